This is an optimization exercise on Yosys and OpenROAD, whose aim is small area, a short achievable clock period and few clock cycles per item, not a production implementation. At most, simulation tests tie the RTL to the original design; equivalence was not proved. Order is by start time. A run may have started before the one above it ended, and the first run may already hold edits. The series may have gaps, and a smaller design here may also do less where the tests do not look. For runs 3 to 5, 11, 15 and 16, only the layout was checked, not whether the RTL still works.

$ cat design/flow/config.mk
export PLATFORM = sky130hd
export DESIGN_NAME = projection_char_segmenter
export DESIGN_NICKNAME = projection_char_segmenter
export VERILOG_FILES = /design/flow/design.v
export SDC_FILE = /design/flow/constraint.sdc
export NUM_CORES = 4
export LEC_CHECK = 0
export CAP_MARGIN = 20
export CORE_MARGIN = 2
export CORE_UTILIZATION = 40
export SLEW_MARGIN = 20
$ cat design/flow/constraint.sdc
create_clock -name core_clock -period 7.0 [get_ports {aclk}]
set_input_delay 1.4000 -clock core_clock [delete_from_list [all_inputs] [get_ports {aclk}]]
set_output_delay 1.4000 -clock core_clock [all_outputs]
set_load 0.01 [all_outputs]
$ cat design/flow/design.v
package pcs_pkg;
    localparam int MAX_WIDTH_DEF  = 256;
    localparam int MAX_HEIGHT_DEF = 64;
    localparam int NUM_CHARS_DEF  = 7;
    localparam int IMG_W_W      = 9;
    localparam int IMG_H_W      = 7;
    localparam int ROW_THR_W    = 9;
    localparam int COL_THR_W    = 7;
    localparam int CFG_DATA_W   = 9;
    localparam int CFG_INDEX_W  = 3;
    localparam logic [CFG_INDEX_W-1:0] REG_IMAGE_WIDTH   = 3'd0;
    localparam logic [CFG_INDEX_W-1:0] REG_IMAGE_HEIGHT  = 3'd1;
    localparam logic [CFG_INDEX_W-1:0] REG_ROW_THRESHOLD = 3'd2;
    localparam logic [CFG_INDEX_W-1:0] REG_COL_THRESHOLD = 3'd3;
    localparam logic [IMG_W_W-1:0]   IMAGE_WIDTH_RST   = 9'd256;
    localparam logic [IMG_H_W-1:0]   IMAGE_HEIGHT_RST  = 7'd64;
    localparam logic [ROW_THR_W-1:0] ROW_THRESHOLD_RST = 9'd10;
    localparam logic [COL_THR_W-1:0] COL_THRESHOLD_RST = 7'd5;
    localparam int PIXEL_W      = 8;
    localparam int CHAR_INDEX_W = 3;
    localparam int LEFT_W       = 8;
    localparam int TOP_W        = 7;
    localparam int BOX_WIDTH_W  = 9;
    localparam int BOX_HEIGHT_W = 7;
    typedef struct packed {
        logic start;
        logic eval;
    } scan_ctl_t;
    typedef struct packed {
        logic busy;
        logic done;
        logic report;
    } scan_stat_t;
endpackage
module pcs_ram #(
    parameter int WIDTH = 8,
    parameter int DEPTH = 256
) (
    input  logic                     aclk,
    input  logic                     we,
    input  logic [$clog2(DEPTH)-1:0] waddr,
    input  logic [WIDTH-1:0]         wdata,
    input  logic [$clog2(DEPTH)-1:0] raddr,
    output logic [WIDTH-1:0]         rdata
);
    logic [WIDTH-1:0] mem [DEPTH];
    logic [WIDTH-1:0] rdata_reg;
    always_ff @(posedge aclk) begin
        if (we) begin
            mem[waddr] <= wdata;
        end
        rdata_reg <= mem[raddr];
    end
    assign rdata = rdata_reg;
endmodule
import pcs_pkg::*;
module pcs_accum #(
    parameter int MAX_WIDTH  = pcs_pkg::MAX_WIDTH_DEF,
    parameter int MAX_HEIGHT = pcs_pkg::MAX_HEIGHT_DEF
) (
    input  logic                              aclk,
    input  logic                              aresetn,
    input  logic                              accept,
    input  logic [pcs_pkg::PIXEL_W-1:0]       pixel,
    input  logic                              flush,
    input  logic [pcs_pkg::IMG_W_W-1:0]       image_width,
    input  logic [pcs_pkg::IMG_H_W-1:0]       image_height,
    output logic [$clog2(MAX_WIDTH)-1:0]      col_raddr,
    output logic                              col_we,
    output logic [$clog2(MAX_WIDTH)-1:0]      col_waddr,
    output logic [$clog2(MAX_HEIGHT+1)-1:0]   col_wdata,
    input  logic [$clog2(MAX_HEIGHT+1)-1:0]   col_rdata,
    output logic                              row_we,
    output logic [$clog2(MAX_HEIGHT)-1:0]     row_waddr,
    output logic [$clog2(MAX_WIDTH+1)-1:0]    row_wdata,
    output logic                              image_end
);
    localparam int CAW = $clog2(MAX_WIDTH);
    localparam int RAW = $clog2(MAX_HEIGHT);
    localparam int CCW = $clog2(MAX_HEIGHT + 1);
    localparam int RCW = $clog2(MAX_WIDTH + 1);
    logic [CAW-1:0] col_pos_reg;
    logic [RAW-1:0] row_pos_reg;
    logic [RCW-1:0] row_acc_reg;
    logic           s1_valid_reg;
    logic [CAW-1:0] s1_addr_reg;
    logic           s1_fg_reg;
    logic           lw_valid_reg;
    logic [CAW-1:0] lw_addr_reg;
    logic [CCW-1:0] lw_data_reg;
    logic           fg;
    logic           col_last;
    logic           row_last;
    logic [RCW-1:0] row_sum;
    logic [CCW-1:0] col_base;
    logic [CCW-1:0] col_sum;
    int             w_int;
    int             h_int;
    always_comb begin
        w_int = (image_width == '0) ? 1 : ((int'(image_width) > MAX_WIDTH) ? MAX_WIDTH : int'(image_width));
        h_int = (image_height == '0) ? 1 : ((int'(image_height) > MAX_HEIGHT) ? MAX_HEIGHT : int'(image_height));
        fg       = |pixel;
        col_last = (int'(col_pos_reg) + 1) >= w_int;
        row_last = (int'(row_pos_reg) + 1) >= h_int;
        row_sum  = row_acc_reg + RCW'(fg);
        if (lw_valid_reg && (lw_addr_reg == s1_addr_reg)) begin
            col_base = lw_data_reg;
        end else begin
            col_base = col_rdata;
        end
        col_sum = col_base + CCW'(s1_fg_reg);
    end
    assign col_raddr = col_pos_reg;
    assign col_we    = s1_valid_reg;
    assign col_waddr = s1_addr_reg;
    assign col_wdata = col_sum;
    assign row_we    = accept && col_last;
    assign row_waddr = row_pos_reg;
    assign row_wdata = row_sum;
    assign image_end = accept && col_last && row_last;
    always_ff @(posedge aclk) begin
        if (!aresetn) begin
            col_pos_reg  <= '0;
            row_pos_reg  <= '0;
            row_acc_reg  <= '0;
            s1_valid_reg <= 1'b0;
            lw_valid_reg <= 1'b0;
        end else begin
            s1_valid_reg <= accept;
            if (flush) begin
                lw_valid_reg <= 1'b0;
            end else if (s1_valid_reg) begin
                lw_valid_reg <= 1'b1;
            end
            if (accept) begin
                if (col_last) begin
                    col_pos_reg <= '0;
                    row_acc_reg <= '0;
                    if (row_last) begin
                        row_pos_reg <= '0;
                    end else begin
                        row_pos_reg <= row_pos_reg + RAW'(1);
                    end
                end else begin
                    col_pos_reg <= col_pos_reg + CAW'(1);
                    row_acc_reg <= row_sum;
                end
            end
        end
    end
    always_ff @(posedge aclk) begin
        if (accept) begin
            s1_addr_reg <= col_pos_reg;
            s1_fg_reg   <= fg;
        end
        if (s1_valid_reg) begin
            lw_addr_reg <= s1_addr_reg;
            lw_data_reg <= col_sum;
        end
    end
endmodule
import pcs_pkg::*;
module pcs_scan #(
    parameter int MAX_WIDTH  = pcs_pkg::MAX_WIDTH_DEF,
    parameter int MAX_HEIGHT = pcs_pkg::MAX_HEIGHT_DEF,
    parameter int NUM_CHARS  = pcs_pkg::NUM_CHARS_DEF
) (
    input  logic                              aclk,
    input  logic                              aresetn,
    input  pcs_pkg::scan_ctl_t                ctl,
    input  logic [pcs_pkg::IMG_W_W-1:0]       image_width,
    input  logic [pcs_pkg::IMG_H_W-1:0]       image_height,
    input  logic [pcs_pkg::ROW_THR_W-1:0]     row_threshold,
    input  logic [pcs_pkg::COL_THR_W-1:0]     col_threshold,
    output logic [$clog2(MAX_WIDTH)-1:0]      col_raddr,
    output logic                              col_we,
    output logic [$clog2(MAX_WIDTH)-1:0]      col_waddr,
    output logic [$clog2(MAX_HEIGHT+1)-1:0]   col_wdata,
    input  logic [$clog2(MAX_HEIGHT+1)-1:0]   col_rdata,
    output logic [$clog2(MAX_HEIGHT)-1:0]     row_raddr,
    input  logic [$clog2(MAX_WIDTH+1)-1:0]    row_rdata,
    output logic [NUM_CHARS-1:0][$clog2(MAX_WIDTH)-1:0] edge_start,
    output logic [NUM_CHARS-1:0][$clog2(MAX_WIDTH)-1:0] edge_end,
    output logic [$clog2(MAX_HEIGHT+1)-1:0]   top_offset,
    output logic [$clog2(MAX_HEIGHT+1)-1:0]   band_height,
    output pcs_pkg::scan_stat_t               stat
);
    localparam int CAW       = $clog2(MAX_WIDTH);
    localparam int RAW       = $clog2(MAX_HEIGHT);
    localparam int HCW       = $clog2(MAX_HEIGHT + 1);
    localparam int SWEEP_LEN = (MAX_WIDTH > MAX_HEIGHT) ? MAX_WIDTH : MAX_HEIGHT;
    localparam int IW        = $clog2(SWEEP_LEN + 1);
    localparam int NUM_EDGES = 2 * NUM_CHARS;
    localparam int EW        = $clog2(NUM_EDGES + 1);
    localparam int CIW       = (NUM_CHARS > 1) ? $clog2(NUM_CHARS) : 1;
    logic           busy_reg;
    logic           eval_reg;
    logic [IW-1:0]  idx_reg;
    logic           p_valid_reg;
    logic [IW-1:0]  p_idx_reg;
    logic [EW-1:0]  ecnt_reg;
    logic           inside_reg;
    logic [HCW-1:0] top_reg;
    logic [HCW-1:0] band_reg;
    logic [NUM_CHARS-1:0][CAW-1:0] start_reg;
    logic [NUM_CHARS-1:0][CAW-1:0] end_reg;
    logic           issue;
    logic           last_p;
    logic           col_live;
    logic           row_live;
    logic           rise;
    logic           fall;
    logic [CIW-1:0] pair_sel;
    int             w_int;
    int             h_int;
    always_comb begin
        w_int = (image_width == '0) ? 1 : ((int'(image_width) > MAX_WIDTH) ? MAX_WIDTH : int'(image_width));
        h_int = (image_height == '0) ? 1 : ((int'(image_height) > MAX_HEIGHT) ? MAX_HEIGHT : int'(image_height));
        issue    = busy_reg && (int'(idx_reg) < SWEEP_LEN);
        last_p   = p_valid_reg && (int'(p_idx_reg) == SWEEP_LEN - 1);
        col_live = eval_reg && p_valid_reg && (int'(p_idx_reg) < w_int)
                   && (int'(ecnt_reg) < NUM_EDGES);
        row_live = eval_reg && p_valid_reg && (int'(p_idx_reg) < h_int);
        rise     = col_live && !inside_reg
                   && (int'(col_rdata) > int'(col_threshold));
        fall     = col_live && inside_reg
                   && (int'(col_rdata) < int'(col_threshold));
        pair_sel = CIW'(ecnt_reg >> 1);
    end
    assign col_raddr   = CAW'(idx_reg);
    assign row_raddr   = RAW'(idx_reg);
    assign col_we      = p_valid_reg && (int'(p_idx_reg) < MAX_WIDTH);
    assign col_waddr   = CAW'(p_idx_reg);
    assign col_wdata   = '0;
    assign edge_start  = start_reg;
    assign edge_end    = end_reg;
    assign top_offset  = top_reg;
    assign band_height = band_reg;
    assign stat.busy   = busy_reg;
    assign stat.done   = last_p;
    assign stat.report = last_p && eval_reg;
    always_ff @(posedge aclk) begin
        if (!aresetn) begin
            busy_reg    <= 1'b0;
            eval_reg    <= 1'b0;
            idx_reg     <= '0;
            p_valid_reg <= 1'b0;
            ecnt_reg    <= '0;
            inside_reg  <= 1'b0;
        end else begin
            p_valid_reg <= issue;
            if (ctl.start) begin
                busy_reg   <= 1'b1;
                eval_reg   <= ctl.eval;
                idx_reg    <= '0;
                ecnt_reg   <= '0;
                inside_reg <= 1'b0;
            end else begin
                if (last_p) begin
                    busy_reg <= 1'b0;
                end
                if (issue) begin
                    idx_reg <= idx_reg + IW'(1);
                end
                if (rise || fall) begin
                    ecnt_reg   <= ecnt_reg + EW'(1);
                    inside_reg <= rise;
                end
            end
        end
    end
    always_ff @(posedge aclk) begin
        p_idx_reg <= idx_reg;
        if (ctl.start) begin
            top_reg  <= '0;
            band_reg <= '0;
            for (int i = 0; i < NUM_CHARS; i++) begin
                start_reg[i] <= '0;
                end_reg[i]   <= '0;
            end
        end else begin
            if (rise) begin
                start_reg[pair_sel] <= CAW'(p_idx_reg);
            end
            if (fall) begin
                end_reg[pair_sel] <= CAW'(p_idx_reg);
            end
            if (row_live) begin
                if (int'(row_rdata) > int'(row_threshold)) begin
                    band_reg <= band_reg + HCW'(1);
                end
                if ((int'(p_idx_reg) <= (h_int >> 1))
                        && (int'(row_rdata) < int'(row_threshold))) begin
                    top_reg <= top_reg + HCW'(1);
                end
            end
        end
    end
endmodule
import pcs_pkg::*;
module projection_char_segmenter #(
    parameter int MAX_WIDTH  = pcs_pkg::MAX_WIDTH_DEF,
    parameter int MAX_HEIGHT = pcs_pkg::MAX_HEIGHT_DEF,
    parameter int NUM_CHARS  = pcs_pkg::NUM_CHARS_DEF
) (
    input  logic                                aclk,
    input  logic                                aresetn,
    input  logic                                s_valid,
    output logic                                s_ready,
    input  logic [pcs_pkg::PIXEL_W-1:0]         s_pixel,
    output logic                                m_valid,
    input  logic                                m_ready,
    output logic [pcs_pkg::CHAR_INDEX_W-1:0]    m_char_index,
    output logic [pcs_pkg::LEFT_W-1:0]          m_left,
    output logic [pcs_pkg::TOP_W-1:0]           m_top,
    output logic [pcs_pkg::BOX_WIDTH_W-1:0]     m_box_width,
    output logic [pcs_pkg::BOX_HEIGHT_W-1:0]    m_box_height,
    output logic                                m_last,
    input  logic                                cfg_valid,
    output logic                                cfg_ready,
    input  logic [pcs_pkg::CFG_INDEX_W-1:0]     cfg_index,
    input  logic [pcs_pkg::CFG_DATA_W-1:0]      cfg_data
);
    localparam int CAW = $clog2(MAX_WIDTH);
    localparam int RAW = $clog2(MAX_HEIGHT);
    localparam int CCW = $clog2(MAX_HEIGHT + 1);
    localparam int RCW = $clog2(MAX_WIDTH + 1);
    localparam int HCW = $clog2(MAX_HEIGHT + 1);
    localparam int CIW = (NUM_CHARS > 1) ? $clog2(NUM_CHARS) : 1;
    localparam logic [CIW-1:0] LAST_K = CIW'(NUM_CHARS - 1);
    localparam logic [2:0] ST_INIT  = 3'd0;
    localparam logic [2:0] ST_RUN   = 3'd1;
    localparam logic [2:0] ST_DRAIN = 3'd2;
    localparam logic [2:0] ST_SWEEP = 3'd3;
    localparam logic [2:0] ST_LOAD  = 3'd4;
    localparam logic [2:0] ST_OUT   = 3'd5;
    logic [2:0]             state_reg;
    logic [2:0]             state_next;
    logic [IMG_W_W-1:0]     image_width_reg;
    logic [IMG_H_W-1:0]     image_height_reg;
    logic [ROW_THR_W-1:0]   row_threshold_reg;
    logic [COL_THR_W-1:0]   col_threshold_reg;
    logic                   m_valid_reg;
    logic [CIW-1:0]         k_reg;
    logic [CHAR_INDEX_W-1:0] m_char_index_reg;
    logic [LEFT_W-1:0]      m_left_reg;
    logic [TOP_W-1:0]       m_top_reg;
    logic [BOX_WIDTH_W-1:0] m_box_width_reg;
    logic [BOX_HEIGHT_W-1:0] m_box_height_reg;
    logic                   m_last_reg;
    logic                   s_accept;
    logic                   m_accept;
    logic                   box_load;
    logic [CIW-1:0]         box_sel;
    logic [CAW-1:0]         sel_start;
    logic [CAW-1:0]         sel_end;
    logic [BOX_WIDTH_W-1:0] sel_width;
    pcs_pkg::scan_ctl_t     scan_ctl;
    pcs_pkg::scan_stat_t    scan_stat;
    logic [CAW-1:0]         acc_col_raddr;
    logic                   acc_col_we;
    logic [CAW-1:0]         acc_col_waddr;
    logic [CCW-1:0]         acc_col_wdata;
    logic                   row_we;
    logic [RAW-1:0]         row_waddr;
    logic [RCW-1:0]         row_wdata;
    logic                   image_end;
    logic [CAW-1:0]         scn_col_raddr;
    logic                   scn_col_we;
    logic [CAW-1:0]         scn_col_waddr;
    logic [CCW-1:0]         scn_col_wdata;
    logic [RAW-1:0]         row_raddr;
    logic [CAW-1:0]         col_raddr;
    logic                   col_we;
    logic [CAW-1:0]         col_waddr;
    logic [CCW-1:0]         col_wdata;
    logic [CCW-1:0]         col_rdata;
    logic [RCW-1:0]         row_rdata;
    logic [NUM_CHARS-1:0][CAW-1:0] edge_start;
    logic [NUM_CHARS-1:0][CAW-1:0] edge_end;
    logic [HCW-1:0]         top_offset;
    logic [HCW-1:0]         band_height;
    assign s_ready   = (state_reg == ST_RUN);
    assign s_accept  = s_valid && s_ready;
    assign m_accept  = m_valid_reg && m_ready;
    assign cfg_ready = 1'b1;
    assign scan_ctl.start = (state_reg == ST_INIT) || (state_reg == ST_DRAIN);
    assign scan_ctl.eval  = (state_reg == ST_DRAIN);
    always_comb begin
        state_next = state_reg;
        case (state_reg)
            ST_INIT: begin
                state_next = ST_SWEEP;
            end
            ST_RUN: begin
                if (image_end) begin
                    state_next = ST_DRAIN;
                end
            end
            ST_DRAIN: begin
                state_next = ST_SWEEP;
            end
            ST_SWEEP: begin
                if (scan_stat.report) begin
                    state_next = ST_LOAD;
                end else if (scan_stat.done) begin
                    state_next = ST_RUN;
                end
            end
            ST_LOAD: begin
                state_next = ST_OUT;
            end
            ST_OUT: begin
                if (m_accept && (k_reg == LAST_K)) begin
                    state_next = ST_RUN;
                end
            end
            default: begin
                state_next = ST_INIT;
            end
        endcase
    end
    always_comb begin
        box_load  = (state_reg == ST_LOAD)
                    || ((state_reg == ST_OUT) && m_accept && (k_reg != LAST_K));
        box_sel   = (state_reg == ST_LOAD) ? '0 : k_reg + CIW'(1);
        sel_start = edge_start[box_sel];
        sel_end   = edge_end[box_sel];
        if (sel_end > sel_start) begin
            sel_width = BOX_WIDTH_W'(sel_end - sel_start);
        end else begin
            sel_width = '0;
        end
    end
    always_ff @(posedge aclk) begin
        if (!aresetn) begin
            state_reg         <= ST_INIT;
            m_valid_reg       <= 1'b0;
            k_reg             <= '0;
            image_width_reg   <= IMAGE_WIDTH_RST;
            image_height_reg  <= IMAGE_HEIGHT_RST;
            row_threshold_reg <= ROW_THRESHOLD_RST;
            col_threshold_reg <= COL_THRESHOLD_RST;
        end else begin
            state_reg <= state_next;
            if (cfg_valid && cfg_ready) begin
                case (cfg_index)
                    REG_IMAGE_WIDTH:   image_width_reg   <= cfg_data[IMG_W_W-1:0];
                    REG_IMAGE_HEIGHT:  image_height_reg  <= cfg_data[IMG_H_W-1:0];
                    REG_ROW_THRESHOLD: row_threshold_reg <= cfg_data[ROW_THR_W-1:0];
                    REG_COL_THRESHOLD: col_threshold_reg <= cfg_data[COL_THR_W-1:0];
                    default: begin
                    end
                endcase
            end
            if (box_load) begin
                m_valid_reg <= 1'b1;
                k_reg       <= box_sel;
            end else if (m_accept) begin
                m_valid_reg <= 1'b0;
            end
        end
    end
    always_ff @(posedge aclk) begin
        if (box_load) begin
            m_char_index_reg <= CHAR_INDEX_W'(box_sel);
            m_left_reg       <= LEFT_W'(sel_start);
            m_top_reg        <= TOP_W'(top_offset);
            m_box_width_reg  <= sel_width;
            m_box_height_reg <= BOX_HEIGHT_W'(band_height);
            m_last_reg       <= (box_sel == LAST_K);
        end
    end
    assign m_valid      = m_valid_reg;
    assign m_char_index = m_char_index_reg;
    assign m_left       = m_left_reg;
    assign m_top        = m_top_reg;
    assign m_box_width  = m_box_width_reg;
    assign m_box_height = m_box_height_reg;
    assign m_last       = m_last_reg;
    always_comb begin
        if (scan_stat.busy) begin
            col_raddr = scn_col_raddr;
            col_we    = scn_col_we;
            col_waddr = scn_col_waddr;
            col_wdata = scn_col_wdata;
        end else begin
            col_raddr = acc_col_raddr;
            col_we    = acc_col_we;
            col_waddr = acc_col_waddr;
            col_wdata = acc_col_wdata;
        end
    end
    pcs_accum #(
        .MAX_WIDTH  (MAX_WIDTH),
        .MAX_HEIGHT (MAX_HEIGHT)
    ) u_accum (
        .aclk         (aclk),
        .aresetn      (aresetn),
        .accept       (s_accept),
        .pixel        (s_pixel),
        .flush        (scan_ctl.start),
        .image_width  (image_width_reg),
        .image_height (image_height_reg),
        .col_raddr    (acc_col_raddr),
        .col_we       (acc_col_we),
        .col_waddr    (acc_col_waddr),
        .col_wdata    (acc_col_wdata),
        .col_rdata    (col_rdata),
        .row_we       (row_we),
        .row_waddr    (row_waddr),
        .row_wdata    (row_wdata),
        .image_end    (image_end)
    );
    pcs_scan #(
        .MAX_WIDTH  (MAX_WIDTH),
        .MAX_HEIGHT (MAX_HEIGHT),
        .NUM_CHARS  (NUM_CHARS)
    ) u_scan (
        .aclk          (aclk),
        .aresetn       (aresetn),
        .ctl           (scan_ctl),
        .image_width   (image_width_reg),
        .image_height  (image_height_reg),
        .row_threshold (row_threshold_reg),
        .col_threshold (col_threshold_reg),
        .col_raddr     (scn_col_raddr),
        .col_we        (scn_col_we),
        .col_waddr     (scn_col_waddr),
        .col_wdata     (scn_col_wdata),
        .col_rdata     (col_rdata),
        .row_raddr     (row_raddr),
        .row_rdata     (row_rdata),
        .edge_start    (edge_start),
        .edge_end      (edge_end),
        .top_offset    (top_offset),
        .band_height   (band_height),
        .stat          (scan_stat)
    );
    pcs_ram #(
        .WIDTH (CCW),
        .DEPTH (MAX_WIDTH)
    ) u_col_ram (
        .aclk  (aclk),
        .we    (col_we),
        .waddr (col_waddr),
        .wdata (col_wdata),
        .raddr (col_raddr),
        .rdata (col_rdata)
    );
    pcs_ram #(
        .WIDTH (RCW),
        .DEPTH (MAX_HEIGHT)
    ) u_row_ram (
        .aclk  (aclk),
        .we    (row_we),
        .waddr (row_waddr),
        .wdata (row_wdata),
        .raddr (row_raddr),
        .rdata (row_rdata)
    );
endmodule
$ cat design/flow/run.sh
#!/bin/bash
# synth_recipe.tcl (not shown) runs the flow's synth.tcl, then flattens the netlist and writes it again
# the make line also repeats each setting of config.mk as NAME=value (left out here)
make -C /OpenROAD-flow-scripts/flow DESIGN_CONFIG=/design/flow/config.mk WORK_HOME=/design/flow/orfs CLKGATE_MAP_FILE= SYNTH_SCRIPT=/design/flow/synth_recipe.tcl finish
==> impl_metrics.ini, run 1 <==
[worst_setup_path]
crit_arrival_ns = 6.01
endpoint_kind = register
crit_type = register to register
critPathLaunchType = register
cp_max_fo = 28
critPathRequiredTime_ns = 7.62
rr_worst_depth = 19

[cts]
cts_tree = done
numCtsBuffers = 287
clockBufferDepth = 4
cts_resized = 0
cts_setup_buffers = 0
h-tree-depth = 5
hold_buffers = 0
root_buffer = clkbuf_16
cts_sinks = 2659
clk_latency_ns = 0.94
clkTransAtPathRegs_ns = 0.06

[die]
ios = 63
rows = 189
core_um2 = 265000
die_h_um = 519
die_x_um = 519
start_util = 0.401
dieArea_um2 = 270000

[drt]
drc = 0
wl_met3_um = 20400
drt-pass1-iter-count = 6
met2WireLength_um = 132000
top_layer = met4
wirelength_um = 277000
vias_per_cell = 5.68
vias = 61585
antenna_left = 0
drt-met1-wl_um = 116000
wire_per_inst_um = 25.6
initialDrtViolationCount = 6278

[layout]
drive_gt1_frac = 0.108
nets = 7220
fillers = 22797
multi_input_area_um2 = 27000
area_delta_synth_final_pct = 12.6
mostFrequentLayoutCells = edfxtp_1, nand2_1, nor2_1
largest_register_ffs = 1792
max_flop_register = u_col_ram.mem
mostFrequentLayoutCell = edfxtp_1
final-seq-area_um2 = 77500

[logic_synthesis]
synth-seq-cells = 2659
ys_seq_area_frac = 0.730
yosysTopAreaCellShare = 0.686
yosysTopAreaCell = edfxtp_1
synth_cell_types = 83
syn_inst = 7100
syn_area_per_cell_um2 = 15.0
syn_area_um2 = 106000
synth-edff-count = 2427
synth_warnings = 5
synth-async-reset-ratio = 0
synth_area_leaders = edfxtp_1, mux4_2, dfxtp_1
yosys_most_used_dff = edfxtp_1

[timing]
min_period_ns = 5.39
fin_crit_sh = 0.771
setup_viol = 0
tightest_slew_ns = 1.08
hold_viol = 0
rsz0062_at_grt = no
relSlewSlack = 0.263
hold_ws_ns = 0.433
drv_slew = 0
max_freq_mhz = 185
fin_skew_ns = 0.0544

[placed_design]
portBuffers = 61
place.gp.congestion = 0.873
hpwlAfterDp_um = 162000

[status]
status = complete, no violations

[worst_hold_path]
hold_depth = 0
hp-class = register to register

[global_route]
antenna_found_initial = 4
grt_max_degree = 213
grt_pass1_vias = 60350
grt_pass1_wl_um = 409000
grt.overflow.total = 0
globalRouteTotalUtil = 0.201

[job]
cap_violations = 0
[routing by layer]
layer / track usage / up-vias
met1: 0.277 / 31429
met4: 0.0648 / 0
met2: 0.324 / 2445
met3: 0.0351 / 454
li1: - / 27257
met5: 0 / -
[synthesized netlist by cell type, drive strengths merged (36+ instances only)]
cell,count
inv,67
mux4,231
nor2,420
a32oi,67
a2111oi,57
a31oi,138
dfxtp,232
nand3,387
o2bb2ai,96
clkbuf,281
nand2,1169
a21oi,187
buf,163
ha,77
edfxtp,2427
xnor2,36
nor3,57
o22ai,181
mux2i,376
o21ai,72
[worst max-delay path, stage by stage, from the launching register on]
cell and delay [ns]:
dfxtp_1 0.31, buf_4 0.31, inv_2 0.13, ha_1 0.54
inv_1 0.25, nand2_1 0.38, inv_2 0.42, nand2_1 0.09
a31oi_1 0.19, a21oi_1 0.11, a21oi_1 0.33, ha_1 0.31
nor2b_1 0.13, o21ai_0 0.25, a21oi_1 0.14, o21ai_0 0.23
a21oi_1 0.13, o21a_1 0.19, o21ai_1 0.43, a2111oi_0 0.21
[cells by family (layout without fill, tap and decap cells)]
group	after synthesis	count (layout)	share of synthesized area
flip-flops	2659	2659	0.730
AND/OR/NAND/NOR	2200	2200	0.0878
AO/OA/AOI/OAI	984	984	0.0635
multiplexers	615	615	0.0853
buffers and inverters	513	724	0.0201
adder cells (fa/ha/maj)	78	78	0.00926
XOR/XNOR	50	50	0.00412
other	1	2	0.0000353
[final timing paths]
| path | slack (ns) | to | from |
|---|---|---|---|
| setup / recovery | 1.61 | m_box_width_reg[3]$_SDFFCE_PP0P_ | k_reg[0]$_SDFFE_PN0P_ |
| hold / removal | 0.43 | u_scan.p_idx_reg[8]$_DFF_P_ | u_scan.idx_reg[8]$_SDFFE_PP0P_ |
| setup reg to reg | 1.61 | m_box_width_reg[3]$_SDFFCE_PP0P_ | k_reg[0]$_SDFFE_PN0P_ |
| hold reg to reg | 0.43 | u_scan.p_idx_reg[8]$_DFF_P_ | u_scan.idx_reg[8]$_SDFFE_PP0P_ |
[final cells by class]
type                            count  area share
Clock inverter                    121     0.00741
Tap cell                         3533      0.0370
Clock buffer                      362      0.0645
Inverter                           69     0.00217
Multi-Input combinational cell   3928       0.225
Timing Repair Buffer              172      0.0151
Antenna cell                        1   0.0000209
Sequential cell                  2659       0.648
[through the flow]
step / std cells / utilization / setup slack, ns / cell area (µm²) / setup TNS, ns
6_report: 10845 / 0.452 / 1.61 / 120000 / 0
5_1_grt: 10845 / 0.452 / 1.20 / 120000 / 0
4_1_cts: 10841 / 0.452 / 1.75 / 119000 / 0
3_5_place_dp: 10358 / 0.419 / 1.76 / 111000 / 0
3_3_place_gp: 10358 / 0.419 / 1.88 / 111000 / 0
2_1_floorplan: 7100 / - / -2.62 / 106000 / -670.97
Testbench counts, summed over its fixed seeds: cycles 386,136, images 160.
Power of run 1 is not shown: the default activity estimate is doubtful for this run.
==> inputs of run 2 (changes only) <==
==> design/flow/design.v (replaced) <==
package pcs_pkg;
    localparam int MAX_WIDTH_DEF  = 256;
    localparam int MAX_HEIGHT_DEF = 64;
    localparam int NUM_CHARS_DEF  = 7;
    localparam int IMG_W_W      = 9;
    localparam int IMG_H_W      = 7;
    localparam int ROW_THR_W    = 9;
    localparam int COL_THR_W    = 7;
    localparam int CFG_DATA_W   = 9;
    localparam int CFG_INDEX_W  = 3;
    localparam logic [CFG_INDEX_W-1:0] REG_IMAGE_WIDTH   = 3'd0;
    localparam logic [CFG_INDEX_W-1:0] REG_IMAGE_HEIGHT  = 3'd1;
    localparam logic [CFG_INDEX_W-1:0] REG_ROW_THRESHOLD = 3'd2;
    localparam logic [CFG_INDEX_W-1:0] REG_COL_THRESHOLD = 3'd3;
    localparam logic [IMG_W_W-1:0]   IMAGE_WIDTH_RST   = 9'd256;
    localparam logic [IMG_H_W-1:0]   IMAGE_HEIGHT_RST  = 7'd64;
    localparam logic [ROW_THR_W-1:0] ROW_THRESHOLD_RST = 9'd10;
    localparam logic [COL_THR_W-1:0] COL_THRESHOLD_RST = 7'd5;
    localparam int PIXEL_W      = 8;
    localparam int CHAR_INDEX_W = 3;
    localparam int LEFT_W       = 8;
    localparam int TOP_W        = 7;
    localparam int BOX_WIDTH_W  = 9;
    localparam int BOX_HEIGHT_W = 7;
    typedef struct packed {
        logic start;
        logic eval;
    } scan_ctl_t;
    typedef struct packed {
        logic busy;
        logic done;
        logic report;
    } scan_stat_t;
endpackage
module pcs_ring #(
    parameter int DW = 6
) (
    input  logic          aclk,
    input  logic [7:0]    wm1,    
    input  logic [DW-1:0] din,    
    output logic [DW-1:0] head
);
    logic [254:0][DW-1:0] sr;
    logic [7:0][DW-1:0]   seg_in;
    logic [7:0]           wm2;
    logic                 w_one;
    logic [DW-1:0]        tail_reg;
    logic [DW-1:0]        head_reg;
    logic [DW-1:0]        head_in;
    assign wm2   = wm1 - 8'd1;
    assign w_one = (wm1 == 8'd0);
    always_comb begin
        seg_in[7] = tail_reg;
        for (int k = 6; k >= 0; k--) begin
            seg_in[k] = wm2[k+1] ? sr[(2 << (k+1)) - 2] : seg_in[k+1];
        end
        head_in = wm2[0] ? sr[0] : seg_in[0];
    end
    always_ff @(posedge aclk) begin
        for (int k = 0; k < 8; k++) begin
            sr[(1 << k) - 1] <= seg_in[k];
            for (int i = (1 << k); i < (2 << k) - 1; i++) begin
                sr[i] <= sr[i-1];
            end
        end
        tail_reg <= din;
        head_reg <= w_one ? din : head_in;
    end
    assign head = head_reg;
endmodule
import pcs_pkg::*;
module projection_char_segmenter #(
    parameter int MAX_WIDTH  = pcs_pkg::MAX_WIDTH_DEF,
    parameter int MAX_HEIGHT = pcs_pkg::MAX_HEIGHT_DEF,
    parameter int NUM_CHARS  = pcs_pkg::NUM_CHARS_DEF
) (
    input  logic                                aclk,
    input  logic                                aresetn,
    input  logic                                s_valid,
    output logic                                s_ready,
    input  logic [pcs_pkg::PIXEL_W-1:0]         s_pixel,
    output logic                                m_valid,
    input  logic                                m_ready,
    output logic [pcs_pkg::CHAR_INDEX_W-1:0]    m_char_index,
    output logic [pcs_pkg::LEFT_W-1:0]          m_left,
    output logic [pcs_pkg::TOP_W-1:0]           m_top,
    output logic [pcs_pkg::BOX_WIDTH_W-1:0]     m_box_width,
    output logic [pcs_pkg::BOX_HEIGHT_W-1:0]    m_box_height,
    output logic                                m_last,
    input  logic                                cfg_valid,
    output logic                                cfg_ready,
    input  logic [pcs_pkg::CFG_INDEX_W-1:0]     cfg_index,
    input  logic [pcs_pkg::CFG_DATA_W-1:0]      cfg_data
);
    localparam logic [1:0] ST_SCAN = 2'd0;
    localparam logic [1:0] ST_FILL = 2'd1;
    localparam logic [1:0] ST_OUT  = 2'd2;
    logic [7:0] wm1_reg;
    logic [5:0] hm1_reg;
    logic [8:0] rt_reg;
    logic [6:0] ct_reg;
    always_ff @(posedge aclk) begin
        if (!aresetn) begin
            wm1_reg <= 8'd255;
            hm1_reg <= 6'd63;
            rt_reg  <= ROW_THRESHOLD_RST;
            ct_reg  <= COL_THRESHOLD_RST;
        end else if (cfg_valid) begin
            case (cfg_index)
                REG_IMAGE_WIDTH: begin
                    if (cfg_data == 9'd0)        wm1_reg <= 8'd0;
                    else if (cfg_data > 9'd256)  wm1_reg <= 8'd255;
                    else                         wm1_reg <= 8'(cfg_data - 9'd1);
                end
                REG_IMAGE_HEIGHT: begin
                    if (cfg_data[6:0] == 7'd0)       hm1_reg <= 6'd0;
                    else if (cfg_data[6:0] > 7'd64)  hm1_reg <= 6'd63;
                    else                             hm1_reg <= 6'(cfg_data[6:0] - 7'd1);
                end
                REG_ROW_THRESHOLD: rt_reg <= cfg_data;
                REG_COL_THRESHOLD: ct_reg <= cfg_data[6:0];
                default: begin
                end
            endcase
        end
    end
    assign cfg_ready = 1'b1;
    localparam int QD  = 4;
    localparam int QCW = $clog2(QD + 1);
    logic           s_ready_reg;
    logic           acc;
    logic [QD-1:0]  q_reg;        
    logic [QCW-1:0] qn_reg;       
    logic [QCW-1:0] qn_left;
    logic [7:0]     pc_reg;       
    logic [5:0]     pr_reg;       
    logic [7:0]     d_reg;        
    logic           busy_reg;     
    logic           pop_last;
    logic           last_col;
    logic           last_row;
    logic           at_start;
    logic           use_px;       
    assign acc = s_valid && s_ready_reg;
    always_comb begin
        last_col = (pc_reg == wm1_reg);
        last_row = (pr_reg == hm1_reg);
        at_start = (pc_reg == 8'd0) && (pr_reg == 6'd0);
        use_px   = (qn_reg != '0) && (at_start || (d_reg == 8'd0))
                   && !(last_row && busy_reg);
        qn_left  = qn_reg - QCW'(use_px);
    end
    always_ff @(posedge aclk) begin
        if (!aresetn) begin
            s_ready_reg <= 1'b0;
            qn_reg      <= '0;
            pc_reg      <= '0;
            pr_reg      <= '0;
            d_reg       <= '0;
            busy_reg    <= 1'b0;
        end else begin
            s_ready_reg <= acc ? (qn_left < QCW'(QD - 1)) : (qn_left < QCW'(QD));
            qn_reg      <= qn_left + QCW'(acc);
            if (use_px && last_col && last_row) begin
                busy_reg <= 1'b1;
            end else if (pop_last) begin
                busy_reg <= 1'b0;
            end
            if (use_px || (d_reg == wm1_reg)) begin
                d_reg <= '0;
            end else begin
                d_reg <= d_reg + 8'd1;
            end
            if (use_px) begin
                if (last_col) begin
                    pc_reg <= '0;
                    pr_reg <= last_row ? 6'd0 : pr_reg + 6'd1;
                end else begin
                    pc_reg <= pc_reg + 8'd1;
                end
            end
        end
    end
    always_ff @(posedge aclk) begin
        for (int i = 0; i < QD; i++) begin
            if (acc && (QCW'(i) == qn_left)) begin
                q_reg[i] <= |s_pixel;
            end else if (use_px) begin
                q_reg[i] <= (i < QD - 1) ? q_reg[(i < QD - 1) ? i + 1 : i] : 1'b0;
            end
        end
    end
    assign s_ready = s_ready_reg;
    logic acc_q;
    logic fg_q;
    logic row0_q;
    logic lastrow_q;
    logic rowend_q;
    logic rowstart_q;
    logic inhalf_q;
    always_ff @(posedge aclk) begin
        if (!aresetn) begin
            acc_q <= 1'b0;
        end else begin
            acc_q <= use_px;
        end
        fg_q       <= q_reg[0];
        row0_q     <= (pr_reg == 6'd0);
        lastrow_q  <= last_row;
        rowend_q   <= last_col;
        rowstart_q <= (pc_reg == 8'd0);
        inhalf_q   <= ({pr_reg, 1'b0} <= ({1'b0, hm1_reg} + 7'd1));
    end
    logic [5:0] head;
    logic [5:0] col_base;
    logic [6:0] col_sum;
    logic [5:0] ring_din;
    logic [8:0] racc_reg;
    logic [8:0] row_sum;
    assign col_base = row0_q ? 6'd0 : head;
    assign col_sum  = {1'b0, col_base} + 7'(fg_q);
    assign ring_din = acc_q ? col_sum[5:0] : head;
    assign row_sum  = (rowstart_q ? 9'd0 : racc_reg) + 9'(fg_q);
    pcs_ring #(.DW(6)) u_ring (
        .aclk (aclk),
        .wm1  (wm1_reg),
        .din  (ring_din),
        .head (head)
    );
    logic cv_q;      
    logic cend_q;    
    logic cgt_q;
    logic clt_q;
    logic rv_q;      
    logic rgt_q;
    logic rlt_q;
    logic rhalf_q;
    logic rfirst_q;
    logic rlast_q;
    always_ff @(posedge aclk) begin
        if (!aresetn) begin
            cv_q   <= 1'b0;
            cend_q <= 1'b0;
            rv_q   <= 1'b0;
        end else begin
            cv_q   <= acc_q && lastrow_q;
            cend_q <= acc_q && lastrow_q && rowend_q;
            rv_q   <= acc_q && rowend_q;
        end
        if (acc_q) begin
            racc_reg <= row_sum;
        end
        cgt_q    <= col_sum > 7'(ct_reg);
        clt_q    <= col_sum < 7'(ct_reg);
        rgt_q    <= row_sum > rt_reg;
        rlt_q    <= row_sum < rt_reg;
        rhalf_q  <= inhalf_q;
        rfirst_q <= row0_q;
        rlast_q  <= lastrow_q;
    end
    logic [5:0] top_acc;
    logic [6:0] band_acc;
    logic [5:0] top_sum;
    logic [6:0] band_sum;
    logic [5:0] m_top_reg;
    logic [6:0] m_band_reg;
    assign top_sum  = (rfirst_q ? 6'd0 : top_acc) + 6'(rhalf_q && rlt_q);
    assign band_sum = (rfirst_q ? 7'd0 : band_acc) + 7'(rgt_q);
    always_ff @(posedge aclk) begin
        if (rv_q) begin
            top_acc  <= top_sum;
            band_acc <= band_sum;
            if (rlast_q) begin
                m_top_reg  <= top_sum;
                m_band_reg <= band_sum;
            end
        end
    end
    logic [1:0] st_reg;
    logic [2:0] k_reg;
    logic       inside_reg;
    logic [7:0] scan_x;
    logic [7:0] cur_left;
    logic       m_valid_reg;
    logic       m_last_reg;
    logic       push;
    logic       pop;
    logic [7:0] push_left;
    logic [7:0] push_width;
    logic [6:0][7:0] b_left;
    logic [6:0][7:0] b_width;
    always_comb begin
        push       = 1'b0;
        push_left  = cur_left;
        push_width = scan_x - cur_left;
        if (st_reg == ST_SCAN) begin
            push = cv_q && (k_reg != 3'd7) && inside_reg && clt_q;
        end else if (st_reg == ST_FILL) begin
            push       = (k_reg != 3'd7);
            push_left  = inside_reg ? cur_left : 8'd0;
            push_width = 8'd0;
        end
        pop      = (st_reg == ST_OUT) && m_ready;
        pop_last = pop && (k_reg == 3'd6);
    end
    always_ff @(posedge aclk) begin
        if (!aresetn) begin
            st_reg      <= ST_SCAN;
            k_reg       <= '0;
            inside_reg  <= 1'b0;
            scan_x      <= '0;
            m_valid_reg <= 1'b0;
            m_last_reg  <= 1'b0;
        end else begin
            case (st_reg)
                ST_SCAN: begin
                    if (cv_q) begin
                        scan_x <= cend_q ? 8'd0 : scan_x + 8'd1;
                        if (k_reg != 3'd7) begin
                            if (!inside_reg && cgt_q) begin
                                inside_reg <= 1'b1;
                            end else if (inside_reg && clt_q) begin
                                inside_reg <= 1'b0;
                                k_reg      <= k_reg + 3'd1;
                            end
                        end
                        if (cend_q) begin
                            st_reg <= ST_FILL;
                        end
                    end
                end
                ST_FILL: begin
                    inside_reg <= 1'b0;
                    if (k_reg[2:1] == 2'b11) begin
                        st_reg      <= ST_OUT;
                        k_reg       <= '0;
                        m_valid_reg <= 1'b1;
                        m_last_reg  <= 1'b0;
                    end else begin
                        k_reg <= k_reg + 3'd1;
                    end
                end
                default: begin
                    if (m_ready) begin
                        k_reg      <= k_reg + 3'd1;
                        m_last_reg <= (k_reg == 3'd5);
                        if (k_reg == 3'd6) begin
                            st_reg      <= ST_SCAN;
                            k_reg       <= '0;
                            m_valid_reg <= 1'b0;
                        end
                    end
                end
            endcase
        end
    end
    always_ff @(posedge aclk) begin
        if (cv_q && !inside_reg && cgt_q) begin
            cur_left <= scan_x;
        end
        if (push || pop) begin
            for (int i = 0; i < 6; i++) begin
                b_left[i]  <= b_left[i+1];
                b_width[i] <= b_width[i+1];
            end
            b_left[6]  <= push_left;
            b_width[6] <= push_width;
        end
    end
    assign m_valid      = m_valid_reg;
    assign m_char_index = k_reg;
    assign m_left       = b_left[0];
    assign m_top        = {1'b0, m_top_reg};
    assign m_box_width  = {1'b0, b_width[0]};
    assign m_box_height = m_band_reg;
    assign m_last       = m_last_reg;
endmodule
==> run 2 against run 1 <==
Net effect:
- still clean
- via count is 71% lower
- cell count is 60% lower
- design area fell by 58%
- synthesized cell count fell by 63%
- core utilization is 2.5 points higher
- non-clock buffer count decreased by 111
- clock-buffer cell count shrank 132
- die area fell by 59%
- critical endpoint is now u_ring.sr[6]$_DFF_P_
==> impl_metrics.ini, run 2 <==
[status]
status = complete, no violations

[timing]
rsz0062_at_grt = no
relSlewSlack = 0.322
fin_skew_ns = 0.0373
fin_tns_setup_ns = 0
hold_ws_ns = 0.298
drv_slew = 0
fin_crit_sh = 0.522
max_freq_mhz = 274
hold_viol = 0
min_period_ns = 3.65
setup_viol = 0
tightest_slew_ns = 1.01

[logic_synthesis]
synth-seq-cells = 1791
yosys_most_used_dff = dfxtp_1
synth-edff-count = 159
synth-async-reset-ratio = 0
synth_cell_types = 69
syn_area_per_cell_um2 = 16.2
ys_top_cells_by_count = dfxtp_1, edfxtp_1, nand2_1, nor2_1, inv_1
synth.most_common_cell = dfxtp_1
synth_area_leaders = dfxtp_1, edfxtp_1, ha_1
synth_warnings = 2
yosysTopAreaCell = dfxtp_1
ys_seq_area_frac = 0.877
syn_area_um2 = 42700
syn_inst = 2633
yosysTopAreaCellShare = 0.765

[worst_setup_path]
crit_type = register to register
endpoint_kind = register
critPathRequiredTime_ns = 7.56
cp_max_fo = 17
critPathLaunchType = register
rr_worst_depth = 11
startpoint = wm1_reg[0]$_SDFFE_PN1P_
crit_arrival_ns = 4.21
ff2ff_setup_slack_ns = 3.35
r2r-start = wm1_reg[0]$_SDFFE_PN1P_
cp-endpoint = u_ring.sr[6]$_DFF_P_
r2r-end = u_ring.sr[6]$_DFF_P_

[layout]
area_delta_synth_final_pct = 17.9
mostFrequentLayoutCell = dfxtp_1
nets = 2889
max_flop_register = u_ring.sr
largest_register_ffs = 1530
drive_gt1_frac = 0.0998
mostFrequentLayoutCells = dfxtp_1, clkbuf_16, edfxtp_1
final-instance-count-excl-fill = 4329

[global_route]
grt.overflow.total = 0
globalRouteTotalUtil = 0.109
grt_max_degree = 73
grt_pass1_vias = 18647
antenna_found_initial = 2
grt_pass1_wl_um = 95900

[die]
dieArea_um2 = 109000
rows = 119
die_x_um = 331
core_um2 = 106000
ios = 63
start_util = 0.404
die_h_um = 331

[cts]
cts_sinks = 1791
cts_setup_buffers = 0
clkTransAtPathRegs_ns = 0.06
root_buffer = clkbuf_16
clk_latency_ns = 0.74
cts_tree = done
clockBufferDepth = 3
numCtsBuffers = 161
hold_buffers = 0
cts_resized = 0
h-tree-depth = 4

[job]
cap_violations = 0

[drt]
vias_per_cell = 4.16
antenna_left = 0
wire_per_inst_um = 13.3
drt-pass1-iter-count = 5
vias = 18019
initialDrtViolationCount = 922
wirelength_um = 57600
drc = 0

[worst_hold_path]
hp-class = register to register

[placed_design]
portBuffers = 59
hpwlAfterDp_um = 33200
place.gp.congestion = 0.820
dp.cells = 4035
## run 2: changes by cell type in the layout (fill, tap and decap cells not counted), sizes merged, moves of 67 or more
cell     previous run  this run
a21oi             187        42
a31oi             138         2
a32oi              67         0
buf               111         3
clkbuf            363       230
dfxtp             232      1632
edfxtp           2427       159
mux2i             376         4
mux4              231         0
nand2            1169       113
nand3             387        44
nor2              420       101
o22ai             181         4
o2bb2ai            96         0
## run 2: worst min-delay path by stage
stage                       startpoint                      end  slack, ns  cells after the start
2_1_floorplan         inhalf_q$_DFF_P_          rhalf_q$_DFF_P_       0.31                      0
3_3_place_gp   u_ring.sr[1435]$_DFF_P_  u_ring.sr[1441]$_DFF_P_       0.31                      0
3_5_place_dp   u_ring.sr[1043]$_DFF_P_  u_ring.sr[1049]$_DFF_P_       0.31                      0
4_1_cts         u_ring.sr[155]$_DFF_P_   u_ring.sr[161]$_DFF_P_       0.29                      0
5_1_grt         u_ring.sr[174]$_DFF_P_   u_ring.sr[180]$_DFF_P_       0.30                      0
6_report        u_ring.sr[155]$_DFF_P_   u_ring.sr[161]$_DFF_P_       0.30                      0
## run 2: kinds of logic (layout without fill, tap and decap cells)
logic type	after synthesis	count (layout)	synth area share
AO/OA/AOI/OAI	170	170	0.0261
other	2	5	0.000176
AND/OR/NAND/NOR	387	387	0.0439
flip-flops	1791	1791	0.877
adder cells (fa/ha/maj)	57	57	0.0169
XOR/XNOR	87	87	0.0178
multiplexers	17	17	0.00519
buffers and inverters	122	424	0.0128
## run 2: metrics by stage
step                      setup slack, ns  cell area, µm²   util
after floorplan                     0.771           42700      -
after CTS                            3.43           50300  0.477
after global routing                 3.13           50300  0.477
after global placement               3.22           44800  0.424
after detailed placement             3.15           44800  0.424
final                                3.35           50300  0.477
## run 2: layer usage
layer	routed length, µm	GRT usage	up-vias	part of all wire
met3	2610	0.0277	170	0.045
met1	28000	0.146	8555	0.49
li1	-	-	8952	-
met5	0	0	-	0
met4	2270	0.0585	0	0.039
met2	24700	0.161	342	0.43
## run 2: worst max-delay path, stage by stage (launching register included)
cell	delay, ns
dfxtp_1	0.85
inv_1	0.22
ha_1	0.36
or4b_2	0.26
nor2_1	0.05
xnor2_1	0.82
o211a_1	0.29
nor2_2	0.06
a21boi_0	0.19
inv_1	0.11
mux2i_1	0.18
o21ai_0	0.11
## run 2: area by class of cell
type	instances	area [µm²]
repair buffers	61	601
clock buffers	230	4670
diodes	2	5.00
inverters	71	267
flip-flops and latches	1791	37400
multi-input cells	721	4720
fillers	8731	55200
clock inverters	62	883
well taps	1391	1740
Testbench counts for the RTL of run 2, summed over its fixed seeds: cycles 344,059, images 160.
Power of run 2 is not shown: the default activity estimate is doubtful for this run.
==> inputs of run 3 (changes only) <==
--- a/design/flow/design.v
+++ b/design/flow/design.v
@@ -49,4 +49,6 @@
     logic [DW-1:0]        head_in;
-    assign wm2   = wm1 - 8'd1;
-    assign w_one = (wm1 == 8'd0);
+    always_ff @(posedge aclk) begin
+        wm2   <= wm1 - 8'd1;
+        w_one <= (wm1 == 8'd0);
+    end
     always_comb begin
@@ -94,5 +96,5 @@
 );
-    localparam logic [1:0] ST_SCAN = 2'd0;
-    localparam logic [1:0] ST_FILL = 2'd1;
-    localparam logic [1:0] ST_OUT  = 2'd2;
+    localparam logic [1:0] SC_IDLE = 2'd0;
+    localparam logic [1:0] SC_SCAN = 2'd1;
+    localparam logic [1:0] SC_TAIL = 2'd2;
     logic [7:0] wm1_reg;
@@ -127,2 +129,111 @@
     assign cfg_ready = 1'b1;
+    logic [5:0] head;
+    logic [5:0] ring_din;
+    logic [7:0] hcol_reg;     
+    logic [7:0] hcol_inc;     
+    pcs_ring #(.DW(6)) u_ring (
+        .aclk (aclk),
+        .wm1  (wm1_reg),
+        .din  (ring_din),
+        .head (head)
+    );
+    assign hcol_inc = (hcol_reg == wm1_reg) ? 8'd0 : hcol_reg + 8'd1;
+    logic [1:0] sc_reg;
+    logic [7:0] sx_reg;       
+    logic       inside_reg;
+    logic [2:0] k_reg;        
+    logic [7:0] cur_left;
+    logic       pend_reg;     
+    logic       m_valid_reg;
+    logic [2:0] m_idx_reg;
+    logic [7:0] m_left_reg;
+    logic [7:0] m_width_reg;
+    logic       m_last_reg;
+    logic       img_end;      
+    logic       s_al;
+    logic       rise;
+    logic       fall;
+    logic       adv;
+    logic       scan_end;
+    logic       load;
+    logic [7:0] load_left;
+    logic [7:0] load_width;
+    logic       tail_end;
+    logic       mv_next;
+    logic       spend_next;
+    logic [7:0] sx_next;
+    logic       inside_next;
+    always_comb begin
+        s_al     = (sc_reg == SC_SCAN) && (sx_reg == hcol_reg);
+        rise     = !inside_reg && head[1];
+        fall     = inside_reg && head[0];
+        adv      = s_al && !(fall && m_valid_reg && !m_ready);
+        scan_end = adv && ((sx_reg == wm1_reg) || (fall && (k_reg == 3'd6)));
+        tail_end = 1'b0;
+        load     = 1'b0;
+        load_left  = cur_left;
+        load_width = sx_reg - cur_left;
+        if (sc_reg == SC_SCAN) begin
+            load = adv && fall;
+        end else if (sc_reg == SC_TAIL) begin
+            load       = !m_valid_reg || m_ready;
+            load_left  = inside_reg ? cur_left : 8'd0;
+            load_width = 8'd0;
+            tail_end   = load && (k_reg == 3'd6);
+        end
+        mv_next     = load || (m_valid_reg && !m_ready);
+        spend_next  = img_end || ((sc_reg == SC_SCAN) && !scan_end);
+        sx_next     = img_end ? 8'd0 : (adv ? sx_reg + 8'd1 : sx_reg);
+        if (img_end) begin
+            inside_next = 1'b0;
+        end else if (adv && rise) begin
+            inside_next = 1'b1;
+        end else if ((adv && fall) || (sc_reg == SC_TAIL)) begin
+            inside_next = 1'b0;
+        end else begin
+            inside_next = inside_reg;
+        end
+    end
+    always_ff @(posedge aclk) begin
+        if (!aresetn) begin
+            sc_reg      <= SC_IDLE;
+            sx_reg      <= '0;
+            inside_reg  <= 1'b0;
+            k_reg       <= '0;
+            m_valid_reg <= 1'b0;
+        end else begin
+            sx_reg      <= sx_next;
+            inside_reg  <= inside_next;
+            m_valid_reg <= mv_next;
+            if (img_end) begin
+                sc_reg <= SC_SCAN;
+                k_reg  <= '0;
+            end else begin
+                if (load) begin
+                    k_reg <= k_reg + 3'd1;
+                end
+                if (scan_end) begin
+                    sc_reg <= (fall && (k_reg == 3'd6)) ? SC_IDLE : SC_TAIL;
+                end else if (tail_end) begin
+                    sc_reg <= SC_IDLE;
+                end
+            end
+        end
+    end
+    always_ff @(posedge aclk) begin
+        if (adv && rise) begin
+            cur_left <= sx_reg;
+        end
+        if (load) begin
+            m_idx_reg   <= k_reg;
+            m_left_reg  <= load_left;
+            m_width_reg <= load_width;
+            m_last_reg  <= (k_reg == 3'd6);
+        end
+    end
+    assign m_valid      = m_valid_reg;
+    assign m_char_index = m_idx_reg;
+    assign m_left       = m_left_reg;
+    assign m_box_width  = {1'b0, m_width_reg};
+    assign m_last       = m_last_reg;
     localparam int QD  = 4;
@@ -136,5 +247,2 @@
     logic [5:0]     pr_reg;       
-    logic [7:0]     d_reg;        
-    logic           busy_reg;     
-    logic           pop_last;
     logic           last_col;
@@ -142,2 +250,4 @@
     logic           at_start;
+    logic           relabel;
+    logic           row0_ok;
     logic           use_px;       
@@ -148,4 +258,7 @@
         at_start = (pc_reg == 8'd0) && (pr_reg == 6'd0);
-        use_px   = (qn_reg != '0) && (at_start || (d_reg == 8'd0))
-                   && !(last_row && busy_reg);
+        relabel  = at_start && !spend_next;
+        row0_ok  = (pr_reg != 6'd0) || !spend_next || (pc_reg != sx_next)
+                   || !inside_next || !mv_next;
+        use_px   = (qn_reg != '0) && (relabel || (hcol_inc == pc_reg)) && row0_ok
+                   && !(last_col && last_row && pend_reg);
         qn_left  = qn_reg - QCW'(use_px);
@@ -158,4 +271,4 @@
             pr_reg      <= '0;
-            d_reg       <= '0;
-            busy_reg    <= 1'b0;
+            hcol_reg    <= '0;
+            pend_reg    <= 1'b0;
         end else begin
@@ -163,11 +276,7 @@
             qn_reg      <= qn_left + QCW'(acc);
+            hcol_reg    <= (use_px && relabel) ? 8'd0 : hcol_inc;
             if (use_px && last_col && last_row) begin
-                busy_reg <= 1'b1;
-            end else if (pop_last) begin
-                busy_reg <= 1'b0;
-            end
-            if (use_px || (d_reg == wm1_reg)) begin
-                d_reg <= '0;
-            end else begin
-                d_reg <= d_reg + 8'd1;
+                pend_reg <= 1'b1;
+            end else if (m_valid_reg && m_ready && m_last_reg) begin
+                pend_reg <= 1'b0;
             end
@@ -193,3 +302,3 @@
     assign s_ready = s_ready_reg;
-    logic acc_q;
+    logic use_q;
     logic fg_q;
@@ -202,5 +311,5 @@
         if (!aresetn) begin
-            acc_q <= 1'b0;
+            use_q <= 1'b0;
         end else begin
-            acc_q <= use_px;
+            use_q <= use_px;
         end
@@ -213,6 +322,4 @@
     end
-    logic [5:0] head;
     logic [5:0] col_base;
     logic [6:0] col_sum;
-    logic [5:0] ring_din;
     logic [8:0] racc_reg;
@@ -221,14 +328,13 @@
     assign col_sum  = {1'b0, col_base} + 7'(fg_q);
-    assign ring_din = acc_q ? col_sum[5:0] : head;
     assign row_sum  = (rowstart_q ? 9'd0 : racc_reg) + 9'(fg_q);
-    pcs_ring #(.DW(6)) u_ring (
-        .aclk (aclk),
-        .wm1  (wm1_reg),
-        .din  (ring_din),
-        .head (head)
-    );
-    logic cv_q;      
-    logic cend_q;    
-    logic cgt_q;
-    logic clt_q;
+    assign img_end  = use_q && lastrow_q && rowend_q;
+    always_comb begin
+        if (!use_q) begin
+            ring_din = head;
+        end else if (lastrow_q) begin
+            ring_din = {4'd0, (col_sum > 7'(ct_reg)), (col_sum < 7'(ct_reg))};
+        end else begin
+            ring_din = col_sum[5:0];
+        end
+    end
     logic rv_q;      
@@ -241,15 +347,9 @@
         if (!aresetn) begin
-            cv_q   <= 1'b0;
-            cend_q <= 1'b0;
-            rv_q   <= 1'b0;
+            rv_q <= 1'b0;
         end else begin
-            cv_q   <= acc_q && lastrow_q;
-            cend_q <= acc_q && lastrow_q && rowend_q;
-            rv_q   <= acc_q && rowend_q;
+            rv_q <= use_q && rowend_q;
         end
-        if (acc_q) begin
+        if (use_q) begin
             racc_reg <= row_sum;
         end
-        cgt_q    <= col_sum > 7'(ct_reg);
-        clt_q    <= col_sum < 7'(ct_reg);
         rgt_q    <= row_sum > rt_reg;
@@ -278,100 +378,4 @@
     end
-    logic [1:0] st_reg;
-    logic [2:0] k_reg;
-    logic       inside_reg;
-    logic [7:0] scan_x;
-    logic [7:0] cur_left;
-    logic       m_valid_reg;
-    logic       m_last_reg;
-    logic       push;
-    logic       pop;
-    logic [7:0] push_left;
-    logic [7:0] push_width;
-    logic [6:0][7:0] b_left;
-    logic [6:0][7:0] b_width;
-    always_comb begin
-        push       = 1'b0;
-        push_left  = cur_left;
-        push_width = scan_x - cur_left;
-        if (st_reg == ST_SCAN) begin
-            push = cv_q && (k_reg != 3'd7) && inside_reg && clt_q;
-        end else if (st_reg == ST_FILL) begin
-            push       = (k_reg != 3'd7);
-            push_left  = inside_reg ? cur_left : 8'd0;
-            push_width = 8'd0;
-        end
-        pop      = (st_reg == ST_OUT) && m_ready;
-        pop_last = pop && (k_reg == 3'd6);
-    end
-    always_ff @(posedge aclk) begin
-        if (!aresetn) begin
-            st_reg      <= ST_SCAN;
-            k_reg       <= '0;
-            inside_reg  <= 1'b0;
-            scan_x      <= '0;
-            m_valid_reg <= 1'b0;
-            m_last_reg  <= 1'b0;
-        end else begin
-            case (st_reg)
-                ST_SCAN: begin
-                    if (cv_q) begin
-                        scan_x <= cend_q ? 8'd0 : scan_x + 8'd1;
-                        if (k_reg != 3'd7) begin
-                            if (!inside_reg && cgt_q) begin
-                                inside_reg <= 1'b1;
-                            end else if (inside_reg && clt_q) begin
-                                inside_reg <= 1'b0;
-                                k_reg      <= k_reg + 3'd1;
-                            end
-                        end
-                        if (cend_q) begin
-                            st_reg <= ST_FILL;
-                        end
-                    end
-                end
-                ST_FILL: begin
-                    inside_reg <= 1'b0;
-                    if (k_reg[2:1] == 2'b11) begin
-                        st_reg      <= ST_OUT;
-                        k_reg       <= '0;
-                        m_valid_reg <= 1'b1;
-                        m_last_reg  <= 1'b0;
-                    end else begin
-                        k_reg <= k_reg + 3'd1;
-                    end
-                end
-                default: begin
-                    if (m_ready) begin
-                        k_reg      <= k_reg + 3'd1;
-                        m_last_reg <= (k_reg == 3'd5);
-                        if (k_reg == 3'd6) begin
-                            st_reg      <= ST_SCAN;
-                            k_reg       <= '0;
-                            m_valid_reg <= 1'b0;
-                        end
-                    end
-                end
-            endcase
-        end
-    end
-    always_ff @(posedge aclk) begin
-        if (cv_q && !inside_reg && cgt_q) begin
-            cur_left <= scan_x;
-        end
-        if (push || pop) begin
-            for (int i = 0; i < 6; i++) begin
-                b_left[i]  <= b_left[i+1];
-                b_width[i] <= b_width[i+1];
-            end
-            b_left[6]  <= push_left;
-            b_width[6] <= push_width;
-        end
-    end
-    assign m_valid      = m_valid_reg;
-    assign m_char_index = k_reg;
-    assign m_left       = b_left[0];
     assign m_top        = {1'b0, m_top_reg};
-    assign m_box_width  = {1'b0, b_width[0]};
     assign m_box_height = m_band_reg;
-    assign m_last       = m_last_reg;
 endmodule
--- a/design/flow/config.mk
+++ b/design/flow/config.mk
@@ -9,3 +9,7 @@
 export CORE_MARGIN = 2
-export CORE_UTILIZATION = 40
+export CORE_UTILIZATION = 65
+export CTS_BUF_LIST = sky130_fd_sc_hd__clkbuf_8
+export CTS_CLUSTER_SIZE = 30
+export SETUP_SLACK_MARGIN = 4.4
 export SLEW_MARGIN = 20
+export TNS_END_PERCENT = 100
==> run 3 against run 2 <==
Net effect:
- non-clock buffer count rose by 40
- setup slack got worse by 0.55 ns
- sequential share of layout area fell by 1.6 points
- clock-buffer cell count rose by 71
- global-route usage rose by 14 points
- synthesized cell count fell by 1.4%
- the layout now fails its checks (antenna violations)
- worst hold slack got worse by 0.040 ns
- clock skew rose by 0.036 ns
- fmax fell by 13%
==> impl_metrics.ini, run 3 <==
[worst_setup_path]
ff2ff_setup_slack_ns = 2.92
rr_worst_depth = 16
critPathRequiredTime_ns = 7.58
crit_arrival_ns = 4.78
cp-endpoint = q_reg[1]$_DFFE_PP_
crit_type = input pin to register
startpoint = m_ready
r2r-start = sx_reg[1]$_SDFF_PN0_
endpoint_kind = register
r2r-end = q_reg[1]$_DFFE_PP_
cp_max_fo = 4
critPathLaunchType = input pin

[layout]
largest_register_ffs = 1530
multi_input_area_um2 = 6040
mostFrequentLayoutCell = dfxtp_1
final-seq-area_um2 = 34800
mostFrequentLayoutCells = dfxtp_1, clkbuf_8, inv_1
nets = 2943
fillers = 3113
drive_gt1_frac = 0.188
area_delta_synth_final_pct = 17.8

[timing]
relSlewSlack = 0.419
hold_viol = 0
fin_crit_sh = 0.601
min_period_ns = 4.21
max_freq_mhz = 238
fin_tns_setup_ns = 0
tightest_slew_ns = 0.871
fin_skew_ns = 0.0732
setup_viol = 0
drv_slew = 0
rsz0062_at_grt = yes

[job]
cap_violations = 0

[cts]
clkTransAtPathRegs_ns = 0.08
root_buffer = clkbuf_8
cts_tree = done
clockBufferDepth = 3
numCtsBuffers = 223
h-tree-depth = 4
hold_buffers = 0
clk_latency_ns = 0.88
cts_sinks = 1703

[logic_synthesis]
synth-seq-cells = 1703
synth_mux_area_frac = 0.0148
synth_comb_area_leader = simple AND/OR/NAND/NOR gates
synth_cell_types = 73
synth-edff-count = 67
synth.most_common_cell = dfxtp_1
synth-async-reset-ratio = 0
yosysTopAreaCell = dfxtp_1
synthSimpleGateAreaFrac = 0.0457
syn_area_per_cell_um2 = 15.6
syn_area_um2 = 40600
synth_xor_area_frac = 0.0232
ys_seq_area_frac = 0.856
yosysTopAreaCellShare = 0.807
synth_area_leaders = dfxtp_1, edfxtp_1, ha_1
synthAdderAreaFrac = 0.0168
syn_inst = 2597
synth_compound_area_frac = 0.0308
ys_top_cells_by_count = dfxtp_1, nor2_1, nand2_1, edfxtp_1, inv_1
synth_warnings = 2
yosys_most_used_dff = dfxtp_1

[drt]
vias_per_cell = 4.82
drc = 0
wirelength_um = 76400
antenna_left = 1
initialDrtViolationCount = 1121
vias = 18764
wire_per_inst_um = 19.6
drt-pass1-iter-count = 5

[die]
start_util = 0.658
die_x_um = 254
core_um2 = 61700
dieArea_um2 = 64500
ios = 63
die_h_um = 254
rows = 91

[global_route]
antenna_found_initial = 3
grt_pass1_vias = 20497
grt_pass1_wl_um = 118000
globalRouteTotalUtil = 0.244
grt.overflow.total = 0
grt_max_degree = 40

[placed_design]
place.gp.congestion = 0.806
hpwlAfterDp_um = 38000
portBuffers = 59

[status]
failed_checks = antenna violations
status = complete, but fails checks

[worst_hold_path]
hp-class = register to register
==> run 3: cell types whose count changed in the layout (fill, tap and decap cells not counted), moves of 32 or more <==
cell / change
clkbuf_8: +267
clkbuf_16: -163
edfxtp_1: -92
inv_1: +58
nand2_1: -36
clkdlybuf4s50_1: -35
clkbuf_1: -33
mux2_4: +32
==> run 3: what timing repair did <==
item                       CTS  global route
resized for setup          253            54
pin swaps                   27            30
setup endpoints to repair  109            99
setup buffers               26            14
gates cloned                 1             0
==> run 3: critical path, stage by stage <==
cell     delay, ns
buf_8         0.08
and4b_1       0.20
or3_4         0.42
nor4_4        0.20
mux2_4        0.33
or4_4         0.42
o211a_4       0.18
o41ai_4       0.39
inv_2         0.10
ha_4          0.18
ha_4          0.17
xnor2_4       0.15
nand2_2       0.10
inv_2         0.08
nand3_2       0.08
mux2_4        0.30
==> run 3: per-stage QoR <==
step	instance area [µm²]	hold slack (ns)	setup WS (ns)	utilization	cells
5_1_grt	47800	0.279	2.68	0.775	3889
3_3_place_gp	42200	0.310	1.06	0.683	3435
3_5_place_dp	42200	0.312	1.05	0.683	3435
6_report	47800	0.257	2.79	0.775	3894
4_1_cts	47500	0.262	2.73	0.769	3873
2_1_floorplan	40800	0.310	2.11	-	2598
==> run 3: layer usage <==
layer  track usage  wire length, µm  up-vias
li1              -                -     9080
met1         0.313            33600     9214
met2         0.419            38800      357
met3        0.0519             2800      113
met4        0.0687             1200        0
met5             0                0        -
==> run 3: worst min-delay path by stage <==
| stage | start | to | cells past startpoint |
|---|---|---|---|
| after CTS | u_ring.sr[785]$_DFF_P_ | u_ring.sr[791]$_DFF_P_ | 0 |
| final | u_ring.sr[79]$_DFF_P_ | u_ring.sr[85]$_DFF_P_ | 0 |
| after detailed placement | u_ring.sr[1005]$_DFF_P_ | u_ring.sr[1011]$_DFF_P_ | 0 |
| after global placement | u_ring.sr[709]$_DFF_P_ | u_ring.sr[715]$_DFF_P_ | 0 |
| after floorplan | inhalf_q$_DFF_P_ | rhalf_q$_DFF_P_ | 0 |
| after global routing | u_ring.sr[79]$_DFF_P_ | u_ring.sr[85]$_DFF_P_ | 0 |
==> run 3: logic make-up after synthesis <==
logic type | after synthesis
other cells | 2
flops | 1703
fa+ha+maj | 54
mux | 52
simple gates | 369
compound gates | 192
buf+inv | 119
xor+xnor | 106
==> run 3: area by class of cell <==
cell class / instances / share of cell area
clock buffers: 301 / 0.0866
multi-input cells: 777 / 0.126
inverters: 58 / 0.00484
well taps: 837 / 0.0219
diodes: 7 / 0.000366
clock inverters: 110 / 0.0151
repair buffers: 101 / 0.0172
flip-flops and latches: 1703 / 0.728
Power of run 3 is not shown: the default activity estimate is doubtful for this run.
==> inputs of run 4 (changes only) <==
--- a/design/flow/design.v
+++ b/design/flow/design.v
@@ -44,10 +44,14 @@
     logic [7:0][DW-1:0]   seg_in;
-    logic [7:0]           wm2;
+    logic [7:0]           wm3;
     logic                 w_one;
+    logic                 w_two;
     logic [DW-1:0]        tail_reg;
+    logic [DW-1:0]        mid_reg;
     logic [DW-1:0]        head_reg;
+    logic [DW-1:0]        mid_in;
     logic [DW-1:0]        head_in;
     always_ff @(posedge aclk) begin
-        wm2   <= wm1 - 8'd1;
+        wm3   <= (wm1 >= 8'd2) ? wm1 - 8'd2 : 8'd0;
         w_one <= (wm1 == 8'd0);
+        w_two <= (wm1 == 8'd1);
     end
@@ -55,6 +59,11 @@
         seg_in[7] = tail_reg;
-        for (int k = 6; k >= 0; k--) begin
-            seg_in[k] = wm2[k+1] ? sr[(2 << (k+1)) - 2] : seg_in[k+1];
+        for (int k = 6; k >= 4; k--) begin
+            seg_in[k] = wm3[k+1] ? sr[(2 << (k+1)) - 2] : seg_in[k+1];
         end
-        head_in = wm2[0] ? sr[0] : seg_in[0];
+        mid_in = w_two ? din : (wm3[4] ? sr[(2 << 4) - 2] : seg_in[4]);
+        seg_in[3] = mid_reg;
+        for (int k = 2; k >= 0; k--) begin
+            seg_in[k] = wm3[k+1] ? sr[(2 << (k+1)) - 2] : seg_in[k+1];
+        end
+        head_in = w_one ? din : (wm3[0] ? sr[0] : seg_in[0]);
     end
@@ -68,3 +77,4 @@
         tail_reg <= din;
-        head_reg <= w_one ? din : head_in;
+        mid_reg  <= mid_in;
+        head_reg <= head_in;
     end
@@ -259,4 +269,5 @@
         relabel  = at_start && !spend_next;
-        row0_ok  = (pr_reg != 6'd0) || !spend_next || (pc_reg != sx_next)
-                   || !inside_next || !mv_next;
+        row0_ok  = (pr_reg != 6'd0) || !((sc_reg == SC_SCAN) || img_end)
+                   || !((pc_reg == sx_reg) || (pc_reg == sx_reg + 8'd1))
+                   || !(inside_reg || (s_al && head[1])) || !m_valid_reg;
         use_px   = (qn_reg != '0) && (relabel || (hcol_inc == pc_reg)) && row0_ok
--- a/design/flow/config.mk
+++ b/design/flow/config.mk
@@ -9,4 +9,4 @@
 export CORE_MARGIN = 2
-export CORE_UTILIZATION = 65
-export CTS_BUF_LIST = sky130_fd_sc_hd__clkbuf_8
+export CORE_UTILIZATION = 40
+export CTS_CLUSTER_DIAMETER = 60
 export CTS_CLUSTER_SIZE = 30
==> run 4 against run 3 <==
Net effect:
- die area grew 61%
- clock skew shrank 0.029 ns
- core utilization shrank 31 points
- clock-buffer cell count shrank 203
- largest cell class unchanged
- critical path depth grew 1
- area after synthesis shrank 0.39%
- now clean on timing, DRC and antenna
- worst hold slack gained 0.046 ns
- setup slack gained 0.83 ns
- critical path type unchanged
- sequential cell count grew 7
==> impl_metrics.ini, run 4 <==
[worst_setup_path]
rr_worst_depth = 18
r2r-start = sx_reg[1]$_SDFFE_PP0P_
r2r-end = pc_reg[6]$_SDFFE_PN0P_
ff2ff_setup_slack_ns = 3.63
crit_type = input pin to register
critPathRequiredTime_ns = 7.57
critPathLaunchType = input pin
crit_arrival_ns = 3.95
cp_max_fo = 8
endpoint_kind = register

[timing]
hold_viol = 0
fin_crit_sh = 0.483
drv_slew = 0
fin_tns_setup_ns = 0
fin_skew_ns = 0.0447
min_period_ns = 3.38
setup_viol = 0
relSlewSlack = 0.408
tightest_slew_ns = 0.879
max_freq_mhz = 296
rsz0062_at_grt = yes

[cts]
numCtsBuffers = 90
cts_tree = done
cts_sinks = 1710
clkTransAtPathRegs_ns = 0.10
clockBufferDepth = 3
h-tree-depth = 3
clk_latency_ns = 0.68
root_buffer = clkbuf_16

[drt]
vias = 17245
antenna_left = 0
wirelength_um = 58500
drc = 0
initialDrtViolationCount = 762
vias_per_cell = 4.20
drt-pass1-iter-count = 5
wire_per_inst_um = 14.3

[logic_synthesis]
syn_inst = 2580
synth.most_common_cell = dfxtp_1
syn_area_per_cell_um2 = 15.7
synth-seq-cells = 1710
ys_seq_area_frac = 0.863
yosysTopAreaCellShare = 0.813
synth_cell_types = 67
synth_area_leaders = dfxtp_1, edfxtp_1, xnor2_1
yosysTopAreaCell = dfxtp_1
synth_warnings = 2
syn_area_um2 = 40400
synth-edff-count = 67
synth-async-reset-ratio = 0
ys_top_cells_by_count = dfxtp_1, nand2_1, nor2_1, xnor2_1, edfxtp_1
yosys_most_used_dff = dfxtp_1

[job]
cap_violations = 0

[layout]
mostFrequentLayoutCells = dfxtp_1, nand2_1, clkbuf_16
nets = 2811
final-seq-area_um2 = 35000
area_delta_synth_final_pct = 15.7
fillers = 8571
mostFrequentLayoutCell = dfxtp_1
largest_register_ffs = 1530
multi_input_area_um2 = 5670
drive_gt1_frac = 0.155

[die]
ios = 63
dieArea_um2 = 104000
die_h_um = 322
rows = 116
core_um2 = 100000
die_x_um = 322
start_util = 0.404

[status]
status = complete, no violations

[global_route]
antenna_found_initial = 10
gr-usage-met2 = 0.163
grt_use_met1 = 0.168
grt.overflow.total = 0
grt_pass1_wl_um = 94700
globalRouteTotalUtil = 0.114
use_met3 = 0.0280
busiest_layer = met1
grt_max_degree = 45
grt_pass1_vias = 17299

[placed_design]
hpwlAfterDp_um = 35200
place.gp.congestion = 0.796
portBuffers = 59

[worst_hold_path]
min_to = u_ring.sr[343]$_DFF_P_
hold_depth = 0
hp-class = register to register
worstHoldStart = u_ring.sr[337]$_DFF_P_
## run 4: stage by stage
stage	hold slack, ns	cells	utilization	cell area, µm²	setup WS [ns]
6_report	0.303	4105	0.467	46800	3.62
3_3_place_gp	0.310	3878	0.424	42400	2.03
3_5_place_dp	0.312	3878	0.424	42400	1.98
5_1_grt	0.307	4105	0.467	46800	3.50
2_1_floorplan	0.310	2581	-	40500	3.31
4_1_cts	0.309	4082	0.462	46300	3.63
## run 4: worst max-delay path: stages
cell           delay, ns
dlygate4sd2_1       0.26
nand2b_4            0.17
nor2_2              0.05
nor4_4              0.16
nand2_1             0.12
a21o_1              0.23
o21ai_4             0.09
nand2_4             0.10
buf_4               0.15
buf_6               0.10
buf_6               0.10
buf_6               0.10
buf_6               0.10
buf_4               0.12
buf_8               0.13
or4_4               0.42
a21oi_2             0.13
## run 4: logic make-up (layout without fill, tap and decap cells)
kind of cell | after synthesis | count (layout) | share of synthesized area
compound gates | 165 | 165 | 0.0250
fa+ha+maj | 55 | 55 | 0.0171
simple gates | 367 | 368 | 0.0438
other cells | 2 | 6 | 0.000186
flops | 1710 | 1710 | 0.863
mux | 48 | 48 | 0.0131
buf+inv | 123 | 345 | 0.0136
xor+xnor | 110 | 110 | 0.0242
## run 4: layout make-up
class / instances / area share
Multi-Input combinational cell: 749 / 0.121
Clock inverter: 65 / 0.0181
Clock buffer: 98 / 0.0506
Inverter: 59 / 0.00506
Antenna cell: 3 / 0.000160
Sequential cell: 1710 / 0.749
Tap cell: 1298 / 0.0347
Timing Repair Buffer: 123 / 0.0216
## run 4: what timing repair did
item | 4_1_cts | 5_1_grt
resized for setup | 263 | 82
endpoints found under the setup margin | 101 | 116
hold buffers | 0 | 0
pin swaps | 33 | 37
cloned | 1 | 0
setup buffers | 40 | 20
## run 4: metal layers
metal / up-vias / part of all wire
met4: 8 / 0.024
met1: 8210 / 0.52
met2: 296 / 0.40
met5: - / 0.00097
li1: 8623 / -
met3: 108 / 0.054
## run 4: worst max-delay path by stage
stage | start | endpoint | depth (start not counted)
final | m_ready | pc_reg[6]$_SDFFE_PN0P_ | 17
after global routing | pc_reg[7]$_SDFFE_PN0P_ | q_reg[2]$_DFFE_PP_ | 15
after CTS | sx_reg[0]$_SDFFE_PP0P_ | q_reg[2]$_DFFE_PP_ | 15
after detailed placement | m_ready | q_reg[2]$_DFFE_PP_ | 16
after global placement | m_ready | q_reg[2]$_DFFE_PP_ | 16
after floorplan | m_ready | q_reg[2]$_DFFE_PP_ | 15
Power of run 4 is not shown: the default activity estimate is doubtful for this run.
==> inputs of run 5 (changes only) <==
--- a/design/flow/config.mk
+++ b/design/flow/config.mk
@@ -9,5 +9,5 @@
 export CORE_MARGIN = 2
-export CORE_UTILIZATION = 40
-export CTS_CLUSTER_DIAMETER = 60
-export CTS_CLUSTER_SIZE = 30
+export CORE_UTILIZATION = 55
+export CTS_CLUSTER_DIAMETER = 80
+export CTS_CLUSTER_SIZE = 24
 export SETUP_SLACK_MARGIN = 4.4
==> run 5 against run 4 <==
Net effect:
- area after synthesis unchanged
- critical endpoint is now q_reg[1]$_DFFE_PP_
- first-iteration DRC count up 13%
- largest cell class unchanged
- core utilization up 16 points
- highest routed layer unchanged
- sequential cell count unchanged
==> impl_metrics.ini, run 5 <==
[cts]
clockBufferDepth = 3
root_buffer = clkbuf_16
hold_buffers = 0
numCtsBuffers = 82
clk_latency_ns = 0.66
cts_sinks = 1710
clkTransAtPathRegs_ns = 0.10
cts_tree = done
h-tree-depth = 3

[logic_synthesis]
syn_area_um2 = 40400
yosysTopAreaCell = dfxtp_1
syn_inst = 2580
synth-edff-count = 67
synth_warnings = 2
synth_cell_types = 67
ys_seq_area_frac = 0.863
synth-async-reset-ratio = 0
yosys_most_used_dff = dfxtp_1
syn_area_per_cell_um2 = 15.7
yosysTopAreaCellShare = 0.813
synth_area_leaders = dfxtp_1, edfxtp_1, xnor2_1
synth.most_common_cell = dfxtp_1
synth-seq-cells = 1710
ys_top_cells_by_count = dfxtp_1, nand2_1, nor2_1, xnor2_1, edfxtp_1

[timing]
hold_viol = 0
fin_skew_ns = 0.0359
rsz0062_at_grt = yes
min_period_ns = 3.38
fin_tns_setup_ns = 0
relSlewSlack = 0.406
fin_crit_sh = 0.483
max_freq_mhz = 296
setup_viol = 0
tightest_slew_ns = 0.889
drv_slew = 0

[layout]
fin_area_um2 = 45600
mostFrequentLayoutCell = dfxtp_1
final-seq-area_um2 = 35000
mostFrequentLayoutCells = dfxtp_1, nand2_1, nor2_1
multi_input_area_um2 = 5710
drive_gt1_frac = 0.139
area_delta_synth_final_pct = 12.7
nets = 2816
fillers = 5338
largest_register_ffs = 1530

[die]
rows = 99
die_h_um = 275
ios = 63
core_um2 = 72800
dieArea_um2 = 75700
start_util = 0.555
die_x_um = 275

[global_route]
antenna_found_initial = 2
grt_max_degree = 33
grt.overflow.total = 0
globalRouteTotalUtil = 0.155
grt_pass1_vias = 17173
grt_pass1_wl_um = 92700

[drt]
drt-pass1-iter-count = 5
antenna_left = 0
drc = 0
wirelength_um = 57200
met2WireLength_um = 23300
initialDrtViolationCount = 862
drt-met1-wl_um = 29700
wire_per_inst_um = 15.4
vias_per_cell = 4.60
top_layer = met5
wl_met3_um = 2440
vias = 17109

[worst_setup_path]
crit_arrival_ns = 3.81
crit_type = register to register
critPathRequiredTime_ns = 7.42
critPathLaunchType = register
endpoint_kind = register
r2r-start = sx_reg[7]$_SDFFE_PP0P_
cp_max_fo = 2
startpoint = sx_reg[7]$_SDFFE_PP0P_

[worst_hold_path]
hp-class = register to register
worstHoldStart = u_ring.sr[133]$_DFF_P_

[job]
cap_violations = 0

[placed_design]
portBuffers = 59
place.gp.congestion = 0.789
placed_cell_area_um2 = 42000
hpwlAfterDp_um = 33200

[status]
status = complete, no violations
## run 5: cell counts after synthesis
No cell type changed its count.
## run 5: final timing paths
kind	to	slack, ns	depth (start not counted)
max reg2reg	q_reg[1]$_DFFE_PP_	3.62	15
min reg2reg	u_ring.sr[139]$_DFF_P_	0.32	0
max	q_reg[1]$_DFFE_PP_	3.62	15
min	u_ring.sr[139]$_DFF_P_	0.32	0
## run 5: worst max-delay path: stages, from the launching register on
cell and delay, ns:
dfxtp_4 0.37, xnor2_2 0.14, or3_1 0.35, a2111o_1 0.43, a311oi_4 0.27, o211a_1 0.27, nor2_4 0.07, nand2_4 0.12
inv_8 0.04, ha_4 0.15, ha_4 0.17, xnor2_4 0.18, nand2_2 0.10, inv_1 0.12, nand3_2 0.10, mux2_2 0.27
## run 5: cell families (layout without fill, tap and decap cells)
logic type      count (synthesis)  after routing  share of synthesized area
xor+xnor                      110            110                     0.0242
mux                            48             48                     0.0131
fa+ha+maj                      55             55                     0.0171
flops                        1710           1710                      0.863
compound gates                165            165                     0.0250
simple gates                  367            368                     0.0438
buf+inv                       123            302                     0.0136
other cells                     2              4                   0.000186
## run 5: final cells by class
class | count | area share
clock buffer | 98 | 0.0473
clock inverter | 9 | 0.00343
inverter | 59 | 0.00519
antenna | 1 | 0.0000549
timing repair buffer | 136 | 0.0244
tap | 959 | 0.0263
sequential | 1710 | 0.768
multi-input combinational | 749 | 0.125
## run 5: through the flow
stage	worst slack, ns	std cells	hold slack (ns)	utilization
2_1_floorplan	3.31	2581	0.310	-
3_3_place_gp	2.16	3538	0.310	0.577
6_report	3.62	3721	0.319	0.626
4_1_cts	3.66	3711	0.311	0.621
5_1_grt	3.49	3720	0.318	0.626
3_5_place_dp	2.12	3538	0.312	0.577
## run 5: what timing repair did
item | CTS | global route
pin swaps | 41 | 27
setup endpoints to repair | 92 | 106
cloned | 1 | 0
setup buffers | 65 | 9
gates resized for setup | 308 | 71
## run 5: per-layer routing
layer	GRT usage	vias up
li1	-	8588
met4	0.0596	2
met2	0.224	286
met3	0.0304	100
met1	0.232	8133
met5	0	-
Power of run 5 is not shown: the default activity estimate is doubtful for this run.
==> inputs of run 6 (changes only) <==
--- a/design/flow/design.v
+++ b/design/flow/design.v
@@ -141,4 +141,6 @@
     logic [5:0] ring_din;
-    logic [7:0] hcol_reg;     
-    logic [7:0] hcol_inc;     
+    logic [7:0] qlag_reg;
+    logic       q_al_reg;     
+    logic [7:0] slag_reg;
+    logic       s_al_reg;     
     pcs_ring #(.DW(6)) u_ring (
@@ -149,3 +151,2 @@
     );
-    assign hcol_inc = (hcol_reg == wm1_reg) ? 8'd0 : hcol_reg + 8'd1;
     logic [1:0] sc_reg;
@@ -176,3 +177,3 @@
     always_comb begin
-        s_al     = (sc_reg == SC_SCAN) && (sx_reg == hcol_reg);
+        s_al     = (sc_reg == SC_SCAN) && s_al_reg;
         rise     = !inside_reg && head[1];
@@ -210,2 +211,4 @@
             sx_reg      <= '0;
+            slag_reg    <= '0;
+            s_al_reg    <= 1'b0;
             inside_reg  <= 1'b0;
@@ -216,2 +219,9 @@
             inside_reg  <= inside_next;
+            if (img_end || adv || (slag_reg == wm1_reg)) begin
+                slag_reg <= '0;
+                s_al_reg <= 1'b1;
+            end else begin
+                slag_reg <= slag_reg + 8'd1;
+                s_al_reg <= 1'b0;
+            end
             m_valid_reg <= mv_next;
@@ -249,3 +259,2 @@
     localparam int QD  = 4;
-    localparam int QCW = $clog2(QD + 1);
     logic           s_ready_reg;
@@ -253,4 +262,5 @@
     logic [QD-1:0]  q_reg;        
-    logic [QCW-1:0] qn_reg;       
-    logic [QCW-1:0] qn_left;
+    logic [QD-1:0]  qt_reg;       
+    logic [QD-1:0]  q_wr;         
+    logic [QD-1:0]  q_wr_pop;     
     logic [7:0]     pc_reg;       
@@ -272,5 +282,8 @@
                    || !(inside_reg || (s_al && head[1])) || !m_valid_reg;
-        use_px   = (qn_reg != '0) && (relabel || (hcol_inc == pc_reg)) && row0_ok
+        use_px   = qt_reg[0] && (relabel || q_al_reg) && row0_ok
                    && !(last_col && last_row && pend_reg);
-        qn_left  = qn_reg - QCW'(use_px);
+        for (int i = 0; i < QD; i++) begin
+            q_wr[i]     = !qt_reg[i] && ((i == 0) || qt_reg[(i > 0) ? i - 1 : 0]);
+            q_wr_pop[i] = (i < QD - 1) ? q_wr[(i < QD - 1) ? i + 1 : i] : 1'b0;
+        end
     end
@@ -279,11 +292,23 @@
             s_ready_reg <= 1'b0;
-            qn_reg      <= '0;
+            qt_reg      <= '0;
             pc_reg      <= '0;
             pr_reg      <= '0;
-            hcol_reg    <= '0;
+            qlag_reg    <= '0;
+            q_al_reg    <= 1'b0;
             pend_reg    <= 1'b0;
         end else begin
-            s_ready_reg <= acc ? (qn_left < QCW'(QD - 1)) : (qn_left < QCW'(QD));
-            qn_reg      <= qn_left + QCW'(acc);
-            hcol_reg    <= (use_px && relabel) ? 8'd0 : hcol_inc;
+            if (use_px) begin
+                s_ready_reg <= !(acc && qt_reg[QD-1]);
+                qt_reg      <= acc ? qt_reg : (qt_reg >> 1);
+            end else begin
+                s_ready_reg <= acc ? !qt_reg[QD-2] : !qt_reg[QD-1];
+                qt_reg      <= acc ? {qt_reg[QD-2:0], 1'b1} : qt_reg;
+            end
+            if (use_px || (qlag_reg == wm1_reg)) begin
+                qlag_reg <= '0;
+                q_al_reg <= 1'b1;
+            end else begin
+                qlag_reg <= qlag_reg + 8'd1;
+                q_al_reg <= 1'b0;
+            end
             if (use_px && last_col && last_row) begin
@@ -305,6 +330,10 @@
         for (int i = 0; i < QD; i++) begin
-            if (acc && (QCW'(i) == qn_left)) begin
+            if (use_px) begin
+                if (acc && q_wr_pop[i]) begin
+                    q_reg[i] <= |s_pixel;
+                end else begin
+                    q_reg[i] <= (i < QD - 1) ? q_reg[(i < QD - 1) ? i + 1 : i] : 1'b0;
+                end
+            end else if (acc && q_wr[i]) begin
                 q_reg[i] <= |s_pixel;
-            end else if (use_px) begin
-                q_reg[i] <= (i < QD - 1) ? q_reg[(i < QD - 1) ? i + 1 : i] : 1'b0;
             end
==> run 6 against run 5 <==
Net effect:
- non-clock buffer count shrank 37
- register-to-register slack better by 0.69 ns
- sequential share of layout area rose by 1.1 points
- wire length decreased by 5.5%
- setup slack better by 0.69 ns
- critical path type unchanged
- critical endpoint is now q_reg[0]$_DFFE_PP_
- highest routed layer is now met4
==> impl_metrics.ini, run 6 <==
[timing]
fin_skew_ns = 0.0379
setup_viol = 0
tightest_slew_ns = 0.950
fin_crit_sh = 0.385
hold_viol = 0
setup_slack_ns = 4.30
max_freq_mhz = 371
rsz0062_at_grt = yes
min_period_ns = 2.70
drv_slew = 0
fin_tns_setup_ns = 0
relSlewSlack = 0.366

[die]
die_x_um = 275
rows = 99
start_util = 0.555
ios = 63
dieArea_um2 = 75800
core_um2 = 73000
die_h_um = 275

[worst_setup_path]
endpoint_kind = register
rr_worst_depth = 10
critPathLaunchType = register
r2r-end = q_reg[0]$_DFFE_PP_
cp_max_fo = 5
r2r-start = pc_reg[1]$_SDFFE_PN0P_
cp-endpoint = q_reg[0]$_DFFE_PP_
startpoint = pc_reg[1]$_SDFFE_PN0P_
ff2ff_setup_slack_ns = 4.30
crit_type = register to register
critPathRequiredTime_ns = 7.42
crit_arrival_ns = 3.12

[placed_design]
dp_slack_ns = 2.78
portBuffers = 59
hpwlAfterDp_um = 31600
place.gp.congestion = 0.801

[layout]
drive_gt1_frac = 0.113
multi_input_area_um2 = 5440
area_delta_synth_final_pct = 11.3
largest_register_ffs = 1530
mostFrequentLayoutCells = dfxtp_1, nor2_1, nand2_1, clkbuf_16, edfxtp_1
fillers = 5435
fin_util = 0.618
final-seq-area_um2 = 35100
mostFrequentLayoutCell = dfxtp_1
nets = 2767

[logic_synthesis]
ys_top_cells_by_count = dfxtp_1, nor2_1, nand2_1, edfxtp_1, xnor2_1
synth_cell_types = 63
synth-async-reset-ratio = 0
yosysTopAreaCellShare = 0.819
syn_inst = 2561
synth-seq-cells = 1721
syn_area_per_cell_um2 = 15.8
syn_area_um2 = 40500
synth_warnings = 2
synth.most_common_cell = dfxtp_1
synth-edff-count = 64
yosys_most_used_dff = dfxtp_1
synth_area_leaders = dfxtp_1, edfxtp_1, ha_1
ys_seq_area_frac = 0.866
yosysTopAreaCell = dfxtp_1

[drt]
wirelength_um = 54000
drc = 0
initialDrtViolationCount = 770
antenna_left = 0
vias = 16652
wire_per_inst_um = 14.7
vias_per_cell = 4.54
drt-pass1-iter-count = 5

[cts]
clockBufferDepth = 3
hold_buffers = 0
root_buffer = clkbuf_16
h-tree-depth = 3
cts_sinks = 1721
clkTransAtPathRegs_ns = 0.09
cts_tree = done
clk_latency_ns = 0.66
numCtsBuffers = 83

[global_route]
globalRouteTotalUtil = 0.145
grt_max_degree = 36
grt_pass1_vias = 16635
antenna_found_initial = 1
grt.overflow.total = 0
grt_pass1_wl_um = 87900

[worst_hold_path]
hp-class = register to register

[status]
status = complete, no violations

[job]
cap_violations = 0
## run 6: layer usage
metal  global-route usage  vias up  wire (µm)
li1                     -     8465          -
met1                0.211     7911      28000
met2                0.218      182      23100
met3               0.0257       94       1500
met4               0.0521        0       1490
met5                    0        -          0
## run 6: cells by family (layout without fill, tap and decap cells)
family / count (synthesis) / in the layout / synth area share
AO/OA/AOI/OAI: 144 / 144 / 0.0222
XOR/XNOR: 116 / 116 / 0.0251
adder cells (fa/ha/maj): 53 / 53 / 0.0164
buffers and inverters: 104 / 249 / 0.0105
flip-flops: 1721 / 1721 / 0.866
multiplexers: 56 / 56 / 0.0150
other: 2 / 4 / 0.000185
AND/OR/NAND/NOR: 365 / 365 / 0.0442
## run 6: area by class of cell
type | count | share of cell area
Sequential cell | 1721 | 0.779
Clock inverter | 11 | 0.00372
Tap cell | 959 | 0.0266
Timing Repair Buffer | 99 | 0.0178
Clock buffer | 90 | 0.0476
Antenna cell | 1 | 0.0000555
Multi-Input combinational cell | 737 | 0.121
Inverter | 49 | 0.00430
## run 6: how the worst min path moves through the flow
stage	end	startpoint	cells after the start
global route	u_ring.sr[759]$_DFF_P_	u_ring.sr[753]$_DFF_P_	0
detailed placement	u_ring.sr[1158]$_DFF_P_	u_ring.sr[1152]$_DFF_P_	0
global placement	u_ring.sr[768]$_DFF_P_	u_ring.sr[762]$_DFF_P_	0
CTS	u_ring.sr[411]$_DFF_P_	u_ring.sr[405]$_DFF_P_	0
finish	u_ring.sr[711]$_DFF_P_	u_ring.sr[705]$_DFF_P_	0
floorplan	rhalf_q$_DFF_P_	inhalf_q$_DFF_P_	0
## run 6: critical path, stage by stage, from the launching register on
cell     delay [ns]
dfxtp_4        0.37
inv_4          0.05
ha_4           0.13
or4b_4         0.46
or4_4          0.51
nor3_2         0.11
a211o_2        0.21
nand2_4        0.08
nor2_4         0.17
nand2_2        0.07
mux2_4         0.29
## run 6: through the flow
stage	instances	cell area, µm²	hold WS [ns]
after floorplan	2562	40600	0.310
after global placement	3530	42100	0.310
after detailed placement	3530	42100	0.312
after CTS	3653	44800	0.304
after global routing	3667	45100	0.319
final	3667	45100	0.301
## run 6: repair_timing
item	CTS	global route
setup buffers	22	13
pin swaps	21	34
resized for setup	225	52
endpoints found under the setup margin	141	84
Testbench counts for the RTL of run 6, summed over its fixed seeds: cycles 349,737, images 160.
Power of run 6 is not shown: the default activity estimate is doubtful for this run.
==> inputs of run 7 (changes only) <==
--- a/design/flow/config.mk
+++ b/design/flow/config.mk
@@ -9,6 +9,7 @@
 export CORE_MARGIN = 2
-export CORE_UTILIZATION = 55
+export CORE_UTILIZATION = 65
 export CTS_CLUSTER_DIAMETER = 80
 export CTS_CLUSTER_SIZE = 24
-export SETUP_SLACK_MARGIN = 4.4
+export PLACE_DENSITY = 0.72
+export SETUP_SLACK_MARGIN = 4.5
 export SLEW_MARGIN = 20
==> run 7 against run 6 <==
Net effect:
- design area shrank 0.65%
- sequential share of layout area rose by 0.52 points
- cell count is 3.4% lower
- via count up 1.1%
- first-iteration DRC count increased by 23%
- setup slack lost 0.0024 ns
- non-clock buffer count is 6 lower
- largest cell class unchanged
- area after synthesis stayed put
- clock skew down 0.011 ns
- global-route usage rose by 3.9 points
- fmax barely moved
==> impl_metrics.ini, run 7 <==
[logic_synthesis]
synth_cell_types = 63
synth-seq-cells = 1721
synth.most_common_cell = dfxtp_1
syn_area_um2 = 40500
yosys_most_used_dff = dfxtp_1
yosysTopAreaCellShare = 0.819
synth-edff-count = 64
ys_top_cells_by_count = dfxtp_1, nor2_1, nand2_1, edfxtp_1, xnor2_1
yosysTopAreaCell = dfxtp_1
synth-async-reset-ratio = 0
syn_inst = 2561
ys_seq_area_frac = 0.866
synth_warnings = 2
syn_area_per_cell_um2 = 15.8
synth_area_leaders = dfxtp_1, edfxtp_1, ha_1

[cts]
root_buffer = clkbuf_16
h-tree-depth = 3
clk_latency_ns = 0.65
numCtsBuffers = 82
clkTransAtPathRegs_ns = 0.09
cts_tree = done
cts_sinks = 1721
clockBufferDepth = 3
hold_buffers = 0

[die]
die_h_um = 254
core_um2 = 61700
start_util = 0.656
rows = 91
die_x_um = 254
ios = 63
dieArea_um2 = 64300

[timing]
relSlewSlack = 0.425
hold_ws_ns = 0.318
min_period_ns = 2.70
rsz0062_at_grt = yes
fin_skew_ns = 0.0265
hold_viol = 0
max_freq_mhz = 371
fin_tns_setup_ns = 0
drv_slew = 0
setup_viol = 0
tightest_slew_ns = 0.860
fin_crit_sh = 0.386

[drt]
drt-pass1-iter-count = 5
drc = 0
vias = 16836
initialDrtViolationCount = 946
vias_per_cell = 4.75
wire_per_inst_um = 16.2
wirelength_um = 57400
antenna_left = 0

[layout]
drive_gt1_frac = 0.110
mostFrequentLayoutCells = dfxtp_1, nor2_1, nand2_1, clkbuf_16, edfxtp_1
mostFrequentLayoutCell = dfxtp_1
nets = 2761
fillers = 3855
area_delta_synth_final_pct = 10.6
largest_register_ffs = 1530
antenna_cells = 0
fin_util = 0.726
final-instance-count-excl-fill = 3541

[worst_setup_path]
crit_arrival_ns = 1.30
crit_type = register to output port
path_delay_family = flip-flops
cp_max_fo = 1
crit_buf_inv = 1
crit_path_cell_trace = buf_6
critPathLaunchType = register
ff2ff_setup_slack_ns = 4.38
cp_slowest_stage_delay_ns = 0.49
cpMaxStageDelayCell = edfxtp_1
endpoint_kind = output port
critPathRequiredTime_ns = 5.60

[global_route]
grt_max_degree = 35
grt_pass1_wl_um = 92800
antenna_found_initial = 0
grt_pass1_vias = 17430
globalRouteTotalUtil = 0.184
grt.overflow.total = 0

[placed_design]
place.gp.congestion = 0.789
hpwlAfterDp_um = 31800
dp.cells = 3406
portBuffers = 59

[worst_hold_path]
hp-class = register to register

[status]
status = complete, no violations

[job]
cap_violations = 0
run 7: cell counts after synthesis:
No cell type changed its count.
run 7: kinds of logic after synthesis:
family / after synthesis / synth area share
DFF: 1721 / 0.866
and+or+nand+nor: 365 / 0.0442
AOI/OAI and AO/OA: 144 / 0.0222
xor gates and xnor gates: 116 / 0.0251
buffers and inverters: 104 / 0.0105
muxes: 56 / 0.0150
adders and majority gates: 53 / 0.0164
other: 2 / 0.000185
run 7: metrics by stage:
stage | worst slack (ns) | instance area (µm²)
floorplan | 4.07 | 40600
global placement | 2.94 | 42000
detailed placement | 2.88 | 42000
CTS | 4.27 | 44600
global route | 4.28 | 44800
finish | 4.30 | 44800
run 7: routing by layer:
metal	vias up	part of all wire	global-route usage
li1	8456	-	-
met1	8081	0.48	0.255
met2	218	0.47	0.298
met3	81	0.035	0.0311
met4	0	0.022	0.0587
met5	-	0	0
run 7: cell type report:
class,instances,area (µm²),share of cell area
multi-input cells,738,5420,0.121
clock buffers,95,2160,0.0483
well taps,837,1050,0.0234
clock inverters,8,100,0.00223
flip-flops and latches,1721,35100,0.784
repair buffers,93,741,0.0165
inverters,49,184,0.00410
run 7: timing repair:
item	CTS	global route
resized for setup	215	49
setup buffers	22	9
pin swaps	36	17
endpoints found under the hold margin	0	0
cloned	1	0
setup endpoints to repair	116	83
run 7: final timing paths:
kind / startpoint / endpoint / depth (start not counted)
setup reg to reg: pc_reg[0]$_SDFFE_PN0P_ / q_reg[0]$_DFFE_PP_ / 10
hold reg to reg: u_ring.sr[307]$_DFF_P_ / u_ring.sr[313]$_DFF_P_ / 0
hold / removal: u_ring.sr[307]$_DFF_P_ / u_ring.sr[313]$_DFF_P_ / 0
setup / recovery: m_width_reg[2]$_DFFE_PP_ / m_box_width[2] / 1
Power of run 7 is not shown: the default activity estimate is doubtful for this run.
==> inputs of run 8 (changes only) <==
--- a/design/flow/config.mk
+++ b/design/flow/config.mk
@@ -9,7 +9,7 @@
 export CORE_MARGIN = 2
-export CORE_UTILIZATION = 65
+export CORE_UTILIZATION = 80
 export CTS_CLUSTER_DIAMETER = 80
 export CTS_CLUSTER_SIZE = 24
-export PLACE_DENSITY = 0.72
-export SETUP_SLACK_MARGIN = 4.5
+export PLACE_DENSITY = 0.86
+export SETUP_SLACK_MARGIN = 4.6
 export SLEW_MARGIN = 20
==> run 8 against run 7 <==
Net effect:
- the flow now stops in clock tree synthesis (4_1_cts)
- synthesized cell count is the same
- area after synthesis is the same
==> impl_metrics.ini, run 8 <==
[status]
status = stopped before the end
failed_stage = clock tree synthesis (4_1_cts)
tool.error = [ERROR DPL-0033] detailed placement checks failed during check placement.

[logic_synthesis]
synth-edff-count = 64
synth_comb_area_leader = simple AND/OR/NAND/NOR gates
synth_mux_area_frac = 0.0150
yosys_most_used_dff = dfxtp_1
yosysTopAreaCell = dfxtp_1
syn_area_um2 = 40500
synth_xor_area_frac = 0.0251
syn_inst = 2561
syn_area_per_cell_um2 = 15.8
ys_top_cells_by_count = dfxtp_1, nor2_1, nand2_1, edfxtp_1, xnor2_1
synth_cell_types = 63
synth_area_leaders = dfxtp_1, edfxtp_1, ha_1
synth.most_common_cell = dfxtp_1
synth_compound_area_frac = 0.0222
synth_warnings = 2
yosysTopAreaCellShare = 0.819
synthSimpleGateAreaFrac = 0.0442
synthAdderAreaFrac = 0.0164
synth-async-reset-ratio = 0
synth-seq-cells = 1721
ys_seq_area_frac = 0.866

[placed_design]
portBuffers = 59
hpwlAfterDp_um = 49700
place.gp.congestion = 0.847
dp.cells = 3242

[die]
die_x_um = 229
start_util = 0.809
rows = 82
ios = 63
die_h_um = 229

[cts]
h-tree-depth = 3
cts_resized = 372
root_buffer = clkbuf_16
hold_buffers = 0
clockBufferDepth = 3
cts_setup_buffers = 45
numCtsBuffers = 81
cts_sinks = 1721
[run 8: cell families after synthesis]
group | after synthesis
adder cells (fa/ha/maj) | 53
multiplexers | 56
other | 2
AO/OA/AOI/OAI | 144
AND/OR/NAND/NOR | 365
buffers and inverters | 104
XOR/XNOR | 116
flip-flops | 1721
[run 8: per-stage QoR]
stage | instance area [µm²] | worst slack [ns]
2_1_floorplan | 40700 | 4.07
3_3_place_gp | 41900 | 2.81
3_5_place_dp | 41900 | 2.76
[run 8: worst min path at each step]
stage	start	endpoint	slack (ns)
after floorplan	inhalf_q$_DFF_P_	rhalf_q$_DFF_P_	0.31
after global placement	u_ring.sr[45]$_DFF_P_	u_ring.sr[51]$_DFF_P_	0.31
after detailed placement	u_ring.sr[1150]$_DFF_P_	u_ring.sr[1156]$_DFF_P_	0.31
==> inputs of run 9 (changes only) <==
--- a/design/flow/design.v
+++ b/design/flow/design.v
@@ -267,4 +267,6 @@
     logic [5:0]     pr_reg;       
-    logic           last_col;
-    logic           last_row;
+    logic           last_col;     
+    logic           last_row;     
+    logic           col0;         
+    logic           row0;         
     logic           at_start;
@@ -275,7 +277,5 @@
     always_comb begin
-        last_col = (pc_reg == wm1_reg);
-        last_row = (pr_reg == hm1_reg);
-        at_start = (pc_reg == 8'd0) && (pr_reg == 6'd0);
-        relabel  = at_start && !spend_next;
-        row0_ok  = (pr_reg != 6'd0) || !((sc_reg == SC_SCAN) || img_end)
+        at_start = col0 && row0;
+        relabel  = at_start && !((sc_reg == SC_SCAN) || img_end);
+        row0_ok  = !row0 || !((sc_reg == SC_SCAN) || img_end)
                    || !((pc_reg == sx_reg) || (pc_reg == sx_reg + 8'd1))
@@ -295,2 +295,6 @@
             pr_reg      <= '0;
+            last_col    <= 1'b0;
+            last_row    <= 1'b0;
+            col0        <= 1'b1;
+            row0        <= 1'b1;
             qlag_reg    <= '0;
@@ -320,7 +324,16 @@
                 if (last_col) begin
-                    pc_reg <= '0;
-                    pr_reg <= last_row ? 6'd0 : pr_reg + 6'd1;
+                    pc_reg   <= '0;
+                    last_col <= (wm1_reg == 8'd0);
+                    col0     <= 1'b1;
+                    pr_reg   <= last_row ? 6'd0 : pr_reg + 6'd1;
+                    last_row <= last_row ? (hm1_reg == 6'd0) : ((pr_reg + 6'd1) == hm1_reg);
+                    row0     <= last_row;
                 end else begin
-                    pc_reg <= pc_reg + 8'd1;
+                    pc_reg   <= pc_reg + 8'd1;
+                    last_col <= ((pc_reg + 8'd1) == wm1_reg);
+                    col0     <= 1'b0;
                 end
+            end else begin
+                last_col <= (pc_reg == wm1_reg);
+                last_row <= (pr_reg == hm1_reg);
             end
@@ -356,6 +369,6 @@
         fg_q       <= q_reg[0];
-        row0_q     <= (pr_reg == 6'd0);
+        row0_q     <= row0;
         lastrow_q  <= last_row;
         rowend_q   <= last_col;
-        rowstart_q <= (pc_reg == 8'd0);
+        rowstart_q <= col0;
         inhalf_q   <= ({pr_reg, 1'b0} <= ({1'b0, hm1_reg} + 7'd1));
--- a/design/flow/config.mk
+++ b/design/flow/config.mk
@@ -9,6 +9,6 @@
 export CORE_MARGIN = 2
-export CORE_UTILIZATION = 80
+export CORE_UTILIZATION = 70
 export CTS_CLUSTER_DIAMETER = 80
 export CTS_CLUSTER_SIZE = 24
-export PLACE_DENSITY = 0.86
+export PLACE_DENSITY = 0.78
 export SETUP_SLACK_MARGIN = 4.6
==> run 9 against run 8 <==
Net effect:
- the run now finishes clean
- synthesized cell count increased by 2.3%
- area after synthesis is 1.0% higher
==> impl_metrics.ini, run 9 <==
[drt]
drc = 0
initialDrtViolationCount = 1708
wire_per_inst_um = 25.2
antenna_left = 0
drt-pass1-iter-count = 6
vias = 19374
vias_per_cell = 5.45
wirelength_um = 89500

[die]
ios = 63
core_um2 = 57700
start_util = 0.709
rows = 88
die_x_um = 246
dieArea_um2 = 60400
die_h_um = 246

[logic_synthesis]
syn_area_per_cell_um2 = 15.6
synth-seq-cells = 1725
synth-async-reset-ratio = 0
synth.most_common_cell = dfxtp_1
syn_inst = 2619
yosysTopAreaCellShare = 0.813
synth-edff-count = 64
synth_warnings = 2
syn_area_um2 = 40900
ys_top_cells_by_count = dfxtp_1, nor2_1, nand2_1, edfxtp_1
ys_seq_area_frac = 0.860
yosysTopAreaCell = dfxtp_1
yosys_most_used_dff = dfxtp_1
synth_area_leaders = dfxtp_1, edfxtp_1, ha_1
synth_cell_types = 60

[worst_setup_path]
path_delay_family = flip-flops
r2r-start = racc_reg[0]$_DFFE_PP_
crit_arrival_ns = 1.36
cp_slowest_stage_delay_ns = 0.51
critPathLaunchType = register
critPathRequiredTime_ns = 5.60
endpoint_kind = output port
crit_path_cell_trace = buf_6
crit_buf_inv = 1
startpoint = m_left_reg[4]$_DFFE_PP_
cpMaxStageDelayCell = edfxtp_1
cp_max_fo = 1
crit_type = register to output port

[cts]
clkTransAtPathRegs_ns = 0.12
clockBufferDepth = 3
h-tree-depth = 3
hold_buffers = 0
root_buffer = clkbuf_16
clk_latency_ns = 0.67
cts_sinks = 1725
numCtsBuffers = 83
cts_tree = done

[placed_design]
hpwlAfterDp_um = 38200
place.gp.congestion = 0.804
dp.cells = 3380
dp_slack_ns = 3.18
portBuffers = 59

[timing]
fin_skew_ns = 0.0358
relSlewSlack = 0.341
max_freq_mhz = 363
rsz0062_at_grt = yes
setup_slack_ns = 4.24
fin_tns_setup_ns = 0
setup_viol = 0
min_period_ns = 2.76
drv_slew = 0
fin_crit_sh = 0.394
tightest_slew_ns = 0.987
hold_viol = 0

[job]
cap_violations = 0

[layout]
final-seq-area_um2 = 35200
fillers = 2802
multi_input_area_um2 = 5850
largest_register_ffs = 1530
mostFrequentLayoutCell = dfxtp_1
mostFrequentLayoutCells = dfxtp_1, nor2_1, clkbuf_16
nets = 2841
area_delta_synth_final_pct = 11.7
drive_gt1_frac = 0.132
final-instance-count-excl-fill = 3555

[status]
status = complete, no violations

[global_route]
globalRouteTotalUtil = 0.269
grt.overflow.total = 0
grt_max_degree = 26
grt_pass1_wl_um = 121000
grt_pass1_vias = 19720
antenna_found_initial = 6

[worst_hold_path]
worstHoldStart = u_ring.sr[567]$_DFF_P_
hp-class = register to register
-- run 9: worst paths after layout --
path,endpoint,slack [ns],cells after the start
min,u_ring.sr[573]$_DFF_P_,0.30,0
max reg2reg,rgt_q$_DFF_P_,4.33,12
min reg2reg,u_ring.sr[573]$_DFF_P_,0.30,0
max,m_left[4],4.24,1
-- run 9: final cells by class --
cell class | instances | share of cell area
antenna | 3 | 0.000164
clock buffer | 95 | 0.0469
clock inverter | 11 | 0.00372
inverter | 47 | 0.00394
multi-input combinational | 781 | 0.128
sequential | 1725 | 0.771
tap | 765 | 0.0209
timing repair buffer | 127 | 0.0250
timing repair inverter | 1 | 0.000110
-- run 9: metrics by stage --
| step | util | hold WS (ns) | instance area (µm²) |
|---|---|---|---|
| 6_report | 0.792 | 0.301 | 45700 |
| 5_1_grt | 0.792 | 0.312 | 45700 |
| 4_1_cts | 0.783 | 0.319 | 45200 |
| 3_5_place_dp | 0.734 | 0.312 | 42300 |
| 3_3_place_gp | 0.734 | 0.310 | 42300 |
| 2_1_floorplan | - | 0.310 | 41100 |
-- run 9: logic make-up (layout without fill, tap and decap cells) --
| group | count (synthesis) | count (layout) | share of synthesized area |
|---|---|---|---|
| flops | 1725 | 1725 | 0.860 |
| simple gates | 388 | 389 | 0.0465 |
| mux | 65 | 65 | 0.0173 |
| fa+ha+maj | 52 | 52 | 0.0160 |
| compound gates | 158 | 158 | 0.0247 |
| xor+xnor | 114 | 114 | 0.0244 |
| buf+inv | 115 | 281 | 0.0114 |
| other cells | 2 | 6 | 0.000184 |
-- run 9: per-layer routing --
metal	GRT usage	routed length [µm]	share of wire
met1	0.349	35200	0.39
met2	0.457	44300	0.50
met3	0.0414	5160	0.058
met4	0.103	4730	0.053
met5	0	8	0.000089
-- run 9: timing repair --
action / CTS / global route
setup endpoints to repair: 114 / 93
pin swaps: 26 / 29
setup buffers: 31 / 29
resized for setup: 247 / 66
cloned: 3 / 3
Testbench counts for the RTL of run 9, summed over its fixed seeds: cycles 349,737, images 160.
Power of run 9 is not shown: the default activity estimate is doubtful for this run.
==> inputs of run 10 (changes only) <==
--- a/design/flow/config.mk
+++ b/design/flow/config.mk
@@ -9,7 +9,7 @@
 export CORE_MARGIN = 2
-export CORE_UTILIZATION = 70
+export CORE_UTILIZATION = 65
 export CTS_CLUSTER_DIAMETER = 80
 export CTS_CLUSTER_SIZE = 24
-export PLACE_DENSITY = 0.78
-export SETUP_SLACK_MARGIN = 4.6
+export PLACE_DENSITY = 0.72
+export SETUP_SLACK_MARGIN = 4.5
 export SLEW_MARGIN = 20
==> run 10 against run 9 <==
Net effect:
- wire length decreased by 37%
- die area increased by 7.6%
- core utilization decreased by 6.5 points
- design area decreased by 1.4%
- worst hold slack improved by 0.020 ns
- synthesized cell count unchanged
- register-to-register slack improved by 0.09 ns
- clock skew decreased by 0.011 ns
- via count decreased by 11%
- sequential share of layout area increased by 1.1 points
- highest routed layer is now met4
==> impl_metrics.ini, run 10 <==
[timing]
fin_tns_setup_ns = 0
relSlewSlack = 0.511
setup_viol = 0
tightest_slew_ns = 0.730
fin_skew_ns = 0.0252
hold_viol = 0
fin_crit_sh = 0.371
max_freq_mhz = 386
hold_ws_ns = 0.321
min_period_ns = 2.59
rsz0062_at_grt = yes
drv_slew = 0

[logic_synthesis]
synth_warnings = 2
synth-edff-count = 64
synth.most_common_cell = dfxtp_1
synth_cell_types = 60
ys_top_cells_by_count = dfxtp_1, nor2_1, nand2_1, edfxtp_1
yosys_most_used_dff = dfxtp_1
synth-seq-cells = 1725
syn_area_um2 = 40900
yosysTopAreaCellShare = 0.813
yosysTopAreaCell = dfxtp_1
synth_area_leaders = dfxtp_1, edfxtp_1, ha_1
ys_seq_area_frac = 0.860
synth-async-reset-ratio = 0
syn_inst = 2619
syn_area_per_cell_um2 = 15.6

[global_route]
grt_pass1_vias = 17639
antenna_found_initial = 1
grt.overflow.total = 0
grt_pass1_wl_um = 90800
grt_max_degree = 31
globalRouteTotalUtil = 0.175

[worst_setup_path]
cpMaxStageDelayCell = edfxtp_1
path_delay_family = flip-flops
crit_path_cell_trace = buf_2
cp.depth = 1
crit_arrival_ns = 1.19
critPathLaunchType = register
crit_type = register to output port
cp_slowest_stage_delay_ns = 0.39
endpoint_kind = output port
critPathRequiredTime_ns = 5.60
rr_worst_depth = 13
crit_buf_inv = 1
cp_max_fo = 1

[drt]
initialDrtViolationCount = 797
drc = 0
wirelength_um = 56100
vias = 17286
wire_per_inst_um = 15.7
vias_per_cell = 4.83
antenna_left = 0
drt-pass1-iter-count = 6

[layout]
nets = 2802
multi_input_area_um2 = 5570
largest_register_ffs = 1530
drive_gt1_frac = 0.101
fillers = 3833
area_delta_synth_final_pct = 10.1
mostFrequentLayoutCell = dfxtp_1
final-seq-area_um2 = 35200
mostFrequentLayoutCells = dfxtp_1, nor2_1, nand2_1

[cts]
h-tree-depth = 3
clk_latency_ns = 0.64
hold_buffers = 0
numCtsBuffers = 83
clkTransAtPathRegs_ns = 0.09
root_buffer = clkbuf_16
cts_sinks = 1725
clockBufferDepth = 3
cts_tree = done

[placed_design]
portBuffers = 59
place.gp.congestion = 0.832
hpwlAfterDp_um = 31300

[job]
cap_violations = 0

[die]
core_um2 = 61900
die_h_um = 255
die_x_um = 255
start_util = 0.661
rows = 91
ios = 63
dieArea_um2 = 65000

[worst_hold_path]
hp-class = register to register
hold_depth = 0

[status]
status = complete, no violations
-- run 10: cell counts after synthesis --
No cell type changed its count.
-- run 10: metal layers --
layer  vias to the layer above  share of wire  GRT usage
met1                      8251           0.49      0.244
met2                       281           0.45      0.281
li1                       8644              -          -
met3                       110          0.030     0.0294
met4                         0          0.028     0.0613
met5                         -              0          0
-- run 10: metrics by stage --
stage / std cells / worst slack (ns) / cell area, µm² / utilization
after CTS: 3569 / 4.35 / 44800 / 0.723
after global routing: 3581 / 4.23 / 45000 / 0.727
final: 3582 / 4.41 / 45000 / 0.727
after floorplan: 2620 / 4.48 / 41000 / -
after global placement: 3454 / 3.35 / 42400 / 0.684
after detailed placement: 3454 / 3.27 / 42400 / 0.684
-- run 10: logic make-up (layout without fill, tap and decap cells) --
| logic type | after synthesis | after routing | synth area share |
|---|---|---|---|
| flops | 1725 | 1725 | 0.860 |
| simple gates | 388 | 389 | 0.0465 |
| compound gates | 158 | 158 | 0.0247 |
| buf+inv | 115 | 238 | 0.0114 |
| xor+xnor | 114 | 114 | 0.0244 |
| mux | 65 | 65 | 0.0173 |
| fa+ha+maj | 52 | 52 | 0.0160 |
| other cells | 2 | 4 | 0.000184 |
-- run 10: timing repair --
action,4_1_cts,5_1_grt
setup buffers,12,10
cloned,1,2
gates resized for setup,189,38
setup endpoints to repair,96,94
pin swaps,4,15
-- run 10: layout make-up --
cell class | instances | share of cell area
Timing Repair Buffer | 88 | 0.0159
Sequential cell | 1725 | 0.782
Timing Repair inverter | 1 | 0.000111
Clock inverter | 10 | 0.00389
Antenna cell | 1 | 0.0000556
Clock buffer | 92 | 0.0472
Inverter | 47 | 0.00400
Multi-Input combinational cell | 781 | 0.124
Tap cell | 837 | 0.0232
-- run 10: final timing paths --
| kind | startpoint | end | slack, ns |
|---|---|---|---|
| worst max register to register | racc_reg[0]$_DFFE_PP_ | rgt_q$_DFF_P_ | 4.42 |
| worst max-delay path | m_band_reg[0]$_DFFE_PP_ | m_box_height[0] | 4.41 |
| worst min register to register | u_ring.sr[978]$_DFF_P_ | u_ring.sr[984]$_DFF_P_ | 0.32 |
| worst min-delay path | u_ring.sr[978]$_DFF_P_ | u_ring.sr[984]$_DFF_P_ | 0.32 |
Power of run 10 is not shown: the default activity estimate is doubtful for this run.
==> inputs of run 11 (changes only) <==
--- a/design/flow/design.v
+++ b/design/flow/design.v
@@ -162,2 +162,6 @@
     logic       m_last_reg;
+    logic [2:0] m_idx_hold;
+    logic [7:0] m_left_hold;
+    logic [7:0] m_width_hold;
+    logic       m_last_hold;
     logic       img_end;      
@@ -247,2 +251,8 @@
         if (load) begin
+            m_idx_hold   <= k_reg;
+            m_left_hold  <= load_left;
+            m_width_hold <= load_width;
+            m_last_hold  <= (k_reg == 3'd6);
+        end
+        if (load) begin
             m_idx_reg   <= k_reg;
@@ -251,2 +261,12 @@
             m_last_reg  <= (k_reg == 3'd6);
+        end else if (m_valid_reg) begin
+            m_idx_reg   <= m_idx_hold;
+            m_left_reg  <= m_left_hold;
+            m_width_reg <= m_width_hold;
+            m_last_reg  <= m_last_hold;
+        end else begin
+            m_idx_reg   <= '0;
+            m_left_reg  <= '0;
+            m_width_reg <= '0;
+            m_last_reg  <= 1'b0;
         end
@@ -393,4 +413,3 @@
     logic rv_q;      
-    logic rgt_q;
-    logic rlt_q;
+    logic [8:0] rsum_q;
     logic rhalf_q;
@@ -407,4 +426,3 @@
         end
-        rgt_q    <= row_sum > rt_reg;
-        rlt_q    <= row_sum < rt_reg;
+        rsum_q   <= row_sum;
         rhalf_q  <= inhalf_q;
@@ -419,4 +437,8 @@
     logic [6:0] m_band_reg;
-    assign top_sum  = (rfirst_q ? 6'd0 : top_acc) + 6'(rhalf_q && rlt_q);
-    assign band_sum = (rfirst_q ? 7'd0 : band_acc) + 7'(rgt_q);
+    logic [5:0] m_top_hold;
+    logic [6:0] m_band_hold;
+    logic       rend;
+    assign top_sum  = (rfirst_q ? 6'd0 : top_acc) + 6'(rhalf_q && (rsum_q < rt_reg));
+    assign band_sum = (rfirst_q ? 7'd0 : band_acc) + 7'(rsum_q > rt_reg);
+    assign rend     = rv_q && rlast_q;
     always_ff @(posedge aclk) begin
@@ -425,6 +447,14 @@
             band_acc <= band_sum;
-            if (rlast_q) begin
-                m_top_reg  <= top_sum;
-                m_band_reg <= band_sum;
-            end
+        end
+        if (rend) begin
+            m_top_hold  <= top_sum;
+            m_band_hold <= band_sum;
+            m_top_reg   <= top_sum;
+            m_band_reg  <= band_sum;
+        end else if (pend_reg) begin
+            m_top_reg   <= m_top_hold;
+            m_band_reg  <= m_band_hold;
+        end else begin
+            m_top_reg   <= '0;
+            m_band_reg  <= '0;
         end
==> run 11 against run 10 <==
Net effect:
- still clean on timing, DRC and antenna
- wire length increased by 20%
- area after synthesis increased by 3.7%
- die area up 3.7%
- synthesized cell count up 6.3%
- critical path depth increased by 13
- cell count rose by 4.9%
- register-to-register slack worse by 0.19 ns
- fmax decreased by 6.5%
- core utilization rose by 0.18 points
- sequential share of layout area decreased by 1.5 points
- first-iteration DRC count rose by 29%
- worst hold slack got worse by 0.014 ns
- critical endpoint is now m_top_hold[5]$_DFFE_PP_
==> impl_metrics.ini, run 11 <==
[status]
status = complete, no violations

[timing]
hold_viol = 0
setup_viol = 0
tightest_slew_ns = 0.909
relSlewSlack = 0.392
fin_skew_ns = 0.0294
rsz0062_at_grt = yes
fin_crit_sh = 0.396
drv_slew = 0
min_period_ns = 2.77
fin_tns_setup_ns = 0
max_freq_mhz = 361

[die]
die_h_um = 260
rows = 93
core_um2 = 64500
dieArea_um2 = 67400
die_x_um = 260
start_util = 0.658
ios = 63

[placed_design]
portBuffers = 59
place.gp.congestion = 0.830
hpwlAfterDp_um = 34300

[worst_setup_path]
ff2ff_setup_slack_ns = 4.23
cp_max_fo = 2
crit_type = register to register
rr_worst_depth = 14
critPathRequiredTime_ns = 7.36
startpoint = rt_reg[1]$_SDFFE_PN1P_
r2r-end = m_top_hold[5]$_DFFE_PP_
endpoint_kind = register
crit_arrival_ns = 3.13
cp-endpoint = m_top_hold[5]$_DFFE_PP_
r2r-start = rt_reg[1]$_SDFFE_PN1P_
critPathLaunchType = register

[cts]
cts_tree = done
clk_latency_ns = 0.65
clockBufferDepth = 3
cts_sinks = 1765
h-tree-depth = 3
hold_buffers = 0
root_buffer = clkbuf_16
clkTransAtPathRegs_ns = 0.09
numCtsBuffers = 84

[logic_synthesis]
syn_area_per_cell_um2 = 15.3
synth_warnings = 2
syn_inst = 2783
ys_seq_area_frac = 0.848
synth_area_leaders = dfxtp_1, edfxtp_1, ha_1
yosysTopAreaCellShare = 0.802
ys_top_cells_by_count = dfxtp_1, nand2_1, nor2_1, nand3_1, edfxtp_1
synth_cell_types = 73
synth-async-reset-ratio = 0
synth-seq-cells = 1765
synth-edff-count = 64
yosys_most_used_dff = dfxtp_1
yosysTopAreaCell = dfxtp_1
syn_area_um2 = 42400
synth.most_common_cell = dfxtp_1

[global_route]
globalRouteTotalUtil = 0.205
grt_pass1_vias = 19347
grt.overflow.total = 0
grt_pass1_wl_um = 108000
grt_max_degree = 74
antenna_found_initial = 1

[layout]
mostFrequentLayoutCells = dfxtp_1, nand2_1, nor2_1
largest_register_ffs = 1530
max_flop_register = u_ring.sr
antenna_cells = 0
final-seq-area_um2 = 36100
multi_input_area_um2 = 6460
mostFrequentLayoutCell = dfxtp_1
nets = 2960
drive_gt1_frac = 0.112
fillers = 3830
area_delta_synth_final_pct = 10.7

[drt]
drc = 0
wire_per_inst_um = 17.9
antenna_left = 0
initialDrtViolationCount = 1030
vias_per_cell = 4.89
drt-pass1-iter-count = 5
wirelength_um = 67300
vias = 18372

[job]
cap_violations = 0

[worst_hold_path]
hp-class = register to register
[run 11: worst min-delay path by stage]
| stage | start | endpoint | slack, ns | cells after the start |
|---|---|---|---|---|
| CTS | u_ring.sr[409]$_DFF_P_ | u_ring.sr[415]$_DFF_P_ | 0.31 | 0 |
| floorplan | inhalf_q$_DFF_P_ | rhalf_q$_DFF_P_ | 0.31 | 0 |
| global route | u_ring.sr[409]$_DFF_P_ | u_ring.sr[415]$_DFF_P_ | 0.31 | 0 |
| detailed placement | u_ring.sr[1070]$_DFF_P_ | u_ring.sr[1076]$_DFF_P_ | 0.31 | 0 |
| global placement | u_ring.sr[382]$_DFF_P_ | u_ring.sr[388]$_DFF_P_ | 0.31 | 0 |
| finish | u_ring.sr[91]$_DFF_P_ | u_ring.sr[97]$_DFF_P_ | 0.31 | 0 |
[run 11: per-layer routing]
metal  wire [µm]  share of wire  vias up  global-route usage
li1            -              -     9172                   -
met1       30400           0.45     8853               0.273
met2       33100           0.49      224               0.345
met3        1810          0.027      121              0.0324
met4        1970          0.029        2              0.0663
met5          13        0.00019        -                   0
[run 11: critical path, stage by stage (launching register included)]
cell and delay (ns):
dfxtp_2 0.35, inv_2 0.05, ha_4 0.21, nor2b_4 0.12, o21a_1 0.16, o21a_1 0.16, o21a_1 0.16, o211ai_1 0.17
a21o_1 0.18, and3_4 0.23, ha_4 0.15, and3_4 0.20, nand3_4 0.09, xor2_2 0.18, nor2_1 0.07
[run 11: stage by stage]
step           setup WS, ns   util  cells  instance area [µm²]  hold WS, ns
3_5_place_dp           3.26  0.680   3624                43800        0.312
3_3_place_gp           3.24  0.680   3624                43800        0.310
6_report               4.23  0.729   3756                47000        0.307
4_1_cts                4.23  0.723   3741                46600        0.310
2_1_floorplan          4.36      -   2784                42500        0.310
5_1_grt                4.11  0.729   3756                47000        0.312
[run 11: cells by family (layout without fill, tap and decap cells)]
family                   after synthesis  count (layout)  share of synthesized area
AO/OA/AOI/OAI                        178             178                     0.0285
XOR/XNOR                             113             113                     0.0235
adder cells (fa/ha/maj)               51              51                     0.0152
buffers and inverters                125             242                     0.0124
flip-flops                          1765            1765                      0.848
multiplexers                          66              66                     0.0168
other                                  2               3                   0.000177
AND/OR/NAND/NOR                      483             483                     0.0559
[run 11: area by class of cell]
| type | instances | area share |
|---|---|---|
| multi-input combinational | 894 | 0.137 |
| timing repair buffer | 92 | 0.0200 |
| tap | 855 | 0.0228 |
| clock buffer | 91 | 0.0453 |
| inverter | 47 | 0.00383 |
| clock inverter | 11 | 0.00335 |
| timing repair inverter | 1 | 0.000160 |
| sequential | 1765 | 0.767 |
[run 11: repair_timing]
| item | 4_1_cts | 5_1_grt |
|---|---|---|
| hold endpoints to repair | 0 | 0 |
| gates cloned | 3 | 0 |
| endpoints found under the setup margin | 160 | 145 |
| pin swaps | 20 | 19 |
| setup buffers | 12 | 15 |
| resized for setup | 255 | 68 |
Power of run 11 is not shown: the default activity estimate is doubtful for this run.
==> inputs of run 12 (changes only) <==
--- a/design/flow/design.v
+++ b/design/flow/design.v
@@ -162,6 +162,2 @@
     logic       m_last_reg;
-    logic [2:0] m_idx_hold;
-    logic [7:0] m_left_hold;
-    logic [7:0] m_width_hold;
-    logic       m_last_hold;
     logic       img_end;      
@@ -251,8 +247,2 @@
         if (load) begin
-            m_idx_hold   <= k_reg;
-            m_left_hold  <= load_left;
-            m_width_hold <= load_width;
-            m_last_hold  <= (k_reg == 3'd6);
-        end
-        if (load) begin
             m_idx_reg   <= k_reg;
@@ -261,12 +251,2 @@
             m_last_reg  <= (k_reg == 3'd6);
-        end else if (m_valid_reg) begin
-            m_idx_reg   <= m_idx_hold;
-            m_left_reg  <= m_left_hold;
-            m_width_reg <= m_width_hold;
-            m_last_reg  <= m_last_hold;
-        end else begin
-            m_idx_reg   <= '0;
-            m_left_reg  <= '0;
-            m_width_reg <= '0;
-            m_last_reg  <= 1'b0;
         end
@@ -413,3 +393,4 @@
     logic rv_q;      
-    logic [8:0] rsum_q;
+    logic rgt_q;
+    logic rlt_q;
     logic rhalf_q;
@@ -426,3 +407,4 @@
         end
-        rsum_q   <= row_sum;
+        rgt_q    <= row_sum > rt_reg;
+        rlt_q    <= row_sum < rt_reg;
         rhalf_q  <= inhalf_q;
@@ -437,8 +419,4 @@
     logic [6:0] m_band_reg;
-    logic [5:0] m_top_hold;
-    logic [6:0] m_band_hold;
-    logic       rend;
-    assign top_sum  = (rfirst_q ? 6'd0 : top_acc) + 6'(rhalf_q && (rsum_q < rt_reg));
-    assign band_sum = (rfirst_q ? 7'd0 : band_acc) + 7'(rsum_q > rt_reg);
-    assign rend     = rv_q && rlast_q;
+    assign top_sum  = (rfirst_q ? 6'd0 : top_acc) + 6'(rhalf_q && rlt_q);
+    assign band_sum = (rfirst_q ? 7'd0 : band_acc) + 7'(rgt_q);
     always_ff @(posedge aclk) begin
@@ -447,14 +425,6 @@
             band_acc <= band_sum;
-        end
-        if (rend) begin
-            m_top_hold  <= top_sum;
-            m_band_hold <= band_sum;
-            m_top_reg   <= top_sum;
-            m_band_reg  <= band_sum;
-        end else if (pend_reg) begin
-            m_top_reg   <= m_top_hold;
-            m_band_reg  <= m_band_hold;
-        end else begin
-            m_top_reg   <= '0;
-            m_band_reg  <= '0;
+            if (rlast_q) begin
+                m_top_reg  <= top_sum;
+                m_band_reg <= band_sum;
+            end
         end
--- a/design/flow/config.mk
+++ b/design/flow/config.mk
@@ -10,4 +10,5 @@
 export CORE_UTILIZATION = 65
-export CTS_CLUSTER_DIAMETER = 80
-export CTS_CLUSTER_SIZE = 24
+export CTS_BUF_LIST = sky130_fd_sc_hd__clkbuf_4 sky130_fd_sc_hd__clkbuf_8 sky130_fd_sc_hd__clkbuf_16
+export CTS_CLUSTER_DIAMETER = 60
+export CTS_CLUSTER_SIZE = 32
 export PLACE_DENSITY = 0.72
==> run 12 against run 11 <==
Net effect:
- still clean
- die area shrank 3.5%
- register-to-register slack gained 0.17 ns
- design area is 4.5% lower
- area after synthesis decreased by 3.6%
- critical path type unchanged
- critical endpoint is now rgt_q$_DFF_P_
- highest routed layer is now met4
==> impl_metrics.ini, run 12 <==
[timing]
min_period_ns = 2.61
fin_tns_setup_ns = 0
setup_viol = 0
relSlewSlack = 0.511
tightest_slew_ns = 0.730
fin_crit_sh = 0.373
drv_slew = 0
rsz0062_at_grt = yes
fin_skew_ns = 0.0301
hold_viol = 0
max_freq_mhz = 383

[worst_setup_path]
r2r-start = racc_reg[0]$_DFFE_PP_
ff2ff_setup_slack_ns = 4.39
crit_type = register to register
critPathLaunchType = register
cp_max_fo = 2
endpoint_kind = register
critPathRequiredTime_ns = 7.49
rr_worst_depth = 13
crit_arrival_ns = 3.10
r2r-end = rgt_q$_DFF_P_

[worst_hold_path]
min_to = u_ring.sr[66]$_DFF_P_
worstHoldStart = u_ring.sr[60]$_DFF_P_
hold_depth = 0
hp-class = register to register

[placed_design]
hpwlAfterDp_um = 31300
portBuffers = 59
place.gp.congestion = 0.832

[logic_synthesis]
synth_warnings = 2
ys_top_cells_by_count = dfxtp_1, nor2_1, nand2_1, edfxtp_1
synth-seq-cells = 1725
synth-async-reset-ratio = 0
syn_inst = 2619
synth_cell_types = 60
yosysTopAreaCellShare = 0.813
syn_area_per_cell_um2 = 15.6
synth.most_common_cell = dfxtp_1
syn_area_um2 = 40900
ys_seq_area_frac = 0.860
synth-edff-count = 64
yosysTopAreaCell = dfxtp_1
yosys_most_used_dff = dfxtp_1
synth_area_leaders = dfxtp_1, edfxtp_1, ha_1

[global_route]
grt_pass1_wl_um = 88700
globalRouteTotalUtil = 0.171
grt_pass1_vias = 17301
grt_max_degree = 34
antenna_found_initial = 0
grt.overflow.total = 0

[layout]
drive_gt1_frac = 0.100
multi_input_area_um2 = 5540
nets = 2785
mostFrequentLayoutCell = dfxtp_1
area_delta_synth_final_pct = 9.65
largest_register_ffs = 1530
mostFrequentLayoutCells = dfxtp_1, nor2_1, nand2_1
final-seq-area_um2 = 35200
fillers = 3861
antenna_cells = 0

[drt]
initialDrtViolationCount = 832
wirelength_um = 54900
drt-pass1-iter-count = 5
wire_per_inst_um = 15.4
vias = 16975
antenna_left = 0
drc = 0
vias_per_cell = 4.75

[cts]
clkTransAtPathRegs_ns = 0.11
numCtsBuffers = 70
clockBufferDepth = 3
root_buffer = clkbuf_16
cts_tree = done
h-tree-depth = 3
cts_sinks = 1725
clk_latency_ns = 0.63

[die]
start_util = 0.661
ios = 63
core_um2 = 61900
die_h_um = 255
die_x_um = 255
rows = 91
dieArea_um2 = 65000

[status]
status = complete, no violations

[job]
cap_violations = 0
==> run 12: cell types whose count changed in the layout (fill, tap and decap cells not counted), moves of 9 or more <==
cell	previous run	this run
a21boi_0	16	0
a21boi_1	11	0
a21oi_1	27	52
buf_2	7	33
buf_6	33	4
dfxtp_1	1656	1644
dfxtp_2	34	8
nand2_1	134	86
nand3_1	86	54
nor2b_1	24	15
xor2_1	48	59
==> run 12: metal layers <==
layer	track usage	vias to the layer above	part of all wire
met5	0	-	0
met4	0.0598	0	0.029
met3	0.0304	108	0.031
met2	0.270	257	0.44
met1	0.242	8003	0.50
li1	-	8607	-
==> run 12: critical path: stages, from the launching register on <==
cell and delay [ns]:
edfxtp_1 0.40, nor2b_4 0.15, ha_4 0.16, ha_4 0.16, nand3_4 0.07, nor3_4 0.04, buf_4 0.12, buf_4 0.12
xnor2_1 0.22, ha_1 0.28, and3_4 0.18, a221o_1 0.30, a31oi_2 0.19, a41oi_2 0.07
==> run 12: repair_timing <==
action                                  CTS  global route
gates cloned                              1             2
endpoints found under the setup margin   99            76
hold buffers                              0             0
resized for setup                       191            30
pin swaps                                 5             7
setup buffers                            14             4
==> run 12: area by class of cell <==
| class | instances | share of cell area |
|---|---|---|
| inverter | 47 | 0.00402 |
| clock buffer | 81 | 0.0431 |
| sequential | 1725 | 0.785 |
| timing repair inverter | 1 | 0.000112 |
| multi-input combinational | 781 | 0.123 |
| clock inverter | 17 | 0.00616 |
| tap | 837 | 0.0233 |
| timing repair buffer | 84 | 0.0150 |
==> run 12: per-stage QoR <==
step / hold WS [ns] / instance area [µm²] / setup WS (ns) / std cells / util
4_1_cts: 0.305 / 44700 / 4.35 / 3567 / 0.721
3_3_place_gp: 0.310 / 42400 / 3.35 / 3454 / 0.684
2_1_floorplan: 0.310 / 41000 / 4.48 / 2620 / -
3_5_place_dp: 0.312 / 42400 / 3.27 / 3454 / 0.684
5_1_grt: 0.317 / 44900 / 4.24 / 3573 / 0.724
6_report: 0.307 / 44900 / 4.39 / 3573 / 0.724
==> run 12: logic make-up after synthesis <==
logic type      count (synthesis)  synth area share
other cells                     2          0.000184
mux                            65            0.0173
fa+ha+maj                      52            0.0160
xor+xnor                      114            0.0244
flops                        1725             0.860
buf+inv                       115            0.0114
compound gates                158            0.0247
simple gates                  388            0.0465
==> run 12: worst max path at each step <==
stage,startpoint,to,slack (ns),depth (start not counted)
after floorplan,rowstart_q$_DFF_P_,rgt_q$_DFF_P_,4.48,14
after global placement,aresetn,qlag_reg[7]$_SDFF_PP0_,3.35,6
after detailed placement,aresetn,qlag_reg[6]$_SDFF_PP0_,3.27,6
after CTS,racc_reg[0]$_DFFE_PP_,rgt_q$_DFF_P_,4.35,13
after global routing,racc_reg[0]$_DFFE_PP_,rgt_q$_DFF_P_,4.24,13
final,racc_reg[0]$_DFFE_PP_,rgt_q$_DFF_P_,4.39,13
Testbench counts for the RTL of run 12, summed over its fixed seeds: cycles 349,737, images 160.
Power of run 12 is not shown: the default activity estimate is doubtful for this run.
==> inputs of run 13 (changes only) <==
--- a/design/flow/config.mk
+++ b/design/flow/config.mk
@@ -7,2 +7,3 @@
 export LEC_CHECK = 0
+export ABC_AREA = 1
 export CAP_MARGIN = 20
@@ -10,3 +11,2 @@
 export CORE_UTILIZATION = 65
-export CTS_BUF_LIST = sky130_fd_sc_hd__clkbuf_4 sky130_fd_sc_hd__clkbuf_8 sky130_fd_sc_hd__clkbuf_16
 export CTS_CLUSTER_DIAMETER = 60
==> run 13 against run 12 <==
Net effect:
- still clean
- via count up 6.2%
- synthesized cell count up 8.7%
- critical path depth down 12
- clock skew down 0.0059 ns
- global-route usage up 1.4 points
- fmax up 0.16%
==> impl_metrics.ini, run 13 <==
[worst_setup_path]
cp_slowest_stage_delay_ns = 0.42
r2r-start = row0_q$_DFF_P_
crit_arrival_ns = 1.20
cp_max_fo = 1
endpoint_kind = output port
path_delay_family = flip-flops
crit_path_cell_trace = buf_2
critPathLaunchType = register
cpMaxStageDelayCell = edfxtp_1
crit_buf_inv = 1
cp-endpoint = m_left[4]
crit_type = register to output port
startpoint = m_left_reg[4]$_DFFE_PP_
cp.depth = 1
r2r-end = u_ring.mid_reg[0]$_DFF_P_
rr_worst_depth = 15
ff2ff_setup_slack_ns = 4.44
critPathRequiredTime_ns = 5.60

[global_route]
antenna_found_initial = 0
grt.overflow.total = 0
grt_max_degree = 34
globalRouteTotalUtil = 0.185
grt_pass1_vias = 18128
grt_pass1_wl_um = 95000

[cts]
clk_latency_ns = 0.63
root_buffer = clkbuf_16
cts_tree = done
numCtsBuffers = 71
clockBufferDepth = 3
hold_buffers = 0
clkTransAtPathRegs_ns = 0.11
cts_sinks = 1725
h-tree-depth = 3

[timing]
relSlewSlack = 0.350
drv_slew = 0
hold_viol = 0
max_freq_mhz = 384
min_period_ns = 2.60
fin_skew_ns = 0.0242
fin_crit_sh = 0.372
fin_tns_setup_ns = 0
rsz0062_at_grt = yes
tightest_slew_ns = 0.972
setup_viol = 0

[logic_synthesis]
syn_inst = 2846
synth-edff-count = 64
yosys_most_used_dff = dfxtp_1
synth_warnings = 2
synth.most_common_cell = dfxtp_1
synth-async-reset-ratio = 0
yosysTopAreaCell = dfxtp_1
ys_top_cells_by_count = dfxtp_1, nand2_1, inv_1, nor2_1, a21oi_1
syn_area_per_cell_um2 = 14.4
syn_area_um2 = 41000
yosysTopAreaCellShare = 0.812
synth-seq-cells = 1725
synth_cell_types = 46
ys_seq_area_frac = 0.858
synth_area_leaders = dfxtp_1, edfxtp_1, nand2_1

[placed_design]
hpwlAfterDp_um = 34300
place.gp.congestion = 0.795
portBuffers = 59

[worst_hold_path]
hp-class = register to register

[die]
die_h_um = 255
start_util = 0.653
core_um2 = 62700
ios = 63
rows = 92
die_x_um = 255
dieArea_um2 = 65100

[drt]
drc = 0
vias_per_cell = 4.69
vias = 18034
antenna_left = 0
wire_per_inst_um = 15.4
drt-pass1-iter-count = 5
initialDrtViolationCount = 972
wirelength_um = 59300

[layout]
drive_gt1_frac = 0.0872
largest_register_ffs = 1530
mostFrequentLayoutCell = dfxtp_1
antenna_cells = 0
area_delta_synth_final_pct = 10.2
mostFrequentLayoutCells = dfxtp_1, nand2_1, inv_1
nets = 3051

[job]
cap_violations = 0

[status]
status = complete, no violations
-- run 13: repair_timing --
action | CTS | global route
endpoints found under the setup margin | 122 | 100
gates cloned | 2 | 1
pin swaps | 13 | 21
setup buffers | 13 | 18
gates resized for setup | 188 | 46
-- run 13: worst min path at each step --
stage	start	endpoint	slack, ns	cells past startpoint
2_1_floorplan	inhalf_q$_DFF_P_	rhalf_q$_DFF_P_	0.31	0
3_3_place_gp	u_ring.sr[343]$_DFF_P_	u_ring.sr[349]$_DFF_P_	0.31	0
3_5_place_dp	u_ring.sr[1054]$_DFF_P_	u_ring.sr[1060]$_DFF_P_	0.31	0
4_1_cts	u_ring.sr[196]$_DFF_P_	u_ring.sr[202]$_DFF_P_	0.32	0
5_1_grt	u_ring.sr[972]$_DFF_P_	u_ring.sr[978]$_DFF_P_	0.32	0
6_report	u_ring.sr[196]$_DFF_P_	u_ring.sr[202]$_DFF_P_	0.32	0
-- run 13: worst reg2reg max path: stages (launching register included) --
cell and delay [ns]:
dfxtp_4 0.39, nor2_4 0.12, ha_4 0.15, ha_4 0.12, inv_2 0.04, nor2_4 0.11
nand2_2 0.07, o21a_1 0.23, ha_4 0.30, a21oi_2 0.06, o211ai_1 0.31, nand2_1 0.12
a22oi_2 0.22, inv_1 0.09, nand2_1 0.07, o31ai_1 0.06
-- run 13: logic make-up after synthesis --
logic type,after synthesis,synth area share
other,2,0.000183
XOR/XNOR,68,0.0145
adder cells (fa/ha/maj),50,0.0155
multiplexers,12,0.00330
AND/OR/NAND/NOR,550,0.0577
buffers and inverters,232,0.0221
flip-flops,1725,0.858
AO/OA/AOI/OAI,207,0.0282
-- run 13: through the flow --
stage,util,instance area [µm²],setup WS (ns),cells,hold WS [ns]
floorplan,-,41000,4.27,2847,0.310
global placement,0.677,42500,3.45,3715,0.309
detailed placement,0.677,42500,3.35,3715,0.312
CTS,0.715,44800,4.34,3830,0.322
global route,0.720,45200,4.32,3849,0.323
finish,0.720,45200,4.40,3849,0.325
-- run 13: layer usage --
metal | track usage | part of all wire | vias to the layer above
li1 | - | - | 9185
met1 | 0.263 | 0.49 | 8552
met2 | 0.296 | 0.45 | 206
met3 | 0.0321 | 0.029 | 91
met4 | 0.0546 | 0.025 | 0
met5 | 0 | 0 | -
-- run 13: final cells by class --
cell class / instances / area, µm²
Clock inverter: 19 / 390
Tap cell: 846 / 1060
Inverter: 194 / 739
Multi-Input combinational cell: 891 / 5200
Timing Repair inverter: 2 / 15.0
Sequential cell: 1725 / 35200
Timing Repair Buffer: 91 / 704
Clock buffer: 81 / 1860
Fill cell: 3957 / 17600
Power of run 13 is not shown: the default activity estimate is doubtful for this run.
==> inputs of run 14 (changes only) <==
--- a/design/flow/config.mk
+++ b/design/flow/config.mk
@@ -7,3 +7,2 @@
 export LEC_CHECK = 0
-export ABC_AREA = 1
 export CAP_MARGIN = 20
==> run 14 against run 13 <==
Net effect:
- clock skew increased by 0.0070 ns
- synthesized cell count decreased by 8.0%
- core utilization increased by 0.42 points
- worst hold slack got worse by 0.016 ns
- still clean on timing, DRC and antenna
- sequential cell count unchanged
- die area decreased by 0.13%
- setup slack improved by 0.0048 ns
- clock-buffer cell count unchanged
- critical path depth increased by 12
- register-to-register slack got worse by 0.04 ns
- wire length decreased by 7.3%
- cell count decreased by 7.2%
- largest cell class unchanged
==> impl_metrics.ini, run 14 <==
[logic_synthesis]
synth-async-reset-ratio = 0
syn_area_um2 = 40900
synth_warnings = 2
synth-edff-count = 64
synth.most_common_cell = dfxtp_1
synth_area_leaders = dfxtp_1, edfxtp_1, ha_1
syn_inst = 2619
synth-seq-cells = 1725
yosysTopAreaCellShare = 0.813
ys_top_cells_by_count = dfxtp_1, nor2_1, nand2_1, edfxtp_1
synth_compound_area_frac = 0.0247
syn_area_per_cell_um2 = 15.6
synth_mux_area_frac = 0.0173
ys_seq_area_frac = 0.860
synthAdderAreaFrac = 0.0160
yosysTopAreaCell = dfxtp_1
synthSimpleGateAreaFrac = 0.0465
synth_xor_area_frac = 0.0244
synth_cell_types = 60
synth_comb_area_leader = simple AND/OR/NAND/NOR gates
yosys_most_used_dff = dfxtp_1

[cts]
h-tree-depth = 3
root_buffer = clkbuf_16
clkTransAtPathRegs_ns = 0.11
cts_tree = done
clockBufferDepth = 3
clk_latency_ns = 0.63
cts_sinks = 1725
numCtsBuffers = 70

[worst_setup_path]
crit_type = register to register
critPathRequiredTime_ns = 7.49
cpMaxStageDelayCell = edfxtp_1
critPathLaunchType = register
endpoint_kind = register
cp_slowest_stage_delay_ns = 0.39
ff2ff_setup_slack_ns = 4.40
crit_arrival_ns = 3.09
crit_path_cell_trace = nor2b_4 > ha_4 > ha_4 > nand3_4 > nor3_4 > buf_4 > buf_4 > xnor2_1 > ha_1 > and3_4 > a221o_1 > a31oi_2 > a41oi_2
cp_max_fo = 2

[timing]
setup_viol = 0
drv_slew = 0
fin_crit_sh = 0.371
fin_tns_setup_ns = 0
hold_viol = 0
min_period_ns = 2.60
relSlewSlack = 0.508
max_freq_mhz = 385
rsz0062_at_grt = yes
fin_skew_ns = 0.0312
tightest_slew_ns = 0.735
hold_ws_ns = 0.309

[placed_design]
hpwlAfterDp_um = 31300
dp.cells = 3454
portBuffers = 59
place.gp.congestion = 0.832

[layout]
final-instance-count-excl-fill = 3573
mostFrequentLayoutCells = dfxtp_1, nor2_1, nand2_1
drive_gt1_frac = 0.0987
fillers = 3868
nets = 2785
area_delta_synth_final_pct = 9.62
antenna_cells = 0
mostFrequentLayoutCell = dfxtp_1
final-seq-area_um2 = 35200
multi_input_area_um2 = 5540
largest_register_ffs = 1530

[die]
start_util = 0.661
die_x_um = 255
ios = 63
rows = 91
dieArea_um2 = 65000
core_um2 = 61900
die_h_um = 255

[global_route]
grt_pass1_wl_um = 88500
grt.overflow.total = 0
grt_pass1_vias = 17270
globalRouteTotalUtil = 0.171
grt_max_degree = 34
antenna_found_initial = 0

[drt]
wirelength_um = 54900
vias_per_cell = 4.76
antenna_left = 0
wire_per_inst_um = 15.4
drt-pass1-iter-count = 5
initialDrtViolationCount = 814
drc = 0
vias = 16998

[worst_hold_path]
hp-class = register to register

[job]
cap_violations = 0

[status]
status = complete, no violations
run 14: cell count changes in the layout (fill, tap and decap cells not counted), sizes merged, moves of 20 or more:
cell	before	now
mux2i	0	20
o21ai	64	34
xor2	37	59
a21oi	87	55
inv	199	57
mux2	12	45
nand2	281	86
nor2	135	105
xnor2	31	55
nand3	83	59
run 14: repair_timing:
item / in CTS / in global routing
resized for setup: 191 / 30
setup endpoints to repair: 99 / 75
setup buffers: 14 / 4
pin swaps: 5 / 7
hold buffers: 0 / 0
cloned: 1 / 2
run 14: kinds of logic (layout without fill, tap and decap cells):
kind of cell | Yosys count | after routing
DFF | 1725 | 1725
adders and majority gates | 52 | 52
buffers and inverters | 115 | 230
other | 2 | 3
AOI/OAI and AO/OA | 158 | 158
muxes | 65 | 65
and+or+nand+nor | 388 | 389
xor gates and xnor gates | 114 | 114
run 14: cell type report:
cell class              count  area share
flip-flops and latches   1725       0.785
multi-input cells         781       0.123
clock buffers              81      0.0428
well taps                 837      0.0233
repair buffers             84      0.0150
clock inverters            17     0.00616
inverters                  47     0.00402
repair inverters            1    0.000112
run 14: final timing paths:
check                         from                    end  depth (start not counted)
max          racc_reg[0]$_DFFE_PP_          rgt_q$_DFF_P_                         13
min          u_ring.sr[60]$_DFF_P_  u_ring.sr[66]$_DFF_P_                          0
max reg2reg  racc_reg[0]$_DFFE_PP_          rgt_q$_DFF_P_                         13
min reg2reg  u_ring.sr[60]$_DFF_P_  u_ring.sr[66]$_DFF_P_                          0
run 14: critical path: cells and delay by family, from the launching register on:
family,cells,cell delay (ns)
compound gates,3,0.56
xor+xnor,1,0.22
fa+ha+maj,3,0.60
buf+inv,2,0.24
flops,1,0.39
simple gates,4,0.44
run 14: stage by stage:
step,instance area (µm²),utilization,worst slack (ns)
floorplan,41000,-,4.48
global placement,42400,0.684,3.35
detailed placement,42400,0.684,3.27
CTS,44700,0.721,4.34
global route,44900,0.724,4.24
finish,44900,0.724,4.40
run 14: metal layers:
layer / wire length (µm) / GRT usage / up-vias
met1: 27400 / 0.242 / 8026
met5: 0 / 0 / -
met3: 1670 / 0.0305 / 112
met2: 24300 / 0.269 / 253
met4: 1610 / 0.0591 / 0
li1: - / - / 8607
Power of run 14 is not shown: the default activity estimate is doubtful for this run.
==> inputs of run 15 (changes only) <==
--- a/design/flow/design.v
+++ b/design/flow/design.v
@@ -283,3 +283,3 @@
         use_px   = qt_reg[0] && (relabel || q_al_reg) && row0_ok
-                   && !(last_col && last_row && pend_reg);
+                   && !(last_col && pend_reg && (!row0 || last_row));
         for (int i = 0; i < QD; i++) begin
@@ -417,18 +417,40 @@
     logic [6:0] band_sum;
-    logic [5:0] m_top_reg;
-    logic [6:0] m_band_reg;
+    logic       show_reg;     
+    logic       row0v_reg;    
+    logic       row0t_reg;
+    logic       row0b_reg;
+    logic       box_done;
     assign top_sum  = (rfirst_q ? 6'd0 : top_acc) + 6'(rhalf_q && rlt_q);
     assign band_sum = (rfirst_q ? 7'd0 : band_acc) + 7'(rgt_q);
+    assign box_done = m_valid_reg && m_ready && m_last_reg;
     always_ff @(posedge aclk) begin
-        if (rv_q) begin
+        if (!aresetn) begin
+            show_reg  <= 1'b0;
+            row0v_reg <= 1'b0;
+        end else begin
+            if (rv_q && rlast_q && !show_reg) begin
+                show_reg <= 1'b1;
+            end else if (box_done) begin
+                show_reg <= 1'b0;
+            end
+            if (rv_q && show_reg && !box_done) begin
+                row0v_reg <= 1'b1;
+            end else if (box_done) begin
+                row0v_reg <= 1'b0;
+            end
+        end
+        if (rv_q && show_reg && !box_done) begin
+            row0t_reg <= rhalf_q && rlt_q;
+            row0b_reg <= rgt_q;
+        end
+        if (rv_q && !(show_reg && !box_done)) begin
             top_acc  <= top_sum;
             band_acc <= band_sum;
-            if (rlast_q) begin
-                m_top_reg  <= top_sum;
-                m_band_reg <= band_sum;
-            end
+        end else if (box_done && row0v_reg) begin
+            top_acc  <= 6'(row0t_reg);
+            band_acc <= 7'(row0b_reg);
         end
     end
-    assign m_top        = {1'b0, m_top_reg};
-    assign m_box_height = m_band_reg;
+    assign m_top        = {1'b0, top_acc};
+    assign m_box_height = band_acc;
 endmodule
==> run 15 against run 14 <==
Net effect:
- first-iteration DRC count increased by 31%
- still clean
- area after synthesis decreased by 0.35%
- largest cell class unchanged
- die area decreased by 0.35%
- worst hold slack got worse by 0.00078 ns
- clock-buffer cell count decreased by 3
- via count increased by 1.8%
- highest routed layer unchanged
- global-route usage increased by 0.86 points
- critical path depth decreased by 12
- cell count increased by 0.42%
- sequential cell count decreased by 9
- clock skew increased by 0.014 ns
- setup slack got worse by 0.096 ns
==> impl_metrics.ini, run 15 <==
[status]
status = complete, no violations

[cts]
numCtsBuffers = 71
cts_tree = done
cts_sinks = 1716
clockBufferDepth = 3
hold_buffers = 0
h-tree-depth = 3
clkTransAtPathRegs_ns = 0.10
clk_latency_ns = 0.64
root_buffer = clkbuf_16

[worst_hold_path]
min_to = u_ring.sr[615]$_DFF_P_
worstHoldStart = u_ring.sr[609]$_DFF_P_
hp-class = register to register
hold_depth = 0

[global_route]
grt_pass1_vias = 17417
grt_pass1_wl_um = 91800
globalRouteTotalUtil = 0.180
antenna_found_initial = 0
busiest_layer = met2
grt_max_degree = 48
use_met3 = 0.0296
gr-usage-met2 = 0.285
grt_use_met1 = 0.253
grt.overflow.total = 0

[worst_setup_path]
cp.depth = 1
cp_slowest_stage_delay_ns = 0.48
crit_arrival_ns = 1.29
r2r-end = qt_reg[1]$_SDFFE_PN0P_
ff2ff_setup_slack_ns = 4.55
path_delay_family = flip-flops
cp_max_fo = 2
critPathRequiredTime_ns = 5.60
crit_path_cell_trace = buf_2
cpMaxStageDelayCell = edfxtp_1
critPathLaunchType = register
crit_buf_inv = 1
rr_worst_depth = 8
r2r-start = use_q$_SDFF_PN0_
crit_type = register to output port
endpoint_kind = output port

[placed_design]
hpwlAfterDp_um = 33000
portBuffers = 59
place.gp.congestion = 0.865
dp.cells = 3461

[job]
cap_violations = 0

[timing]
relSlewSlack = 0.422
max_freq_mhz = 371
fin_tns_setup_ns = 0
fin_skew_ns = 0.0447
fin_crit_sh = 0.385
drv_slew = 0
hold_viol = 0
setup_viol = 0
rsz0062_at_grt = yes
tightest_slew_ns = 0.864
min_period_ns = 2.69

[logic_synthesis]
syn_inst = 2629
synth-edff-count = 53
synth_warnings = 2
synth_cell_types = 74
synth-seq-cells = 1716
yosysTopAreaCellShare = 0.816
synth-async-reset-ratio = 0
yosysTopAreaCell = dfxtp_1
ys_seq_area_frac = 0.856
synth_area_leaders = dfxtp_1, edfxtp_1, ha_1
synth.most_common_cell = dfxtp_1
syn_area_per_cell_um2 = 15.5
yosys_most_used_dff = dfxtp_1
syn_area_um2 = 40800
ys_top_cells_by_count = dfxtp_1, nor2_1, nand2_1, a21oi_1, xor2_1

[die]
dieArea_um2 = 64700
rows = 91
start_util = 0.660
die_h_um = 254
die_x_um = 254
ios = 63
core_um2 = 61800

[drt]
vias = 17302
wire_per_inst_um = 16.0
antenna_left = 0
initialDrtViolationCount = 1064
wirelength_um = 57500
drc = 0
vias_per_cell = 4.82
drt-pass1-iter-count = 5

[layout]
largest_register_ffs = 1530
antenna_cells = 0
mostFrequentLayoutCell = dfxtp_1
mostFrequentLayoutCells = dfxtp_1, nor2_1, nand2_1
fin_util = 0.724
drive_gt1_frac = 0.102
area_delta_synth_final_pct = 9.82
nets = 2803
final-instance-count-excl-fill = 3588
-- run 15: metal layers --
layer  wire, µm  up-vias
li1           -     8669
met1      27800     8200
met2      26100      320
met3       2080      113
met4       1520        0
met5          0        -
-- run 15: area by class of cell --
| cell class | instances | area (µm²) |
|---|---|---|
| tap | 837 | 1050 |
| timing repair buffer | 88 | 721 |
| multi-input combinational | 797 | 5740 |
| inverter | 54 | 203 |
| clock buffer | 78 | 1880 |
| fill | 3870 | 17000 |
| clock inverter | 18 | 265 |
| sequential | 1716 | 34900 |
-- run 15: worst reg2reg max path: stages (launching register included) --
cell and delay [ns]:
dfxtp_4 0.51, nand3_2 0.19, a221o_1 0.39, nor3_1 0.28, o2111ai_4 0.16, buf_4 0.21
nand2_4 0.14, mux2i_1 0.11, a311o_1 0.36
-- run 15: worst max path at each step --
| stage | startpoint | end | slack, ns |
|---|---|---|---|
| final | m_last_reg$_DFFE_PP_ | m_last | 4.31 |
| after CTS | m_last_reg$_DFFE_PP_ | m_last | 4.26 |
| after detailed placement | cfg_data[2] | wm1_reg[2]$_SDFFE_PN1P_ | 3.59 |
| after global placement | cfg_data[2] | wm1_reg[2]$_SDFFE_PN1P_ | 3.61 |
| after floorplan | cfg_data[6] | wm1_reg[2]$_SDFFE_PN1P_ | 4.51 |
| after global routing | m_last_reg$_DFFE_PP_ | m_last | 4.24 |
-- run 15: repair_timing --
action	in CTS	in global routing
cloned	4	1
pin swaps	9	15
endpoints found under the setup margin	128	86
setup buffers	14	12
hold endpoints to repair	0	0
resized for setup	200	41
-- run 15: stage by stage --
step           hold slack, ns  area (µm²)  worst slack (ns)
5_1_grt                 0.309       44800              4.24
2_1_floorplan           0.310       40800              4.51
6_report                0.308       44800              4.31
4_1_cts                 0.312       44500              4.26
3_5_place_dp            0.312       42200              3.59
3_3_place_gp            0.311       42200              3.61
-- run 15: logic make-up after synthesis --
group,share of synthesized area
flops,0.856
simple gates,0.0489
compound gates,0.0258
buf+inv,0.0125
xor+xnor,0.0249
mux,0.0165
fa+ha+maj,0.0158
other cells,0.000184
Power of run 15 is not shown: the default activity estimate is doubtful for this run.
==> inputs of run 16 (changes only) <==
--- a/design/flow/design.v
+++ b/design/flow/design.v
@@ -378,2 +378,3 @@
     logic [8:0] racc_reg;
+    logic [8:0] row_base;
     logic [8:0] row_sum;
@@ -381,3 +382,4 @@
     assign col_sum  = {1'b0, col_base} + 7'(fg_q);
-    assign row_sum  = (rowstart_q ? 9'd0 : racc_reg) + 9'(fg_q);
+    assign row_base = rowstart_q ? 9'd0 : racc_reg;
+    assign row_sum  = row_base + 9'(fg_q);
     assign img_end  = use_q && lastrow_q && rowend_q;
@@ -407,4 +409,4 @@
         end
-        rgt_q    <= row_sum > rt_reg;
-        rlt_q    <= row_sum < rt_reg;
+        rgt_q    <= fg_q ? (row_base >= rt_reg) : (row_base > rt_reg);
+        rlt_q    <= fg_q ? ((row_base + 9'd1) < rt_reg) : (row_base < rt_reg);
         rhalf_q  <= inhalf_q;
==> run 16 against run 15 <==
Net effect:
- design area grew 1.3%
- area after synthesis grew 0.82%
- core utilization shrank 0.25 points
- critical path type unchanged
- global-route usage grew 0.29 points
- critical path depth is the same
- synthesized cell count grew 2.0%
- clock-buffer cell count grew 2
- still clean
- register-to-register slack lost 0.21 ns
- first-iteration DRC count grew 3.0%
- die area grew 0.81%
- wire length grew 1.3%
- non-clock buffer count grew 20
==> impl_metrics.ini, run 16 <==
[drt]
vias_per_cell = 4.82
vias = 17711
antenna_left = 0
wire_per_inst_um = 15.9
drt-pass1-iter-count = 5
initialDrtViolationCount = 1096
wirelength_um = 58300
drc = 0

[worst_setup_path]
crit_arrival_ns = 1.30
crit_buf_inv = 1
cp_max_fo = 1
crit_path_cell_trace = buf_2
cp_slowest_stage_delay_ns = 0.48
path_delay_family = flip-flops
endpoint_kind = output port
critPathRequiredTime_ns = 5.60
crit_type = register to output port
critPathLaunchType = register
ff2ff_setup_slack_ns = 4.34
cpMaxStageDelayCell = edfxtp_1

[placed_design]
place.gp.congestion = 0.801
hpwlAfterDp_um = 33800
portBuffers = 59

[timing]
relSlewSlack = 0.421
hold_viol = 0
fin_tns_setup_ns = 0
fin_skew_ns = 0.0340
fin_crit_sh = 0.386
rsz0062_at_grt = yes
max_freq_mhz = 370
drv_slew = 0
setup_viol = 0
tightest_slew_ns = 0.867
min_period_ns = 2.70
hold_ws_ns = 0.307

[logic_synthesis]
synth-seq-cells = 1716
syn_area_per_cell_um2 = 15.3
yosysTopAreaCellShare = 0.810
synth_warnings = 2
ys_top_cells_by_count = dfxtp_1, nand2_1, nor2_1, xnor2_1
synth_area_leaders = dfxtp_1, edfxtp_1, ha_1
synth.most_common_cell = dfxtp_1
yosysTopAreaCell = dfxtp_1
synth_cell_types = 64
synth-async-reset-ratio = 0
syn_inst = 2681
syn_area_um2 = 41100
synth-edff-count = 53
ys_seq_area_frac = 0.849
yosys_most_used_dff = dfxtp_1

[layout]
drive_gt1_frac = 0.104
fillers = 3993
mostFrequentLayoutCells = dfxtp_1, nand2_1, nor2_1
area_delta_synth_final_pct = 10.4
antenna_cells = 0
mostFrequentLayoutCell = dfxtp_1
largest_register_ffs = 1530
nets = 2886

[cts]
clk_latency_ns = 0.63
clockBufferDepth = 3
clkTransAtPathRegs_ns = 0.10
cts_tree = done
root_buffer = clkbuf_16
hold_buffers = 0
numCtsBuffers = 72
h-tree-depth = 3
cts_sinks = 1716

[global_route]
busiest_layer = met2
grt.overflow.total = 0
grt_use_met1 = 0.271
grt_max_degree = 47
use_met3 = 0.0302
antenna_found_initial = 1
gr-usage-met2 = 0.278
grt_pass1_vias = 18010
globalRouteTotalUtil = 0.182
grt_pass1_wl_um = 96000

[die]
start_util = 0.654
core_um2 = 62900
dieArea_um2 = 65300
die_x_um = 255
die_h_um = 255
ios = 63
rows = 92

[worst_hold_path]
hp-class = register to register

[status]
status = complete, no violations

[job]
cap_violations = 0
run 16: cell count changes in the layout (fill, tap and decap cells not counted), moves of 9 or more:
cell	previous run	this run
buf_4	25	40
a21oi_1	59	50
nand2_1	88	106
ha_1	43	52
xnor2_1	47	61
run 16: final timing paths:
path | start | end | cells past startpoint
setup / recovery | m_left_reg[6]$_DFFE_PP_ | m_left[6] | 1
hold / removal | u_ring.sr[204]$_DFF_P_ | u_ring.sr[210]$_DFF_P_ | 0
setup reg to reg | u_ring.head_reg[0]$_DFF_P_ | u_ring.mid_reg[1]$_DFF_P_ | 12
hold reg to reg | u_ring.sr[204]$_DFF_P_ | u_ring.sr[210]$_DFF_P_ | 0
run 16: area by class of cell:
type | instances | area, µm² | area share
clock buffer | 80 | 1880 | 0.0415
clock inverter | 20 | 288 | 0.00634
sequential | 1716 | 34900 | 0.770
multi-input combinational | 849 | 6060 | 0.134
tap | 846 | 1060 | 0.0233
timing repair buffer | 108 | 943 | 0.0208
inverter | 54 | 213 | 0.00469
run 16: per-layer routing:
layer,up-vias,wire (µm),share of wire
met4,0,1410,0.024
met3,98,2000,0.034
met5,-,0,0
li1,8881,-,-
met2,297,25600,0.44
met1,8435,29300,0.50
run 16: kinds of logic after synthesis:
kind of cell / synth area share
flops: 0.849
xor+xnor: 0.0256
buf+inv: 0.0123
mux: 0.0169
compound gates: 0.0264
fa+ha+maj: 0.0189
simple gates: 0.0512
other cells: 0.000183
run 16: repair_timing:
action	4_1_cts	5_1_grt
setup endpoints to repair	130	80
setup buffers	25	18
gates resized for setup	205	39
gates cloned	4	0
pin swaps	7	11
run 16: worst register-to-register path, cell delays in order, from the launching register on:
cell and delay, ns:
dfxtp_4 0.37, nor2b_4 0.13, ha_4 0.17, ha_4 0.28
ha_4 0.20, nor2b_4 0.12, o21a_1 0.16, o21a_1 0.16
o21a_1 0.18, a2111o_1 0.28, a222oi_1 0.24, buf_4 0.20
a21oi_1 0.07
run 16: metrics by stage:
stage	std cells	utilization	worst slack, ns	cell area [µm²]
2_1_floorplan	2682	-	4.47	41200
3_3_place_gp	3526	0.677	3.30	42600
3_5_place_dp	3526	0.677	3.30	42600
4_1_cts	3655	0.717	4.25	45100
5_1_grt	3673	0.722	4.24	45400
6_report	3673	0.722	4.30	45400
Power of run 16 is not shown: the default activity estimate is doubtful for this run.
==> inputs of run 17 (changes only) <==
==> design/flow/design.v: back to that of run 9 <==
--- a/design/flow/config.mk
+++ b/design/flow/config.mk
@@ -13,3 +13,3 @@
 export PLACE_DENSITY = 0.72
-export SETUP_SLACK_MARGIN = 4.5
+export SETUP_SLACK_MARGIN = 4.4
 export SLEW_MARGIN = 20
==> run 17 against run 16 <==
Net effect:
- fmax grew 3.6%
- synthesized cell count shrank 2.3%
- register-to-register slack better by 0.05 ns
- worst hold slack improved by 0.013 ns
- still clean
- sequential share of layout area increased by 1.9 points
- via count fell by 4.4%
==> impl_metrics.ini, run 17 <==
[status]
status = complete, no violations

[drt]
wirelength_um = 55700
antenna_left = 0
initialDrtViolationCount = 864
drt-pass1-iter-count = 5
vias_per_cell = 4.75
wire_per_inst_um = 15.6
vias = 16936
drc = 0

[die]
dieArea_um2 = 65000
rows = 91
start_util = 0.661
die_h_um = 255
die_x_um = 255
core_um2 = 61900
ios = 63

[layout]
drive_gt1_frac = 0.0942
area_delta_synth_final_pct = 9.15
nets = 2783
antenna_cells = 0
fin_area_um2 = 44700
fin_util = 0.721
mostFrequentLayoutCell = dfxtp_1
mostFrequentLayoutCells = dfxtp_1, nor2_1, nand2_1
fillers = 3893
largest_register_ffs = 1530

[logic_synthesis]
synth_xor_area_frac = 0.0244
synth_cell_types = 60
synth-async-reset-ratio = 0
synth_warnings = 2
synthAdderAreaFrac = 0.0160
syn_inst = 2619
synth.most_common_cell = dfxtp_1
syn_area_per_cell_um2 = 15.6
ys_seq_area_frac = 0.860
synth-seq-cells = 1725
yosys_most_used_dff = dfxtp_1
yosysTopAreaCell = dfxtp_1
synth_compound_area_frac = 0.0247
synth_comb_area_leader = simple AND/OR/NAND/NOR gates
synth_mux_area_frac = 0.0173
ys_top_cells_by_count = dfxtp_1, nor2_1, nand2_1, edfxtp_1
synth_area_leaders = dfxtp_1, edfxtp_1, ha_1
synthSimpleGateAreaFrac = 0.0465
synth-edff-count = 64
yosysTopAreaCellShare = 0.813
syn_area_um2 = 40900

[worst_hold_path]
hp-class = register to register
worstHoldStart = u_ring.sr[924]$_DFF_P_

[global_route]
grt.overflow.total = 0
grt_pass1_vias = 17279
antenna_found_initial = 1
globalRouteTotalUtil = 0.175
grt_max_degree = 34
grt_pass1_wl_um = 90300

[placed_design]
portBuffers = 59
hpwlAfterDp_um = 31200
place.gp.congestion = 0.826
placed_cell_area_um2 = 42300

[worst_setup_path]
r2r-start = racc_reg[0]$_DFFE_PP_
crit_type = register to register
startpoint = racc_reg[0]$_DFFE_PP_
endpoint_kind = register
crit_arrival_ns = 3.09
critPathRequiredTime_ns = 7.49
critPathLaunchType = register
ff2ff_setup_slack_ns = 4.39
cp_max_fo = 2

[timing]
rsz0062_at_grt = yes
fin_crit_sh = 0.373
relSlewSlack = 0.502
max_freq_mhz = 383
min_period_ns = 2.61
drv_slew = 0
hold_ws_ns = 0.320
fin_tns_setup_ns = 0
setup_viol = 0
hold_viol = 0
tightest_slew_ns = 0.744
fin_skew_ns = 0.0363

[cts]
cts_tree = done
cts_sinks = 1725
root_buffer = clkbuf_16
clockBufferDepth = 3
hold_buffers = 0
numCtsBuffers = 70
h-tree-depth = 3
clkTransAtPathRegs_ns = 0.11
clk_latency_ns = 0.62

[job]
cap_violations = 0
run 17: changes by cell type after synthesis, sizes merged, moves of 8 or more:
cell    change
edfxtp     +11
xnor2      -10
nand2      -22
or4         -8
ha         -10
nor2b      -13
run 17: worst paths after layout:
| path | end | depth (start not counted) |
|---|---|---|
| worst max-delay path | rgt_q$_DFF_P_ | 13 |
| worst min-delay path | u_ring.sr[930]$_DFF_P_ | 0 |
| worst max register to register | rgt_q$_DFF_P_ | 13 |
| worst min register to register | u_ring.sr[930]$_DFF_P_ | 0 |
run 17: through the flow:
stage / setup WS (ns) / cells
2_1_floorplan: 4.39 / 2620
3_3_place_gp: 3.20 / 3452
3_5_place_dp: 3.10 / 3452
4_1_cts: 4.31 / 3561
5_1_grt: 4.31 / 3566
6_report: 4.39 / 3566
run 17: layer usage:
metal	GRT usage	up-vias	wire length, µm
met2	0.286	207	25500
met1	0.243	8017	27200
met3	0.0302	98	1640
li1	-	8614	-
met4	0.0526	0	1420
met5	0	-	0
run 17: kinds of logic (layout without fill, tap and decap cells):
kind of cell,after synthesis,after routing
muxes,65,65
and+or+nand+nor,388,388
AOI/OAI and AO/OA,158,158
adders and majority gates,52,52
other,2,3
buffers and inverters,115,224
xor gates and xnor gates,114,114
DFF,1725,1725
run 17: repair_timing:
| item | CTS | global route |
|---|---|---|
| resized for setup | 179 | 42 |
| setup buffers | 15 | 5 |
| gates cloned | 1 | 0 |
| pin swaps | 10 | 11 |
| setup endpoints to repair | 114 | 66 |
run 17: cell type report:
cell class,instances,area [µm²],share of cell area
timing repair inverter,1,5.00,0.000112
inverter,47,180,0.00403
timing repair buffer,83,633,0.0142
sequential,1725,35200,0.788
multi-input combinational,780,5560,0.124
clock inverter,19,224,0.00501
clock buffer,74,1810,0.0405
tap,837,1050,0.0234
run 17: worst max-delay path, cell delays in order, from the launching register on:
cell and delay [ns]:
edfxtp_1 0.39, nor2b_4 0.15, ha_4 0.16, ha_4 0.16, nand3_4 0.07, nor3_4 0.05
buf_4 0.13, buf_4 0.14, xnor2_4 0.22, ha_4 0.23, and3_4 0.18, a221o_1 0.34
a31oi_4 0.19, a41oi_2 0.07
Testbench counts for the RTL of run 17, summed over its fixed seeds: cycles 349,737, images 160.
Power of run 17 is not shown: the default activity estimate is doubtful for this run.
==> inputs of run 18 (changes only) <==
--- a/design/flow/config.mk
+++ b/design/flow/config.mk
@@ -13,3 +13,3 @@
 export PLACE_DENSITY = 0.72
-export SETUP_SLACK_MARGIN = 4.4
+export SETUP_SLACK_MARGIN = 4.6
 export SLEW_MARGIN = 20
==> run 18 against run 17 <==
Net effect:
- critical path depth shrank 12
- wire length grew 5.0%
- clock-buffer cell count grew 4
- clock skew grew 0.0020 ns
- critical path type is now register to output port
- setup slack gained 0.018 ns
- via count grew 1.4%
- still clean
- core utilization grew 1.1 points
==> impl_metrics.ini, run 18 <==
[die]
die_x_um = 255
core_um2 = 61900
ios = 63
dieArea_um2 = 65000
rows = 91
die_h_um = 255
start_util = 0.661

[placed_design]
hpwlAfterDp_um = 32300
dp_slack_ns = 3.39
portBuffers = 59
place.gp.congestion = 0.839

[worst_setup_path]
crit_buf_inv = 1
crit_type = register to output port
cp_slowest_stage_delay_ns = 0.40
path_delay_family = flip-flops
rr_worst_depth = 13
ff2ff_setup_slack_ns = 4.45
crit_arrival_ns = 1.19
critPathRequiredTime_ns = 5.60
critPathLaunchType = register
endpoint_kind = output port
cpMaxStageDelayCell = edfxtp_1
r2r-start = racc_reg[0]$_DFFE_PP_
cp_max_fo = 1
crit_path_cell_trace = buf_2
r2r-end = rgt_q$_DFF_P_

[logic_synthesis]
synth-edff-count = 64
syn_area_um2 = 40900
ys_seq_area_frac = 0.860
yosys_most_used_dff = dfxtp_1
synth_cell_types = 60
synth-seq-cells = 1725
ys_top_cells_by_count = dfxtp_1, nor2_1, nand2_1, edfxtp_1
synth_area_leaders = dfxtp_1, edfxtp_1, ha_1
synth_warnings = 2
synth-async-reset-ratio = 0
yosysTopAreaCellShare = 0.813
synth.most_common_cell = dfxtp_1
yosysTopAreaCell = dfxtp_1
syn_area_per_cell_um2 = 15.6
syn_inst = 2619

[drt]
vias_per_cell = 4.76
wire_per_inst_um = 16.2
vias = 17166
drc = 0
initialDrtViolationCount = 946
wirelength_um = 58500
antenna_left = 0
drt-pass1-iter-count = 4

[job]
cap_violations = 0

[cts]
hold_buffers = 0
root_buffer = clkbuf_16
clkTransAtPathRegs_ns = 0.11
h-tree-depth = 3
clk_latency_ns = 0.63
cts_tree = done
cts_sinks = 1725
clockBufferDepth = 3
numCtsBuffers = 71

[timing]
drv_slew = 0
hold_ws_ns = 0.319
min_period_ns = 2.59
relSlewSlack = 0.412
setup_viol = 0
fin_crit_sh = 0.370
tightest_slew_ns = 0.880
max_freq_mhz = 386
fin_tns_setup_ns = 0
rsz0062_at_grt = yes
hold_viol = 0
fin_skew_ns = 0.0383
setup_slack_ns = 4.41

[layout]
area_delta_synth_final_pct = 10.8
fillers = 3834
mostFrequentLayoutCell = dfxtp_1
largest_register_ffs = 1530
fin_util = 0.732
drive_gt1_frac = 0.120
antenna_cells = 0
mostFrequentLayoutCells = dfxtp_1, nor2_1, nand2_1
nets = 2816

[worst_hold_path]
hp-class = register to register
hold_depth = 0
min_to = u_ring.sr[1408]$_DFF_P_
worstHoldStart = u_ring.sr[1402]$_DFF_P_

[global_route]
grt_max_degree = 34
grt_pass1_vias = 17273
grt.overflow.total = 0
antenna_found_initial = 1
grt_pass1_wl_um = 92600
globalRouteTotalUtil = 0.181

[status]
status = complete, no violations
==> run 18: cell types whose count changed in the layout (fill, tap and decap cells not counted), moves of 5 or more <==
cell and change:
dfxtp_1 -7, buf_4 +26, a21oi_1 -7, o21ai_0 -5
dfxtp_4 +8, a21oi_2 +7, dlygate4sd2_1 +5
==> run 18: how the worst max path moves through the flow <==
stage,start,endpoint,slack (ns),depth (start not counted)
after floorplan,rowstart_q$_DFF_P_,rgt_q$_DFF_P_,4.48,14
final,m_top_reg[0]$_DFFE_PP_,m_top[0],4.41,1
after global routing,racc_reg[0]$_DFFE_PP_,rgt_q$_DFF_P_,4.31,13
after global placement,aresetn,qlag_reg[7]$_SDFF_PP0_,3.42,5
after detailed placement,aresetn,qlag_reg[4]$_SDFF_PP0_,3.39,5
after CTS,m_width_reg[5]$_DFFE_PP_,m_box_width[5],4.36,1
==> run 18: kinds of logic (layout without fill, tap and decap cells) <==
kind of cell	after synthesis	in the layout	share of synthesized area
muxes	65	65	0.0173
xor gates and xnor gates	114	114	0.0244
AOI/OAI and AO/OA	158	158	0.0247
buffers and inverters	115	263	0.0114
DFF	1725	1725	0.860
and+or+nand+nor	388	389	0.0465
other	2	3	0.000184
adders and majority gates	52	52	0.0160
==> run 18: per-stage QoR <==
step | instance area [µm²] | instances
CTS | 45100 | 3592
detailed placement | 42400 | 3453
finish | 45400 | 3606
global route | 45400 | 3606
floorplan | 41100 | 2620
global placement | 42400 | 3453
==> run 18: routing by layer <==
| layer | vias to the layer above | part of all wire | global-route usage | wire length [µm] |
|---|---|---|---|---|
| met5 | - | 0 | 0 | 0 |
| met4 | 0 | 0.024 | 0.0533 | 1400 |
| met3 | 92 | 0.030 | 0.0293 | 1730 |
| met2 | 250 | 0.44 | 0.286 | 26000 |
| met1 | 8143 | 0.50 | 0.262 | 29400 |
| li1 | 8681 | - | - | - |
==> run 18: cell type report <==
type | instances | area, µm² | area share
sequential | 1725 | 35200 | 0.777
multi-input combinational | 781 | 5730 | 0.126
clock buffer | 78 | 1840 | 0.0407
tap | 837 | 1050 | 0.0231
timing repair buffer | 114 | 942 | 0.0208
clock inverter | 23 | 368 | 0.00811
inverter | 47 | 180 | 0.00397
timing repair inverter | 1 | 7.51 | 0.000166
==> run 18: timing repair <==
action / 4_1_cts / 5_1_grt
setup buffers: 35 / 11
gates cloned: 3 / 3
gates resized for setup: 221 / 33
setup endpoints to repair: 129 / 87
endpoints found under the hold margin: 0 / 0
pin swaps: 18 / 31
Power of run 18 is not shown: the default activity estimate is doubtful for this run.
==> inputs of run 19 (changes only) <==
--- a/design/flow/design.v
+++ b/design/flow/design.v
@@ -163,3 +163,7 @@
     logic       img_end;      
+    logic       held_reg;     
     logic       s_al;
+    logic       s_rd;         
+    logic       free;         
+    logic       res;          
     logic       rise;
@@ -178,6 +182,9 @@
         s_al     = (sc_reg == SC_SCAN) && s_al_reg;
+        s_rd     = s_al && !held_reg;
+        free     = !m_valid_reg || m_ready;
+        res      = (sc_reg == SC_SCAN) && held_reg && free;
         rise     = !inside_reg && head[1];
         fall     = inside_reg && head[0];
-        adv      = s_al && !(fall && m_valid_reg && !m_ready);
-        scan_end = adv && ((sx_reg == wm1_reg) || (fall && (k_reg == 3'd6)));
+        adv      = (s_rd && !(fall && !free)) || res;
+        scan_end = adv && ((sx_reg == wm1_reg) || ((fall || res) && (k_reg == 3'd6)));
         tail_end = 1'b0;
@@ -187,3 +194,3 @@
         if (sc_reg == SC_SCAN) begin
-            load = adv && fall;
+            load = (s_rd && fall && free) || res;
         end else if (sc_reg == SC_TAIL) begin
@@ -199,5 +206,5 @@
             inside_next = 1'b0;
-        end else if (adv && rise) begin
+        end else if (s_rd && rise) begin
             inside_next = 1'b1;
-        end else if ((adv && fall) || (sc_reg == SC_TAIL)) begin
+        end else if (load) begin
             inside_next = 1'b0;
@@ -210,2 +217,3 @@
             sc_reg      <= SC_IDLE;
+            held_reg    <= 1'b0;
             sx_reg      <= '0;
@@ -219,3 +227,4 @@
             inside_reg  <= inside_next;
-            if (img_end || adv || (slag_reg == wm1_reg)) begin
+            if (res) begin
+            end else if (img_end || adv || (slag_reg == wm1_reg)) begin
                 slag_reg <= '0;
@@ -227,2 +236,4 @@
             m_valid_reg <= mv_next;
+            held_reg    <= (sc_reg == SC_SCAN) && !img_end
+                           && ((s_rd && fall && !free) || (held_reg && !free));
             if (img_end) begin
@@ -235,3 +246,3 @@
                 if (scan_end) begin
-                    sc_reg <= (fall && (k_reg == 3'd6)) ? SC_IDLE : SC_TAIL;
+                    sc_reg <= (load && (k_reg == 3'd6)) ? SC_IDLE : SC_TAIL;
                 end else if (tail_end) begin
@@ -243,3 +254,3 @@
     always_ff @(posedge aclk) begin
-        if (adv && rise) begin
+        if (s_rd && rise) begin
             cur_left <= sx_reg;
@@ -281,3 +292,3 @@
                    || !((pc_reg == sx_reg) || (pc_reg == sx_reg + 8'd1))
-                   || !(inside_reg || (s_al && head[1])) || !m_valid_reg;
+                   || !(held_reg || (s_al && fall && m_valid_reg));
         use_px   = qt_reg[0] && (relabel || q_al_reg) && row0_ok
--- a/design/flow/config.mk
+++ b/design/flow/config.mk
@@ -13,3 +13,3 @@
 export PLACE_DENSITY = 0.72
-export SETUP_SLACK_MARGIN = 4.6
+export SETUP_SLACK_MARGIN = 4.4
 export SLEW_MARGIN = 20
==> run 19 against run 18 <==
Net effect:
- still clean on timing, DRC and antenna
- die area grew 0.42%
- sequential share of layout area up 0.68 points
- cell count shrank 0.11%
- critical path depth stayed put
- fmax down 0.97%
- register-to-register slack gained 0.08 ns
- first-iteration DRC count grew 38%
- worst hold slack worse by 0.0070 ns
- area after synthesis up 0.43%
- wire length is 2.4% higher
- global-route usage is 0.49 points higher
- clock skew decreased by 0.0079 ns
==> impl_metrics.ini, run 19 <==
[status]
status = complete, no violations

[worst_setup_path]
cp_slowest_stage_delay_ns = 0.43
path_delay_family = flip-flops
critPathLaunchType = register
crit_buf_inv = 1
cpMaxStageDelayCell = edfxtp_1
cp_max_fo = 2
endpoint_kind = output port
critPathRequiredTime_ns = 5.60
crit_path_cell_trace = buf_6
crit_type = register to output port
crit_arrival_ns = 1.21

[logic_synthesis]
synth.most_common_cell = dfxtp_1
synth_warnings = 2
yosysTopAreaCellShare = 0.810
synth_cell_types = 70
synth-edff-count = 64
synth_area_leaders = dfxtp_1, edfxtp_1, ha_1
ys_seq_area_frac = 0.856
syn_area_per_cell_um2 = 15.5
yosys_most_used_dff = dfxtp_1
synth-seq-cells = 1726
yosysTopAreaCell = dfxtp_1
synth-async-reset-ratio = 0
syn_inst = 2649
ys_top_cells_by_count = dfxtp_1, nor2_1, nand2_1, a21oi_1, edfxtp_1
syn_area_um2 = 41100

[cts]
h-tree-depth = 3
hold_buffers = 0
clockBufferDepth = 3
cts_sinks = 1726
numCtsBuffers = 71
clkTransAtPathRegs_ns = 0.11
root_buffer = clkbuf_16
clk_latency_ns = 0.65
cts_tree = done

[die]
rows = 92
core_um2 = 62700
die_x_um = 255
die_h_um = 255
ios = 63
start_util = 0.655
dieArea_um2 = 65200

[drt]
antenna_left = 0
drt-pass1-iter-count = 7
wire_per_inst_um = 16.6
vias = 17466
drc = 0
wirelength_um = 59900
vias_per_cell = 4.85
initialDrtViolationCount = 1307

[timing]
relSlewSlack = 0.524
fin_crit_sh = 0.374
drv_slew = 0
tightest_slew_ns = 0.709
hold_viol = 0
fin_tns_setup_ns = 0
rsz0062_at_grt = yes
hold_ws_ns = 0.312
min_period_ns = 2.61
fin_skew_ns = 0.0304
max_freq_mhz = 382
setup_viol = 0

[layout]
mostFrequentLayoutCell = dfxtp_1
mostFrequentLayoutCells = dfxtp_1, nor2_1, nand2_1
drive_gt1_frac = 0.0907
area_delta_synth_final_pct = 9.40
nets = 2803
fillers = 3970
multi_input_area_um2 = 5600
final-seq-area_um2 = 35200
largest_register_ffs = 1530

[worst_hold_path]
hp-class = register to register

[job]
cap_violations = 0

[placed_design]
portBuffers = 59
hpwlAfterDp_um = 34000
place.gp.congestion = 0.870

[global_route]
grt_pass1_wl_um = 97200
antenna_found_initial = 2
globalRouteTotalUtil = 0.186
grt_pass1_vias = 17845
grt.overflow.total = 0
grt_max_degree = 47
run 19: cell count changes after synthesis, moves of 4 or more:
cell	delta
nor2_2	-6
a21oi_1	+12
a31oi_1	-6
nand3b_1	-7
nand4b_1	+4
nor2b_1	+4
nand2_1	+8
nand4_1	+4
nor3_1	-6
mux2i_1	-4
inv_1	+4
o21ai_0	+11
o31ai_1	-4
run 19: worst paths after layout:
kind,startpoint,end,slack [ns],depth (start not counted)
worst min-delay path,u_ring.sr[421]$_DFF_P_,u_ring.sr[427]$_DFF_P_,0.31,0
worst min register to register,u_ring.sr[421]$_DFF_P_,u_ring.sr[427]$_DFF_P_,0.31,0
worst max-delay path,m_last_reg$_DFFE_PP_,m_last,4.39,1
worst max register to register,row0_q$_DFF_P_,u_ring.mid_reg[1]$_DFF_P_,4.53,11
run 19: area by class of cell:
cell class,instances,area share
clock buffer,78,0.0417
multi-input combinational,802,0.125
clock inverter,22,0.00924
timing repair buffer,74,0.0125
inverter,52,0.00443
sequential,1726,0.784
antenna,1,0.0000557
timing repair inverter,1,0.000167
tap,846,0.0235
run 19: kinds of logic after synthesis:
group | count (synthesis) | share of synthesized area
other | 2 | 0.000183
AO/OA/AOI/OAI | 179 | 0.0280
AND/OR/NAND/NOR | 397 | 0.0479
flip-flops | 1726 | 0.856
adder cells (fa/ha/maj) | 50 | 0.0154
buffers and inverters | 123 | 0.0122
multiplexers | 59 | 0.0157
XOR/XNOR | 113 | 0.0243
run 19: metrics by stage:
step / setup WS (ns) / cell area, µm² / util / std cells
6_report: 4.39 / 45000 / 0.717 / 3602
2_1_floorplan: 4.40 / 41100 / - / 2650
3_5_place_dp: 3.50 / 42500 / 0.677 / 3488
3_3_place_gp: 3.59 / 42500 / 0.677 / 3488
4_1_cts: 4.35 / 44700 / 0.713 / 3598
5_1_grt: 4.33 / 45000 / 0.717 / 3601
run 19: repair_timing:
action / CTS / global route
cloned: 2 / 0
setup buffers: 8 / 3
resized for setup: 165 / 48
endpoints found under the setup margin: 87 / 98
pin swaps: 5 / 6
run 19: layer usage:
| layer | track usage | wire length [µm] | vias up |
|---|---|---|---|
| li1 | - | - | 8720 |
| met1 | 0.269 | 28900 | 8353 |
| met2 | 0.293 | 27300 | 294 |
| met3 | 0.0312 | 2140 | 99 |
| met4 | 0.0547 | 1500 | 0 |
| met5 | 0 | 0 | - |
Testbench counts for the RTL of run 19, summed over its fixed seeds: cycles 346,855, images 160.
Power of run 19 is not shown: the default activity estimate is doubtful for this run.
==> inputs of run 20 (changes only) <==
--- a/design/flow/config.mk
+++ b/design/flow/config.mk
@@ -9,7 +9,7 @@
 export CORE_MARGIN = 2
-export CORE_UTILIZATION = 65
+export CORE_UTILIZATION = 60
 export CTS_CLUSTER_DIAMETER = 60
 export CTS_CLUSTER_SIZE = 32
-export PLACE_DENSITY = 0.72
-export SETUP_SLACK_MARGIN = 4.4
+export PLACE_DENSITY = 0.68
+export SETUP_SLACK_MARGIN = 4.5
 export SLEW_MARGIN = 20
==> run 20 against run 19 <==
Net effect:
- via count about the same
- core utilization shrank 4.3 points
- cell count rose by 1.7%
- global-route usage fell by 2.3 points
- largest cell class unchanged
- sequential share of layout area is 0.86 points lower
- clock-buffer cell count rose by 5
- register-to-register slack about the same
==> impl_metrics.ini, run 20 <==
[cts]
root_buffer = clkbuf_16
hold_buffers = 0
numCtsBuffers = 74
cts_tree = done
clockBufferDepth = 3
cts_sinks = 1726
clk_latency_ns = 0.65
h-tree-depth = 3
clkTransAtPathRegs_ns = 0.10

[logic_synthesis]
synth_cell_types = 70
yosysTopAreaCellShare = 0.810
synth_area_leaders = dfxtp_1, edfxtp_1, ha_1
synth-seq-cells = 1726
syn_inst = 2649
synth-async-reset-ratio = 0
syn_area_um2 = 41100
ys_top_cells_by_count = dfxtp_1, nor2_1, nand2_1, a21oi_1, edfxtp_1
synth.most_common_cell = dfxtp_1
yosysTopAreaCell = dfxtp_1
ys_seq_area_frac = 0.856
yosys_most_used_dff = dfxtp_1
synth-edff-count = 64
syn_area_per_cell_um2 = 15.5
synth_warnings = 2

[drt]
drt-met1-wl_um = 28800
initialDrtViolationCount = 893
antenna_left = 0
vias = 17462
met2WireLength_um = 24900
wire_per_inst_um = 15.7
wirelength_um = 57500
drt-pass1-iter-count = 5
top_layer = met4
vias_per_cell = 4.77
wl_met3_um = 2050
drc = 0

[layout]
area_delta_synth_final_pct = 10.7
mostFrequentLayoutCell = dfxtp_1
final-instance-count-excl-fill = 3664
nets = 2828
mostFrequentLayoutCells = dfxtp_1, nor2_1, nand2_1
largest_register_ffs = 1530
drive_gt1_frac = 0.111
fin_area_um2 = 45500
fillers = 4641

[die]
core_um2 = 67500
die_h_um = 266
ios = 63
dieArea_um2 = 70600
rows = 95
start_util = 0.609
die_x_um = 266

[timing]
hold_ws_ns = 0.317
setup_viol = 0
fin_tns_setup_ns = 0
hold_viol = 0
tightest_slew_ns = 0.686
rsz0062_at_grt = yes
drv_slew = 0
min_period_ns = 2.64
fin_skew_ns = 0.0312
fin_crit_sh = 0.378
relSlewSlack = 0.542
max_freq_mhz = 378

[global_route]
globalRouteTotalUtil = 0.164
grt_pass1_vias = 17482
antenna_found_initial = 1
grt.overflow.total = 0
grt_max_degree = 47
grt_pass1_wl_um = 92300

[worst_setup_path]
cp_slowest_stage_delay_ns = 0.44
cpMaxStageDelayCell = edfxtp_1
cp_max_fo = 1
critPathLaunchType = register
critPathRequiredTime_ns = 5.60
crit_path_cell_trace = buf_6
crit_arrival_ns = 1.24
crit_type = register to output port
endpoint_kind = output port
crit_buf_inv = 1
path_delay_family = flip-flops

[placed_design]
dp.cells = 3515
place.gp.congestion = 0.825
portBuffers = 59
hpwlAfterDp_um = 33500
placed_cell_area_um2 = 42500

[job]
cap_violations = 0

[status]
status = complete, no violations

[worst_hold_path]
hp-class = register to register
## run 20: cell counts after synthesis
No cell type changed its count.
## run 20: through the flow
stage	util	setup slack, ns
2_1_floorplan	-	4.49
3_3_place_gp	0.630	3.60
3_5_place_dp	0.630	3.61
4_1_cts	0.669	4.31
5_1_grt	0.673	4.30
6_report	0.673	4.36
## run 20: cells by family (layout without fill, tap and decap cells)
kind of cell,Yosys count,count (layout),share of synthesized area
DFF,1726,1726,0.856
other,2,4,0.000183
buffers and inverters,123,262,0.0122
muxes,59,59,0.0157
and+or+nand+nor,397,397,0.0479
AOI/OAI and AO/OA,179,180,0.0280
adders and majority gates,50,50,0.0154
xor gates and xnor gates,113,113,0.0243
## run 20: worst paths after layout
kind / startpoint / end / slack, ns / cells past startpoint
worst max-delay path: m_top_reg[1]$_DFFE_PP_ / m_top[1] / 4.36 / 1
worst min-delay path: u_ring.sr[248]$_DFF_P_ / u_ring.sr[254]$_DFF_P_ / 0.32 / 0
worst max register to register: sx_reg[5]$_SDFFE_PP0P_ / last_col$_SDFF_PN0_ / 4.54 / 8
worst min register to register: u_ring.sr[248]$_DFF_P_ / u_ring.sr[254]$_DFF_P_ / 0.32 / 0
## run 20: layer usage
metal  GRT usage  vias to the layer above
li1            -                     8785
met1       0.238                     8241
met2       0.248                      319
met3      0.0299                      117
met4      0.0615                        0
met5           0                        -
## run 20: worst reg2reg max path, stage by stage (launching register included)
cell and delay (ns):
dfxtp_4 0.46, and4_4 0.27, nor2_2 0.05, a2111oi_4 0.37, o221ai_4 0.20, buf_4 0.18, o31a_4 0.33, or3_1 0.39
a21oi_1 0.14
## run 20: layout make-up
cell class / count / area [µm²] / share of cell area
Tap cell: 873 / 1090 / 0.0240
Clock buffer: 83 / 1980 / 0.0435
Timing Repair Buffer: 96 / 818 / 0.0180
Multi-Input combinational cell: 802 / 5700 / 0.125
Clock inverter: 30 / 429 / 0.00944
Antenna cell: 1 / 2.50 / 0.0000550
Sequential cell: 1726 / 35200 / 0.775
Inverter: 52 / 199 / 0.00438
Timing Repair inverter: 1 / 5.00 / 0.000110
## run 20: what timing repair did
item,in CTS,in global routing
setup buffers,17,15
pin swaps,9,9
gates cloned,1,2
setup endpoints to repair,94,79
gates resized for setup,199,45
Power of run 20 is not shown: the default activity estimate is doubtful for this run.
==> inputs of run 21 (changes only) <==
--- a/design/flow/config.mk
+++ b/design/flow/config.mk
@@ -9,6 +9,6 @@
 export CORE_MARGIN = 2
-export CORE_UTILIZATION = 60
+export CORE_UTILIZATION = 65
 export CTS_CLUSTER_DIAMETER = 60
 export CTS_CLUSTER_SIZE = 32
-export PLACE_DENSITY = 0.68
+export PLACE_DENSITY = 0.72
 export SETUP_SLACK_MARGIN = 4.5
==> run 21 against run 20 <==
Net effect:
- first-iteration DRC count is 17% higher
- synthesized cell count stayed put
- global-route usage is 1.9 points higher
- setup slack better by 0.041 ns
- area after synthesis stayed put
- worst hold slack worse by 0.014 ns
- critical path depth stayed put
- core utilization is 4.4 points higher
- sequential share of layout area is 0.75 points higher
- cell count is 1.5% lower
- fmax is 1.6% higher
- critical endpoint is now m_left[7]
==> impl_metrics.ini, run 21 <==
[status]
status = complete, no violations

[drt]
drc = 0
vias_per_cell = 4.86
wirelength_um = 59100
vias = 17529
wire_per_inst_um = 16.4
antenna_left = 0
initialDrtViolationCount = 1045
drt-pass1-iter-count = 5

[layout]
area_delta_synth_final_pct = 9.59
fillers = 3949
drive_gt1_frac = 0.0978
mostFrequentLayoutCell = dfxtp_1
final-seq-area_um2 = 35200
antenna_cells = 0
multi_input_area_um2 = 5650
nets = 2814
largest_register_ffs = 1530
mostFrequentLayoutCells = dfxtp_1, nor2_1, nand2_1

[logic_synthesis]
ys_top_cells_by_count = dfxtp_1, nor2_1, nand2_1, a21oi_1, edfxtp_1
synth-edff-count = 64
yosysTopAreaCell = dfxtp_1
synth_area_leaders = dfxtp_1, edfxtp_1, ha_1
syn_area_um2 = 41100
synthSimpleGateAreaFrac = 0.0479
synth_comb_area_leader = simple AND/OR/NAND/NOR gates
synth.most_common_cell = dfxtp_1
synth_warnings = 2
synth_cell_types = 70
yosys_most_used_dff = dfxtp_1
synth_compound_area_frac = 0.0280
syn_inst = 2649
synth-async-reset-ratio = 0
synth-seq-cells = 1726
synth_mux_area_frac = 0.0157
synth_xor_area_frac = 0.0243
yosysTopAreaCellShare = 0.810
syn_area_per_cell_um2 = 15.5
ys_seq_area_frac = 0.856
synthAdderAreaFrac = 0.0154

[timing]
fin_crit_sh = 0.372
tightest_slew_ns = 0.784
hold_viol = 0
rsz0062_at_grt = yes
min_period_ns = 2.60
max_freq_mhz = 384
fin_tns_setup_ns = 0
drv_slew = 0
setup_viol = 0
relSlewSlack = 0.477
fin_skew_ns = 0.0314

[worst_hold_path]
hold_depth = 0
hp-class = register to register
worstHoldStart = u_ring.sr[582]$_DFF_P_
min_to = u_ring.sr[588]$_DFF_P_

[global_route]
grt_pass1_vias = 17907
grt_max_degree = 44
grt.overflow.total = 0
grt_pass1_wl_um = 95800
antenna_found_initial = 2
globalRouteTotalUtil = 0.182

[die]
rows = 92
ios = 63
die_x_um = 255
core_um2 = 62700
die_h_um = 255
dieArea_um2 = 65200
start_util = 0.655

[worst_setup_path]
rr_worst_depth = 11
path_delay_family = flip-flops
cpMaxStageDelayCell = edfxtp_1
r2r-end = u_ring.head_reg[1]$_DFF_P_
crit_type = register to output port
crit_buf_inv = 1
crit_path_cell_trace = buf_2
cp_slowest_stage_delay_ns = 0.41
critPathRequiredTime_ns = 5.60
crit_arrival_ns = 1.20
r2r-start = u_ring.head_reg[0]$_DFF_P_
critPathLaunchType = register
cp_max_fo = 1
endpoint_kind = output port
ff2ff_setup_slack_ns = 4.61

[job]
cap_violations = 0

[placed_design]
hpwlAfterDp_um = 33700
portBuffers = 59
place.gp.congestion = 0.836

[cts]
root_buffer = clkbuf_16
numCtsBuffers = 71
hold_buffers = 0
clockBufferDepth = 3
cts_sinks = 1726
clk_latency_ns = 0.64
cts_tree = done
clkTransAtPathRegs_ns = 0.11
h-tree-depth = 3
run 21: cell types whose count changed in the layout (fill, tap and decap cells not counted), moves of 3 or more:
cell | previous run | this run
clkbuf_16 | 77 | 73
clkinv_16 | 4 | 1
dfxtp_2 | 13 | 10
clkbuf_8 | 5 | 0
buf_4 | 31 | 21
inv_6 | 7 | 3
clkdlybuf4s50_1 | 20 | 17
buf_2 | 28 | 33
buf_6 | 8 | 4
run 21: kinds of logic (layout without fill, tap and decap cells):
group                    count (synthesis)  count (layout)
XOR/XNOR                               113             113
AO/OA/AOI/OAI                          179             179
buffers and inverters                  123             235
multiplexers                            59              59
adder cells (fa/ha/maj)                 50              50
AND/OR/NAND/NOR                        397             397
other                                    2               3
flip-flops                            1726            1726
run 21: timing repair:
action / in CTS / in global routing
endpoints found under the setup margin: 94 / 71
gates resized for setup: 183 / 47
setup buffers: 9 / 14
pin swaps: 4 / 9
cloned: 1 / 1
run 21: worst max-delay path by stage:
stage                              from                endpoint  slack (ns)  cells after the start
4_1_cts         m_left_reg[7]$_DFFE_PP_               m_left[7]        4.35                      1
6_report        m_left_reg[7]$_DFFE_PP_               m_left[7]        4.40                      1
5_1_grt        m_width_reg[5]$_DFFE_PP_          m_box_width[5]        4.34                      1
3_5_place_dp                    aresetn  pr_reg[2]$_SDFFE_PN0P_        3.48                      6
3_3_place_gp                    aresetn  pr_reg[2]$_SDFFE_PN0P_        3.46                      6
2_1_floorplan                   m_ready  sx_reg[6]$_SDFFE_PP0P_        4.49                      6
run 21: final cells by class:
| cell class | count | area share |
|---|---|---|
| Clock buffer | 76 | 0.0408 |
| Clock inverter | 20 | 0.00725 |
| Inverter | 52 | 0.00442 |
| Multi-Input combinational cell | 801 | 0.125 |
| Sequential cell | 1726 | 0.783 |
| Tap cell | 846 | 0.0235 |
| Timing Repair Buffer | 86 | 0.0158 |
| Timing Repair inverter | 1 | 0.000111 |
run 21: stage by stage:
step                       util  area (µm²)  hold slack [ns]  worst slack, ns  std cells
after CTS                 0.713       44700            0.312             4.35       3593
after detailed placement  0.677       42500            0.312             3.48       3487
after global placement    0.677       42500            0.310             3.46       3487
final                     0.718       45000            0.303             4.40       3608
after global routing      0.718       45000            0.311             4.34       3608
after floorplan               -       41100            0.310             4.49       2650
run 21: routing by layer:
| layer | GRT usage | wire length [µm] |
|---|---|---|
| met5 | 0 | 0 |
| met4 | 0.0632 | 1830 |
| met3 | 0.0350 | 2490 |
| met2 | 0.293 | 27200 |
| met1 | 0.250 | 27600 |
Power of run 21 is not shown: the default activity estimate is doubtful for this run.
==> inputs of run 22 (changes only) <==
--- a/design/flow/config.mk
+++ b/design/flow/config.mk
@@ -9,6 +9,6 @@
 export CORE_MARGIN = 2
-export CORE_UTILIZATION = 65
+export CORE_UTILIZATION = 68
 export CTS_CLUSTER_DIAMETER = 60
-export CTS_CLUSTER_SIZE = 32
-export PLACE_DENSITY = 0.72
+export CTS_CLUSTER_SIZE = 28
+export PLACE_DENSITY = 0.75
 export SETUP_SLACK_MARGIN = 4.5
==> run 22 against run 21 <==
Net effect:
- still clean on timing, DRC and antenna
- fmax is 1.4% lower
- first-iteration DRC count down 12%
- area after synthesis did not move
- design area rose by 0.38%
- worst hold slack better by 0.015 ns
- cell count shrank 1.5%
- setup slack lost 0.037 ns
- register-to-register slack lost 0.06 ns
- global-route usage grew 2.5 points
- clock skew is 0.0073 ns lower
- critical path type unchanged
==> impl_metrics.ini, run 22 <==
[timing]
min_period_ns = 2.64
setup_slack_ns = 4.36
rsz0062_at_grt = yes
hold_viol = 0
fin_skew_ns = 0.0241
fin_crit_sh = 0.377
drv_slew = 0
fin_tns_setup_ns = 0
hold_ws_ns = 0.318
tightest_slew_ns = 0.848
relSlewSlack = 0.434
setup_viol = 0
max_freq_mhz = 379

[cts]
clkTransAtPathRegs_ns = 0.09
hold_buffers = 0
cts_sinks = 1726
clk_latency_ns = 0.65
numCtsBuffers = 77
root_buffer = clkbuf_16
clockBufferDepth = 3
cts_tree = done
h-tree-depth = 3

[logic_synthesis]
synth-seq-cells = 1726
syn_area_per_cell_um2 = 15.5
synth_cell_types = 70
synth_warnings = 2
ys_top_cells_by_count = dfxtp_1, nor2_1, nand2_1, a21oi_1, edfxtp_1
syn_area_um2 = 41100
synth-async-reset-ratio = 0
synth.most_common_cell = dfxtp_1
synth_area_leaders = dfxtp_1, edfxtp_1, ha_1
ys_seq_area_frac = 0.856
yosysTopAreaCellShare = 0.810
yosys_most_used_dff = dfxtp_1
yosysTopAreaCell = dfxtp_1
syn_inst = 2649
synth-edff-count = 64

[global_route]
globalRouteTotalUtil = 0.207
grt_pass1_wl_um = 102000
grt_pass1_vias = 18266
grt.overflow.total = 0
antenna_found_initial = 1
grt_max_degree = 47

[die]
dieArea_um2 = 62400
start_util = 0.685
die_h_um = 250
ios = 63
die_x_um = 250
rows = 90
core_um2 = 60000

[drt]
vias_per_cell = 4.96
vias = 17631
drc = 0
drt-pass1-iter-count = 4
wirelength_um = 63600
initialDrtViolationCount = 924
antenna_left = 0
wire_per_inst_um = 17.9

[worst_setup_path]
critPathRequiredTime_ns = 5.60
cp_slowest_stage_delay_ns = 0.43
path_delay_family = flip-flops
crit_path_cell_trace = buf_2
crit_type = register to output port
crit_arrival_ns = 1.24
cp_max_fo = 1
crit_buf_inv = 1
cpMaxStageDelayCell = edfxtp_1
critPathLaunchType = register
endpoint_kind = output port

[placed_design]
hpwlAfterDp_um = 34600
dp_slack_ns = 3.56
place.gp.congestion = 0.826
dp.cells = 3424
portBuffers = 59

[layout]
nets = 2826
fillers = 3395
mostFrequentLayoutCell = dfxtp_1
final-instance-count-excl-fill = 3555
mostFrequentLayoutCells = dfxtp_1, nor2_1, nand2_1
drive_gt1_frac = 0.104
multi_input_area_um2 = 5670
largest_register_ffs = 1530
final-seq-area_um2 = 35300
area_delta_synth_final_pct = 10.0

[worst_hold_path]
hp-class = register to register

[status]
status = complete, no violations

[job]
cap_violations = 0
-- run 22: what timing repair did --
item / in CTS / in global routing
hold endpoints to repair: 0 / 0
pin swaps: 4 / 10
cloned: 0 / 4
setup endpoints to repair: 96 / 61
setup buffers: 10 / 16
gates resized for setup: 186 / 57
-- run 22: layout make-up --
class	instances	share of cell area
Sequential cell	1726	0.780
Multi-Input combinational cell	801	0.125
Clock buffer	81	0.0444
Tap cell	782	0.0216
Timing Repair Buffer	92	0.0177
Clock inverter	19	0.00648
Inverter	52	0.00448
Timing Repair inverter	1	0.000111
Antenna cell	1	0.0000554
-- run 22: metrics by stage --
| step | cell area (µm²) | util |
|---|---|---|
| global route | 45200 | 0.753 |
| floorplan | 41100 | - |
| CTS | 44800 | 0.746 |
| global placement | 42400 | 0.707 |
| detailed placement | 42400 | 0.707 |
| finish | 45200 | 0.753 |
-- run 22: worst paths after layout --
check,endpoint,slack [ns],from,depth (start not counted)
hold reg to reg,u_ring.sr[596]$_DFF_P_,0.32,u_ring.sr[590]$_DFF_P_,0
setup / recovery,m_left[1],4.36,m_left_reg[1]$_DFFE_PP_,1
setup reg to reg,u_ring.head_reg[1]$_DFF_P_,4.55,u_ring.head_reg[0]$_DFF_P_,11
hold / removal,u_ring.sr[596]$_DFF_P_,0.32,u_ring.sr[590]$_DFF_P_,0
-- run 22: routing by layer --
layer,part of all wire,track usage,up-vias
met4,0.027,0.0568,0
li1,-,-,8758
met2,0.48,0.343,310
met3,0.036,0.0341,105
met5,0,0,-
met1,0.46,0.285,8458
-- run 22: worst register-to-register path: stages, from the launching register on --
cell and delay [ns]:
dfxtp_4 0.40, nor2b_4 0.17, ha_4 0.17, ha_4 0.21
ha_1 0.29, nor2b_1 0.15, o21a_1 0.17, o21a_1 0.19
o21ai_2 0.16, a211oi_2 0.10, o22ai_2 0.22, a21oi_1 0.10
-- run 22: cell families after synthesis --
logic type,count (synthesis),share of synthesized area
buf+inv,123,0.0122
xor+xnor,113,0.0243
mux,59,0.0157
fa+ha+maj,50,0.0154
compound gates,179,0.0280
other cells,2,0.000183
flops,1726,0.856
simple gates,397,0.0479
Power of run 22 is not shown: the default activity estimate is doubtful for this run.

what the ideal ports hide:
No port has a modelled driver above. Below, the same layouts with a new extraction and two added sets of constraints. Step 1 assumes that a clkbuf_16 drives the clock port and a buf_2 every other input. Step 2 moves the port delays by t, midway between the first and last clock arrival at a register: inputs arrive t later, outputs are due t later. That takes back most of the time a late clock gives input paths. a / b / c = ideal ports / drivers / drivers and shift; a / b = the first two.
| run | shift t [ns] | slack for setup (ns) | hold slack, ns | slew at the worst register clock pin (ns) |
|---|---|---|---|---|
| run 1 | 1.015 | 1.605 / 1.605 / 1.605 | 0.433 / 0.433 / 0.433 | 0.07 / 0.07 |
| run 2 | 0.780 | 3.347 / 3.347 / 3.094 | 0.298 / 0.298 / 0.298 | 0.07 / 0.07 |
| run 3 | 0.903 | 2.795 / 2.796 / 1.893 | 0.257 / 0.257 / 0.257 | 0.11 / 0.11 |
| run 4 | 0.722 | 3.621 / 3.635 / 2.939 | 0.303 / 0.303 / 0.303 | 0.11 / 0.11 |
| run 5 | 0.705 | 3.619 / 3.619 / 3.167 | 0.319 / 0.319 / 0.319 | 0.10 / 0.10 |
| run 6 | 0.703 | 4.304 / 4.267 / 3.664 | 0.301 / 0.301 / 0.301 | 0.09 / 0.09 |
| run 7 | 0.698 | 4.301 / 4.238 / 3.826 | 0.318 / 0.318 / 0.318 | 0.10 / 0.10 |
| run 9 | 0.715 | 4.243 / 4.179 / 4.013 | 0.301 / 0.301 / 0.301 | 0.12 / 0.12 |
| run 10 | 0.691 | 4.406 / 4.350 / 3.888 | 0.321 / 0.321 / 0.321 | 0.10 / 0.10 |
| run 11 | 0.703 | 4.226 / 4.226 / 3.941 | 0.307 / 0.307 / 0.307 | 0.10 / 0.10 |
| run 12 | 0.680 | 4.392 / 4.361 / 3.886 | 0.307 / 0.307 / 0.307 | 0.11 / 0.11 |
| run 13 | 0.687 | 4.396 / 4.333 / 3.939 | 0.325 / 0.325 / 0.325 | 0.12 / 0.12 |
| run 14 | 0.680 | 4.401 / 4.350 / 3.873 | 0.309 / 0.309 / 0.309 | 0.11 / 0.11 |
| run 15 | 0.672 | 4.305 / 4.244 / 3.754 | 0.308 / 0.308 / 0.308 | 0.11 / 0.11 |
| run 16 | 0.676 | 4.298 / 4.237 / 3.907 | 0.307 / 0.307 / 0.307 | 0.11 / 0.11 |
| run 17 | 0.670 | 4.392 / 4.350 / 3.845 | 0.320 / 0.320 / 0.320 | 0.11 / 0.11 |
| run 18 | 0.681 | 4.410 / 4.349 / 4.010 | 0.319 / 0.319 / 0.319 | 0.11 / 0.11 |
| run 19 | 0.703 | 4.385 / 4.319 / 3.803 | 0.312 / 0.312 / 0.312 | 0.12 / 0.12 |
| run 20 | 0.698 | 4.355 / 4.296 / 3.850 | 0.317 / 0.317 / 0.317 | 0.11 / 0.11 |
| run 21 | 0.681 | 4.396 / 4.338 / 3.836 | 0.303 / 0.303 / 0.303 | 0.11 / 0.11 |
| run 22 | 0.700 | 4.359 / 4.301 / 3.878 | 0.318 / 0.318 / 0.318 | 0.10 / 0.10 |
The setup slack of run 3, which loses most, moves by +0.001 ns with the drivers and by -0.902 ns with both steps.
